This is an optimization exercise on Yosys and OpenROAD, whose aim is small area and a short achievable clock period, not a production implementation.
At most, simulation tests tie the RTL to the original design; equivalence was not proved.
The runs stand in the order in which they began. Some may have run side by side, so a run need not build on the results above it, and the first need not be the original design.
The series may have gaps, and a smaller design here may also do less where the tests do not look.
Only the layout flow was run in runs 1 to 5, 11, 12, 14 and 20; the RTL was not checked for function there.
Power and IR drop assume default switching activity.

$ cat flow/run.sh
#!/bin/bash
# synth_recipe.tcl (not shown) runs the flow's synth.tcl, then flattens the netlist and writes it again
# the make line also repeats each setting of config.mk as NAME=value (left out here)
make -C /OpenROAD-flow-scripts/flow DESIGN_CONFIG=/design/flow/config.mk WORK_HOME=/design/flow/orfs CLKGATE_MAP_FILE= SYNTH_SCRIPT=/design/flow/synth_recipe.tcl finish
$ cat flow/config.mk
export PLATFORM = sky130hd
export DESIGN_NAME = hansen_icache
export DESIGN_NICKNAME = hansen_icache
export VERILOG_FILES = /design/flow/design.v
export SDC_FILE = /design/flow/constraint.sdc
export NUM_CORES = 4
export LEC_CHECK = 0
export CAP_MARGIN = 20
export CORE_MARGIN = 2
export CORE_UTILIZATION = 40
export SLEW_MARGIN = 20
$ cat flow/design.v
package hansen_icache_pkg;
    localparam int LINES    = 16;
    localparam int WORDS    = 4;
    localparam int OFFSET_W = 2;
    localparam int INDEX_W  = 4;
    localparam int TAG_W    = 24;
endpackage
module hansen_icache_data (
    input  logic        clk,
    input  logic [3:0]  rd_index,
    input  logic [1:0]  rd_offset,
    input  logic [23:0] rd_tag,
    input  logic [15:0] rd_valid,
    output logic [31:0] rd_data,
    output logic        rd_match,
    input  logic        wr_en,
    input  logic [3:0]  wr_index,
    input  logic [1:0]  wr_offset,
    input  logic [31:0] wr_data,
    input  logic        tag_we,
    input  logic [23:0] wr_tag
);
    logic [31:0] data_mem [64];
    logic [23:0] tag_mem  [16];
    logic [15:0] line_sel;
    logic [3:0]  word_sel;
    logic [15:0] line_match;
    always_comb begin
        for (int i = 0; i < 16; i++) begin
            line_sel[i]   = (rd_index == 4'(i));
            line_match[i] = rd_valid[i] && (tag_mem[i] == rd_tag);
        end
        for (int j = 0; j < 4; j++)
            word_sel[j] = (rd_offset == 2'(j));
        rd_match = |(line_sel & line_match);
        rd_data  = '0;
        for (int i = 0; i < 16; i++)
            for (int j = 0; j < 4; j++)
                rd_data = rd_data | (data_mem[i*4+j] & {32{line_sel[i] && word_sel[j]}});
    end
    always_ff @(posedge clk) begin
        for (int i = 0; i < 16; i++) begin
            for (int j = 0; j < 4; j++)
                if (wr_en && wr_index == 4'(i) && wr_offset == 2'(j))
                    data_mem[i*4+j] <= wr_data;
            if (tag_we && wr_index == 4'(i))
                tag_mem[i] <= wr_tag;
        end
    end
endmodule
module hansen_icache #(
    parameter int LINES      = 16,
    parameter int WORDS      = 4,
    parameter int MISS_CNT_W = 16
) (
    input  logic                  clk,
    input  logic                  reset_n,
    input  logic [31:0]           cpu_addr,
    output logic [31:0]           cpu_rdata,
    output logic                  cpu_hit,
    output logic                  cpu_stall,
    input  logic                  flush,
    output logic                  mem_req,
    output logic [31:0]           mem_addr,
    input  logic                  mem_ack,
    input  logic                  mem_rvalid,
    input  logic [31:0]           mem_rdata,
    output logic [MISS_CNT_W-1:0] miss_count
);
    logic        busy;
    logic [15:0] valid;
    logic [1:0]  beat;
    logic        flush_pending;
    logic [27:0] line_addr;
    logic [3:0]  fill_index;
    logic        line_match, start_miss, filling, beat_wr, last_beat;
    logic [1:0]  unused_addr_bits;
    assign unused_addr_bits = cpu_addr[1:0];
    assign mem_addr   = {line_addr, 4'b0000};
    assign fill_index = line_addr[3:0];
    assign cpu_hit    = !busy && line_match;
    assign cpu_stall  = !cpu_hit;
    assign start_miss = !busy && !line_match && !flush;
    assign filling    = busy && !mem_req;
    assign beat_wr    = filling && mem_rvalid;
    assign last_beat  = beat_wr && (beat == 2'd3);
    hansen_icache_data u_data (
        .clk       (clk),
        .rd_index  (cpu_addr[7:4]),
        .rd_offset (cpu_addr[3:2]),
        .rd_tag    (cpu_addr[31:8]),
        .rd_valid  (valid),
        .rd_data   (cpu_rdata),
        .rd_match  (line_match),
        .wr_en     (beat_wr),
        .wr_index  (fill_index),
        .wr_offset (beat),
        .wr_data   (mem_rdata),
        .tag_we    (last_beat),
        .wr_tag    (line_addr[27:4])
    );
    always_ff @(posedge clk or negedge reset_n) begin
        if (!reset_n) begin
            busy          <= 1'b0;
            valid         <= '0;
            mem_req       <= 1'b0;
            line_addr     <= '0;
            beat          <= '0;
            miss_count    <= '0;
            flush_pending <= 1'b0;
        end else begin
            if (start_miss) begin
                busy      <= 1'b1;
                mem_req   <= 1'b1;
                line_addr <= cpu_addr[31:4];
                if (miss_count != '1)
                    miss_count <= miss_count + MISS_CNT_W'(1);
            end
            if (mem_req && mem_ack) begin
                mem_req <= 1'b0;
                beat    <= '0;
            end
            if (beat_wr)
                beat <= beat + 2'd1;
            if (last_beat) begin
                busy              <= 1'b0;
                valid[fill_index] <= !flush_pending;
                flush_pending     <= 1'b0;
            end
            if (flush)
                valid <= '0;
            if (flush && busy && !last_beat)
                flush_pending <= 1'b1;
        end
    end
endmodule
$ cat flow/constraint.sdc
create_clock -name core_clock -period 5.5 [get_ports {clk}]
set_input_delay 1.1000 -clock core_clock [delete_from_list [all_inputs] [get_ports {clk}]]
set_output_delay 1.1000 -clock core_clock [all_outputs]
set_load 0.01 [all_outputs]
==> results of run 1 <==
## cells in the mapped netlist (52+ instances only)
cell,number,share of area
nor2_1,104,0.0042
nand4_1,183,0.012
xor2_1,176,0.017
clkbuf_1,191,0.0077
edfxtp_1,2432,0.79
dfrtp_1,65,0.018
xnor2_1,221,0.021
nand2_1,53,0.0021
a221oi_1,490,0.046
nor4_1,52,0.0035
and2_1,81,0.0055
a22oi_1,56,0.0045
a22o_1,490,0.046
## layer usage
| metal | vias to the layer above | share of wire |
|---|---|---|
| met2 | 5488 | 0.44 |
| met4 | 16 | 0.056 |
| li1 | 21920 | - |
| met1 | 30270 | 0.36 |
| met3 | 1019 | 0.15 |
| met5 | - | 0.00027 |
## cell families after synthesis
| logic type | Yosys count | synth area share |
|---|---|---|
| compound gates | 1060 | 0.09874 |
| fa+ha+maj | 10 | 0.001351 |
| mux | 33 | 0.003945 |
| xor+xnor | 397 | 0.03755 |
| flops | 2497 | 0.8062 |
| buf+inv | 281 | 0.01477 |
| simple gates | 601 | 0.03737 |
| other cells | 1 | 0.00004050 |
## layout make-up
type / instances / area (µm²)
Antenna cell: 19 / 47.55
Timing Repair Buffer: 751 / 8214
Clock buffer: 292 / 6177
Sequential cell: 2497 / 74660
Multi-Input combinational cell: 2107 / 17830
Clock inverter: 139 / 1350
Inverter: 9 / 33.78
Fill cell: 18620 / 118000
Tap cell: 3026 / 3786
## repair_timing
| action | CTS | global route |
|---|---|---|
| gates cloned | 0 | 3 |
| setup endpoints to repair | 34 | 28 |
| hold buffers | 0 | 0 |
| pin swaps | 21 | 18 |
| gates resized for setup | 61 | 65 |
| setup buffers | 33 | 8 |
## final timing paths
check	end	slack [ps]	cells after the start
setup reg to reg	u_data.data_mem[46][4]$_DFFE_PP_	2010	7
setup / recovery	cpu_rdata[13]	-100	12
hold reg to reg	miss_count[12]$_DFFE_PN0P_	500	1
min in group core_clock	miss_count[12]$_DFFE_PN0P_	500	1
max in group asynchronous	line_addr[26]$_DFFE_PN0P_	4470	1
hold / removal	line_addr[10]$_DFFE_PN0P_	350	1
## stage by stage
| step | utilization | power [mW] | setup TNS, ps |
|---|---|---|---|
| 6_report | 0.4871 | 42.00 | -255.4 |
| 5_1_grt | 0.4869 | 42.79 | -248.4 |
| 4_1_cts | 0.4846 | 41.84 | -81.59 |
| 3_5_place_dp | 0.4490 | 26.15 | -4568 |
| 3_3_place_gp | 0.4478 | 26.09 | -9910 |
| 2_1_floorplan | - | 23.75 | 0 |
## power breakdown
group | internal, mW | switching (mW)
combinational | 1.03 | 2.42
sequential | 21.9 | 0.545
clock | 8.78 | 7.34
total | 31.7 | 10.3
## flip-flops by register name, summed over array words and instances, names as in the netlist
register / count
beat: 2
busy: 1
u_data.data_mem: 2048
valid: 16
mem_req: 1
miss_count: 16
line_addr: 28
u_data.tag_mem: 384
flush_pending: 1
## critical path, delay by kind of cell
kind	cells	cell delay, ps
compound gates	1	110
buf+inv	6	1880
simple gates	5	1370
==> qor.txt, run 1 <==
Critical Path AT: 4500 ps
non-filler cells, final: 8840
DRC Markers: 0
Synth cell types: 46
Core Footprint: 230100 µm²
Worst R2R Start: busy$_DFFE_PN0P_
design area: 112100 µm²
die height: 485.1 µm
commonest non-fill, non-tap cell in the layout: edfxtp_1
clock insertion delay at the later pin of the skew report: 910 ps
DP Area: 103300 µm²
cells along the critical path: clkdlybuf4s50_1 > buf_12 > nand4b_1 > buf_4 > buf_4 > nor2_4 > buf_12 > a22oi_1 > nand4_1 > nor4_2 > nand2_1 > clkdlybuf4s50_1
Inserted Clock Buffers: 236
Vias: 58710
syn_area_per_cell: 18.98 µm²
Ports: 152
post-synthesis async set-or-reset flop share: 0.02603
die area: 235400 µm²
Final Hold Fails: 0
final worst slack: -102.4 ps
startpoint types: input pin
commonest cells after routing, fill and taps aside: 2432 x edfxtp_1, 490 x a22o_1, 431 x a221oi_1
DIE WIDTH: 485.1 µm
maximum vdd drop: 0.3564 mV
DP Wirelength: 202700 µm
flops & latches, synth: 2497
period utilisation layout: 1.019
Hold WC Path Type: in2async
headroom to the max-slew limit: 0.1401
number of flops mapped to enable cells by yosys: 2432
GPL Wtd Cong: 0.8564
RSZ-0062 raised after global routing: true
worst-margin pin slew: 1290 ps
Synth Instances: 4880
max cap viols: 0
CTS tree: built
CP max stage cell: nor2_4
SO Faults: setup timing
met2 Resource Use GR: 0.4499
Setup Crit Path Kind: in2out
Via-to-Cell Ratio: 6.641
fmax: 0.1785 GHz
crit path from: cpu_addr[5]
drt pass-1 iters: 8
antenna-violating nets left: 0
Final min period: 5602 ps
Clock Skew: 104.0 ps
initial DRC count: 11790
max-slew violation count: 0
H-tree depth: 4
GR Util met1: 0.4075
M3 GR Usage: 0.08876
LEAKAGE: 36.20 nW
Worst Path Max Fanout: 16
final wirelength: 367400 µm
Worst EP required: 4400 ps
initial antenna violation count: 19
CTS Buffer Depth: 3
Final nets: 5681
outcome: failed layout checks
Synth Flop Type: edfxtp_1
Clock Sinks: 2497
final hold slack: 345.5 ps
P&R area growth vs syn: 21.05%
Crit. End Element: output pin
Setup-failing EPs final: 7
mean routed wirelength per cell: 41.56 µm
wire length of the first global-routing pass: 480200 µm
synth warn: 4
Worst-path clk slew: 70 ps
slowest cell delay on critical path: 760 ps
cell total after placement: 8343
vias in the first global route: 54180
pre-CTS WS: -359.5 ps
IO Port Bufs: 145
fraction of layout cells with a size suffix above 1: 0.2114
Pwr per Cell Area: 374.7 nW/µm²
Total GRT Usage: 0.3025
post-synthesis sequential area ratio: 0.8062
row cnt: 176
CTS Root Cell: clkbuf_16
final global-route overflow total: 0
global route hottest layer: met2
mapped cell area: 92600 µm²
Initial Util: 0.4024
largest net degree at the start of global routing: 66
==> run 2, diff against run 1 <==
--- a/flow/config.mk
+++ b/flow/config.mk
@@ -9,3 +9,4 @@
 export CORE_MARGIN = 2
 export CORE_UTILIZATION = 40
+export SETUP_SLACK_MARGIN = 1.5
 export SLEW_MARGIN = 20
==> qor.txt, run 2 <==
maximum vdd drop: 0.4037 mV (+13%)
die area: 235400 µm² (unchanged)
Final nets: 6043 (+6.4%)
switching power of the nets: 10.62 mW (+3.0%)
outcome: finished clean
Final Hold Fails: 0 (unchanged)
post-synthesis async set-or-reset flop share: 0.02603 (unchanged)
Synth Flop Type: edfxtp_1
worst-margin pin slew: 1261 ps (-29.18 ps)
fillers: 17870 (-4.0%)
Critical R2R Capture: u_data.data_mem[7][6]$_DFFE_PP_
flops & latches, synth: 2497 (unchanged)
die height: 485.1 µm (unchanged)
final wirelength: 384000 µm (+4.5%)
number of flops mapped to enable cells by yosys: 2432 (unchanged)
DP Wirelength: 209600 µm (+3.4%)
Total GRT Usage: 0.3156 (+0.01302)
most used cell, CP: buf_12
leading area contributor after synthesis: edfxtp_1
Ports: 152 (unchanged)
commonest cells in the netlist: 2432 x edfxtp_1, 490 x a221oi_1, 490 x a22o_1, 221 x xnor2_1, 191 x clkbuf_1
startpoint types: input pin
CTS Buffer Depth: 3 (unchanged)
initial antenna violation count: 24 (+5)
max FFs per register: 2048 (unchanged)
Hold WC Path Type: in2async
IO Port Bufs: 145 (unchanged)
vias in the first global route: 56640 (+4.5%)
DRC Markers: 0 (unchanged)
Synth Instances: 4880 (unchanged)
Logic pwr share: 0.093 (+0.011)
reg2reg setup slack: 2030 ps (+20 ps)
Clock Skew: 82.47 ps (-21.52 ps)
setup TNS: 0 ps (+255.4 ps)
CTS tree: built
Seq. cell area: 74660 µm² (about the same)
cts hold-fix bufs: 0 (unchanged)
Synth cell types: 46 (unchanged)
Initial Util: 0.4024 (unchanged)
CP max stage cell: or4_4
Reg2Reg Depth: 6 (-1)
Worst EP required: 4400 ps (about the same)
GPL Wtd Cong: 0.8698 (+1.6%)
H-tree depth: 4 (unchanged)
largest net degree at the start of global routing: 66 (unchanged)
commonest non-fill, non-tap cell in the layout: edfxtp_1
fmax: 0.2069 GHz (+16%)
Sw Share: 0.2468 (+0.001404)
design area: 119600 µm² (+6.7%)
antenna-violating nets left: 0 (unchanged)
drt pass-1 iters: 7 (-1)
Inserted Clock Buffers: 239 (+1.3%)
Power Internal: 32.40 mW (+2.2%)
Final min period: 4833 ps (-768.9 ps)
Clock Sinks: 2497 (unchanged)
Flop pwr share: 0.518 (-0.016)
DIE WIDTH: 485.1 µm (unchanged)
Setup-failing EPs final: 0 (-7)
synth warn: 4 (unchanged)
Synth area leaders: edfxtp_1 79%, a221oi_1 4.6%, a22o_1 4.6%
Worst R2R Start: busy$_DFFE_PN0P_
Regs by FF count: u_data.data_mem (2048), u_data.tag_mem (384), line_addr (28)
LEAKAGE: 39.59 nW (+9.4%)
Biggest register: u_data.data_mem
Worst-path clk slew: 60 ps (about the same)
Clk network pwr share: 0.388 (+0.004)
wire length of the first global-routing pass: 501400 µm (+4.4%)
Via-to-Cell Ratio: 6.661 (+0.30%)
commonest cells after routing, fill and taps aside: 2432 x edfxtp_1, 546 x buf_4, 482 x a22o_1
Pwr per Cell Area: 359.7 nW/µm² (-4.0%)
Setup Crit Path Kind: in2out
Worst Path Max Fanout: 5 (-11)
multi-input logic area: 19940 µm² (+12%)
initial DRC count: 12170 (+3.2%)
period utilisation layout: 0.8788 (-0.1398)
fraction of layout cells with a size suffix above 1: 0.3146 (+0.1032)
DP Area: 104500 µm² (+1.2%)
most common cell in the netlist: edfxtp_1
row cnt: 176 (unchanged)
headroom to the max-slew limit: 0.1595 (+0.01945)
RSZ-0062 raised after global routing: true
syn_area_per_cell: 18.98 µm² (unchanged)
max cap viols: 0 (unchanged)
Crit. End Element: output pin
Synth top area share: 0.7887 (unchanged)
post-synthesis sequential area ratio: 0.8062 (unchanged)
final global-route overflow total: 0 (unchanged)
Core Footprint: 230100 µm² (unchanged)
mapped cell area: 92600 µm² (unchanged)
clock insertion delay at the later pin of the skew report: 900 ps (about the same)
max-slew violation count: 0 (unchanged)
mean routed wirelength per cell: 41.68 µm (+0.28%)
Critical Path AT: 3730 ps (-770 ps)
CTS Root Cell: clkbuf_16
final hold slack: 363.3 ps (+17.82 ps)
P&R area growth vs syn: 29.15%
cells along the critical path: buf_12 > buf_16 > buf_6 > or4b_4 > buf_12 > nor2_4 > buf_12 > buf_12 > buf_6 > a22o_1 > a221oi_2 > nand4_1 > or4_4 > buf_6
slowest cell delay on critical path: 610 ps (-150 ps)
Vias: 61370 (+4.5%)
## run 2: cell counts after synthesis
Identical to the previous run, type by type.
## run 2: layout make-up
class	instances	area share
sequential	2497	0.6243
tap	3026	0.03166
clock buffer	301	0.05254
multi-input combinational	2106	0.1667
clock inverter	149	0.01363
antenna	14	0.0002929
timing repair buffer	1111	0.1106
inverter	9	0.0002825
## run 2: through the flow
stage                       util  total power, mW  std cells  setup WS, ps
after floorplan                -            23.75       4883          1500
after detailed placement  0.4542            26.25       8432        -437.1
after global routing      0.5196            43.76       9201         632.7
final                     0.5197            43.02       9213         666.5
after CTS                 0.5137            42.78       9145         734.5
after global placement    0.4528            26.18       8420        -421.0
## run 2: what timing repair did
item / in CTS / in global routing
gates cloned: 20 / 1
gates resized for setup: 715 / 138
pin swaps: 209 / 127
endpoints found under the setup margin: 34 / 34
setup buffers: 243 / 50
## run 2: worst max-delay path by stage
stage | to | startpoint
after floorplan | cpu_rdata[24] | cpu_addr[6]
after global placement | cpu_rdata[14] | cpu_addr[7]
after detailed placement | cpu_rdata[14] | cpu_addr[7]
after CTS | cpu_rdata[30] | cpu_addr[4]
after global routing | cpu_rdata[12] | cpu_addr[4]
final | cpu_rdata[12] | cpu_addr[4]
## run 2: critical path, delay by kind of cell
family                 cells  cell delay, ps
buffers and inverters      8            1030
AND/OR/NAND/NOR            4            1160
AO/OA/AOI/OAI              2             410
## run 2: layer usage
layer	GRT usage	vias to the layer above	wire length [µm]
met4	0.1685	24	25610
met1	0.4148	31380	133000
li1	-	22690	-
met2	0.4675	5929	166400
met5	0	-	127
met3	0.1000	1353	58770
## run 2: logic make-up after synthesis
kind of cell,synth area share
DFF,0.8062
muxes,0.003945
buffers and inverters,0.01477
AOI/OAI and AO/OA,0.09874
xor gates and xnor gates,0.03755
adders and majority gates,0.001351
and+or+nand+nor,0.03737
other,0.00004050
## run 2: power by group through the flow
| stage | clock, mW | combinational [mW] | sequential (mW) |
|---|---|---|---|
| floorplan | 0 | 1.04 | 22.7 |
| global placement | 0 | 3.54 | 22.6 |
| detailed placement | 0 | 3.59 | 22.7 |
| CTS | 16.6 | 3.86 | 22.3 |
| global route | 17.4 | 4.08 | 22.3 |
| finish | 16.7 | 4.02 | 22.3 |
==> run 3, diff against run 2 <==
--- a/flow/design.v
+++ b/flow/design.v
@@ -6,4 +6,64 @@
     localparam int TAG_W    = 24;
 endpackage
+module hansen_icache_aoi222 (input logic a1, a2, b1, b2, c1, c2, output logic y);
+    assign y = !((a1 && a2) || (b1 && b2) || (c1 && c2));
+endmodule
+module hansen_icache_nand2 (input logic a, b, output logic y);
+    assign y = !(a && b);
+endmodule
+module hansen_icache_nand3 (input logic a, b, c, output logic y);
+    assign y = !(a && b && c);
+endmodule
+module hansen_icache_nand4 (input logic a, b, c, d, output logic y);
+    assign y = !(a && b && c && d);
+endmodule
+module hansen_icache_nor2 (input logic a, b, output logic y);
+    assign y = !(a || b);
+endmodule
+module hansen_icache_xnor2 (input logic a, b, output logic y);
+    assign y = !(a ^ b);
+endmodule
+module hansen_icache_rdbit (
+    input  logic [63:0] sel,
+    input  logic [63:0] d,
+    output logic        y
+);
+    logic [21:0] t;    
+    logic [5:0]  u;    
+    logic [2:0]  v;
+    for (genvar k = 0; k < 21; k++) begin : g_t
+        hansen_icache_aoi222 u_t (.a1(sel[3*k]), .a2(d[3*k]), .b1(sel[3*k+1]), .b2(d[3*k+1]),
+                                  .c1(sel[3*k+2]), .c2(d[3*k+2]), .y(t[k]));
+    end
+    hansen_icache_nand2 u_t21 (.a(sel[63]), .b(d[63]), .y(t[21]));
+    for (genvar m = 0; m < 5; m++) begin : g_u
+        hansen_icache_nand4 u_u (.a(t[4*m]), .b(t[4*m+1]), .c(t[4*m+2]), .d(t[4*m+3]), .y(u[m]));
+    end
+    hansen_icache_nand2 u_u5 (.a(t[20]), .b(t[21]), .y(u[5]));
+    for (genvar n = 0; n < 3; n++) begin : g_v
+        hansen_icache_nor2 u_v (.a(u[2*n]), .b(u[2*n+1]), .y(v[n]));
+    end
+    hansen_icache_nand3 u_y (.a(v[0]), .b(v[1]), .c(v[2]), .y(y));
+endmodule
+module hansen_icache_tagcmp (
+    input  logic [23:0] stored,
+    input  logic [23:0] tag,
+    input  logic        vsel,
+    output logic        y
+);
+    logic [23:0] eq;
+    logic [5:0]  n;
+    logic [2:0]  m;
+    for (genvar j = 0; j < 24; j++) begin : g_eq
+        hansen_icache_xnor2 u_eq (.a(stored[j]), .b(tag[j]), .y(eq[j]));
+    end
+    for (genvar k = 0; k < 6; k++) begin : g_n
+        hansen_icache_nand4 u_n (.a(eq[4*k]), .b(eq[4*k+1]), .c(eq[4*k+2]), .d(eq[4*k+3]), .y(n[k]));
+    end
+    for (genvar k = 0; k < 3; k++) begin : g_m
+        hansen_icache_nor2 u_m (.a(n[2*k]), .b(n[2*k+1]), .y(m[k]));
+    end
+    hansen_icache_nand4 u_y (.a(m[0]), .b(m[1]), .c(m[2]), .d(vsel), .y(y));
+endmodule
 module hansen_icache_data (
     input  logic        clk,
@@ -13,5 +73,5 @@
     input  logic [15:0] rd_valid,
     output logic [31:0] rd_data,
-    output logic        rd_match,
+    output logic [1:0]  rd_miss,     
     input  logic        wr_en,
     input  logic [3:0]  wr_index,
@@ -23,20 +83,30 @@
     logic [31:0] data_mem [64];
     logic [23:0] tag_mem  [16];
-    logic [15:0] line_sel;
-    logic [3:0]  word_sel;
-    logic [15:0] line_match;
+    logic [63:0] word_sel;
+    logic [15:0] vsel, line_hit_n;
+    logic [3:0]  q;
     always_comb begin
         for (int i = 0; i < 16; i++) begin
-            line_sel[i]   = (rd_index == 4'(i));
-            line_match[i] = rd_valid[i] && (tag_mem[i] == rd_tag);
-        end
-        for (int j = 0; j < 4; j++)
-            word_sel[j] = (rd_offset == 2'(j));
-        rd_match = |(line_sel & line_match);
-        rd_data  = '0;
-        for (int i = 0; i < 16; i++)
+            vsel[i] = rd_valid[i] && (rd_index == 4'(i));
             for (int j = 0; j < 4; j++)
-                rd_data = rd_data | (data_mem[i*4+j] & {32{line_sel[i] && word_sel[j]}});
-    end
+                word_sel[i*4+j] = (rd_index == 4'(i)) && (rd_offset == 2'(j));
+        end
+    end
+    for (genvar b = 0; b < 32; b++) begin : g_rd
+        logic [63:0] d;
+        for (genvar w = 0; w < 64; w++) begin : g_d
+            assign d[w] = data_mem[w][b];
+        end
+        hansen_icache_rdbit u_bit (.sel(word_sel), .d(d), .y(rd_data[b]));
+    end
+    for (genvar i = 0; i < 16; i++) begin : g_tag
+        hansen_icache_tagcmp u_cmp (.stored(tag_mem[i]), .tag(rd_tag), .vsel(vsel[i]), .y(line_hit_n[i]));
+    end
+    for (genvar k = 0; k < 4; k++) begin : g_q
+        hansen_icache_nand4 u_q (.a(line_hit_n[4*k]), .b(line_hit_n[4*k+1]), .c(line_hit_n[4*k+2]),
+                                 .d(line_hit_n[4*k+3]), .y(q[k]));
+    end
+    hansen_icache_nor2 u_miss0 (.a(q[0]), .b(q[1]), .y(rd_miss[0]));
+    hansen_icache_nor2 u_miss1 (.a(q[2]), .b(q[3]), .y(rd_miss[1]));
     always_ff @(posedge clk) begin
         for (int i = 0; i < 16; i++) begin
@@ -74,12 +144,13 @@
     logic [27:0] line_addr;
     logic [3:0]  fill_index;
-    logic        line_match, start_miss, filling, beat_wr, last_beat;
+    logic [1:0]  line_miss;
+    logic        start_miss, filling, beat_wr, last_beat;
     logic [1:0]  unused_addr_bits;
     assign unused_addr_bits = cpu_addr[1:0];
     assign mem_addr   = {line_addr, 4'b0000};
     assign fill_index = line_addr[3:0];
-    assign cpu_hit    = !busy && line_match;
+    assign cpu_hit    = !(busy || (line_miss[0] && line_miss[1]));
     assign cpu_stall  = !cpu_hit;
-    assign start_miss = !busy && !line_match && !flush;
+    assign start_miss = !busy && line_miss[0] && line_miss[1] && !flush;
     assign filling    = busy && !mem_req;
     assign beat_wr    = filling && mem_rvalid;
@@ -92,5 +163,5 @@
         .rd_valid  (valid),
         .rd_data   (cpu_rdata),
-        .rd_match  (line_match),
+        .rd_miss   (line_miss),
         .wr_en     (beat_wr),
         .wr_index  (fill_index),
--- a/flow/config.mk
+++ b/flow/config.mk
@@ -9,4 +9,6 @@
 export CORE_MARGIN = 2
 export CORE_UTILIZATION = 40
-export SETUP_SLACK_MARGIN = 1.5
+export SETUP_SLACK_MARGIN = 2.0
 export SLEW_MARGIN = 20
+export SYNTH_HIERARCHICAL = 1
+export SYNTH_MINIMUM_KEEP_SIZE = 0
==> qor.txt, run 3 <==
Vias: 52610 (-14%)
Worst-path clk slew: 60 ps (about the same)
initial antenna violation count: 13 (-46%)
max FFs per register: 2048 (unchanged)
H-tree depth: 4 (unchanged)
max-slew violation count: 0 (unchanged)
wire length of the first global-routing pass: 372000 µm (-26%)
Clock Skew: 47.99 ps (-34.47 ps)
Clock Sinks: 2497 (unchanged)
die area: 229500 µm² (-2.5%)
commonest cells in the netlist: 2432 x edfxtp_1, 672 x a222oi_1, 384 x xnor2_1, 315 x nor2_1, 293 x nand4_1
post-synthesis async set-or-reset flop share: 0.02603 (unchanged)
Synth area leaders: edfxtp_1 81%, a222oi_1 7.5%, xnor2_1 3.7%
Critical Path AT: 3640 ps (-90 ps)
IO Port Bufs: 145 (unchanged)
Final Hold Fails: 0 (unchanged)
die height: 479.0 µm (-1.3%)
DP Wirelength: 147800 µm (-29%)
Synth Instances: 4547 (-6.8%)
crit-path leading delay family: simple AND/OR/NAND/NOR gates
vias in the first global route: 50840 (-10%)
Total GRT Usage: 0.2256 (-0.08998)
overall power: 42.47 mW (-1.3%)
cells along the critical path: buf_6 > buf_12 > buf_8 > or4b_4 > buf_12 > nor2_4 > buf_12 > buf_4 > a222oi_1 > nand4_1 > nor2_4 > buf_6 > nand3_4 > buf_6
commonest non-fill, non-tap cell in the layout: edfxtp_1
CP bufs+invs: 8 (unchanged)
fraction of layout cells with a size suffix above 1: 0.2470 (-0.06763)
Ports: 152 (unchanged)
Synth top area share: 0.8091 (+0.02048)
Via-to-Cell Ratio: 5.997 (-10%)
commonest cells after routing, fill and taps aside: 2432 x edfxtp_1, 672 x a222oi_1, 407 x buf_4
most common cell in the netlist: edfxtp_1
antenna-violating nets left: 0 (unchanged)
Setup-failing EPs final: 0 (unchanged)
leading area contributor after synthesis: edfxtp_1
Synth Flop Type: edfxtp_1
Hold WC Path Type: in2async
maximum vdd drop: 0.3172 mV (-21%)
DRC Markers: 0 (unchanged)
Biggest register: u_data.data_mem
Reg2Reg Depth: 6 (unchanged)
DIE WIDTH: 479.0 µm (-1.3%)
slowest cell delay on critical path: 400 ps (-210 ps)
post-synthesis sequential area ratio: 0.8272 (+0.02093)
fmax: 0.2111 GHz (+2.0%)
Setup Crit Path Kind: in2out
Worst Path Max Fanout: 7 (+2)
Crit. End Element: output pin
max cap viols: 0 (unchanged)
CTS Root Cell: clkbuf_16
initial DRC count: 8718 (-28%)
DP Area: 101100 µm² (-3.3%)
GPL Wtd Cong: 0.8244 (-5.2%)
fillers: 17960 (+0.50%)
final wirelength: 264900 µm (-31%)
Regs by FF count: u_data.data_mem (2048), u_data.tag_mem (384), line_addr (28)
Core Footprint: 224500 µm² (-2.5%)
period utilisation layout: 0.8615 (-0.01735)
setup TNS: 0 ps (unchanged)
LEAKAGE: 35.45 nW (-10%)
headroom to the max-slew limit: 0.3253 (+0.1658)
Worst path depth: 14 (unchanged)
outcome: finished clean
clock insertion delay at the later pin of the skew report: 880 ps (-20 ps)
flops & latches, synth: 2497 (unchanged)
CP max stage cell: nor2_4
worst-margin pin slew: 1012 ps (-248.7 ps)
final global-route overflow total: 0 (unchanged)
Final min period: 4738 ps (-95.40 ps)
Pwr per Cell Area: 378.1 nW/µm² (+5.1%)
CTS tree: built
Final nets: 5650 (-6.5%)
RSZ-0062 raised after global routing: true
CTS Buffer Depth: 3 (unchanged)
design area: 112400 µm² (-6.1%)
P&R area growth vs syn: 24.48%
mapped cell area: 90260 µm² (-2.5%)
synth warn: 12 (+8)
syn_area_per_cell: 19.85 µm² (+4.6%)
Synth cell types: 67 (+46%)
drt pass-1 iters: 8 (+1)
largest net degree at the start of global routing: 66 (unchanged)
row cnt: 174 (-1.1%)
Inserted Clock Buffers: 240 (+0.42%)
Initial Util: 0.4021 (about the same)
mean routed wirelength per cell: 30.20 µm (-28%)
cts hold-fix bufs: 0 (unchanged)
Worst EP required: 4400 ps (about the same)
startpoint types: input pin
number of flops mapped to enable cells by yosys: 2432 (unchanged)
==> run 3: changes by cell type after synthesis, sizes merged, moves of 111 or more <==
cell	change
a222oi	+672
a221oi	-490
a22o	-488
nor2	+211
clkbuf	-169
xor2	-166
xnor2	+163
nand4	+111
==> run 3: final cells by class <==
cell class | count | area (µm²) | area share
sequential | 2497 | 74680 | 0.6647
inverter | 25 | 93.84 | 0.0008352
tap | 2992 | 3744 | 0.03332
antenna | 7 | 17.52 | 0.0001559
clock inverter | 132 | 1376 | 0.01225
clock buffer | 309 | 6377 | 0.05676
multi-input combinational | 2007 | 17290 | 0.1539
timing repair buffer | 804 | 8768 | 0.07805
==> run 3: where the power goes <==
part	switching [mW]	total [mW]	internal (mW)
logic	2.32	3.48	1.16
clock network	7.06	16.3	9.21
registers	0.718	22.7	22.0
==> run 3: what timing repair did <==
item	CTS	global route
endpoints found under the setup margin	59	118
resized for setup	469	79
setup buffers	147	25
cloned	32	0
pin swaps	205	88
==> run 3: worst paths after layout <==
check,from,endpoint,slack [ps]
min reg2reg,flush_pending$_DFFE_PN0P_,flush_pending$_DFFE_PN0P_,510
max reg2reg,beat[0]$_DFFE_PN0P_,u_data.tag_mem[0][0]$_DFFE_PP_,2290
max in group asynchronous,reset_n,line_addr[24]$_DFFE_PN0P_,4390
min in group core_clock,flush_pending$_DFFE_PN0P_,flush_pending$_DFFE_PN0P_,510
min,reset_n,line_addr[4]$_DFFE_PN0P_,320
max,cpu_addr[7],cpu_rdata[19],760
==> run 3: metrics by stage <==
step                worst slack (ps)  cells  hold WS (ps)    util
floorplan                       1691   4550         463.5       -
global placement              -389.8   8118         481.6  0.4500
detailed placement            -374.7   8121         497.5  0.4503
CTS                            719.2   8741         299.9  0.4981
global route                   720.7   8769         369.5  0.5005
finish                         761.9   8773         321.6  0.5005
==> run 3: worst register-to-register path, delay by kind of cell, from the launching register on <==
family	cells	cell delay, ps
buffers and inverters	2	630
DFF	1	700
and+or+nand+nor	3	1260
adders and majority gates	1	260
==> run 3: cells by family after synthesis <==
logic type | synth area share
flip-flops | 0.8272
other | 0.00004155
AO/OA/AOI/OAI | 0.07863
buffers and inverters | 0.003230
multiplexers | 0.004006
adder cells (fa/ha/maj) | 0.0008317
XOR/XNOR | 0.03823
AND/OR/NAND/NOR | 0.04787
==> run 3: per-layer routing <==
metal  share of wire  vias up  track usage
met1            0.39    27290       0.3112
li1                -    22040            -
met5         0.00013        -            0
met2            0.47     2867       0.3571
met3            0.10      409      0.04200
met4           0.037        6      0.08471
==> run 3: per-module statistics from Yosys, one instance, submodules excluded, a selection <==
module,times used,flip-flops and latches,area (µm²)
hansen_icache,1,65,3283
hansen_icache_data,1,2432,74210
hansen_icache_nor2,146,0,3.754
hansen_icache_nand4,276,0,6.256
hansen_icache_xnor2,384,0,8.758
hansen_icache_nand2,64,0,3.754
hansen_icache_aoi222,672,0,10.01
hansen_icache_nand3,32,0,5.005
==> run 4, diff against run 3 <==
--- a/flow/config.mk
+++ b/flow/config.mk
@@ -8,5 +8,9 @@
 export CAP_MARGIN = 20
 export CORE_MARGIN = 2
-export CORE_UTILIZATION = 40
+export CORE_UTILIZATION = 60
+export CTS_BUF_LIST = sky130_fd_sc_hd__clkbuf_16
+export CTS_CLUSTER_DIAMETER = 60
+export CTS_CLUSTER_SIZE = 24
+export PLACE_DENSITY = 0.75
 export SETUP_SLACK_MARGIN = 2.0
 export SLEW_MARGIN = 20
==> qor.txt, run 4 <==
Ports: 152 (unchanged)
clock insertion delay at the later pin of the skew report: 820 ps (-60 ps)
Clock Sinks: 2497 (unchanged)
wire length of the first global-routing pass: 370200 µm (-0.48%)
cell total after placement: 7026 (-13%)
post-synthesis sequential area ratio: 0.8272 (unchanged)
Setup Crit Path Kind: in2out
syn_area_per_cell: 19.85 µm² (unchanged)
Synth top area share: 0.8091 (unchanged)
maximum vdd drop: 0.3758 mV (+19%)
initial antenna violation count: 4 (-9)
Synth area leaders: edfxtp_1 81%, a222oi_1 7.5%, xnor2_1 3.7%
final global-route overflow total: 0 (unchanged)
Total GRT Usage: 0.3413 (+0.1157)
Setup-failing EPs final: 0 (unchanged)
Synth Instances: 4547 (unchanged)
Worst EP required: 4400 ps (about the same)
flops & latches, synth: 2497 (unchanged)
Core Footprint: 149600 µm² (-33%)
P&R area growth vs syn: 19.79%
mean routed wirelength per cell: 35.05 µm (+16%)
Worst-path clk slew: 80 ps (+20 ps)
die height: 391.9 µm (-18%)
Inserted Clock Buffers: 140 (-42%)
Crit. End Element: output pin
GPL Wtd Cong: 0.8728 (+5.9%)
cells along the critical path: buf_6 > buf_12 > buf_8 > or4b_4 > buf_4 > nor2_4 > buf_12 > buf_12 > buf_16 > a222oi_1 > nand4_1 > nor2_1 > buf_4 > nand3_4 > buf_6
non-filler cells, final: 7573 (-14%)
largest net degree at the start of global routing: 65 (-1.5%)
worst-margin pin slew: 1195 ps (+182.7 ps)
outcome: finished clean
Pwr per Cell Area: 349.9 nW/µm² (-7.4%)
commonest cells in the netlist: 2432 x edfxtp_1, 672 x a222oi_1, 384 x xnor2_1, 315 x nor2_1, 293 x nand4_1
Final Hold Fails: 0 (unchanged)
Final nets: 5548 (-1.8%)
H-tree depth: 4 (unchanged)
commonest cells after routing, fill and taps aside: 2432 x edfxtp_1, 672 x a222oi_1, 384 x xnor2_1
post-synthesis async set-or-reset flop share: 0.02603 (unchanged)
Clock Skew: 34.60 ps (-13.40 ps)
row cnt: 142 (-18%)
CP max stage cell: a222oi_1
final wirelength: 265400 µm (+0.17%)
synth warn: 12 (unchanged)
Vias: 54560 (+3.7%)
vias in the first global route: 52160 (+2.6%)
max-slew violation count: 0 (unchanged)
Regs by FF count: u_data.data_mem (2048), u_data.tag_mem (384), line_addr (28)
Worst Path Max Fanout: 7 (unchanged)
DP Wirelength: 139400 µm (-5.7%)
max cap viols: 0 (unchanged)
period utilisation layout: 0.8871 (+0.02568)
slowest cell delay on critical path: 410 ps (about the same)
initial DRC count: 12830 (+47%)
most used cell, CP: buf_12
CTS Buffer Depth: 3 (unchanged)
CTS Root Cell: clkbuf_16
DIE WIDTH: 391.9 µm (-18%)
die area: 153500 µm² (-33%)
headroom to the max-slew limit: 0.2035 (-0.1218)
CTS tree: built
fraction of layout cells with a size suffix above 1: 0.2262 (-0.02073)
Initial Util: 0.6033 (+0.2012)
fmax: 0.2049 GHz (-2.9%)
Biggest register: u_data.data_mem
number of flops mapped to enable cells by yosys: 2432 (unchanged)
Synth Flop Type: edfxtp_1
RSZ-0062 raised after global routing: true
Via-to-Cell Ratio: 7.205 (+20%)
Critical Path AT: 3780 ps (+140 ps)
DRC Markers: 0 (unchanged)
commonest non-fill, non-tap cell in the layout: edfxtp_1
mapped cell area: 90260 µm² (unchanged)
LEAKAGE: 34.00 nW (-4.1%)
startpoint types: input pin
overall power: 37.84 mW (-11%)
drt pass-1 iters: 17 (+9)
final hold slack: 124.2 ps (-197.5 ps)
leading area contributor after synthesis: edfxtp_1
Hold WC Path Type: in2async
most common cell in the netlist: edfxtp_1
max FFs per register: 2048 (unchanged)
Synth cell types: 67 (unchanged)
Final min period: 4879 ps (+141.2 ps)
antenna-violating nets left: 0 (unchanged)
cts hold-fix bufs: 0 (unchanged)
IO Port Bufs: 145 (unchanged)
[run 4: final cells by class]
cell class              count  area (µm²)
flip-flops and latches   2497       74670
fillers                  8453       41480
multi-input cells        2026       17340
repair buffers            783        8966
clock buffers             145        3628
well taps                2016        2522
clock inverters            80       903.4
inverters                  25       97.59
diodes                      1       2.502
[run 4: metrics by stage]
| stage | area (µm²) | utilization | TNS, ps | worst slack, ps |
|---|---|---|---|---|
| floorplan | 90950 | - | 0 | 1691 |
| global placement | 98150 | 0.6561 | -2324 | -245.3 |
| detailed placement | 98590 | 0.6590 | -2703 | -259.3 |
| CTS | 107300 | 0.7170 | 0 | 835.8 |
| global route | 108100 | 0.7227 | 0 | 649.5 |
| finish | 108100 | 0.7228 | 0 | 620.7 |
[run 4: logic make-up after synthesis]
family                   count (synthesis)  share of synthesized area
XOR/XNOR                               394                    0.03823
flip-flops                            2497                     0.8272
multiplexers                            32                   0.004006
AO/OA/AOI/OAI                          726                    0.07863
AND/OR/NAND/NOR                        826                    0.04787
other                                    1                 0.00004155
adder cells (fa/ha/maj)                  6                  0.0008317
buffers and inverters                   65                   0.003230
[run 4: worst max-delay path: cells and delay by family]
family	cells	cell delay [ps]
buf+inv	9	1230
simple gates	5	1010
compound gates	1	410
[run 4: layer usage]
layer | wire (µm) | vias up | GRT usage
li1 | - | 21730 | -
met1 | 87790 | 27110 | 0.4544
met2 | 122500 | 4938 | 0.5263
met3 | 40460 | 781 | 0.09838
met4 | 14590 | 6 | 0.1572
met5 | 23 | - | 0
[run 4: power breakdown]
group          switching, mW  internal [mW]  total, mW
sequential             0.707           22.0       22.7
combinational           2.36           1.20       3.56
clock                   6.22           5.38       11.6
total                   9.29           28.5       37.8
[run 4: final timing paths]
path                                                start                         endpoint  slack [ps]  depth (start not counted)
worst max-delay path                          cpu_addr[6]                    cpu_rdata[22]         620                         15
worst min-delay path                              reset_n        line_addr[27]$_DFFE_PN0P_         120                          1
worst max register to register        beat[0]$_DFFE_PN0P_  u_data.tag_mem[3][16]$_DFFE_PP_        2130                          6
worst min register to register  flush_pending$_DFFE_PN0P_        flush_pending$_DFFE_PN0P_         510                          2
max in group asynchronous                         reset_n        line_addr[12]$_DFFE_PN0P_        4230                          2
min in group core_clock         flush_pending$_DFFE_PN0P_        flush_pending$_DFFE_PN0P_         510                          2
[run 4: per-module statistics from Yosys (local to each module, per instance), excerpt]
module / area (µm²) / flip-flops and latches / cells / copies in the design
hansen_icache_nand2: 3.754 / 0 / 1 / 64
hansen_icache: 3283 / 65 / 294 / 1
hansen_icache_nand3: 5.005 / 0 / 1 / 32
hansen_icache_aoi222: 10.01 / 0 / 1 / 672
hansen_icache_data: 74210 / 2432 / 2679 / 1
hansen_icache_xnor2: 8.758 / 0 / 1 / 384
hansen_icache_nand4: 6.256 / 0 / 1 / 276
hansen_icache_nor2: 3.754 / 0 / 1 / 146
[run 4: timing repair]
item	4_1_cts	5_1_grt
resized for setup	483	89
pin swaps	231	97
setup buffers	218	36
gates cloned	58	5
endpoints found under the setup margin	134	38
==> run 5, diff against run 4 <==
--- a/flow/design.v
+++ b/flow/design.v
@@ -6,13 +6,4 @@
     localparam int TAG_W    = 24;
 endpackage
-module hansen_icache_aoi222 (input logic a1, a2, b1, b2, c1, c2, output logic y);
-    assign y = !((a1 && a2) || (b1 && b2) || (c1 && c2));
-endmodule
-module hansen_icache_nand2 (input logic a, b, output logic y);
-    assign y = !(a && b);
-endmodule
-module hansen_icache_nand3 (input logic a, b, c, output logic y);
-    assign y = !(a && b && c);
-endmodule
 module hansen_icache_nand4 (input logic a, b, c, d, output logic y);
     assign y = !(a && b && c && d);
@@ -24,25 +15,33 @@
     assign y = !(a ^ b);
 endmodule
+module hansen_icache_a21oi (input logic a1, a2, b, output logic y);
+    assign y = !((a1 && a2) || b);
+endmodule
+module hansen_icache_a21o (input logic a1, a2, b, output logic y);
+    assign y = (a1 && a2) || b;
+endmodule
+module hansen_icache_and3 (input logic a, b, c, output logic y);
+    assign y = a && b && c;
+endmodule
+module hansen_icache_dec2 (input logic [1:0] a, output logic [3:0] y);
+    assign y = 4'b0001 << a;
+endmodule
+module hansen_icache_mux4 (input logic [1:0] s, input logic [3:0] d, output logic y);
+    assign y = d[s];
+endmodule
 module hansen_icache_rdbit (
-    input  logic [63:0] sel,
+    input  logic [5:0]  addr,
     input  logic [63:0] d,
     output logic        y
 );
-    logic [21:0] t;    
-    logic [5:0]  u;    
-    logic [2:0]  v;
-    for (genvar k = 0; k < 21; k++) begin : g_t
-        hansen_icache_aoi222 u_t (.a1(sel[3*k]), .a2(d[3*k]), .b1(sel[3*k+1]), .b2(d[3*k+1]),
-                                  .c1(sel[3*k+2]), .c2(d[3*k+2]), .y(t[k]));
-    end
-    hansen_icache_nand2 u_t21 (.a(sel[63]), .b(d[63]), .y(t[21]));
-    for (genvar m = 0; m < 5; m++) begin : g_u
-        hansen_icache_nand4 u_u (.a(t[4*m]), .b(t[4*m+1]), .c(t[4*m+2]), .d(t[4*m+3]), .y(u[m]));
-    end
-    hansen_icache_nand2 u_u5 (.a(t[20]), .b(t[21]), .y(u[5]));
-    for (genvar n = 0; n < 3; n++) begin : g_v
-        hansen_icache_nor2 u_v (.a(u[2*n]), .b(u[2*n+1]), .y(v[n]));
-    end
-    hansen_icache_nand3 u_y (.a(v[0]), .b(v[1]), .c(v[2]), .y(y));
+    logic [15:0] l1;
+    logic [3:0]  l2;
+    for (genvar k = 0; k < 16; k++) begin : g_l1
+        hansen_icache_mux4 u_m (.s(addr[1:0]), .d(d[4*k+3:4*k]), .y(l1[k]));
+    end
+    for (genvar k = 0; k < 4; k++) begin : g_l2
+        hansen_icache_mux4 u_m (.s(addr[3:2]), .d(l1[4*k+3:4*k]), .y(l2[k]));
+    end
+    hansen_icache_mux4 u_y (.s(addr[5:4]), .d(l2), .y(y));
 endmodule
 module hansen_icache_tagcmp (
@@ -83,13 +82,11 @@
     logic [31:0] data_mem [64];
     logic [23:0] tag_mem  [16];
-    logic [63:0] word_sel;
     logic [15:0] vsel, line_hit_n;
     logic [3:0]  q;
-    always_comb begin
-        for (int i = 0; i < 16; i++) begin
-            vsel[i] = rd_valid[i] && (rd_index == 4'(i));
-            for (int j = 0; j < 4; j++)
-                word_sel[i*4+j] = (rd_index == 4'(i)) && (rd_offset == 2'(j));
-        end
+    logic [3:0]  dec_lo, dec_hi;
+    hansen_icache_dec2 u_dec_lo (.a(rd_index[1:0]), .y(dec_lo));
+    hansen_icache_dec2 u_dec_hi (.a(rd_index[3:2]), .y(dec_hi));
+    for (genvar i = 0; i < 16; i++) begin : g_sel
+        hansen_icache_and3 u_vsel (.a(rd_valid[i]), .b(dec_lo[i%4]), .c(dec_hi[i/4]), .y(vsel[i]));
     end
     for (genvar b = 0; b < 32; b++) begin : g_rd
@@ -98,5 +95,5 @@
             assign d[w] = data_mem[w][b];
         end
-        hansen_icache_rdbit u_bit (.sel(word_sel), .d(d), .y(rd_data[b]));
+        hansen_icache_rdbit u_bit (.addr({rd_index, rd_offset}), .d(d), .y(rd_data[b]));
     end
     for (genvar i = 0; i < 16; i++) begin : g_tag
@@ -150,6 +147,6 @@
     assign mem_addr   = {line_addr, 4'b0000};
     assign fill_index = line_addr[3:0];
-    assign cpu_hit    = !(busy || (line_miss[0] && line_miss[1]));
-    assign cpu_stall  = !cpu_hit;
+    hansen_icache_a21oi u_hit   (.a1(line_miss[0]), .a2(line_miss[1]), .b(busy), .y(cpu_hit));
+    hansen_icache_a21o  u_stall (.a1(line_miss[0]), .a2(line_miss[1]), .b(busy), .y(cpu_stall));
     assign start_miss = !busy && line_miss[0] && line_miss[1] && !flush;
     assign filling    = busy && !mem_req;
==> qor.txt, run 5 <==
fillers: 8990 (+6.4%)
maximum vdd drop: 0.3807 mV (+1.3%)
row cnt: 147 (+3.5%)
most common cell in the netlist: edfxtp_1
largest net degree at the start of global routing: 66 (+1.5%)
Ports: 152 (unchanged)
DP Wirelength: 136000 µm (-2.5%)
crit path from: cpu_addr[2]
die height: 405.0 µm (+3.4%)
flops & latches, synth: 2497 (unchanged)
Pwr per Cell Area: 341.1 nW/µm² (-2.5%)
die area: 164000 µm² (+6.8%)
final global-route overflow total: 0 (unchanged)
wire length of the first global-routing pass: 369300 µm (-0.23%)
vias in the first global route: 48580 (-6.9%)
worst-margin pin slew: 1096 ps (-98.74 ps)
Via-to-Cell Ratio: 7.020 (-2.6%)
synth warn: 12 (unchanged)
Final min period: 4755 ps (-124.2 ps)
outcome: finished clean
final wirelength: 266700 µm (+0.50%)
Regs by FF count: u_data.data_mem (2048), u_data.tag_mem (384), line_addr (28)
fraction of layout cells with a size suffix above 1: 0.3288 (+0.1026)
Biggest register: u_data.data_mem
drt pass-1 iters: 6 (-11)
commonest cells in the netlist: 2432 x edfxtp_1, 672 x mux4_2, 389 x xnor2_1, 140 x nor2_1, 134 x nand4_1
CTS tree: built
headroom to the max-slew limit: 0.2693 (+0.06583)
crit path to: cpu_rdata[24]
max FFs per register: 2048 (unchanged)
Synth Instances: 4138 (-9.0%)
final hold slack: 483.1 ps (+359.0 ps)
pre-CTS WS: 275.5 ps (+534.8 ps)
Setup Crit Path Kind: in2out
antenna-violating nets left: 0 (unchanged)
Reg2Reg Depth: 6 (unchanged)
CTS Root Cell: clkbuf_16
DRC Markers: 0 (unchanged)
DIE WIDTH: 405.0 µm (+3.4%)
Core Footprint: 160200 µm² (+7.1%)
P&R area growth vs syn: 16.70%
Final nets: 4919 (-11%)
post-synthesis async set-or-reset flop share: 0.02603 (unchanged)
IO Port Bufs: 145 (unchanged)
Synth area leaders: edfxtp_1 76%, mux4_2 16%, xnor2_1 3.5%
post-synthesis sequential area ratio: 0.7738 (-0.05334)
period utilisation layout: 0.8646 (-0.02258)
initial DRC count: 7467 (-42%)
Synth top area share: 0.7570 (-0.05217)
setup TNS: 0 ps (unchanged)
Crit. End Element: output pin
Synth cell types: 66 (-1.5%)
Setup-failing EPs final: 0 (unchanged)
commonest non-fill, non-tap cell in the layout: edfxtp_1
fmax: 0.2103 GHz (+2.6%)
Worst-path clk slew: 90 ps (about the same)
Final Hold Fails: 0 (unchanged)
initial antenna violation count: 13 (+9)
leading area contributor after synthesis: edfxtp_1
Worst R2R Start: beat[0]$_DFFE_PN0P_
Synth Flop Type: edfxtp_1
CTS Buffer Depth: 3 (unchanged)
LEAKAGE: 35.46 nW (+4.3%)
DP Area: 103700 µm² (+5.2%)
design area: 112600 µm² (+4.1%)
H-tree depth: 4 (unchanged)
final worst slack: 744.9 ps (+124.2 ps)
Initial Util: 0.6022 (-0.001093)
GPL Wtd Cong: 0.8530 (-2.3%)
syn_area_per_cell: 23.32 µm² (+17%)
max cap viols: 0 (unchanged)
Clock Sinks: 2497 (unchanged)
startpoint types: input pin
Worst EP required: 4400 ps (about the same)
number of flops mapped to enable cells by yosys: 2432 (unchanged)
mean routed wirelength per cell: 37.58 µm (+7.2%)
max-slew violation count: 0 (unchanged)
reg2reg setup slack: 2270 ps (+140 ps)
clock insertion delay at the later pin of the skew report: 820 ps (about the same)
Critical R2R Capture: u_data.tag_mem[11][13]$_DFFE_PP_
Clock Skew: 42.10 ps (+7.508 ps)
Worst Path Max Fanout: 8 (+1)
Inserted Clock Buffers: 144 (+2.9%)
commonest cells after routing, fill and taps aside: 2432 x edfxtp_1, 672 x mux4_2, 349 x xnor2_1
mapped cell area: 96480 µm² (+6.9%)
Vias: 49820 (-8.7%)
cts hold-fix bufs: 0 (unchanged)
Hold WC Path Type: in2async
Critical Path AT: 3660 ps (-120 ps)
RSZ-0062 raised after global routing: true
Total GRT Usage: 0.3286 (-0.01266)
-- run 5: changes by cell type after synthesis, sizes merged, moves of 7 or more --
cell    delta
clkbuf    -13
and3      +14
a222oi   -672
mux4     +672
nor2     -175
inv       -19
nand2     +12
nand3     -29
nand2b     -7
mux2      -25
nand4    -159
-- run 5: power by group --
| group | switching [mW] | total [mW] | internal [mW] |
|---|---|---|---|
| Sequential | 0.758 | 22.5 | 21.8 |
| Clock | 6.33 | 11.8 | 5.48 |
| Combinational | 2.32 | 4.05 | 1.73 |
| Total | 9.41 | 38.4 | 29.0 |
-- run 5: Yosys stat by module, one instance, submodules excluded, a selection --
module	cells inside	area (µm²)
hansen_icache_a21oi	1	8.758
hansen_icache	338	3247
hansen_icache_and3	1	6.256
hansen_icache_dec2	4	26.28
hansen_icache_xnor2	1	8.758
hansen_icache_data	2552	73650
hansen_icache_a21o	1	7.507
hansen_icache_nor2	1	3.754
hansen_icache_mux4	1	22.52
hansen_icache_nand4	1	6.256
-- run 5: cell type report --
type                       count  area [µm²]  area share
inverter                       6       22.52   0.0002000
clock buffer                 150        3754     0.03334
tap                         2160        2703     0.02400
antenna                        1       2.502  0.00002223
sequential                  2497       74670      0.6632
multi-input combinational   1606       22730      0.2018
clock inverter                88       947.2    0.008413
timing repair buffer         589        7766     0.06898
-- run 5: kinds of logic (layout without fill, tap and decap cells) --
logic type               Yosys count  after routing  share of synthesized area
flip-flops                      2497           2497                     0.7738
multiplexers                     679            679                     0.1577
AND/OR/NAND/NOR                  471            471                    0.02624
XOR/XNOR                         394            394                    0.03577
AO/OA/AOI/OAI                     52             52                   0.003722
buffers and inverters             38            833                   0.001971
adder cells (fa/ha/maj)            6              6                  0.0007781
other                              1              5                 0.00003887
-- run 5: worst min path at each step --
| stage | from | to | slack [ps] | cells past startpoint |
|---|---|---|---|---|
| 2_1_floorplan | valid[0]$_DFFE_PN0P_ | valid[0]$_DFFE_PN0P_ | 480 | 2 |
| 3_3_place_gp | miss_count[9]$_DFFE_PN0P_ | miss_count[9]$_DFFE_PN0P_ | 510 | 1 |
| 3_5_place_dp | miss_count[9]$_DFFE_PN0P_ | miss_count[9]$_DFFE_PN0P_ | 510 | 1 |
| 4_1_cts | reset_n | line_addr[20]$_DFFE_PN0P_ | 490 | 2 |
| 5_1_grt | reset_n | line_addr[21]$_DFFE_PN0P_ | 540 | 2 |
| 6_report | reset_n | line_addr[20]$_DFFE_PN0P_ | 480 | 2 |
-- run 5: through the flow --
stage	utilization	power, mW	instances
6_report	0.7028	38.40	7097
5_1_grt	0.7028	39.29	7096
4_1_cts	0.6998	38.31	7064
3_5_place_dp	0.6472	26.50	6662
3_3_place_gp	0.6472	26.39	6662
2_1_floorplan	-	24.25	4141
-- run 5: critical path, cell delays in order --
cell and delay (ps):
buf_16 170, buf_16 170, buf_12 160, buf_12 120, mux4_2 550, mux4_2 550
mux4_2 620, buf_6 170
-- run 5: what timing repair did --
item,in CTS,in global routing
setup buffers,114,28
gates cloned,50,2
pin swaps,92,7
setup endpoints to repair,216,170
resized for setup,557,36
-- run 5: metal layers --
metal,vias up,track usage,wire length (µm),share of wire
met2,3837,0.5211,130300,0.49
met3,659,0.07567,31350,0.12
li1,19020,-,-,-
met5,-,0,130,0.00049
met1,26280,0.4494,92650,0.35
met4,22,0.1328,12340,0.046
==> run 6, diff against run 5 <==
--- a/flow/design.v
+++ b/flow/design.v
@@ -6,4 +6,13 @@
     localparam int TAG_W    = 24;
 endpackage
+module hansen_icache_aoi222 (input logic a1, a2, b1, b2, c1, c2, output logic y);
+    assign y = !((a1 && a2) || (b1 && b2) || (c1 && c2));
+endmodule
+module hansen_icache_nand2 (input logic a, b, output logic y);
+    assign y = !(a && b);
+endmodule
+module hansen_icache_nand3 (input logic a, b, c, output logic y);
+    assign y = !(a && b && c);
+endmodule
 module hansen_icache_nand4 (input logic a, b, c, d, output logic y);
     assign y = !(a && b && c && d);
@@ -15,10 +24,4 @@
     assign y = !(a ^ b);
 endmodule
-module hansen_icache_a21oi (input logic a1, a2, b, output logic y);
-    assign y = !((a1 && a2) || b);
-endmodule
-module hansen_icache_a21o (input logic a1, a2, b, output logic y);
-    assign y = (a1 && a2) || b;
-endmodule
 module hansen_icache_and3 (input logic a, b, c, output logic y);
     assign y = a && b && c;
@@ -27,21 +30,25 @@
     assign y = 4'b0001 << a;
 endmodule
-module hansen_icache_mux4 (input logic [1:0] s, input logic [3:0] d, output logic y);
-    assign y = d[s];
-endmodule
 module hansen_icache_rdbit (
-    input  logic [5:0]  addr,
+    input  logic [63:0] sel,
     input  logic [63:0] d,
     output logic        y
 );
-    logic [15:0] l1;
-    logic [3:0]  l2;
-    for (genvar k = 0; k < 16; k++) begin : g_l1
-        hansen_icache_mux4 u_m (.s(addr[1:0]), .d(d[4*k+3:4*k]), .y(l1[k]));
-    end
-    for (genvar k = 0; k < 4; k++) begin : g_l2
-        hansen_icache_mux4 u_m (.s(addr[3:2]), .d(l1[4*k+3:4*k]), .y(l2[k]));
-    end
-    hansen_icache_mux4 u_y (.s(addr[5:4]), .d(l2), .y(y));
+    logic [21:0] t;    
+    logic [5:0]  u;    
+    logic [2:0]  v;
+    for (genvar k = 0; k < 21; k++) begin : g_t
+        hansen_icache_aoi222 u_t (.a1(sel[3*k]), .a2(d[3*k]), .b1(sel[3*k+1]), .b2(d[3*k+1]),
+                                  .c1(sel[3*k+2]), .c2(d[3*k+2]), .y(t[k]));
+    end
+    hansen_icache_nand2 u_t21 (.a(sel[63]), .b(d[63]), .y(t[21]));
+    for (genvar m = 0; m < 5; m++) begin : g_u
+        hansen_icache_nand4 u_u (.a(t[4*m]), .b(t[4*m+1]), .c(t[4*m+2]), .d(t[4*m+3]), .y(u[m]));
+    end
+    hansen_icache_nand2 u_u5 (.a(t[20]), .b(t[21]), .y(u[5]));
+    for (genvar n = 0; n < 3; n++) begin : g_v
+        hansen_icache_nor2 u_v (.a(u[2*n]), .b(u[2*n+1]), .y(v[n]));
+    end
+    hansen_icache_nand3 u_y (.a(v[0]), .b(v[1]), .c(v[2]), .y(y));
 endmodule
 module hansen_icache_tagcmp (
@@ -82,11 +89,16 @@
     logic [31:0] data_mem [64];
     logic [23:0] tag_mem  [16];
+    logic [63:0] word_sel;
     logic [15:0] vsel, line_hit_n;
     logic [3:0]  q;
-    logic [3:0]  dec_lo, dec_hi;
+    logic [3:0]  dec_w, dec_lo, dec_hi;
+    hansen_icache_dec2 u_dec_w  (.a(rd_offset),     .y(dec_w));
     hansen_icache_dec2 u_dec_lo (.a(rd_index[1:0]), .y(dec_lo));
     hansen_icache_dec2 u_dec_hi (.a(rd_index[3:2]), .y(dec_hi));
     for (genvar i = 0; i < 16; i++) begin : g_sel
         hansen_icache_and3 u_vsel (.a(rd_valid[i]), .b(dec_lo[i%4]), .c(dec_hi[i/4]), .y(vsel[i]));
+        for (genvar j = 0; j < 4; j++) begin : g_w
+            hansen_icache_and3 u_wsel (.a(dec_w[j]), .b(dec_lo[i%4]), .c(dec_hi[i/4]), .y(word_sel[i*4+j]));
+        end
     end
     for (genvar b = 0; b < 32; b++) begin : g_rd
@@ -95,5 +107,5 @@
             assign d[w] = data_mem[w][b];
         end
-        hansen_icache_rdbit u_bit (.addr({rd_index, rd_offset}), .d(d), .y(rd_data[b]));
+        hansen_icache_rdbit u_bit (.sel(word_sel), .d(d), .y(rd_data[b]));
     end
     for (genvar i = 0; i < 16; i++) begin : g_tag
@@ -147,6 +159,6 @@
     assign mem_addr   = {line_addr, 4'b0000};
     assign fill_index = line_addr[3:0];
-    hansen_icache_a21oi u_hit   (.a1(line_miss[0]), .a2(line_miss[1]), .b(busy), .y(cpu_hit));
-    hansen_icache_a21o  u_stall (.a1(line_miss[0]), .a2(line_miss[1]), .b(busy), .y(cpu_stall));
+    assign cpu_hit    = !(busy || (line_miss[0] && line_miss[1]));
+    assign cpu_stall  = !cpu_hit;
     assign start_miss = !busy && line_miss[0] && line_miss[1] && !flush;
     assign filling    = busy && !mem_req;
--- a/flow/config.mk
+++ b/flow/config.mk
@@ -8,9 +8,9 @@
 export CAP_MARGIN = 20
 export CORE_MARGIN = 2
-export CORE_UTILIZATION = 60
+export CORE_UTILIZATION = 40
 export CTS_BUF_LIST = sky130_fd_sc_hd__clkbuf_16
 export CTS_CLUSTER_DIAMETER = 60
 export CTS_CLUSTER_SIZE = 24
-export PLACE_DENSITY = 0.75
+export GPL_TIMING_DRIVEN = 1
 export SETUP_SLACK_MARGIN = 2.0
 export SLEW_MARGIN = 20
==> qor.txt, run 6 <==
wire length of the first global-routing pass: 373500 µm (+1.1%)
pre-CTS WS: -629.2 ps (-904.7 ps)
max cap viols: 0 (unchanged)
initial antenna violation count: 16 (+3)
Inserted Clock Buffers: 154 (+6.9%)
final wirelength: 267900 µm (+0.45%)
non-filler cells, final: 8720 (+23%)
IO Port Bufs: 145 (unchanged)
maximum vdd drop: 0.3244 mV (-15%)
DP Area: 100800 µm² (-2.8%)
Worst Path Max Fanout: 7 (-1)
DIE WIDTH: 478.7 µm (+18%)
Worst-path clk slew: 80 ps (about the same)
RSZ-0062 raised after global routing: true
P&R area growth vs syn: 23.23%
Reg2Reg Depth: 5 (-1)
Total GRT Usage: 0.2265 (-0.1021)
Setup-failing EPs final: 0 (unchanged)
Core Util, Final: 0.4949 (-0.2079)
Synth Flop Type: edfxtp_1
startpoint types: input pin
Biggest register: u_data.data_mem
max FFs per register: 2048 (unchanged)
max-slew violation count: 0 (unchanged)
Regs by FF count: u_data.data_mem (2048), u_data.tag_mem (384), line_addr (28)
Initial Util: 0.4016 (-0.2007)
Synth top area share: 0.8102 (+0.05324)
Setup Crit Path Kind: in2out
Hold WC Path Type: in2async
Via-to-Cell Ratio: 6.099 (-13%)
initial DRC count: 9534 (+28%)
post-synthesis sequential area ratio: 0.8283 (+0.05443)
Crit. End Element: output pin
Synth cell types: 66 (unchanged)
largest net degree at the start of global routing: 66 (unchanged)
clock insertion delay at the later pin of the skew report: 840 ps (+20 ps)
H-tree depth: 4 (unchanged)
design area: 111100 µm² (-1.3%)
Worst R2R Start: beat[1]$_DFFE_PN0P_
CTS tree: built
CTS Root Cell: clkbuf_16
final worst slack: 747.9 ps (+3.019 ps)
synth warn: 12 (unchanged)
post-synthesis async set-or-reset flop share: 0.02603 (unchanged)
mapped cell area: 90140 µm² (-6.6%)
Core Footprint: 224500 µm² (+40%)
LEAKAGE: 35.71 nW (+0.69%)
Final nets: 5683 (+16%)
leading area contributor after synthesis: edfxtp_1
die height: 478.7 µm (+18%)
number of flops mapped to enable cells by yosys: 2432 (unchanged)
cell total after placement: 8196 (+23%)
fmax: 0.2104 GHz (about the same)
mean routed wirelength per cell: 30.73 µm (-18%)
DRC Markers: 0 (unchanged)
antenna-violating nets left: 0 (unchanged)
Pwr per Cell Area: 351.2 nW/µm² (+3.0%)
Clock Skew: 63.92 ps (+21.81 ps)
Ports: 152 (unchanged)
drt pass-1 iters: 10 (+4)
flops & latches, synth: 2497 (unchanged)
DP Wirelength: 151600 µm (+12%)
final global-route overflow total: 0 (unchanged)
Final Hold Fails: 0 (unchanged)
Synth area leaders: edfxtp_1 81%, a222oi_1 7.5%, xnor2_1 3.7%
most common cell in the netlist: edfxtp_1
outcome: finished clean
Clock Sinks: 2497 (unchanged)
row cnt: 174 (+18%)
setup TNS: 0 ps (unchanged)
syn_area_per_cell: 19.83 µm² (-15%)
commonest non-fill, non-tap cell in the layout: edfxtp_1
vias in the first global route: 50470 (+3.9%)
CTS Buffer Depth: 3 (unchanged)
Final min period: 4752 ps (-3.019 ps)
period utilisation layout: 0.8640 (about the same)
Vias: 53180 (+6.8%)
commonest cells after routing, fill and taps aside: 2432 x edfxtp_1, 672 x a222oi_1, 478 x buf_4
Worst EP required: 4400 ps (about the same)
Synth Instances: 4545 (+9.8%)
die area: 229200 µm² (+40%)
fillers: 18150 (+100%)
cts hold-fix bufs: 0 (unchanged)
headroom to the max-slew limit: 0.3673 (+0.09791)
worst-margin pin slew: 949.1 ps (-146.9 ps)
commonest cells in the netlist: 2432 x edfxtp_1, 672 x a222oi_1, 385 x xnor2_1, 284 x nand4_1, 235 x nor2_1
reg2reg setup slack: 2210 ps (-60 ps)
fraction of layout cells with a size suffix above 1: 0.2601 (-0.06868)
GPL Wtd Cong: 0.8023 (-5.9%)
Critical Path AT: 3650 ps (about the same)
Critical R2R Capture: u_data.tag_mem[8][4]$_DFFE_PP_
[run 6: repair_timing]
| action | 4_1_cts | 5_1_grt |
|---|---|---|
| setup endpoints to repair | 178 | 473 |
| pin swaps | 318 | 151 |
| setup buffers | 145 | 43 |
| endpoints found under the hold margin | 0 | 0 |
| resized for setup | 620 | 124 |
| cloned | 57 | 3 |
[run 6: area by class of cell]
type / count / area (µm²) / share of cell area
clock inverters: 113 / 1458 / 0.01312
repair buffers: 901 / 9806 / 0.08828
diodes: 4 / 10.01 / 0.00009012
inverters: 12 / 45.04 / 0.0004055
flip-flops and latches: 2497 / 74690 / 0.6724
multi-input cells: 2042 / 17350 / 0.1562
clock buffers: 159 / 3979 / 0.03582
well taps: 2992 / 3744 / 0.03370
[run 6: layer usage]
metal	vias to the layer above	global-route usage	wire, µm
met2	3023	0.3612	126800
met3	368	0.04002	26580
li1	22100	-	-
met1	27690	0.3173	105300
met4	10	0.07149	9214
met5	-	0	69
[run 6: per-module statistics from Yosys, one instance, submodules excluded, excerpt]
| module | cells | flip-flops and latches |
|---|---|---|
| hansen_icache_data | 2552 | 2432 |
| hansen_icache_nand2 | 1 | 0 |
| hansen_icache_nand4 | 1 | 0 |
| hansen_icache_xnor2 | 1 | 0 |
| hansen_icache_aoi222 | 1 | 0 |
| hansen_icache_dec2 | 4 | 0 |
| hansen_icache | 327 | 65 |
| hansen_icache_nand3 | 1 | 0 |
| hansen_icache_and3 | 1 | 0 |
| hansen_icache_nor2 | 1 | 0 |
[run 6: worst max-delay path by stage]
| stage | start | to | slack, ps | depth (start not counted) |
|---|---|---|---|---|
| 2_1_floorplan | mem_rvalid | u_data.data_mem[19][0]$_DFFE_PP_ | 1550 | 7 |
| 3_3_place_gp | cpu_addr[5] | cpu_rdata[27] | -660 | 13 |
| 3_5_place_dp | cpu_addr[5] | cpu_rdata[27] | -630 | 13 |
| 4_1_cts | cpu_addr[4] | cpu_rdata[22] | 800 | 13 |
| 5_1_grt | cpu_addr[4] | cpu_rdata[22] | 760 | 13 |
| 6_report | cpu_addr[4] | cpu_rdata[22] | 750 | 13 |
[run 6: cells by family after synthesis]
logic type / count (synthesis) / share of synthesized area
flip-flops: 2497 / 0.8283
AND/OR/NAND/NOR: 885 / 0.05162
AO/OA/AOI/OAI: 716 / 0.07797
XOR/XNOR: 395 / 0.03838
buffers and inverters: 39 / 0.002138
adder cells (fa/ha/maj): 6 / 0.0008328
multiplexers: 6 / 0.0007634
other: 1 / 0.00004160
[run 6: stage by stage]
| step | hold slack (ps) | total power, mW |
|---|---|---|
| after floorplan | 494.8 | 23.90 |
| after global placement | 508.7 | 26.07 |
| after detailed placement | 526.4 | 26.14 |
| after CTS | 379.8 | 39.11 |
| after global routing | 434.6 | 40.11 |
| final | 415.8 | 39.01 |
[run 6: power breakdown]
group | leakage (nW) | switching [mW] | total (mW) | internal, mW
clock | 2.65 | 6.74 | 12.9 | 6.16
sequential | 22.7 | 0.747 | 22.6 | 21.9
combinational | 10.3 | 2.23 | 3.47 | 1.23
total | 35.7 | 9.72 | 39.0 | 29.3
[run 6: critical path: stages]
cell and delay, ps:
buf_8 100, buf_6 120, and2b_4 250, buf_12 180
buf_8 130, and3_4 200, buf_12 130, a222oi_1 390
nand4_1 340, nor2_2 290, nand3_1 130, buf_6 150
buf_6 110
==> run 7, diff against run 6 <==
--- a/flow/config.mk
+++ b/flow/config.mk
@@ -12,5 +12,4 @@
 export CTS_CLUSTER_DIAMETER = 60
 export CTS_CLUSTER_SIZE = 24
-export GPL_TIMING_DRIVEN = 1
 export SETUP_SLACK_MARGIN = 2.0
 export SLEW_MARGIN = 20
==> qor.txt, run 7 <==
final worst slack: 747.9 ps (unchanged)
Via-to-Cell Ratio: 6.099 (unchanged)
max-slew violation count: 0 (unchanged)
Ports: 152 (unchanged)
post-synthesis async set-or-reset flop share: 0.02603 (unchanged)
commonest cells after routing, fill and taps aside: 2432 x edfxtp_1, 672 x a222oi_1, 478 x buf_4
period utilisation layout: 0.8640 (unchanged)
CTS tree: built
Sw Share: 0.2492 (unchanged)
initial DRC count: 9534 (unchanged)
commonest cells in the netlist: 2432 x edfxtp_1, 672 x a222oi_1, 385 x xnor2_1, 284 x nand4_1, 235 x nor2_1
flops & latches, synth: 2497 (unchanged)
pre-CTS WS: -629.2 ps (unchanged)
DIE WIDTH: 478.7 µm (unchanged)
Worst R2R Start: beat[1]$_DFFE_PN0P_
Initial Util: 0.4016 (unchanged)
fmax: 0.2104 GHz (unchanged)
H-tree depth: 4 (unchanged)
die area: 229200 µm² (unchanged)
Clk network pwr share: 0.331 (about the same)
most common cell in the netlist: edfxtp_1
RSZ-0062 raised after global routing: true
cell total after placement: 8196 (unchanged)
vias in the first global route: 50470 (unchanged)
Logic pwr share: 0.089 (about the same)
Crit. End Element: output pin
initial antenna violation count: 16 (unchanged)
Synth area leaders: edfxtp_1 81%, a222oi_1 7.5%, xnor2_1 3.7%
outcome: finished clean
Hold WC Path Type: in2async
Worst EP required: 4400 ps (about the same)
wire length of the first global-routing pass: 373500 µm (unchanged)
startpoint types: input pin
Final min period: 4752 ps (unchanged)
number of flops mapped to enable cells by yosys: 2432 (unchanged)
synth warn: 12 (unchanged)
die height: 478.7 µm (unchanged)
max FFs per register: 2048 (unchanged)
Clock Skew: 63.92 ps (unchanged)
switching power of the nets: 9.721 mW (unchanged)
Power Internal: 29.29 mW (unchanged)
Critical Path AT: 3650 ps (about the same)
Regs by FF count: u_data.data_mem (2048), u_data.tag_mem (384), line_addr (28)
Clock Sinks: 2497 (unchanged)
worst-margin pin slew: 949.1 ps (unchanged)
headroom to the max-slew limit: 0.3673 (unchanged)
syn_area_per_cell: 19.83 µm² (unchanged)
Worst Path Max Fanout: 7 (unchanged)
P&R area growth vs syn: 23.23% (unchanged)
CTS Root Cell: clkbuf_16
antenna-violating nets left: 0 (unchanged)
DRC Markers: 0 (unchanged)
post-synthesis sequential area ratio: 0.8283 (unchanged)
leading area contributor after synthesis: edfxtp_1
Flop pwr share: 0.580 (about the same)
row cnt: 174 (unchanged)
Final Hold Fails: 0 (unchanged)
Total GRT Usage: 0.2265 (unchanged)
Setup-failing EPs final: 0 (unchanged)
IO Port Bufs: 145 (unchanged)
Setup Crit Path Kind: in2out
largest net degree at the start of global routing: 66 (unchanged)
cts hold-fix bufs: 0 (unchanged)
Biggest register: u_data.data_mem
mean routed wirelength per cell: 30.73 µm (unchanged)
GPL Wtd Cong: 0.8023 (unchanged)
Core Footprint: 224500 µm² (unchanged)
Synth top area share: 0.8102 (unchanged)
Pwr per Cell Area: 351.2 nW/µm² (unchanged)
mapped cell area: 90140 µm² (unchanged)
overall power: 39.01 mW (unchanged)
crit path from: cpu_addr[4]
Final nets: 5683 (unchanged)
LEAKAGE: 35.71 nW (unchanged)
non-filler cells, final: 8720 (unchanged)
final wirelength: 267900 µm (unchanged)
drt pass-1 iters: 10 (unchanged)
Inserted Clock Buffers: 154 (unchanged)
Synth Instances: 4545 (unchanged)
Worst-path clk slew: 80 ps (about the same)
fraction of layout cells with a size suffix above 1: 0.2601 (unchanged)
commonest non-fill, non-tap cell in the layout: edfxtp_1
max cap viols: 0 (unchanged)
Synth cell types: 66 (unchanged)
Synth Flop Type: edfxtp_1
maximum vdd drop: 0.3244 mV (unchanged)
clock insertion delay at the later pin of the skew report: 840 ps (about the same)
CTS Buffer Depth: 3 (unchanged)
DP Wirelength: 151600 µm (unchanged)
Vias: 53180 (unchanged)
final global-route overflow total: 0 (unchanged)
run 7: cell counts in the layout (fill, tap and decap cells not counted):
Identical to the previous run, type by type.
run 7: routing by layer:
metal | vias to the layer above | global-route usage | wire [µm]
li1 | 22100 | - | -
met1 | 27690 | 0.3173 | 105300
met2 | 3023 | 0.3612 | 126800
met3 | 368 | 0.04002 | 26580
met4 | 10 | 0.07149 | 9214
met5 | - | 0 | 69
run 7: critical path: stages:
cell      delay [ps]
buf_8            100
buf_6            120
and2b_4          250
buf_12           180
buf_8            130
and3_4           200
buf_12           130
a222oi_1         390
nand4_1          340
nor2_2           290
nand3_1          130
buf_6            150
buf_6            110
run 7: path summary, 6_finish.rpt:
check | depth (start not counted) | end | slack (ps)
min | 1 | miss_count[4]$_DFFE_PN0P_ | 420
max in group asynchronous | 1 | line_addr[2]$_DFFE_PN0P_ | 4350
min in group core_clock | 1 | miss_count[0]$_DFFE_PN0P_ | 540
max reg2reg | 5 | u_data.tag_mem[8][4]$_DFFE_PP_ | 2210
min reg2reg | 1 | miss_count[0]$_DFFE_PN0P_ | 540
max | 13 | cpu_rdata[22] | 750
run 7: modules after synthesis, one instance, submodules excluded, a selection:
module                cells  flops+latches  times used  cell area (µm²)
hansen_icache_nand4       1              0         276            6.256
hansen_icache_nand3       1              0          32            5.005
hansen_icache_data     2552           2432           1            73650
hansen_icache_dec2        4              0           3            26.28
hansen_icache_xnor2       1              0         384            8.758
hansen_icache_and3        1              0          80            6.256
hansen_icache_nor2        1              0         146            3.754
hansen_icache_aoi222      1              0         672            10.01
hansen_icache_nand2       1              0          64            3.754
hansen_icache           327             65           1             3143
run 7: power by group through the flow:
stage | logic (mW) | clock network (mW) | registers [mW]
3_5_place_dp | 3.07 | 0 | 23.1
6_report | 3.47 | 12.9 | 22.6
3_3_place_gp | 3.03 | 0 | 23.0
5_1_grt | 3.64 | 13.7 | 22.7
4_1_cts | 3.41 | 13.1 | 22.6
2_1_floorplan | 1.16 | 0 | 22.7
run 7: cells by family (layout without fill, tap and decap cells):
group	Yosys count	count (layout)	synth area share
other	1	8	0.00004160
AO/OA/AOI/OAI	716	716	0.07797
flip-flops	2497	2497	0.8283
XOR/XNOR	395	395	0.03838
AND/OR/NAND/NOR	885	915	0.05162
adder cells (fa/ha/maj)	6	6	0.0008328
buffers and inverters	39	1185	0.002138
multiplexers	6	6	0.0007634
run 7: cell type report:
| type | instances | area, µm² |
|---|---|---|
| fillers | 18150 | 113400 |
| flip-flops and latches | 2497 | 74690 |
| multi-input cells | 2042 | 17350 |
| repair buffers | 901 | 9806 |
| clock buffers | 159 | 3979 |
| well taps | 2992 | 3744 |
| clock inverters | 113 | 1458 |
| inverters | 12 | 45.04 |
| diodes | 4 | 10.01 |
run 7: stage by stage:
stage	hold WS, ps	setup TNS [ps]	cell area [µm²]	util
global placement	508.7	-8033	100800	0.4492
CTS	379.8	0	110300	0.4914
global route	434.6	0	111100	0.4948
finish	415.8	0	111100	0.4949
floorplan	494.8	0	90550	-
detailed placement	526.4	-5222	100800	0.4492
run 7: what timing repair did:
action,CTS,global route
endpoints found under the setup margin,178,473
setup buffers,145,43
hold endpoints to repair,0,0
resized for setup,620,124
pin swaps,318,151
gates cloned,57,3
==> run 8, diff against run 7 <==
--- a/flow/design.v
+++ b/flow/design.v
@@ -89,16 +89,21 @@
     logic [31:0] data_mem [64];
     logic [23:0] tag_mem  [16];
-    logic [63:0] word_sel;
+    logic [63:0] word_sel [2];
     logic [15:0] vsel, line_hit_n;
     logic [3:0]  q;
-    logic [3:0]  dec_w, dec_lo, dec_hi;
-    hansen_icache_dec2 u_dec_w  (.a(rd_offset),     .y(dec_w));
-    hansen_icache_dec2 u_dec_lo (.a(rd_index[1:0]), .y(dec_lo));
-    hansen_icache_dec2 u_dec_hi (.a(rd_index[3:2]), .y(dec_hi));
-    for (genvar i = 0; i < 16; i++) begin : g_sel
-        hansen_icache_and3 u_vsel (.a(rd_valid[i]), .b(dec_lo[i%4]), .c(dec_hi[i/4]), .y(vsel[i]));
-        for (genvar j = 0; j < 4; j++) begin : g_w
-            hansen_icache_and3 u_wsel (.a(dec_w[j]), .b(dec_lo[i%4]), .c(dec_hi[i/4]), .y(word_sel[i*4+j]));
-        end
+    logic [3:0]  dec_w [2], dec_lo [2], dec_hi [2];
+    for (genvar c = 0; c < 2; c++) begin : g_dec
+        hansen_icache_dec2 u_dec_w  (.a(rd_offset),     .y(dec_w[c]));
+        hansen_icache_dec2 u_dec_lo (.a(rd_index[1:0]), .y(dec_lo[c]));
+        hansen_icache_dec2 u_dec_hi (.a(rd_index[3:2]), .y(dec_hi[c]));
+        for (genvar i = 0; i < 16; i++) begin : g_sel
+            for (genvar j = 0; j < 4; j++) begin : g_w
+                hansen_icache_and3 u_wsel (.a(dec_w[c][j]), .b(dec_lo[c][i%4]), .c(dec_hi[c][i/4]),
+                                           .y(word_sel[c][i*4+j]));
+            end
+        end
+    end
+    for (genvar i = 0; i < 16; i++) begin : g_vsel
+        hansen_icache_and3 u_vsel (.a(rd_valid[i]), .b(dec_lo[0][i%4]), .c(dec_hi[0][i/4]), .y(vsel[i]));
     end
     for (genvar b = 0; b < 32; b++) begin : g_rd
@@ -107,5 +112,5 @@
             assign d[w] = data_mem[w][b];
         end
-        hansen_icache_rdbit u_bit (.sel(word_sel), .d(d), .y(rd_data[b]));
+        hansen_icache_rdbit u_bit (.sel(word_sel[b/16]), .d(d), .y(rd_data[b]));
     end
     for (genvar i = 0; i < 16; i++) begin : g_tag
--- a/flow/config.mk
+++ b/flow/config.mk
@@ -8,9 +8,10 @@
 export CAP_MARGIN = 20
 export CORE_MARGIN = 2
-export CORE_UTILIZATION = 40
+export CORE_UTILIZATION = 60
 export CTS_BUF_LIST = sky130_fd_sc_hd__clkbuf_16
 export CTS_CLUSTER_DIAMETER = 60
 export CTS_CLUSTER_SIZE = 24
-export SETUP_SLACK_MARGIN = 2.0
+export PLACE_DENSITY = 0.75
+export SETUP_SLACK_MARGIN = 1.0
 export SLEW_MARGIN = 20
 export SYNTH_HIERARCHICAL = 1
==> qor.txt, run 8 <==
Sw Share: 0.2388 (-0.01033)
antenna-violating nets left: 0 (unchanged)
RSZ-0062 raised after global routing: true
DIE WIDTH: 392.3 µm (-18%)
row cnt: 142 (-18%)
die area: 153900 µm² (-33%)
max cap viols: 0 (unchanged)
Flop pwr share: 0.615 (+0.035)
syn_area_per_cell: 19.84 µm² (about the same)
max FFs per register: 2048 (unchanged)
post-synthesis sequential area ratio: 0.8252 (-0.003001)
fraction of layout cells with a size suffix above 1: 0.2144 (-0.04569)
Setup-failing EPs final: 0 (unchanged)
max-slew violation count: 0 (unchanged)
Crit. End Element: output pin
Clock Sinks: 2497 (unchanged)
Synth Flop Type: edfxtp_1
maximum vdd drop: 0.3189 mV (-1.7%)
startpoint types: input pin
initial DRC count: 10210 (+7.1%)
Critical Path AT: 3590 ps (-60 ps)
H-tree depth: 4 (unchanged)
Via-to-Cell Ratio: 7.031 (+15%)
DP Wirelength: 136100 µm (-10%)
final global-route overflow total: 0 (unchanged)
Initial Util: 0.6040 (+0.2024)
initial antenna violation count: 3 (-13)
DP Area: 99170 µm² (-1.6%)
most common cell in the netlist: edfxtp_1
Worst Path Max Fanout: 8 (+1)
Synth cell types: 54 (-18%)
outcome: finished clean
leading area contributor after synthesis: edfxtp_1
synth warn: 16 (+4)
commonest cells after routing, fill and taps aside: 2432 x edfxtp_1, 672 x a222oi_1, 397 x buf_4
IO Port Bufs: 145 (unchanged)
LEAKAGE: 33.88 nW (-5.1%)
Inserted Clock Buffers: 136 (-12%)
mean routed wirelength per cell: 31.97 µm (+4.0%)
period utilisation layout: 0.8532 (-0.01085)
flops & latches, synth: 2497 (unchanged)
clock insertion delay at the later pin of the skew report: 820 ps (-20 ps)
vias in the first global route: 50000 (-0.93%)
Power Internal: 28.18 mW (-3.8%)
design area: 106500 µm² (-4.2%)
Total GRT Usage: 0.3074 (+0.08091)
Worst EP required: 4400 ps (about the same)
Setup Crit Path Kind: in2out
Final nets: 5465 (-3.8%)
Hold WC Path Type: in2async
worst-margin pin slew: 1131 ps (+182.0 ps)
cts hold-fix bufs: 0 (unchanged)
die height: 392.3 µm (-18%)
Worst-path clk slew: 80 ps (about the same)
Clock Skew: 32.98 ps (-30.94 ps)
CTS tree: built
headroom to the max-slew limit: 0.2459 (-0.1213)
Biggest register: u_data.data_mem
final wirelength: 239300 µm (-11%)
commonest cells in the netlist: 2432 x edfxtp_1, 672 x a222oi_1, 387 x xnor2_1, 279 x nand4_1, 247 x nor2_1
commonest non-fill, non-tap cell in the layout: edfxtp_1
Vias: 52640 (-1.0%)
Final min period: 4692 ps (-59.67 ps)
Final Hold Fails: 0 (unchanged)
Core Footprint: 149800 µm² (-33%)
Antenna Cells: 0 (-4)
Regs by FF count: u_data.data_mem (2048), u_data.tag_mem (384), line_addr (28)
setup TNS: 0 ps (unchanged)
P&R area growth vs syn: 17.68%
Synth area leaders: edfxtp_1 81%, a222oi_1 7.4%, xnor2_1 3.7%
wire length of the first global-routing pass: 340900 µm (-8.7%)
Pwr per Cell Area: 347.7 nW/µm² (-1.0%)
CTS Root Cell: clkbuf_16
Synth Instances: 4559 (+0.31%)
largest net degree at the start of global routing: 66 (unchanged)
mapped cell area: 90470 µm² (+0.36%)
number of flops mapped to enable cells by yosys: 2432 (unchanged)
switching power of the nets: 8.841 mW (-9.0%)
DRC Markers: 0 (unchanged)
GPL Wtd Cong: 0.8741 (+8.9%)
Synth top area share: 0.8073 (-0.002936)
Logic pwr share: 0.084 (-0.005)
fmax: 0.2131 GHz (+1.3%)
drt pass-1 iters: 10 (unchanged)
Clk network pwr share: 0.300 (-0.031)
CTS Buffer Depth: 3 (unchanged)
post-synthesis async set-or-reset flop share: 0.02603 (unchanged)
Ports: 152 (unchanged)
==> run 8: cell types whose count changed after synthesis, moves of 6 or more <==
| cell | change |
|---|---|
| nand2_1 | -79 |
| nand2b_1 | +8 |
| nor2_1 | +12 |
| nor3_1 | -7 |
| o21ai_1 | +15 |
| mux2_2 | +22 |
| or2_2 | -6 |
| and3_1 | +66 |
| o311ai_0 | -6 |
| nor2b_1 | +12 |
==> run 8: logic make-up after synthesis <==
kind of cell             Yosys count  synth area share
other                              1        0.00004145
XOR/XNOR                         396           0.03834
AO/OA/AOI/OAI                    715           0.07720
AND/OR/NAND/NOR                  882           0.05281
adder cells (fa/ha/maj)            6         0.0008298
flip-flops                      2497            0.8252
buffers and inverters             31          0.001674
multiplexers                      31          0.003859
==> run 8: routing by layer <==
metal	global-route usage	routed length (µm)	share of wire
met1	0.4461	87350	0.37
met2	0.4723	111600	0.47
met5	0	11	0.000046
met4	0.09790	7323	0.031
met3	0.06650	33050	0.14
==> run 8: metrics by stage <==
stage | hold WS (ps) | util | power, mW | setup slack, ps | cells
finish | 415.4 | 0.7108 | 37.02 | 807.6 | 7486
global placement | 491.5 | 0.6621 | 25.92 | -303.9 | 7153
floorplan | 481.3 | - | 23.96 | 1568 | 4562
CTS | 433.3 | 0.7075 | 36.93 | 968.1 | 7468
global route | 486.2 | 0.7108 | 37.91 | 859.9 | 7486
detailed placement | 497.3 | 0.6621 | 26.04 | -362.5 | 7153
==> run 8: cell type report <==
type / count / area (µm²)
clock buffer: 137 / 3428
clock inverter: 81 / 902.1
fill: 8621 / 43310
inverter: 8 / 30.03
multi-input combinational: 2045 / 17290
sequential: 2497 / 74660
tap: 2016 / 2522
timing repair buffer: 702 / 7630
==> run 8: power by group through the flow <==
stage	logic, mW	registers (mW)	clock network [mW]
detailed placement	2.83	23.2	0
CTS	3.02	22.8	11.1
global placement	2.75	23.2	0
global route	3.26	22.9	11.8
finish	3.12	22.8	11.1
floorplan	1.10	22.9	0
==> run 8: timing repair <==
action	4_1_cts	5_1_grt
setup endpoints to repair	34	33
resized for setup	555	61
setup buffers	66	16
pin swaps	287	153
gates cloned	31	2
==> run 8: path summary, 6_finish.rpt <==
check                                     startpoint                              to  slack (ps)  cells past startpoint
max in group asynchronous                    reset_n        line_addr[6]$_DFFE_PN0P_        4370                      1
max reg2reg                      beat[1]$_DFFE_PN0P_  u_data.tag_mem[0][4]$_DFFE_PP_        2020                      6
max                                      cpu_addr[6]                    cpu_rdata[0]         810                     12
min reg2reg                miss_count[5]$_DFFE_PN0P_       miss_count[5]$_DFFE_PN0P_         510                      1
min in group core_clock    miss_count[5]$_DFFE_PN0P_       miss_count[5]$_DFFE_PN0P_         510                      1
min                                          reset_n       miss_count[5]$_DFFE_PN0P_         420                      1
==> run 8: worst max-delay path, cell delays in order <==
cell and delay [ps]:
buf_6 90, buf_8 130, buf_12 150, buf_12 150, and2_4 200, and3_4 260, a222oi_1 510, nand4_1 370
nor2_1 250, nand3_2 100, buf_6 150, buf_6 110
==> run 8: Yosys stat by module, one instance, submodules excluded, a selection <==
module                copies in the design  cells inside  cell area (µm²)  flops+latches
hansen_icache_data                       1          2552            73650           2432
hansen_icache                            1           265             2992             65
hansen_icache_dec2                       6             4            26.28              0
hansen_icache_aoi222                   672             1            10.01              0
hansen_icache_xnor2                    384             1            8.758              0
hansen_icache_and3                     144             1            6.256              0
hansen_icache_nand4                    276             1            6.256              0
hansen_icache_nand3                     32             1            5.005              0
hansen_icache_nand2                     64             1            3.754              0
hansen_icache_nor2                     146             1            3.754              0
==> run 9, diff against run 8 <==
--- a/flow/config.mk
+++ b/flow/config.mk
@@ -13,5 +13,5 @@
 export CTS_CLUSTER_SIZE = 24
 export PLACE_DENSITY = 0.75
-export SETUP_SLACK_MARGIN = 1.0
+export SETUP_SLACK_MARGIN = 2.0
 export SLEW_MARGIN = 20
 export SYNTH_HIERARCHICAL = 1
==> qor.txt, run 9 <==
Regs by FF count: u_data.data_mem (2048), u_data.tag_mem (384), line_addr (28)
adder-cell area share of the yosys netlist: 0.0008298 (unchanged)
Clock Skew: 37.77 ps (+4.796 ps)
RSZ-0062 raised after global routing: true
drt pass-1 iters: 10 (unchanged)
Final Hold Fails: 0 (unchanged)
met2 Resource Use GR: 0.4689 (-0.003431)
Final min period: 4596 ps (-96.59 ps)
Initial Util: 0.6040 (unchanged)
max cap viols: 0 (unchanged)
fillers: 8609 (-0.14%)
Worst R2R Start: beat[1]$_DFFE_PN0P_
P&R area growth vs syn: 17.66% (about the same)
clock insertion delay at the later pin of the skew report: 820 ps (about the same)
most used cell, CP: buf_12
Worst EP required: 4400 ps (about the same)
Pwr per Cell Area: 347.9 nW/µm² (about the same)
LEAKAGE: 33.84 nW (-0.13%)
Synth area leaders: edfxtp_1 81%, a222oi_1 7.4%, xnor2_1 3.7%
period utilisation layout: 0.8356 (-0.01756)
maximum vdd drop: 0.4813 mV (+51%)
slowest cell delay on critical path: 430 ps (-80 ps)
syn_area_per_cell: 19.84 µm² (unchanged)
post-synthesis simple-gate area fraction: 0.05281 (unchanged)
DIE WIDTH: 392.3 µm (unchanged)
die height: 392.3 µm (unchanged)
max FFs per register: 2048 (unchanged)
CTS tree: built
non-filler cells, final: 7426 (-0.80%)
wire length of the first global-routing pass: 338900 µm (-0.57%)
Total GRT Usage: 0.3057 (-0.001766)
CP max stage cell: a222oi_1
Via-to-Cell Ratio: 7.068 (+0.53%)
M3 GR Usage: 0.06709 (+0.0005900)
Crit. End Element: output pin
commonest cells after routing, fill and taps aside: 2432 x edfxtp_1, 672 x a222oi_1, 386 x xnor2_1
final wirelength: 237800 µm (-0.65%)
reg2reg setup slack: 2150 ps (+130 ps)
IO Port Bufs: 145 (unchanged)
Reg2Reg Depth: 6 (unchanged)
global route hottest layer: met2
Synth cell types: 54 (unchanged)
commonest non-fill, non-tap cell in the layout: edfxtp_1
Worst-path clk slew: 80 ps (about the same)
Synth top area share: 0.8073 (unchanged)
post-synthesis sequential area ratio: 0.8252 (unchanged)
headroom to the max-slew limit: 0.3413 (+0.09534)
Critical Path AT: 3500 ps (-90 ps)
design area: 106400 µm² (about the same)
Synth Instances: 4559 (unchanged)
leading area contributor after synthesis: edfxtp_1
row cnt: 142 (unchanged)
GR Util met1: 0.4401 (-0.005998)
Biggest register: u_data.data_mem
multi-input logic area: 17320 µm² (+0.13%)
Core Footprint: 149800 µm² (unchanged)
CTS Root Cell: clkbuf_16
most common cell in the netlist: edfxtp_1
post-synthesis mux area share: 0.003859 (unchanged)
largest net degree at the start of global routing: 66 (unchanged)
crit-path leading delay family: buffers and inverters
Compound-Gate Fraction of Synth Area: 0.07720 (unchanged)
cts hold-fix bufs: 0 (unchanged)
startpoint types: input pin
Core Util, Final: 0.7107 (about the same)
antenna-violating nets left: 0 (unchanged)
DP Area: 98890 µm² (-0.29%)
outcome: finished clean
CP bufs+invs: 7 (+1)
fmax: 0.2176 GHz (+2.1%)
H-tree depth: 4 (unchanged)
post-synthesis async set-or-reset flop share: 0.02603 (unchanged)
vias in the first global route: 49410 (-1.2%)
Seq. cell area: 74670 µm² (about the same)
mapped cell area: 90470 µm² (unchanged)
synth warn: 16 (unchanged)
Final nets: 5409 (-1.0%)
flops & latches, synth: 2497 (unchanged)
CTS Buffer Depth: 3 (unchanged)
DP Wirelength: 135700 µm (-0.25%)
DRC Markers: 0 (unchanged)
XOR/XNOR Fraction of Synth Area: 0.03834 (unchanged)
initial DRC count: 10270 (+0.60%)
Worst Path Max Fanout: 8 (unchanged)
Ports: 152 (unchanged)
number of flops mapped to enable cells by yosys: 2432 (unchanged)
largest family of logic cells by synthesized area: compound AO/OA/AOI/OAI gates
fraction of layout cells with a size suffix above 1: 0.2054 (-0.009044)
Clock Sinks: 2497 (unchanged)
Critical R2R Capture: u_data.tag_mem[3][9]$_DFFE_PP_
initial antenna violation count: 4 (+1)
Setup Crit Path Kind: in2out
worst-margin pin slew: 985.8 ps (-145.4 ps)
die area: 153900 µm² (unchanged)
Setup-failing EPs final: 0 (unchanged)
cells along the critical path: buf_12 > buf_12 > and2_4 > buf_12 > and3_4 > buf_12 > a222oi_1 > nand4_1 > nor2_1 > buf_4 > nand3_2 > buf_6 > buf_6
max-slew violation count: 0 (unchanged)
commonest cells in the netlist: 2432 x edfxtp_1, 672 x a222oi_1, 387 x xnor2_1, 279 x nand4_1, 247 x nor2_1
GPL Wtd Cong: 0.8338 (-4.6%)
Vias: 52490 (-0.28%)
Inserted Clock Buffers: 136 (unchanged)
final global-route overflow total: 0 (unchanged)
mean routed wirelength per cell: 32.02 µm (+0.15%)
Hold WC Path Type: in2async
cell total after placement: 7099 (-0.75%)
Synth Flop Type: edfxtp_1
==> run 9: cell count changes in the layout (fill, tap and decap cells not counted), sizes merged, moves of 6 or more <==
cell / before / now
dlygate4sd2: 10 / 18
clkdlybuf4s50: 63 / 48
bufbuf: 14 / 20
clkinvlp: 7 / 1
clkdlybuf4s15: 1 / 8
buf: 611 / 552
==> run 9: worst max path at each step <==
stage	endpoint	start	slack [ps]	depth (start not counted)
finish	cpu_rdata[7]	cpu_addr[3]	900	13
global route	cpu_rdata[0]	cpu_addr[4]	870	13
CTS	cpu_rdata[1]	cpu_addr[4]	990	13
detailed placement	cpu_rdata[22]	cpu_addr[5]	-260	10
global placement	cpu_rdata[30]	cpu_addr[5]	-160	11
floorplan	u_data.data_mem[19][0]$_DFFE_PP_	mem_rvalid	1750	6
==> run 9: area by class of cell <==
cell class / instances / share of cell area
sequential: 2497 / 0.7015
multi-input combinational: 2044 / 0.1627
timing repair buffer: 647 / 0.07185
clock buffer: 139 / 0.03268
tap: 2016 / 0.02370
clock inverter: 74 / 0.007288
inverter: 8 / 0.0002821
antenna: 1 / 0.00002351
==> run 9: per-module statistics from Yosys (local to each module, per instance), a selection <==
module | cells inside | copies in the design | flops+latches
hansen_icache_and3 | 1 | 144 | 0
hansen_icache | 265 | 1 | 65
hansen_icache_nor2 | 1 | 146 | 0
hansen_icache_data | 2552 | 1 | 2432
hansen_icache_dec2 | 4 | 6 | 0
hansen_icache_nand3 | 1 | 32 | 0
hansen_icache_xnor2 | 1 | 384 | 0
hansen_icache_aoi222 | 1 | 672 | 0
hansen_icache_nand4 | 1 | 276 | 0
hansen_icache_nand2 | 1 | 64 | 0
==> run 9: power by group <==
part / switching [mW] / internal [mW]
combinational: 1.98 / 1.19
sequential: 0.872 / 22.0
clock: 5.92 / 5.10
total: 8.78 / 28.3
==> run 9: worst reg2reg max path: cells and delay by family, from the launching register on <==
family	cells	cell delay [ps]
simple gates	3	1300
flops	1	790
fa+ha+maj	1	270
buf+inv	2	650
==> run 9: logic make-up (layout without fill, tap and decap cells) <==
family	after synthesis	in the layout
DFF	2497	2497
xor gates and xnor gates	396	396
muxes	31	31
AOI/OAI and AO/OA	715	715
buffers and inverters	31	868
adders and majority gates	6	6
and+or+nand+nor	882	892
other	1	5
==> run 9: repair_timing <==
item | 4_1_cts | 5_1_grt
setup buffers | 57 | 11
gates resized for setup | 629 | 32
pin swaps | 299 | 95
gates cloned | 40 | 2
endpoints found under the setup margin | 70 | 107
==> run 9: per-stage QoR <==
stage	hold WS (ps)	TNS (ps)	setup WS, ps	power, mW
2_1_floorplan	481.3	0	1747	23.98
3_3_place_gp	490.5	-875.3	-157.4	25.94
3_5_place_dp	496.3	-2610	-255.8	26.05
4_1_cts	435.4	0	990.0	36.96
5_1_grt	450.4	0	865.9	37.93
6_report	400.2	0	904.2	37.03
==> run 9: routing by layer <==
| layer | up-vias | share of wire |
|---|---|---|
| li1 | 21500 | - |
| met1 | 26540 | 0.36 |
| met2 | 3998 | 0.46 |
| met3 | 448 | 0.14 |
| met4 | 2 | 0.036 |
| met5 | - | 0.000055 |
==> run 10, diff against run 9 <==
--- a/flow/design.v
+++ b/flow/design.v
@@ -89,9 +89,9 @@
     logic [31:0] data_mem [64];
     logic [23:0] tag_mem  [16];
-    logic [63:0] word_sel [2];
+    logic [63:0] word_sel [4];
     logic [15:0] vsel, line_hit_n;
     logic [3:0]  q;
-    logic [3:0]  dec_w [2], dec_lo [2], dec_hi [2];
-    for (genvar c = 0; c < 2; c++) begin : g_dec
+    logic [3:0]  dec_w [4], dec_lo [4], dec_hi [4];
+    for (genvar c = 0; c < 4; c++) begin : g_dec
         hansen_icache_dec2 u_dec_w  (.a(rd_offset),     .y(dec_w[c]));
         hansen_icache_dec2 u_dec_lo (.a(rd_index[1:0]), .y(dec_lo[c]));
@@ -112,5 +112,5 @@
             assign d[w] = data_mem[w][b];
         end
-        hansen_icache_rdbit u_bit (.sel(word_sel[b/16]), .d(d), .y(rd_data[b]));
+        hansen_icache_rdbit u_bit (.sel(word_sel[b/8]), .d(d), .y(rd_data[b]));
     end
     for (genvar i = 0; i < 16; i++) begin : g_tag
==> flow/flow/run.sh (new file) <==
#!/bin/bash
# Layout flow: the standard ORFS flow (standard.sh: its synthesis, floorplan, power grid and
# tap cells unchanged) with two settings it does not expose:
#  - clock tree synthesis clusters up to 24 flip-flops per clkbuf_16 leaf and adds no dummy
#    balancing loads;
#  - every input and output port gets a buf_2 port buffer (the resizer still upsizes the ones
#    on critical paths) instead of the default delay-cell-sized buffer.
# make's full output goes to flow_make.log here; each ORFS step also keeps its own log under
# orfs/logs/.
set -euo pipefail
CTS="-sink_clustering_enable -repair_clock_nets -sink_clustering_size 24"
CTS="$CTS -sink_clustering_max_diameter 60 -buf_list sky130_fd_sc_hd__clkbuf_16 -dont_use_dummy_load"
bash standard.sh "CTS_ARGS=$CTS" "BUFFER_PORTS_ARGS=-buffer_cell sky130_fd_sc_hd__buf_2" finish \
    > flow_make.log 2>&1
==> flow/standard.sh (new file) <==
#!/bin/bash
# synth_recipe.tcl (not shown) runs the flow's synth.tcl, then flattens the netlist and writes it again
# the make line also repeats each setting of config.mk as NAME=value (left out here)
make -C /OpenROAD-flow-scripts/flow DESIGN_CONFIG=/design/flow/config.mk WORK_HOME=/design/flow/orfs CLKGATE_MAP_FILE= SYNTH_SCRIPT=/design/flow/synth_recipe.tcl "${@:-finish}"
removed: flow/run.sh
==> qor.txt, run 10 <==
Synth Instances: 4763 (+4.5%)
GPL Wtd Cong: 0.8680 (+4.1%)
Setup Crit Path Kind: in2out
RSZ-0062 raised after global routing: true
die area: 155800 µm² (+1.2%)
crit-path leading delay family: simple AND/OR/NAND/NOR gates
Clock Skew: 75.27 ps (+37.50 ps)
Inserted Clock Buffers: 141 (+3.7%)
DRC Markers: 0 (unchanged)
worst-margin pin slew: 1506 ps (+520.3 ps)
Worst Path Max Fanout: 18 (+10)
cell total after placement: 7024 (-1.1%)
initial antenna violation count: 4 (unchanged)
H-tree depth: 4 (unchanged)
Regs by FF count: u_data.data_mem (2048), u_data.tag_mem (384), line_addr (28)
vias in the first global route: 49440 (+0.071%)
Final min period: 4314 ps (-282.0 ps)
max-slew violation count: 23 (+23)
post-synthesis async set-or-reset flop share: 0.02603 (unchanged)
CTS tree: built
Core Util, Final: 0.6806 (-0.03013)
Synth top area share: 0.7975 (-0.009794)
mean routed wirelength per cell: 31.12 µm (-2.8%)
Final Hold Fails: 0 (unchanged)
P&R area growth vs syn: 12.76%
Vias: 52220 (-0.51%)
Synth Flop Type: edfxtp_1
DP Area: 96140 µm² (-2.8%)
initial DRC count: 9214 (-10%)
Worst EP required: 4400 ps (about the same)
IO Port Bufs: 145 (unchanged)
Synth area leaders: edfxtp_1 80%, a222oi_1 7.3%, xnor2_1 3.7%
global route hottest layer: met2
drt pass-1 iters: 10 (unchanged)
Via-to-Cell Ratio: 7.133 (+0.92%)
DP Wirelength: 134200 µm (-1.1%)
Hold WC Path Type: in2async
commonest cells in the netlist: 2432 x edfxtp_1, 672 x a222oi_1, 388 x xnor2_1, 280 x nand4_1, 273 x and3_1
slowest cell delay on critical path: 510 ps (+80 ps)
wire length of the first global-routing pass: 321800 µm (-5.0%)
met2 Resource Use GR: 0.4568 (-0.01211)
antenna-violating nets left: 0 (unchanged)
reg2reg setup slack: 1980 ps (-170 ps)
final wirelength: 227800 µm (-4.2%)
Worst-path clk slew: 80 ps (about the same)
CP max stage cell: a222oi_1
number of flops mapped to enable cells by yosys: 2432 (unchanged)
flops & latches, synth: 2497 (unchanged)
commonest non-fill, non-tap cell in the layout: edfxtp_1
non-filler cells, final: 7321 (-1.4%)
max cap viols: 1 (+1)
outcome: failed layout checks
overall power: 35.71 mW (-3.6%)
SO Faults: capacitance limit, slew limit
Initial Util: 0.6036 (about the same)
post-synthesis sequential area ratio: 0.8152 (-0.01001)
startpoint types: input pin
cells along the critical path: buf_12 > nor2_2 > buf_6 > and3_2 > a222oi_1 > nand4_1 > nor2_2 > nand3_2 > buf_6
Total GRT Usage: 0.2784 (-0.02721)
Ports: 152 (unchanged)
mapped cell area: 91580 µm² (+1.2%)
die height: 394.7 µm (+0.61%)
DIE WIDTH: 394.7 µm (+0.61%)
Pwr per Cell Area: 345.8 nW/µm² (-0.58%)
max FFs per register: 2048 (unchanged)
maximum vdd drop: 0.3622 mV (-25%)
period utilisation layout: 0.7843 (-0.05126)
Biggest register: u_data.data_mem
headroom to the max-slew limit: -0.004076 (-0.3453)
most common cell in the netlist: edfxtp_1
CP bufs+invs: 3 (-4)
cts hold-fix bufs: 0 (unchanged)
leading area contributor after synthesis: edfxtp_1
LEAKAGE: 32.53 nW (-3.9%)
CTS Buffer Depth: 3 (unchanged)
final global-route overflow total: 0 (unchanged)
design area: 103300 µm² (-3.0%)
Final nets: 5367 (-0.78%)
CTS Root Cell: clkbuf_16
Core Footprint: 151700 µm² (+1.3%)
fraction of layout cells with a size suffix above 1: 0.1849 (-0.02052)
row cnt: 143 (+0.70%)
clock insertion delay at the later pin of the skew report: 800 ps (-20 ps)
Setup-failing EPs final: 0 (unchanged)
Clock Sinks: 2497 (unchanged)
largest net degree at the start of global routing: 66 (unchanged)
synth warn: 16 (unchanged)
GR Util met1: 0.3802 (-0.05984)
Synth cell types: 60 (+11%)
fmax: 0.2318 GHz (+6.5%)
Crit. End Element: output pin
setup TNS: 0 ps (unchanged)
commonest cells after routing, fill and taps aside: 2432 x edfxtp_1, 672 x a222oi_1, 388 x xnor2_1
M3 GR Usage: 0.05429 (-0.01280)
Critical Path AT: 3210 ps (-290 ps)
syn_area_per_cell: 19.23 µm² (-3.1%)
fillers: 9409 (+9.3%)
-- run 10: layout make-up --
class / count / area, µm² / area share
multi-input combinational: 2253 / 19020 / 0.1842
antenna: 1 / 2.502 / 0.00002423
clock buffer: 141 / 3528 / 0.03417
inverter: 11 / 41.29 / 0.0003999
timing repair buffer: 388 / 3473 / 0.03364
tap: 2030 / 2540 / 0.02460
sequential: 2497 / 74660 / 0.7230
-- run 10: cell families after synthesis --
kind of cell / synth area share
AO/OA/AOI/OAI: 0.07620
XOR/XNOR: 0.03787
adder cells (fa/ha/maj): 0.0008198
buffers and inverters: 0.002213
flip-flops: 0.8152
multiplexers: 0.001079
other: 0.00004095
AND/OR/NAND/NOR: 0.06654
-- run 10: per-stage QoR --
stage,hold slack (ps),setup WS [ps]
finish,416.3,1186
CTS,413.3,1277
floorplan,478.1,1545
detailed placement,502.6,166.3
global route,466.5,1201
global placement,504.3,329.5
-- run 10: metal layers --
metal,share of wire,vias to the layer above,wire length (µm)
li1,-,21640,-
met1,0.36,26460,81920
met2,0.49,3629,111800
met3,0.11,495,25670
met4,0.037,4,8333
met5,0.00026,-,60
-- run 10: timing repair --
action                     4_1_cts  5_1_grt
gates cloned                    22       18
setup buffers                   31       78
pin swaps                      277      159
setup endpoints to repair      198      497
gates resized for setup        561       74
-- run 10: worst paths after layout --
check                                     start                                 to  cells after the start
max in group asynchronous               reset_n          line_addr[10]$_DFFE_PN0P_                      1
min reg2reg                valid[0]$_DFFE_PN0P_               valid[0]$_DFFE_PN0P_                      2
min in group core_clock                 mem_ack                mem_req$_DFFE_PN0P_                      2
max reg2reg                    busy$_DFFE_PN0P_  u_data.data_mem[49][11]$_DFFE_PP_                      6
max                                 cpu_addr[4]                       cpu_rdata[7]                      9
min                                     reset_n          line_addr[25]$_DFFE_PN0P_                      1
-- run 10: Yosys stat by module (local to each module, per instance), excerpt --
module | flops+latches | copies in the design
hansen_icache_nand3 | 0 | 32
hansen_icache_data | 2432 | 1
hansen_icache_and3 | 0 | 272
hansen_icache | 65 | 1
hansen_icache_dec2 | 0 | 12
hansen_icache_aoi222 | 0 | 672
hansen_icache_nand2 | 0 | 64
-- run 10: where the power goes --
group | switching [mW] | total, mW | internal [mW]
registers | 0.684 | 22.6 | 21.9
clock network | 5.49 | 10.1 | 4.56
logic | 2.19 | 3.09 | 0.897
==> run 11, diff against run 10 <==
--- a/flow/design.v
+++ b/flow/design.v
@@ -6,13 +6,4 @@
     localparam int TAG_W    = 24;
 endpackage
-module hansen_icache_aoi222 (input logic a1, a2, b1, b2, c1, c2, output logic y);
-    assign y = !((a1 && a2) || (b1 && b2) || (c1 && c2));
-endmodule
-module hansen_icache_nand2 (input logic a, b, output logic y);
-    assign y = !(a && b);
-endmodule
-module hansen_icache_nand3 (input logic a, b, c, output logic y);
-    assign y = !(a && b && c);
-endmodule
 module hansen_icache_nand4 (input logic a, b, c, d, output logic y);
     assign y = !(a && b && c && d);
@@ -29,4 +20,11 @@
 module hansen_icache_dec2 (input logic [1:0] a, output logic [3:0] y);
     assign y = 4'b0001 << a;
+endmodule
+module hansen_icache_rd8 (
+    input  logic [7:0] sel,
+    input  logic [7:0] d,
+    output logic       y
+);
+    assign y = |(sel & d);
 endmodule
 module hansen_icache_rdbit (
@@ -35,20 +33,13 @@
     output logic        y
 );
-    logic [21:0] t;    
-    logic [5:0]  u;    
-    logic [2:0]  v;
-    for (genvar k = 0; k < 21; k++) begin : g_t
-        hansen_icache_aoi222 u_t (.a1(sel[3*k]), .a2(d[3*k]), .b1(sel[3*k+1]), .b2(d[3*k+1]),
-                                  .c1(sel[3*k+2]), .c2(d[3*k+2]), .y(t[k]));
-    end
-    hansen_icache_nand2 u_t21 (.a(sel[63]), .b(d[63]), .y(t[21]));
-    for (genvar m = 0; m < 5; m++) begin : g_u
-        hansen_icache_nand4 u_u (.a(t[4*m]), .b(t[4*m+1]), .c(t[4*m+2]), .d(t[4*m+3]), .y(u[m]));
-    end
-    hansen_icache_nand2 u_u5 (.a(t[20]), .b(t[21]), .y(u[5]));
-    for (genvar n = 0; n < 3; n++) begin : g_v
+    logic [7:0] u;    
+    logic [3:0] v;
+    for (genvar k = 0; k < 8; k++) begin : g_u
+        hansen_icache_rd8 u_u (.sel(sel[8*k+7:8*k]), .d(d[8*k+7:8*k]), .y(u[k]));
+    end
+    for (genvar n = 0; n < 4; n++) begin : g_v
         hansen_icache_nor2 u_v (.a(u[2*n]), .b(u[2*n+1]), .y(v[n]));
     end
-    hansen_icache_nand3 u_y (.a(v[0]), .b(v[1]), .c(v[2]), .y(y));
+    hansen_icache_nand4 u_y (.a(v[0]), .b(v[1]), .c(v[2]), .d(v[3]), .y(y));
 endmodule
 module hansen_icache_tagcmp (
==> flow/run.sh (new file) <==
#!/bin/bash
# synth_recipe.tcl (not shown) runs the flow's synth.tcl, then flattens the netlist and writes it again
# the make line also repeats each setting of config.mk as NAME=value (left out here)
make -C /OpenROAD-flow-scripts/flow DESIGN_CONFIG=/design/flow/config.mk WORK_HOME=/design/flow/orfs CLKGATE_MAP_FILE= SYNTH_SCRIPT=/design/flow/synth_recipe.tcl finish
removed: flow/flow/run.sh
removed: flow/standard.sh
==> qor.txt, run 11 <==
Synth Instances: 5179 (+8.7%)
Final min period: 4527 ps (+213.2 ps)
Final nets: 5904 (+10%)
post-synthesis async set-or-reset flop share: 0.02603 (unchanged)
Critical Path AT: 3430 ps (+220 ps)
headroom to the max-slew limit: 0.2687 (+0.2727)
initial DRC count: 7324 (-21%)
vias in the first global route: 52460 (+6.1%)
DP Area: 99250 µm² (+3.2%)
Clock Sinks: 2497 (unchanged)
Pwr per Cell Area: 343.3 nW/µm² (-0.74%)
final wirelength: 253500 µm (+11%)
Setup Crit Path Kind: in2out
Total GRT Usage: 0.3099 (+0.03145)
post-synthesis sequential area ratio: 0.8023 (-0.01298)
initial antenna violation count: 9 (+5)
syn_area_per_cell: 17.97 µm² (-6.5%)
DRC Markers: 0 (unchanged)
Worst Path Max Fanout: 8 (-10)
Inserted Clock Buffers: 143 (+1.4%)
pre-CTS WS: -307.7 ps (-473.9 ps)
LEAKAGE: 34.03 nW (+4.6%)
Clock Skew: 28.73 ps (-46.54 ps)
DP Wirelength: 145500 µm (+8.5%)
max FFs per register: 2048 (unchanged)
CTS tree: built
Synth cell types: 60 (unchanged)
row cnt: 144 (+0.70%)
Worst-path clk slew: 80 ps (about the same)
setup TNS: 0 ps (unchanged)
worst-margin pin slew: 1094 ps (-411.7 ps)
startpoint types: input pin
synth warn: 16 (unchanged)
commonest cells in the netlist: 2432 x edfxtp_1, 1024 x a22oi_1, 408 x nand4_1, 388 x xnor2_1, 284 x nor2_1
H-tree depth: 4 (unchanged)
Regs by FF count: u_data.data_mem (2048), u_data.tag_mem (384), line_addr (28)
Ports: 152 (unchanged)
max cap viols: 0 (-1)
mean routed wirelength per cell: 31.81 µm (+2.2%)
fmax: 0.2209 GHz (-4.7%)
design area: 109700 µm² (+6.2%)
GPL Wtd Cong: 0.8807 (+1.5%)
multi-input logic area: 21910 µm² (+15%)
antenna-violating nets left: 0 (unchanged)
period utilisation layout: 0.8231 (+0.03877)
clock insertion delay at the later pin of the skew report: 810 ps (about the same)
non-filler cells, final: 7967 (+8.8%)
die area: 158300 µm² (+1.6%)
Synth area leaders: edfxtp_1 78%, a22oi_1 8.3%, xnor2_1 3.7%
Setup-failing EPs final: 0 (unchanged)
die height: 397.8 µm (+0.80%)
cell total after placement: 7540 (+7.3%)
Core Footprint: 154000 µm² (+1.5%)
number of flops mapped to enable cells by yosys: 2432 (unchanged)
maximum vdd drop: 0.3490 mV (-3.6%)
commonest non-fill, non-tap cell in the layout: edfxtp_1
Via-to-Cell Ratio: 6.902 (-3.2%)
final worst slack: 972.9 ps (-213.2 ps)
Worst EP required: 4400 ps (about the same)
CTS Buffer Depth: 3 (unchanged)
outcome: finished clean
fillers: 8990 (-4.5%)
IO Port Bufs: 145 (unchanged)
Synth top area share: 0.7848 (-0.01270)
DIE WIDTH: 397.8 µm (+0.80%)
Crit. End Element: output pin
flops & latches, synth: 2497 (unchanged)
P&R area growth vs syn: 17.83%
most common cell in the netlist: edfxtp_1
leading area contributor after synthesis: edfxtp_1
Final Hold Fails: 0 (unchanged)
RSZ-0062 raised after global routing: true
commonest cells after routing, fill and taps aside: 2432 x edfxtp_1, 799 x a22oi_1, 408 x nand4_1
fraction of layout cells with a size suffix above 1: 0.2459 (+0.06107)
final global-route overflow total: 0 (unchanged)
Initial Util: 0.6041 (about the same)
mapped cell area: 93060 µm² (+1.6%)
CTS Root Cell: clkbuf_16
drt pass-1 iters: 6 (-4)
Synth Flop Type: edfxtp_1
wire length of the first global-routing pass: 354000 µm (+10%)
Vias: 54990 (+5.3%)
largest net degree at the start of global routing: 66 (unchanged)
max-slew violation count: 0 (-100%)
Seq. cell area: 74680 µm² (about the same)
Hold WC Path Type: in2async
cts hold-fix bufs: 0 (unchanged)
Biggest register: u_data.data_mem
[run 11: final timing paths]
check	depth (start not counted)	startpoint	to	slack [ps]
worst max-delay path	13	cpu_addr[4]	cpu_rdata[2]	970
worst min-delay path	1	reset_n	mem_req$_DFFE_PN0P_	400
worst max register to register	7	busy$_DFFE_PN0P_	u_data.data_mem[19][13]$_DFFE_PP_	2310
worst min register to register	1	miss_count[13]$_DFFE_PN0P_	miss_count[13]$_DFFE_PN0P_	530
max in group asynchronous	1	reset_n	line_addr[10]$_DFFE_PN0P_	4420
min in group core_clock	1	miss_count[13]$_DFFE_PN0P_	miss_count[13]$_DFFE_PN0P_	530
[run 11: stage by stage]
| step | utilization | total power, mW | hold slack (ps) |
|---|---|---|---|
| floorplan | - | 23.94 | 478.1 |
| CTS | 0.6939 | 37.45 | 398.6 |
| finish | 0.7118 | 37.64 | 402.7 |
| global route | 0.7117 | 38.55 | 472.5 |
| detailed placement | 0.6443 | 25.91 | 509.4 |
| global placement | 0.6440 | 25.79 | 504.3 |
[run 11: cell families after synthesis]
kind of cell    after synthesis  share of synthesized area
flops                      2497                     0.8023
simple gates               1172                    0.07107
compound gates             1058                    0.08531
xor+xnor                    396                    0.03727
buf+inv                      40                   0.002178
mux                           9                   0.001062
fa+ha+maj                     6                  0.0008067
other cells                   1                 0.00004030
[run 11: repair_timing]
item	CTS	global route
pin swaps	176	223
endpoints found under the setup margin	326	519
resized for setup	847	429
endpoints found under the hold margin	0	0
gates cloned	35	15
setup buffers	33	103
[run 11: final cells by class]
cell class / count / share of cell area
flip-flops and latches: 2497 / 0.6810
repair buffers: 512 / 0.05247
clock buffers: 149 / 0.03400
diodes: 7 / 0.0001597
clock inverters: 83 / 0.008843
multi-input cells: 2664 / 0.1998
inverters: 11 / 0.0003765
well taps: 2044 / 0.02332
[run 11: per-module statistics from Yosys (local to each module, per instance), a selection]
module	cells inside	times used	area, µm²	flip-flops and latches
hansen_icache_data	2552	1	73650	2432
hansen_icache	317	1	3144	65
hansen_icache_rd8	5	256	36.28	0
hansen_icache_dec2	4	12	26.28	0
hansen_icache_xnor2	1	384	8.758	0
hansen_icache_and3	1	272	6.256	0
hansen_icache_nand4	1	148	6.256	0
hansen_icache_nor2	1	178	3.754	0
[run 11: per-layer routing]
metal | track usage | vias to the layer above | wire [µm]
met1 | 0.4063 | 27840 | 90120
met5 | 0 | - | 61
li1 | - | 22840 | -
met2 | 0.4955 | 3626 | 120600
met4 | 0.1468 | 10 | 14710
met3 | 0.07200 | 672 | 27950
[run 11: critical path: stages]
cell     delay, ps
buf_6           90
buf_6          120
buf_12         140
buf_12         160
buf_4          140
and2b_2        270
and3_4         210
a22oi_1        290
nand4_1        160
nor2_2         150
nand4_1        240
buf_4          220
buf_6          110
[run 11: power breakdown]
part	internal (mW)	switching (mW)	total [mW]
combinational	1.10	2.11	3.22
sequential	21.9	0.833	22.7
clock	5.49	6.21	11.7
==> run 12, diff against run 11 <==
--- a/flow/design.v
+++ b/flow/design.v
@@ -14,4 +14,10 @@
 module hansen_icache_xnor2 (input logic a, b, output logic y);
     assign y = !(a ^ b);
+endmodule
+module hansen_icache_a21oi (input logic a1, a2, b, output logic y);
+    assign y = !((a1 && a2) || b);
+endmodule
+module hansen_icache_a21o (input logic a1, a2, b, output logic y);
+    assign y = (a1 && a2) || b;
 endmodule
 module hansen_icache_and3 (input logic a, b, c, output logic y);
@@ -95,6 +101,9 @@
         end
     end
+    logic [3:0] vdec_lo, vdec_hi;
+    hansen_icache_dec2 u_vdec_lo (.a(rd_index[1:0]), .y(vdec_lo));
+    hansen_icache_dec2 u_vdec_hi (.a(rd_index[3:2]), .y(vdec_hi));
     for (genvar i = 0; i < 16; i++) begin : g_vsel
-        hansen_icache_and3 u_vsel (.a(rd_valid[i]), .b(dec_lo[0][i%4]), .c(dec_hi[0][i/4]), .y(vsel[i]));
+        hansen_icache_and3 u_vsel (.a(rd_valid[i]), .b(vdec_lo[i%4]), .c(vdec_hi[i/4]), .y(vsel[i]));
     end
     for (genvar b = 0; b < 32; b++) begin : g_rd
@@ -155,6 +164,6 @@
     assign mem_addr   = {line_addr, 4'b0000};
     assign fill_index = line_addr[3:0];
-    assign cpu_hit    = !(busy || (line_miss[0] && line_miss[1]));
-    assign cpu_stall  = !cpu_hit;
+    hansen_icache_a21oi u_hit   (.a1(line_miss[0]), .a2(line_miss[1]), .b(busy), .y(cpu_hit));
+    hansen_icache_a21o  u_stall (.a1(line_miss[0]), .a2(line_miss[1]), .b(busy), .y(cpu_stall));
     assign start_miss = !busy && line_miss[0] && line_miss[1] && !flush;
     assign filling    = busy && !mem_req;
==> flow/flow/run.sh (new file) <==
#!/bin/bash
# Layout flow: the standard ORFS flow (standard.sh: its synthesis, floorplan, power grid and
# tap cells unchanged) with two settings it does not expose:
#  - clock tree synthesis clusters up to 24 flip-flops per clkbuf_16 leaf and adds no dummy
#    balancing loads;
#  - every input and output port gets a buf_2 port buffer (the resizer still upsizes the ones
#    on critical paths) instead of the default delay-cell-sized buffer.
# make's full output goes to flow_make.log here; each ORFS step also keeps its own log under
# orfs/logs/.
set -euo pipefail
CTS="-sink_clustering_enable -repair_clock_nets -sink_clustering_size 24"
CTS="$CTS -sink_clustering_max_diameter 60 -buf_list sky130_fd_sc_hd__clkbuf_16 -dont_use_dummy_load"
bash standard.sh "CTS_ARGS=$CTS" "BUFFER_PORTS_ARGS=-buffer_cell sky130_fd_sc_hd__buf_2" finish \
    > flow_make.log 2>&1
==> flow/standard.sh (new file) <==
#!/bin/bash
# synth_recipe.tcl (not shown) runs the flow's synth.tcl, then flattens the netlist and writes it again
# the make line also repeats each setting of config.mk as NAME=value (left out here)
make -C /OpenROAD-flow-scripts/flow DESIGN_CONFIG=/design/flow/config.mk WORK_HOME=/design/flow/orfs CLKGATE_MAP_FILE= SYNTH_SCRIPT=/design/flow/synth_recipe.tcl "${@:-finish}"
==> flow/config.mk (replaced) <==
export PLATFORM = sky130hd
export DESIGN_NAME = hansen_icache
export DESIGN_NICKNAME = hansen_icache
export VERILOG_FILES = /design/flow/design.v
export SDC_FILE = /design/flow/constraint.sdc
export NUM_CORES = 4
export LEC_CHECK = 0
export CAP_MARGIN = 30
export CORE_MARGIN = 2
export CORE_UTILIZATION = 60
export PLACE_DENSITY = 0.75
export SETUP_SLACK_MARGIN = 2.0
export SLEW_MARGIN = 30
export SYNTH_HIERARCHICAL = 1
export SYNTH_MINIMUM_KEEP_SIZE = 0
removed: flow/run.sh
==> qor.txt, run 12 <==
outcome: finished clean
final global-route overflow total: 0 (unchanged)
CTS Buffer Depth: 3 (unchanged)
Crit. End Element: output pin
H-tree depth: 4 (unchanged)
Pwr per Cell Area: 332.4 nW/µm² (-3.2%)
fraction of layout cells with a size suffix above 1: 0.2249 (-0.02104)
synth warn: 16 (unchanged)
drt pass-1 iters: 6 (unchanged)
post-synthesis mux area share: 0.0008322 (-0.0002300)
IO Port Bufs: 145 (unchanged)
setup TNS: 0 ps (unchanged)
fillers: 9378 (+4.3%)
DP Wirelength: 140200 µm (-3.7%)
Inserted Clock Buffers: 141 (-1.4%)
commonest non-fill, non-tap cell in the layout: edfxtp_1
syn_area_per_cell: 17.87 µm² (-0.55%)
fmax: 0.2304 GHz (+4.3%)
Synth cell types: 60 (unchanged)
Regs by FF count: u_data.data_mem (2048), u_data.tag_mem (384), line_addr (28)
initial DRC count: 6839 (-6.6%)
Vias: 53150 (-3.3%)
adder-cell area share of the yosys netlist: 0.0008053 (-0.000001408)
clock insertion delay at the later pin of the skew report: 800 ps (about the same)
commonest cells after routing, fill and taps aside: 2432 x edfxtp_1, 742 x a22oi_1, 422 x nand4_1
worst-margin pin slew: 957.4 ps (-137.0 ps)
Setup Crit Path Kind: in2out
CTS Root Cell: clkbuf_16
Final min period: 4340 ps (-187.4 ps)
max cap viols: 0 (unchanged)
Initial Util: 0.6044 (about the same)
DIE WIDTH: 398.2 µm (about the same)
Clock Skew: 80.04 ps (+51.31 ps)
most common cell in the netlist: edfxtp_1
Synth top area share: 0.7834 (-0.001369)
Critical Path AT: 3240 ps (-190 ps)
CTS tree: built
Worst Path Max Fanout: 8 (unchanged)
mapped cell area: 93220 µm² (+0.17%)
max FFs per register: 2048 (unchanged)
post-synthesis sequential area ratio: 0.8009 (-0.001400)
largest net degree at the start of global routing: 66 (unchanged)
pre-CTS WS: 502.7 ps (+810.4 ps)
P&R area growth vs syn: 13.92%
Worst EP required: 4400 ps (about the same)
Clock Sinks: 2497 (unchanged)
flops & latches, synth: 2497 (unchanged)
Synth Instances: 5217 (+0.73%)
maximum vdd drop: 0.2500 mV (-28%)
Ports: 152 (unchanged)
wire length of the first global-routing pass: 332100 µm (-6.2%)
Core Footprint: 154200 µm² (+0.12%)
final worst slack: 1160 ps (+187.4 ps)
final wirelength: 230800 µm (-8.9%)
die height: 398.2 µm (about the same)
number of flops mapped to enable cells by yosys: 2432 (unchanged)
Setup-failing EPs final: 0 (unchanged)
mean routed wirelength per cell: 29.85 µm (-6.2%)
headroom to the max-slew limit: 0.3602 (+0.09153)
largest family of logic cells by synthesized area: compound AO/OA/AOI/OAI gates
leading area contributor after synthesis: edfxtp_1
metal3 WL: 26290 µm (-5.9%)
post-synthesis async set-or-reset flop share: 0.02603 (unchanged)
die area: 158500 µm² (+0.17%)
Worst-path clk slew: 60 ps (-20 ps)
Final nets: 5764 (-2.4%)
Synth area leaders: edfxtp_1 78%, a22oi_1 8.3%, xnor2_1 3.6%
metal2 WL: 111600 µm (-7.5%)
Hold WC Path Type: in2async
post-synthesis simple-gate area fraction: 0.07204 (+0.0009632)
DRC Markers: 0 (unchanged)
startpoint types: input pin
LEAKAGE: 32.13 nW (-5.6%)
row cnt: 144 (unchanged)
DR top layer: met5
GPL Wtd Cong: 0.8964 (+1.8%)
period utilisation layout: 0.7890 (-0.03408)
RSZ-0062 raised after global routing: true
vias in the first global route: 50860 (-3.1%)
Compound-Gate Fraction of Synth Area: 0.08646 (+0.001153)
commonest cells in the netlist: 2432 x edfxtp_1, 1025 x a22oi_1, 422 x nand4_1, 385 x xnor2_1, 277 x nor2_1
antenna-violating nets left: 0 (unchanged)
Total GRT Usage: 0.2867 (-0.02321)
max-slew violation count: 0 (unchanged)
Biggest register: u_data.data_mem
Synth Flop Type: edfxtp_1
Via-to-Cell Ratio: 6.874 (-0.41%)
met1 wire length: 85730 µm (-4.9%)
XOR/XNOR Fraction of Synth Area: 0.03674 (-0.0005348)
initial antenna violation count: 7 (-2)
Final Hold Fails: 0 (unchanged)
-- run 12: cell types whose count changed in the layout (fill, tap and decap cells not counted), moves of 17 or more --
cell and change:
a22oi_2 +58, buf_12 -70, clkbuf_16 -21, clkdlybuf4s50_1 -48
buf_2 +66, buf_4 -73, dlymetal6s2s_1 -17, a22oi_1 -57
buf_16 +29
-- run 12: logic make-up (layout without fill, tap and decap cells) --
group,count (synthesis),in the layout
flops,2497,2497
simple gates,1194,1207
compound gates,1081,1081
xor+xnor,391,391
buf+inv,40,494
mux,7,7
fa+ha+maj,6,6
other cells,1,5
-- run 12: critical path, cell delays in order --
cell and delay, ps:
buf_16 130, buf_12 160, and2b_4 240, and3_4 220, a22oi_2 180, nand4_1 270, nor2_2 280, nand4_1 350
buf_2 270
-- run 12: path summary, 6_finish.rpt --
kind / from / cells after the start / slack (ps) / end
max: cpu_addr[4] / 9 / 1160 / cpu_rdata[28]
min: reset_n / 2 / 420 / miss_count[7]$_DFFE_PN0P_
max reg2reg: busy$_DFFE_PN0P_ / 6 / 2140 / u_data.data_mem[29][9]$_DFFE_PP_
min reg2reg: miss_count[14]$_DFFE_PN0P_ / 1 / 520 / miss_count[14]$_DFFE_PN0P_
max in group asynchronous: reset_n / 2 / 4590 / valid[7]$_DFFE_PN0P_
min in group core_clock: miss_count[14]$_DFFE_PN0P_ / 1 / 520 / miss_count[14]$_DFFE_PN0P_
-- run 12: cell type report --
type,count,area [µm²],share of cell area
Multi-Input combinational cell,2696,22110,0.2082
Tap cell,2044,2557,0.02408
Clock buffer,141,3528,0.03322
Timing Repair Buffer,346,3317,0.03123
Sequential cell,2497,74660,0.7030
Inverter,7,26.28,0.0002474
Antenna cell,1,2.502,0.00002356
-- run 12: modules after synthesis, one instance, submodules excluded, a selection --
module	flops+latches	copies in the design
hansen_icache	65	1
hansen_icache_a21o	0	1
hansen_icache_dec2	0	14
hansen_icache_a21oi	0	1
hansen_icache_data	2432	1
hansen_icache_nand4	0	148
hansen_icache_and3	0	272
hansen_icache_nor2	0	178
hansen_icache_rd8	0	256
hansen_icache_xnor2	0	384
-- run 12: through the flow --
step,instance area [µm²],total power [mW],hold slack (ps),std cells,utilization
finish,106200,35.30,422.8,7732,0.6886
global route,106200,36.22,426.5,7731,0.6886
CTS,105100,35.28,502.5,7692,0.6817
detailed placement,98350,25.42,511.8,7504,0.6377
global placement,97700,25.28,501.4,7483,0.6335
floorplan,93340,23.79,492.2,5220,-
-- run 12: timing repair --
item,4_1_cts,5_1_grt
hold buffers,0,0
setup buffers,30,34
pin swaps,243,176
resized for setup,865,164
endpoints found under the setup margin,91,61
cloned,17,3
-- run 12: metal layers --
metal / GRT usage / up-vias
li1: - / 22550
met1: 0.3933 / 27080
met2: 0.4604 / 3113
met3: 0.06603 / 404
met4: 0.09279 / 4
met5: 0 / -
-- run 12: where the power goes --
group | switching [mW] | internal [mW]
logic | 1.98 | 0.798
registers | 0.724 | 21.8
clock network | 5.46 | 4.56
total | 8.16 | 27.1
==> run 13, diff against run 12 <==
==> flow/design.v: back to that of run 10 <==
==> qor.txt, run 13 <==
Synth Instances: 4763 (-8.7%)
fillers: 9377 (-0.011%)
IO Port Bufs: 145 (unchanged)
post-synthesis async set-or-reset flop share: 0.02603 (unchanged)
commonest non-fill, non-tap cell in the layout: edfxtp_1
synth warn: 16 (unchanged)
setup TNS: 0 ps (unchanged)
Sw Share: 0.2318 (+0.0004907)
Worst EP required: 4400 ps (about the same)
Final nets: 5310 (-7.9%)
max-slew violation count: 0 (unchanged)
period utilisation layout: 0.7900 (+0.0009545)
largest net degree at the start of global routing: 66 (unchanged)
row cnt: 143 (-0.69%)
H-tree depth: 4 (unchanged)
worst-margin pin slew: 944.9 ps (-12.50 ps)
DP Wirelength: 134900 µm (-3.7%)
antenna-violating nets left: 0 (unchanged)
drt pass-1 iters: 14 (+8)
Crit. End Element: output pin
Total GRT Usage: 0.2776 (-0.009047)
fmax: 0.2302 GHz (-0.12%)
final wirelength: 225100 µm (-2.5%)
Synth Flop Type: edfxtp_1
crit path from: cpu_addr[5]
Hold WC Path Type: in2async
startpoint types: input pin
Synth cell types: 60 (unchanged)
fraction of layout cells with a size suffix above 1: 0.1800 (-0.04489)
Seq. cell area: 74660 µm² (about the same)
max cap viols: 0 (unchanged)
cts hold-fix bufs: 0 (unchanged)
switching power of the nets: 8.252 mW (+1.1%)
headroom to the max-slew limit: 0.3701 (+0.009847)
Flop pwr share: 0.634 (-0.004)
commonest cells in the netlist: 2432 x edfxtp_1, 672 x a222oi_1, 388 x xnor2_1, 280 x nand4_1, 273 x and3_1
most common cell in the netlist: edfxtp_1
initial DRC count: 8909 (+30%)
CP max stage cell: a222oi_1
cells along the critical path: buf_16 > nor2b_4 > buf_6 > and3_4 > a222oi_1 > nand4_1 > nor2_4 > nand3_4 > buf_6
wire length of the first global-routing pass: 321200 µm (-3.3%)
Critical R2R Capture: u_data.tag_mem[2][9]$_DFFE_PP_
Logic pwr share: 0.084 (+0.005)
Worst-path clk slew: 90 ps (+30 ps)
GPL Wtd Cong: 0.8680 (-3.2%)
mean routed wirelength per cell: 30.98 µm (+3.8%)
maximum vdd drop: 0.4014 mV (+61%)
DIE WIDTH: 394.7 µm (-0.88%)
Reg2Reg Depth: 6 (unchanged)
Final Hold Fails: 0 (unchanged)
Ports: 152 (unchanged)
vias in the first global route: 49110 (-3.4%)
Core Footprint: 151700 µm² (-1.6%)
Via-to-Cell Ratio: 7.103 (+3.3%)
commonest cells after routing, fill and taps aside: 2432 x edfxtp_1, 672 x a222oi_1, 388 x xnor2_1
Initial Util: 0.6036 (-0.0008670)
Synth top area share: 0.7975 (+0.01406)
flops & latches, synth: 2497 (unchanged)
Inserted Clock Buffers: 142 (+0.71%)
Vias: 51610 (-2.9%)
P&R area growth vs syn: 12.70%
Power Internal: 27.35 mW (+0.80%)
CTS tree: built
reg2reg setup slack: 2110 ps (-30 ps)
slowest cell delay on critical path: 560 ps (+210 ps)
leading area contributor after synthesis: edfxtp_1
most used cell, CP: buf_6
Clk network pwr share: 0.282 (-0.002)
max FFs per register: 2048 (unchanged)
Biggest register: u_data.data_mem
initial antenna violation count: 6 (-1)
LEAKAGE: 32.35 nW (+0.68%)
syn_area_per_cell: 19.23 µm² (+7.6%)
Clock Skew: 72.16 ps (-7.888 ps)
mapped cell area: 91580 µm² (-1.8%)
post-synthesis sequential area ratio: 0.8152 (+0.01438)
cell total after placement: 7041 (-6.2%)
outcome: finished clean
final global-route overflow total: 0 (unchanged)
Synth area leaders: edfxtp_1 80%, a222oi_1 7.3%, xnor2_1 3.7%
Regs by FF count: u_data.data_mem (2048), u_data.tag_mem (384), line_addr (28)
DRC Markers: 0 (unchanged)
Setup-failing EPs final: 0 (unchanged)
CTS Root Cell: clkbuf_16
clock insertion delay at the later pin of the skew report: 790 ps (about the same)
die height: 394.7 µm (-0.88%)
Worst Path Max Fanout: 7 (-1)
die area: 155800 µm² (-1.7%)
Final min period: 4345 ps (+5.250 ps)
Clock Sinks: 2497 (unchanged)
RSZ-0062 raised after global routing: true
Setup Crit Path Kind: in2out
multi-input logic area: 19040 µm² (-14%)
Critical Path AT: 3240 ps (about the same)
Pwr per Cell Area: 345.0 nW/µm² (+3.8%)
Worst R2R Start: beat[0]$_DFFE_PN0P_
number of flops mapped to enable cells by yosys: 2432 (unchanged)
non-filler cells, final: 7266 (-6.0%)
CTS Buffer Depth: 3 (unchanged)
-- run 13: changes by cell type in the layout (fill, tap and decap cells not counted), moves of 19 or more --
cell      change
a222oi_1    +672
a22oi_1     -742
a22oi_2     -283
and3_1       +43
and3_4       -49
buf_2        -19
buf_6        +19
nand2_1      +66
nand3_2      +20
nand4_1     -142
nor2_2       -33
-- run 13: how the worst max path moves through the flow --
stage / endpoint / slack, ps / cells after the start
global placement: cpu_rdata[18] / 330 / 8
floorplan: u_data.data_mem[19][0]$_DFFE_PP_ / 1540 / 7
finish: cpu_rdata[18] / 1160 / 9
global route: cpu_rdata[29] / 1200 / 8
CTS: cpu_rdata[18] / 1260 / 9
detailed placement: cpu_rdata[18] / 180 / 8
-- run 13: per-layer routing --
metal  part of all wire  GRT usage
met1               0.36     0.3831
met2               0.49     0.4542
met3               0.12    0.05334
met4              0.031    0.08499
met5                  0          0
-- run 13: logic make-up (layout without fill, tap and decap cells) --
family          count (synthesis)  in the layout  share of synthesized area
mux                             9              9                   0.001079
compound gates                706            706                    0.07620
xor+xnor                      396            396                    0.03787
simple gates                 1108           1125                    0.06654
buf+inv                        40            490                   0.002213
fa+ha+maj                       6              6                  0.0008198
flops                        2497           2497                     0.8152
other cells                     1              7                 0.00004095
-- run 13: power groups by stage --
stage          Combinational, mW  Clock (mW)  Sequential [mW]
3_3_place_gp                2.51           0             23.0
6_report                    2.99        10.0             22.6
2_1_floorplan               1.18           0             22.8
4_1_cts                     2.86        10.1             22.6
5_1_grt                     3.15        10.8             22.7
3_5_place_dp                2.65           0             23.0
-- run 13: final cells by class --
cell class,instances,share of cell area
diodes,3,0.00007274
clock buffers,142,0.03443
inverters,11,0.0004001
multi-input cells,2246,0.1845
flip-flops and latches,2497,0.7234
well taps,2030,0.02461
repair buffers,337,0.03266
-- run 13: stage by stage --
stage	area (µm²)	util	hold WS, ps	power [mW]	worst slack [ps]
floorplan	91690	-	478.1	23.94	1545
finish	103200	0.6802	306.6	35.61	1155
global route	103200	0.6802	329.3	36.58	1196
CTS	102400	0.6747	418.3	35.55	1258
global placement	96080	0.6333	504.3	25.48	329.5
detailed placement	96630	0.6369	502.6	25.65	175.5
-- run 13: critical path, delay by kind of cell --
family,cells,cell delay (ps)
simple gates,5,1160
buf+inv,3,400
compound gates,1,560
-- run 13: what timing repair did --
action / 4_1_cts / 5_1_grt
setup endpoints to repair: 73 / 230
setup buffers: 25 / 23
pin swaps: 262 / 162
gates resized for setup: 573 / 100
cloned: 19 / 13
-- run 13: per-module statistics from Yosys (local to each module, per instance), excerpt --
module,flip-flops and latches,cell area (µm²)
hansen_icache_data,2432,73650
hansen_icache,65,3144
hansen_icache_dec2,0,26.28
hansen_icache_nand2,0,3.754
hansen_icache_and3,0,6.256
hansen_icache_xnor2,0,8.758
hansen_icache_nor2,0,3.754
hansen_icache_nand3,0,5.005
hansen_icache_nand4,0,6.256
hansen_icache_aoi222,0,10.01
==> run 14, diff against run 13 <==
==> flow/design.v: back to that of run 12 <==
==> flow/flow/run.sh (replaced) <==
#!/bin/bash
# Layout flow: the standard ORFS flow (standard.sh: its synthesis, floorplan, power grid and
# tap cells unchanged) with two settings it does not expose:
#  - clock tree synthesis clusters up to 30 flip-flops per clkbuf_16 leaf and adds no dummy
#    balancing loads;
#  - every input and output port gets a buf_2 port buffer (the resizer still upsizes the ones
#    on critical paths) instead of the default delay-cell-sized buffer.
# make's full output goes to flow_make.log here; each ORFS step also keeps its own log under
# orfs/logs/.
set -euo pipefail
CTS="-sink_clustering_enable -repair_clock_nets -sink_clustering_size 30"
CTS="$CTS -sink_clustering_max_diameter 60 -buf_list sky130_fd_sc_hd__clkbuf_16 -dont_use_dummy_load"
bash standard.sh "CTS_ARGS=$CTS" "BUFFER_PORTS_ARGS=-buffer_cell sky130_fd_sc_hd__buf_2" finish \
    > flow_make.log 2>&1
==> qor.txt, run 14 <==
CTS Root Cell: clkbuf_16
DIE WIDTH: 398.2 µm (+0.88%)
Synth area leaders: edfxtp_1 78%, a22oi_1 8.3%, xnor2_1 3.6%
period utilisation layout: 0.7823 (-0.007680)
Synth Flop Type: edfxtp_1
Final Hold Fails: 0 (unchanged)
LEAKAGE: 31.81 nW (-1.7%)
Setup-failing EPs final: 0 (unchanged)
DRC Markers: 0 (unchanged)
cts hold-fix bufs: 0 (unchanged)
fillers: 9636 (+2.8%)
Worst R2R Start: busy$_DFFE_PN0P_
Worst Path Max Fanout: 8 (+1)
commonest cells in the netlist: 2432 x edfxtp_1, 1025 x a22oi_1, 422 x nand4_1, 385 x xnor2_1, 277 x nor2_1
outcome: finished clean
drt pass-1 iters: 6 (-8)
post-synthesis async set-or-reset flop share: 0.02603 (unchanged)
P&R area growth vs syn: 12.41%
max-slew violation count: 0 (unchanged)
max FFs per register: 2048 (unchanged)
synth warn: 16 (unchanged)
vias in the first global route: 50280 (+2.4%)
mean routed wirelength per cell: 29.34 µm (-5.3%)
Hold WC Path Type: in2async
DP Wirelength: 140200 µm (+3.9%)
die height: 398.2 µm (+0.88%)
syn_area_per_cell: 17.87 µm² (-7.1%)
final global-route overflow total: 0 (unchanged)
die area: 158500 µm² (+1.8%)
Critical Path AT: 3200 ps (-40 ps)
leading area contributor after synthesis: edfxtp_1
fmax: 0.2324 GHz (+0.98%)
setup TNS: 0 ps (unchanged)
GPL Wtd Cong: 0.8964 (+3.3%)
overall power: 34.96 mW (-1.8%)
mapped cell area: 93220 µm² (+1.8%)
IO Port Bufs: 145 (unchanged)
Pwr per Cell Area: 333.6 nW/µm² (-3.3%)
max cap viols: 0 (unchanged)
row cnt: 144 (+0.70%)
initial DRC count: 6822 (-23%)
H-tree depth: 4 (unchanged)
Synth top area share: 0.7834 (-0.01406)
multi-input logic area: 21320 µm² (+12%)
global route hottest layer: met2
clock insertion delay at the later pin of the skew report: 820 ps (+30 ps)
final wirelength: 225600 µm (+0.23%)
Crit. End Element: output pin
RSZ-0062 raised after global routing: true
Initial Util: 0.6044 (+0.0008670)
Worst EP required: 4400 ps (about the same)
Final nets: 5719 (+7.7%)
antenna-violating nets left: 0 (unchanged)
Ports: 152 (unchanged)
met2 Resource Use GR: 0.4535 (-0.0007010)
CTS Buffer Depth: 3 (unchanged)
startpoint types: input pin
Total GRT Usage: 0.2796 (+0.001993)
Seq. cell area: 74660 µm² (about the same)
Core Footprint: 154200 µm² (+1.6%)
fraction of layout cells with a size suffix above 1: 0.1943 (+0.01425)
maximum vdd drop: 0.3037 mV (-24%)
Via-to-Cell Ratio: 6.825 (-3.9%)
Clock Sinks: 2497 (unchanged)
Final min period: 4303 ps (-42.24 ps)
crit path from: cpu_addr[4]
largest net degree at the start of global routing: 66 (unchanged)
commonest non-fill, non-tap cell in the layout: edfxtp_1
Biggest register: u_data.data_mem
flops & latches, synth: 2497 (unchanged)
initial antenna violation count: 8 (+2)
headroom to the max-slew limit: 0.3133 (-0.05671)
Clock Skew: 74.31 ps (+2.150 ps)
most common cell in the netlist: edfxtp_1
pre-CTS WS: 502.7 ps (+327.2 ps)
M3 GR Usage: 0.05650 (+0.003152)
Vias: 52470 (+1.7%)
Synth Instances: 5217 (+9.5%)
CTS tree: built
number of flops mapped to enable cells by yosys: 2432 (unchanged)
worst-margin pin slew: 1029 ps (+83.95 ps)
Inserted Clock Buffers: 134 (-5.6%)
Synth cell types: 60 (unchanged)
final worst slack: 1197 ps (+42.24 ps)
commonest cells after routing, fill and taps aside: 2432 x edfxtp_1, 845 x a22oi_1, 422 x nand4_1
post-synthesis sequential area ratio: 0.8009 (-0.01438)
GR Util met1: 0.3875 (+0.004407)
Worst-path clk slew: 60 ps (-30 ps)
wire length of the first global-routing pass: 324700 µm (+1.1%)
Regs by FF count: u_data.data_mem (2048), u_data.tag_mem (384), line_addr (28)
Setup Crit Path Kind: in2out
-- run 14: cell count changes in the layout (fill, tap and decap cells not counted), sizes merged, moves of 9 or more --
cell,delta
nand4,+141
o21ai,+14
nand2,-66
a222oi,-672
nand3,-32
a22oi,+1025
o2111ai,+10
buf,-24
clkbuf,-9
nor2,+25
-- run 14: metal layers --
layer,share of wire,vias to the layer above
met5,0.00010,-
met4,0.031,4
met3,0.11,376
met2,0.49,2938
met1,0.37,26730
li1,-,22420
-- run 14: cell type report --
type	instances	area share
clock buffer	134	0.03200
timing repair buffer	312	0.02738
sequential	2497	0.7125
inverter	7	0.0002508
antenna	2	0.00004776
tap	2044	0.02441
multi-input combinational	2692	0.2034
-- run 14: metrics by stage --
step	cells	util	cell area [µm²]	hold slack [ps]
after floorplan	5220	-	93340	492.2
after global placement	7483	0.6335	97700	501.4
after detailed placement	7504	0.6377	98350	511.8
after CTS	7663	0.6711	103500	490.9
after global routing	7686	0.6794	104800	420.5
final	7688	0.6794	104800	395.8
-- run 14: worst paths after layout --
| kind | cells after the start | slack, ps | endpoint |
|---|---|---|---|
| min in group core_clock | 1 | 530 | miss_count[12]$_DFFE_PN0P_ |
| max in group asynchronous | 2 | 4590 | line_addr[1]$_DFFE_PN0P_ |
| worst min-delay path | 2 | 400 | miss_count[13]$_DFFE_PN0P_ |
| worst min register to register | 1 | 530 | miss_count[12]$_DFFE_PN0P_ |
| worst max-delay path | 9 | 1200 | cpu_rdata[1] |
| worst max register to register | 6 | 2150 | u_data.data_mem[29][10]$_DFFE_PP_ |
-- run 14: critical path, stage by stage --
cell	delay, ps
buf_16	130
buf_12	150
and2b_4	240
and3_4	220
a22oi_1	200
nand4_1	260
nor2_4	270
nand4_1	340
buf_2	260
-- run 14: modules after synthesis, one instance, submodules excluded, a selection --
module | area, µm² | flip-flops and latches
hansen_icache_a21o | 7.507 | 0
hansen_icache_rd8 | 36.28 | 0
hansen_icache | 3238 | 65
hansen_icache_nand4 | 6.256 | 0
hansen_icache_xnor2 | 8.758 | 0
hansen_icache_a21oi | 8.758 | 0
hansen_icache_and3 | 6.256 | 0
hansen_icache_data | 73650 | 2432
hansen_icache_dec2 | 26.28 | 0
hansen_icache_nor2 | 3.754 | 0
-- run 14: report_power, final --
part / internal, mW / switching (mW) / total (mW)
sequential: 21.8 / 0.717 / 22.5
clock: 4.34 / 5.40 / 9.75
combinational: 0.764 / 1.95 / 2.72
-- run 14: what timing repair did --
item / CTS / global route
setup buffers: 17 / 17
gates cloned: 8 / 4
pin swaps: 114 / 140
setup endpoints to repair: 104 / 61
resized for setup: 544 / 261
-- run 14: cells by family (layout without fill, tap and decap cells) --
kind of cell	Yosys count	after routing	share of synthesized area
adder cells (fa/ha/maj)	6	6	0.0008053
buffers and inverters	40	453	0.002228
multiplexers	7	7	0.0008321
XOR/XNOR	391	391	0.03674
AND/OR/NAND/NOR	1194	1203	0.07204
flip-flops	2497	2497	0.8009
AO/OA/AOI/OAI	1081	1081	0.08646
other	1	6	0.00004023
==> run 15, diff against run 14 <==
==> flow/design.v: back to that of run 10 <==
--- a/flow/config.mk
+++ b/flow/config.mk
@@ -10,5 +10,5 @@
 export CORE_UTILIZATION = 60
 export PLACE_DENSITY = 0.75
-export SETUP_SLACK_MARGIN = 2.0
+export SETUP_SLACK_MARGIN = 3.0
 export SLEW_MARGIN = 30
 export SYNTH_HIERARCHICAL = 1
==> qor.txt, run 15 <==
Regs by FF count: u_data.data_mem (2048), u_data.tag_mem (384), line_addr (28)
Core Footprint: 151700 µm² (-1.6%)
worst-margin pin slew: 954.1 ps (-74.82 ps)
die area: 155800 µm² (-1.7%)
final worst slack: 1180 ps (-17.34 ps)
post-synthesis async set-or-reset flop share: 0.02603 (unchanged)
fillers: 9065 (-5.9%)
post-synthesis sequential area ratio: 0.8152 (+0.01438)
fmax: 0.2315 GHz (-0.40%)
Worst R2R Start: u_data.tag_mem[10][23]$_DFFE_PP_
period utilisation layout: 0.7855 (+0.003153)
Final Hold Fails: 0 (unchanged)
Via-to-Cell Ratio: 7.246 (+6.2%)
commonest non-fill, non-tap cell in the layout: edfxtp_1
reg2reg setup slack: 2610 ps (+460 ps)
max-slew violation count: 0 (unchanged)
outcome: finished clean
Synth Flop Type: edfxtp_1
synth warn: 16 (unchanged)
CTS Root Cell: clkbuf_16
multi-input logic area: 19770 µm² (-7.3%)
cts hold-fix bufs: 0 (unchanged)
Reg2Reg Depth: 18 (+12)
number of flops mapped to enable cells by yosys: 2432 (unchanged)
Inserted Clock Buffers: 135 (+0.75%)
mean routed wirelength per cell: 34.24 µm (+17%)
Final min period: 4320 ps (+17.34 ps)
Worst-path clk slew: 70 ps (about the same)
final global-route overflow total: 0 (unchanged)
leading area contributor after synthesis: edfxtp_1
Critical R2R Capture: line_addr[7]$_DFFE_PN0P_
Synth Instances: 4763 (-8.7%)
Worst Path Max Fanout: 8 (unchanged)
Synth top area share: 0.7975 (+0.01406)
max FFs per register: 2048 (unchanged)
commonest cells after routing, fill and taps aside: 2432 x edfxtp_1, 672 x a222oi_1, 387 x xnor2_1
DIE WIDTH: 394.7 µm (-0.88%)
Clock Skew: 89.19 ps (+14.88 ps)
die height: 394.7 µm (-0.88%)
Total GRT Usage: 0.3222 (+0.04259)
non-filler cells, final: 7529 (-2.1%)
most common cell in the netlist: edfxtp_1
initial antenna violation count: 9 (+1)
GPL Wtd Cong: 0.8713 (-2.8%)
drt pass-1 iters: 12 (+6)
LEAKAGE: 33.85 nW (+6.4%)
initial DRC count: 11030 (+62%)
flops & latches, synth: 2497 (unchanged)
Final nets: 5571 (-2.6%)
Critical Path AT: 3220 ps (+20 ps)
Pwr per Cell Area: 343.2 nW/µm² (+2.9%)
Hold WC Path Type: in2async
maximum vdd drop: 0.3160 mV (+4.1%)
setup TNS: 0 ps (unchanged)
Ports: 152 (unchanged)
Initial Util: 0.6036 (-0.0008670)
DP Wirelength: 143600 µm (+2.4%)
row cnt: 143 (-0.69%)
final wirelength: 257800 µm (+14%)
H-tree depth: 4 (unchanged)
Crit. End Element: output pin
headroom to the max-slew limit: 0.3640 (+0.05062)
RSZ-0062 raised after global routing: true
cell total after placement: 7027 (-6.4%)
IO Port Bufs: 145 (unchanged)
clock insertion delay at the later pin of the skew report: 790 ps (-30 ps)
syn_area_per_cell: 19.23 µm² (+7.6%)
Worst EP required: 4400 ps (about the same)
largest net degree at the start of global routing: 66 (unchanged)
Synth area leaders: edfxtp_1 80%, a222oi_1 7.3%, xnor2_1 3.7%
pre-CTS WS: 382.5 ps (-120.2 ps)
Clock Sinks: 2497 (unchanged)
wire length of the first global-routing pass: 361600 µm (+11%)
fraction of layout cells with a size suffix above 1: 0.2388 (+0.04455)
Synth cell types: 60 (unchanged)
Seq. cell area: 74730 µm² (about the same)
mapped cell area: 91580 µm² (-1.8%)
antenna-violating nets left: 0 (unchanged)
commonest cells in the netlist: 2432 x edfxtp_1, 672 x a222oi_1, 388 x xnor2_1, 280 x nand4_1, 273 x and3_1
max cap viols: 0 (unchanged)
Biggest register: u_data.data_mem
vias in the first global route: 51870 (+3.2%)
CTS tree: built
Setup Crit Path Kind: in2out
Vias: 54560 (+4.0%)
startpoint types: input pin
P&R area growth vs syn: 16.56%
Setup-failing EPs final: 0 (unchanged)
DRC Markers: 0 (unchanged)
CTS Buffer Depth: 3 (unchanged)
[run 15: logic make-up (layout without fill, tap and decap cells)]
| group | count (synthesis) | in the layout | share of synthesized area |
|---|---|---|---|
| AO/OA/AOI/OAI | 706 | 706 | 0.07620 |
| XOR/XNOR | 396 | 396 | 0.03787 |
| adder cells (fa/ha/maj) | 6 | 6 | 0.0008198 |
| buffers and inverters | 40 | 730 | 0.002213 |
| flip-flops | 2497 | 2497 | 0.8152 |
| multiplexers | 9 | 9 | 0.001079 |
| other | 1 | 9 | 0.00004095 |
| AND/OR/NAND/NOR | 1108 | 1146 | 0.06654 |
[run 15: worst max path at each step]
stage                           start            end  slack, ps  cells past startpoint
final                     cpu_addr[7]  cpu_rdata[24]       1180                      9
after global routing      cpu_addr[3]   cpu_rdata[0]       1230                      8
after CTS                 cpu_addr[6]  cpu_rdata[26]       1280                      9
after detailed placement  cpu_addr[2]   cpu_rdata[1]        380                      8
after global placement    cpu_addr[4]   cpu_rdata[1]        460                      8
after floorplan           cpu_addr[7]   cpu_rdata[0]       2260                      6
[run 15: Yosys stat by module (local to each module, per instance), excerpt]
module | copies in the design | flops+latches | cell area, µm²
hansen_icache | 1 | 65 | 3144
hansen_icache_nand4 | 276 | 0 | 6.256
hansen_icache_xnor2 | 384 | 0 | 8.758
hansen_icache_dec2 | 12 | 0 | 26.28
hansen_icache_aoi222 | 672 | 0 | 10.01
hansen_icache_data | 1 | 2432 | 73650
hansen_icache_nand2 | 64 | 0 | 3.754
hansen_icache_nand3 | 32 | 0 | 5.005
hansen_icache_nor2 | 146 | 0 | 3.754
hansen_icache_and3 | 272 | 0 | 6.256
[run 15: report_power, final]
group          internal (mW)  switching (mW)  leakage [nW]
clock                   4.37            5.51          1.66
sequential              21.9           0.278          22.7
combinational           1.51            3.04          9.48
[run 15: final cells by class]
| type | instances | area share |
|---|---|---|
| Inverter | 11 | 0.0004337 |
| Multi-Input combinational cell | 2267 | 0.1852 |
| Tap cell | 2030 | 0.02379 |
| Antenna cell | 5 | 0.0001172 |
| Timing Repair Buffer | 584 | 0.05877 |
| Clock buffer | 135 | 0.03165 |
| Sequential cell | 2497 | 0.7001 |
[run 15: stage by stage]
step           utilization  hold slack, ps  power [mW]  cell area (µm²)
4_1_cts             0.6955           428.3       36.30           105500
3_3_place_gp        0.6417           497.9       25.70            97360
5_1_grt             0.7035           336.2       37.52           106700
2_1_floorplan            -           478.1       24.17            93280
3_5_place_dp        0.6423           501.3       25.81            97450
6_report            0.7035           316.7       36.64           106700
[run 15: repair_timing]
item	4_1_cts	5_1_grt
resized for setup	482	154
pin swaps	319	200
setup buffers	250	54
setup endpoints to repair	2281	563
gates cloned	48	10
[run 15: critical path, cell delays in order]
cell	delay (ps)
buf_16	150
buf_8	160
nor2b_4	170
and3_4	230
a222oi_1	520
nand4_1	320
nor2_2	270
nand3_2	130
buf_2	160
[run 15: layer usage]
layer | vias up | part of all wire | track usage
li1 | 22080 | - | -
met1 | 27660 | 0.35 | 0.4451
met2 | 4231 | 0.47 | 0.5006
met3 | 578 | 0.13 | 0.07589
met4 | 6 | 0.046 | 0.1302
met5 | - | 0.00072 | 0.007081
==> run 16, diff against run 15 <==
--- a/flow/config.mk
+++ b/flow/config.mk
@@ -10,5 +10,5 @@
 export CORE_UTILIZATION = 60
 export PLACE_DENSITY = 0.75
-export SETUP_SLACK_MARGIN = 3.0
+export SETUP_SLACK_MARGIN = 2.0
 export SLEW_MARGIN = 30
 export SYNTH_HIERARCHICAL = 1
==> qor.txt, run 16 <==
outcome: finished clean
GPL Wtd Cong: 0.8680 (-0.38%)
Setup Crit Path Kind: in2out
Synth Flop Type: edfxtp_1
leading area contributor after synthesis: edfxtp_1
worst-margin pin slew: 916.4 ps (-37.65 ps)
max-slew violation count: 0 (unchanged)
H-tree depth: 4 (unchanged)
CP max stage cell: a222oi_1
drt pass-1 iters: 9 (-3)
commonest cells after routing, fill and taps aside: 2432 x edfxtp_1, 672 x a222oi_1, 388 x xnor2_1
die area: 155800 µm² (unchanged)
Final min period: 4298 ps (-22.42 ps)
final wirelength: 225400 µm (-13%)
Inserted Clock Buffers: 135 (unchanged)
Seq. cell area: 74660 µm² (about the same)
initial DRC count: 8980 (-19%)
CTS tree: built
non-filler cells, final: 7270 (-3.4%)
antenna-violating nets left: 0 (unchanged)
Total GRT Usage: 0.2772 (-0.04504)
flops & latches, synth: 2497 (unchanged)
Synth Instances: 4763 (unchanged)
mean routed wirelength per cell: 31.00 µm (-9.5%)
CTS Buffer Depth: 3 (unchanged)
largest net degree at the start of global routing: 66 (unchanged)
RSZ-0062 raised after global routing: true
startpoint types: input pin
setup TNS: 0 ps (unchanged)
Final Hold Fails: 0 (unchanged)
IO Port Bufs: 145 (unchanged)
initial antenna violation count: 6 (-3)
Clock Sinks: 2497 (unchanged)
commonest non-fill, non-tap cell in the layout: edfxtp_1
Initial Util: 0.6036 (unchanged)
max cap viols: 0 (unchanged)
final global-route overflow total: 0 (unchanged)
DP Wirelength: 134900 µm (-6.0%)
number of flops mapped to enable cells by yosys: 2432 (unchanged)
CTS Root Cell: clkbuf_16
Synth cell types: 60 (unchanged)
syn_area_per_cell: 19.23 µm² (unchanged)
DRC Markers: 0 (unchanged)
commonest cells in the netlist: 2432 x edfxtp_1, 672 x a222oi_1, 388 x xnor2_1, 280 x nand4_1, 273 x and3_1
maximum vdd drop: 0.3605 mV (+14%)
overall power: 35.33 mW (-3.6%)
P&R area growth vs syn: 12.56%
Regs by FF count: u_data.data_mem (2048), u_data.tag_mem (384), line_addr (28)
multi-input logic area: 19050 µm² (-3.6%)
Synth area leaders: edfxtp_1 80%, a222oi_1 7.3%, xnor2_1 3.7%
headroom to the max-slew limit: 0.3891 (+0.02510)
LEAKAGE: 32.30 nW (-4.6%)
most common cell in the netlist: edfxtp_1
synth warn: 16 (unchanged)
Worst Path Max Fanout: 20 (+12)
Core Footprint: 151700 µm² (unchanged)
Crit. End Element: output pin
mapped cell area: 91580 µm² (unchanged)
Core Util, Final: 0.6794 (-0.02415)
Critical Path AT: 3200 ps (-20 ps)
fraction of layout cells with a size suffix above 1: 0.1796 (-0.05918)
Pwr per Cell Area: 342.7 nW/µm² (-0.14%)
Setup-failing EPs final: 0 (unchanged)
wire length of the first global-routing pass: 320400 µm (-11%)
cells along the critical path: buf_16 > and2_4 > and3_4 > a222oi_1 > nand4_1 > nor2_4 > nand3_2 > buf_2
post-synthesis sequential area ratio: 0.8152 (unchanged)
Worst-path clk slew: 90 ps (+20 ps)
Ports: 152 (unchanged)
max FFs per register: 2048 (unchanged)
vias in the first global route: 49380 (-4.8%)
post-synthesis async set-or-reset flop share: 0.02603 (unchanged)
Synth top area share: 0.7975 (unchanged)
DIE WIDTH: 394.7 µm (unchanged)
Via-to-Cell Ratio: 7.109 (-1.9%)
Final nets: 5310 (-4.7%)
period utilisation layout: 0.7814 (-0.004076)
Clock Skew: 85.27 ps (-3.918 ps)
fmax: 0.2327 GHz (+0.52%)
slowest cell delay on critical path: 610 ps (+90 ps)
cell total after placement: 7041 (+0.20%)
fillers: 9404 (+3.7%)
row cnt: 143 (unchanged)
Hold WC Path Type: in2async
Worst EP required: 4400 ps (about the same)
die height: 394.7 µm (unchanged)
Biggest register: u_data.data_mem
Vias: 51680 (-5.3%)
clock insertion delay at the later pin of the skew report: 810 ps (+20 ps)
[run 16: cell counts after synthesis]
Identical to the previous run, type by type.
[run 16: kinds of logic after synthesis]
family                   after synthesis  share of synthesized area
adder cells (fa/ha/maj)                6                  0.0008198
AND/OR/NAND/NOR                     1108                    0.06654
buffers and inverters                 40                   0.002213
XOR/XNOR                             396                    0.03787
multiplexers                           9                   0.001079
flip-flops                          2497                     0.8152
other                                  1                 0.00004095
AO/OA/AOI/OAI                        706                    0.07620
[run 16: timing repair]
action                                 in CTS  in global routing
hold buffers                                0                  0
gates resized for setup                   573                113
pin swaps                                 271                174
gates cloned                               19                 17
endpoints found under the hold margin       0                  0
setup buffers                              24                 27
setup endpoints to repair                  72                193
[run 16: worst paths after layout]
path | startpoint | end | slack [ps] | cells past startpoint
worst min register to register | valid[0]$_DFFE_PN0P_ | valid[0]$_DFFE_PN0P_ | 520 | 2
max in group asynchronous | reset_n | line_addr[10]$_DFFE_PN0P_ | 4700 | 1
worst min-delay path | reset_n | miss_count[11]$_DFFE_PN0P_ | 300 | 1
worst max-delay path | cpu_addr[4] | cpu_rdata[5] | 1200 | 8
worst max register to register | beat[0]$_DFFE_PN0P_ | u_data.tag_mem[2][9]$_DFFE_PP_ | 2140 | 6
min in group core_clock | mem_ack | mem_req$_DFFE_PN0P_ | 490 | 2
[run 16: stage by stage]
stage	instance area [µm²]	setup WS (ps)	hold WS, ps
finish	103100	1202	301.1
global placement	96080	329.5	504.3
floorplan	91690	1545	478.1
detailed placement	96630	175.5	502.6
global route	103100	1228	314.2
CTS	102100	1256	407.1
[run 16: per-layer routing]
metal	GRT usage	routed length, µm
met5	0	14
met4	0.08131	6798
met3	0.05334	26140
met2	0.4591	111500
met1	0.3785	80880
[run 16: power by group]
group | total, mW | leakage (nW) | internal, mW | switching [mW]
Sequential | 22.6 | 22.7 | 21.9 | 0.689
Clock | 9.76 | 1.66 | 4.37 | 5.39
Combinational | 2.99 | 7.89 | 0.883 | 2.11
[run 16: final cells by class]
type / instances / share of cell area
diodes: 7 / 0.0001699
clock buffers: 135 / 0.03277
inverters: 11 / 0.0004006
multi-input cells: 2249 / 0.1848
flip-flops and latches: 2497 / 0.7243
well taps: 2030 / 0.02464
repair buffers: 341 / 0.03293
[run 16: per-module statistics from Yosys, one instance, submodules excluded, a selection]
module / times used / cells inside / flip-flops and latches
hansen_icache_nand3: 32 / 1 / 0
hansen_icache_aoi222: 672 / 1 / 0
hansen_icache_nor2: 146 / 1 / 0
hansen_icache_and3: 272 / 1 / 0
hansen_icache_dec2: 12 / 4 / 0
hansen_icache: 1 / 317 / 65
hansen_icache_nand2: 64 / 1 / 0
hansen_icache_data: 1 / 2552 / 2432
hansen_icache_nand4: 276 / 1 / 0
hansen_icache_xnor2: 384 / 1 / 0
[run 16: worst max-delay path, delay by kind of cell]
| family | cells | cell delay [ps] |
|---|---|---|
| AO/OA/AOI/OAI | 1 | 610 |
| buffers and inverters | 2 | 310 |
| AND/OR/NAND/NOR | 5 | 1140 |
==> run 17, diff against run 16 <==
--- a/flow/config.mk
+++ b/flow/config.mk
@@ -8,6 +8,6 @@
 export CAP_MARGIN = 30
 export CORE_MARGIN = 2
-export CORE_UTILIZATION = 60
-export PLACE_DENSITY = 0.75
+export CORE_UTILIZATION = 65
+export PLACE_DENSITY = 0.8
 export SETUP_SLACK_MARGIN = 2.0
 export SLEW_MARGIN = 30
==> qor.txt, run 17 <==
DP Area: 96410 µm² (-0.23%)
post-synthesis async set-or-reset flop share: 0.02603 (unchanged)
Final Hold Fails: 0 (unchanged)
CTS Root Cell: clkbuf_16
fmax: 0.2231 GHz (-4.1%)
max-slew violation count: 0 (unchanged)
final wirelength: 245600 µm (+9.0%)
startpoint types: input pin
final hold slack: 169.2 ps (-131.9 ps)
Flop pwr share: 0.639 (about the same)
non-filler cells, final: 7131 (-1.9%)
Biggest register: u_data.data_mem
antenna-violating nets left: 0 (unchanged)
GPL Wtd Cong: 0.8710 (+0.35%)
Initial Util: 0.6555 (+0.05194)
post-synthesis sequential area ratio: 0.8152 (unchanged)
DP Wirelength: 143400 µm (+6.2%)
final worst slack: 1018 ps (-184.6 ps)
maximum vdd drop: 0.5596 mV (+55%)
DIE WIDTH: 379.4 µm (-3.9%)
pre-CTS WS: 294.7 ps (+119.2 ps)
H-tree depth: 4 (unchanged)
final global-route overflow total: 0 (unchanged)
Final min period: 4482 ps (+184.6 ps)
outcome: finished clean
flops & latches, synth: 2497 (unchanged)
leading area contributor after synthesis: edfxtp_1
Regs by FF count: u_data.data_mem (2048), u_data.tag_mem (384), line_addr (28)
largest net degree at the start of global routing: 65 (-1.5%)
Synth top area share: 0.7975 (unchanged)
clock insertion delay at the later pin of the skew report: 810 ps (about the same)
Hold WC Path Type: in2async
mean routed wirelength per cell: 34.43 µm (+11%)
mapped cell area: 91580 µm² (unchanged)
Clk network pwr share: 0.274 (-0.002)
die height: 379.4 µm (-3.9%)
Final nets: 5327 (+0.32%)
Via-to-Cell Ratio: 7.517 (+5.8%)
Critical R2R Capture: u_data.data_mem[51][10]$_DFFE_PP_
cell total after placement: 6904 (-1.9%)
reg2reg setup slack: 2150 ps (about the same)
max FFs per register: 2048 (unchanged)
Total GRT Usage: 0.3252 (+0.04798)
worst-margin pin slew: 1049 ps (+132.8 ps)
most common cell in the netlist: edfxtp_1
Synth Flop Type: edfxtp_1
Worst-path clk slew: 60 ps (-30 ps)
commonest non-fill, non-tap cell in the layout: edfxtp_1
setup TNS: 0 ps (unchanged)
Sw Share: 0.2346 (+0.002789)
drt pass-1 iters: 13 (+4)
Vias: 53610 (+3.7%)
IO Port Bufs: 145 (unchanged)
row cnt: 137 (-4.2%)
Synth area leaders: edfxtp_1 80%, a222oi_1 7.3%, xnor2_1 3.7%
fraction of layout cells with a size suffix above 1: 0.1901 (+0.01047)
Inserted Clock Buffers: 132 (-2.2%)
commonest cells in the netlist: 2432 x edfxtp_1, 672 x a222oi_1, 388 x xnor2_1, 280 x nand4_1, 273 x and3_1
wire length of the first global-routing pass: 335500 µm (+4.7%)
CTS Buffer Depth: 3 (unchanged)
Reg2Reg Depth: 7 (+1)
headroom to the max-slew limit: 0.2989 (-0.09021)
Synth Instances: 4763 (unchanged)
die area: 143900 µm² (-7.6%)
Power Internal: 27.06 mW (-0.31%)
initial DRC count: 11510 (+28%)
Critical Path AT: 3380 ps (+180 ps)
switching power of the nets: 8.292 mW (+1.3%)
Pwr per Cell Area: 343.5 nW/µm² (+0.21%)
cts hold-fix bufs: 0 (unchanged)
vias in the first global route: 50290 (+1.9%)
Setup Crit Path Kind: in2out
commonest cells after routing, fill and taps aside: 2432 x edfxtp_1, 672 x a222oi_1, 387 x xnor2_1
Clock Skew: 76.83 ps (-8.439 ps)
period utilisation layout: 0.8149 (+0.03357)
Worst EP required: 4400 ps (about the same)
synth warn: 16 (unchanged)
design area: 102900 µm² (-0.15%)
P&R area growth vs syn: 12.39%
initial antenna violation count: 7 (+1)
Ports: 152 (unchanged)
LEAKAGE: 32.29 nW (about the same)
Worst Path Max Fanout: 8 (-60%)
Synth cell types: 60 (unchanged)
RSZ-0062 raised after global routing: true
Crit. End Element: output pin
Clock Sinks: 2497 (unchanged)
DRC Markers: 0 (unchanged)
syn_area_per_cell: 19.23 µm² (unchanged)
Setup-failing EPs final: 0 (unchanged)
Worst R2R Start: busy$_DFFE_PN0P_
number of flops mapped to enable cells by yosys: 2432 (unchanged)
CTS tree: built
Core Footprint: 139700 µm² (-7.9%)
Logic pwr share: 0.087 (+0.002)
max cap viols: 0 (unchanged)
==> run 17: worst max-delay path by stage <==
stage | start | to | slack [ps] | cells after the start
floorplan | mem_rvalid | u_data.data_mem[19][0]$_DFFE_PP_ | 1540 | 7
global placement | cpu_addr[5] | cpu_rdata[12] | 440 | 8
detailed placement | cpu_addr[7] | cpu_rdata[7] | 290 | 8
CTS | cpu_addr[5] | cpu_rdata[3] | 1130 | 9
global route | cpu_addr[4] | cpu_rdata[20] | 1070 | 10
finish | cpu_addr[7] | cpu_rdata[18] | 1020 | 9
==> run 17: per-module statistics from Yosys (local to each module, per instance), a selection <==
| module | flops+latches | area, µm² | cells inside | times used |
|---|---|---|---|---|
| hansen_icache | 65 | 3144 | 317 | 1 |
| hansen_icache_nand4 | 0 | 6.256 | 1 | 276 |
| hansen_icache_xnor2 | 0 | 8.758 | 1 | 384 |
| hansen_icache_aoi222 | 0 | 10.01 | 1 | 672 |
| hansen_icache_nand2 | 0 | 3.754 | 1 | 64 |
| hansen_icache_dec2 | 0 | 26.28 | 4 | 12 |
| hansen_icache_data | 2432 | 73650 | 2552 | 1 |
| hansen_icache_and3 | 0 | 6.256 | 1 | 272 |
| hansen_icache_nor2 | 0 | 3.754 | 1 | 146 |
| hansen_icache_nand3 | 0 | 5.005 | 1 | 32 |
==> run 17: what timing repair did <==
action	in CTS	in global routing
cloned	14	20
pin swaps	255	235
gates resized for setup	489	255
setup endpoints to repair	69	109
setup buffers	23	30
==> run 17: metrics by stage <==
step | power [mW] | utilization
finish | 35.35 | 0.7367
global route | 36.11 | 0.7366
global placement | 25.52 | 0.6889
CTS | 35.08 | 0.7264
detailed placement | 25.67 | 0.6901
floorplan | 23.94 | -
==> run 17: logic make-up (layout without fill, tap and decap cells) <==
| kind of cell | Yosys count | count (layout) | share of synthesized area |
|---|---|---|---|
| other | 1 | 9 | 0.00004095 |
| and+or+nand+nor | 1108 | 1126 | 0.06654 |
| muxes | 9 | 9 | 0.001079 |
| buffers and inverters | 40 | 506 | 0.002213 |
| adders and majority gates | 6 | 6 | 0.0008198 |
| xor gates and xnor gates | 396 | 396 | 0.03787 |
| AOI/OAI and AO/OA | 706 | 706 | 0.07620 |
| DFF | 2497 | 2497 | 0.8152 |
==> run 17: layout make-up <==
| type | count | area (µm²) |
|---|---|---|
| diodes | 5 | 12.51 |
| clock buffers | 132 | 3303 |
| fillers | 7492 | 36780 |
| inverters | 11 | 41.29 |
| multi-input cells | 2247 | 19180 |
| flip-flops and latches | 2497 | 74660 |
| well taps | 1876 | 2347 |
| repair buffers | 363 | 3374 |
==> run 17: power groups by stage <==
stage / Sequential, mW / Combinational (mW) / Clock [mW]
2_1_floorplan: 22.8 / 1.18 / 0
3_3_place_gp: 23.0 / 2.56 / 0
3_5_place_dp: 23.0 / 2.67 / 0
5_1_grt: 22.7 / 3.19 / 10.3
4_1_cts: 22.6 / 2.85 / 9.66
6_report: 22.6 / 3.08 / 9.69
==> run 17: worst max-delay path, stage by stage <==
cell and delay [ps]:
buf_16 150, buf_8 180, and2b_4 250, and3_4 220
a222oi_1 620, nand4_1 340, nor2_2 240, nand3_4 100
buf_2 160
==> run 17: layer usage <==
metal | global-route usage | vias to the layer above | share of wire
li1 | - | 21540 | -
met1 | 0.4347 | 26440 | 0.33
met2 | 0.5146 | 4879 | 0.47
met3 | 0.06816 | 745 | 0.14
met4 | 0.1637 | 6 | 0.060
met5 | 0 | - | 0.00013
==> run 18, diff against run 17 <==
--- a/flow/config.mk
+++ b/flow/config.mk
@@ -8,6 +8,7 @@
 export CAP_MARGIN = 30
 export CORE_MARGIN = 2
-export CORE_UTILIZATION = 65
-export PLACE_DENSITY = 0.8
+export CORE_UTILIZATION = 60
+export GPL_ROUTABILITY_DRIVEN = 0
+export PLACE_DENSITY = 0.75
 export SETUP_SLACK_MARGIN = 2.0
 export SLEW_MARGIN = 30
==> qor.txt, run 18 <==
outcome: finished clean
DP Wirelength: 134900 µm (-5.9%)
Synth top area share: 0.7975 (unchanged)
max cap viols: 0 (unchanged)
final worst slack: 1202 ps (+184.6 ps)
max-slew violation count: 0 (unchanged)
Initial Util: 0.6036 (-0.05194)
Critical Path AT: 3200 ps (-180 ps)
number of flops mapped to enable cells by yosys: 2432 (unchanged)
Inserted Clock Buffers: 135 (+2.3%)
final global-route overflow total: 0 (unchanged)
Clock Skew: 85.27 ps (+8.439 ps)
antenna-violating nets left: 0 (unchanged)
period utilisation layout: 0.7814 (-0.03357)
initial antenna violation count: 6 (-1)
largest net degree at the start of global routing: 66 (+1.5%)
Setup-failing EPs final: 0 (unchanged)
Final Hold Fails: 0 (unchanged)
fraction of layout cells with a size suffix above 1: 0.1796 (-0.01047)
die height: 394.7 µm (+4.0%)
Worst Path Max Fanout: 20 (+12)
Final nets: 5310 (-0.32%)
post-synthesis sequential area ratio: 0.8152 (unchanged)
syn_area_per_cell: 19.23 µm² (unchanged)
Synth area leaders: edfxtp_1 80%, a222oi_1 7.3%, xnor2_1 3.7%
Final min period: 4298 ps (-184.6 ps)
Synth Flop Type: edfxtp_1
most common cell in the netlist: edfxtp_1
LEAKAGE: 32.30 nW (about the same)
maximum vdd drop: 0.3605 mV (-36%)
synth warn: 16 (unchanged)
RSZ-0062 raised after global routing: true
pre-CTS WS: 175.5 ps (-119.2 ps)
commonest cells in the netlist: 2432 x edfxtp_1, 672 x a222oi_1, 388 x xnor2_1, 280 x nand4_1, 273 x and3_1
Worst EP required: 4400 ps (about the same)
Setup Crit Path Kind: in2out
CTS tree: built
Hold WC Path Type: in2async
post-synthesis async set-or-reset flop share: 0.02603 (unchanged)
P&R area growth vs syn: 12.56%
CTS Root Cell: clkbuf_16
commonest non-fill, non-tap cell in the layout: edfxtp_1
die area: 155800 µm² (+8.2%)
clock insertion delay at the later pin of the skew report: 810 ps (about the same)
Clock Sinks: 2497 (unchanged)
DRC Markers: 0 (unchanged)
Biggest register: u_data.data_mem
wire length of the first global-routing pass: 320400 µm (-4.5%)
row cnt: 143 (+4.4%)
final wirelength: 225400 µm (-8.2%)
H-tree depth: 4 (unchanged)
setup TNS: 0 ps (unchanged)
Crit. End Element: output pin
headroom to the max-slew limit: 0.3891 (+0.09021)
max FFs per register: 2048 (unchanged)
cts hold-fix bufs: 0 (unchanged)
startpoint types: input pin
Core Footprint: 151700 µm² (+8.6%)
drt pass-1 iters: 9 (-4)
IO Port Bufs: 145 (unchanged)
Via-to-Cell Ratio: 7.109 (-5.4%)
CTS Buffer Depth: 3 (unchanged)
initial DRC count: 8980 (-22%)
leading area contributor after synthesis: edfxtp_1
commonest cells after routing, fill and taps aside: 2432 x edfxtp_1, 672 x a222oi_1, 388 x xnor2_1
fmax: 0.2327 GHz (+4.3%)
vias in the first global route: 49380 (-1.8%)
Total GRT Usage: 0.2772 (-0.04798)
flops & latches, synth: 2497 (unchanged)
Worst-path clk slew: 90 ps (+30 ps)
Vias: 51680 (-3.6%)
Synth Instances: 4763 (unchanged)
Synth cell types: 60 (unchanged)
Ports: 152 (unchanged)
mean routed wirelength per cell: 31.00 µm (-10%)
Regs by FF count: u_data.data_mem (2048), u_data.tag_mem (384), line_addr (28)
Pwr per Cell Area: 342.7 nW/µm² (-0.21%)
worst-margin pin slew: 916.4 ps (-132.8 ps)
mapped cell area: 91580 µm² (unchanged)
DIE WIDTH: 394.7 µm (+4.0%)
-- run 18: per-module statistics from Yosys (local to each module, per instance), excerpt --
module	times used	cells	area, µm²
hansen_icache_nand4	276	1	6.256
hansen_icache_data	1	2552	73650
hansen_icache_nand2	64	1	3.754
hansen_icache_xnor2	384	1	8.758
hansen_icache_nand3	32	1	5.005
hansen_icache_nor2	146	1	3.754
hansen_icache	1	317	3144
hansen_icache_aoi222	672	1	10.01
-- run 18: worst paths after layout --
kind,from,end,slack (ps),cells after the start
worst max-delay path,cpu_addr[4],cpu_rdata[5],1200,8
worst min-delay path,reset_n,miss_count[11]$_DFFE_PN0P_,300,1
worst max register to register,beat[0]$_DFFE_PN0P_,u_data.tag_mem[2][9]$_DFFE_PP_,2140,6
worst min register to register,valid[0]$_DFFE_PN0P_,valid[0]$_DFFE_PN0P_,520,2
max in group asynchronous,reset_n,line_addr[10]$_DFFE_PN0P_,4700,1
min in group core_clock,mem_ack,mem_req$_DFFE_PN0P_,490,2
-- run 18: area by class of cell --
class                   count  area [µm²]
fillers                  9404       48640
diodes                      7       17.52
flip-flops and latches   2497       74660
inverters                  11       41.29
repair buffers            341        3395
well taps                2030        2540
clock buffers             135        3378
multi-input cells        2249       19050
-- run 18: worst max-delay path, cell delays in order --
cell	delay (ps)
buf_16	150
and2_4	260
and3_4	230
a222oi_1	610
nand4_1	300
nor2_4	230
nand3_2	120
buf_2	160
-- run 18: timing repair --
| item | CTS | global route |
|---|---|---|
| pin swaps | 271 | 174 |
| gates resized for setup | 573 | 113 |
| cloned | 19 | 17 |
| setup endpoints to repair | 72 | 193 |
| setup buffers | 24 | 27 |
-- run 18: metal layers --
metal / GRT usage / up-vias / wire length (µm)
li1: - / 21530 / -
met1: 0.3785 / 26320 / 80880
met2: 0.4591 / 3436 / 111500
met3: 0.05334 / 396 / 26140
met4: 0.08131 / 2 / 6798
met5: 0 / - / 14
-- run 18: logic make-up (layout without fill, tap and decap cells) --
logic type	count (synthesis)	count (layout)	share of synthesized area
AOI/OAI and AO/OA	706	706	0.07620
xor gates and xnor gates	396	396	0.03787
adders and majority gates	6	6	0.0008198
buffers and inverters	40	487	0.002213
DFF	2497	2497	0.8152
muxes	9	9	0.001079
other	1	11	0.00004095
and+or+nand+nor	1108	1128	0.06654
-- run 18: per-stage QoR --
stage          power [mW]  hold WS, ps  cells  cell area [µm²]    util
2_1_floorplan       23.94        478.1   4766            91690       -
3_3_place_gp        25.48        504.3   7020            96080  0.6333
3_5_place_dp        25.65        502.6   7041            96630  0.6369
4_1_cts             35.25        407.1   7219           102100  0.6729
5_1_grt             36.29        314.2   7266           103100  0.6793
6_report            35.33        301.1   7270           103100  0.6794
-- run 18: report_power, final --
| part | internal, mW | total [mW] | switching [mW] |
|---|---|---|---|
| clock | 4.37 | 9.76 | 5.39 |
| sequential | 21.9 | 22.6 | 0.689 |
| combinational | 0.883 | 2.99 | 2.11 |
==> run 19, diff against run 18 <==
--- a/flow/design.v
+++ b/flow/design.v
@@ -6,6 +6,6 @@
     localparam int TAG_W    = 24;
 endpackage
-module hansen_icache_aoi222 (input logic a1, a2, b1, b2, c1, c2, output logic y);
-    assign y = !((a1 && a2) || (b1 && b2) || (c1 && c2));
+module hansen_icache_oai22 (input logic a1, a2, b1, b2, output logic y);
+    assign y = !((a1 || a2) && (b1 || b2));
 endmodule
 module hansen_icache_nand2 (input logic a, b, output logic y);
@@ -31,24 +31,25 @@
 endmodule
 module hansen_icache_rdbit (
-    input  logic [63:0] sel,
-    input  logic [63:0] d,
+    input  logic [63:0] sel_n,
+    input  logic [63:0] d_n,
     output logic        y
 );
-    logic [21:0] t;    
-    logic [5:0]  u;    
-    logic [2:0]  v;
-    for (genvar k = 0; k < 21; k++) begin : g_t
-        hansen_icache_aoi222 u_t (.a1(sel[3*k]), .a2(d[3*k]), .b1(sel[3*k+1]), .b2(d[3*k+1]),
-                                  .c1(sel[3*k+2]), .c2(d[3*k+2]), .y(t[k]));
-    end
-    hansen_icache_nand2 u_t21 (.a(sel[63]), .b(d[63]), .y(t[21]));
-    for (genvar m = 0; m < 5; m++) begin : g_u
-        hansen_icache_nand4 u_u (.a(t[4*m]), .b(t[4*m+1]), .c(t[4*m+2]), .d(t[4*m+3]), .y(u[m]));
-    end
-    hansen_icache_nand2 u_u5 (.a(t[20]), .b(t[21]), .y(u[5]));
-    for (genvar n = 0; n < 3; n++) begin : g_v
-        hansen_icache_nor2 u_v (.a(u[2*n]), .b(u[2*n+1]), .y(v[n]));
-    end
-    hansen_icache_nand3 u_y (.a(v[0]), .b(v[1]), .c(v[2]), .y(y));
+    logic [31:0] t;    
+    logic [15:0] u;    
+    logic [3:0]  v;    
+    logic [1:0]  w;
+    for (genvar k = 0; k < 32; k++) begin : g_t
+        hansen_icache_oai22 u_t (.a1(sel_n[2*k]), .a2(d_n[2*k]), .b1(sel_n[2*k+1]), .b2(d_n[2*k+1]),
+                                 .y(t[k]));
+    end
+    for (genvar m = 0; m < 16; m++) begin : g_u
+        hansen_icache_nor2 u_u (.a(t[2*m]), .b(t[2*m+1]), .y(u[m]));
+    end
+    for (genvar n = 0; n < 4; n++) begin : g_v
+        hansen_icache_nand4 u_v (.a(u[4*n]), .b(u[4*n+1]), .c(u[4*n+2]), .d(u[4*n+3]), .y(v[n]));
+    end
+    hansen_icache_nor2 u_w0 (.a(v[0]), .b(v[1]), .y(w[0]));
+    hansen_icache_nor2 u_w1 (.a(v[2]), .b(v[3]), .y(w[1]));
+    hansen_icache_nand2 u_y (.a(w[0]), .b(w[1]), .y(y));
 endmodule
 module hansen_icache_tagcmp (
@@ -87,7 +88,7 @@
     input  logic [23:0] wr_tag
 );
-    logic [31:0] data_mem [64];
+    logic [31:0] data_n_mem [64];    
     logic [23:0] tag_mem  [16];
-    logic [63:0] word_sel [4];
+    logic [63:0] word_sel_n [4];
     logic [15:0] vsel, line_hit_n;
     logic [3:0]  q;
@@ -99,6 +100,6 @@
         for (genvar i = 0; i < 16; i++) begin : g_sel
             for (genvar j = 0; j < 4; j++) begin : g_w
-                hansen_icache_and3 u_wsel (.a(dec_w[c][j]), .b(dec_lo[c][i%4]), .c(dec_hi[c][i/4]),
-                                           .y(word_sel[c][i*4+j]));
+                hansen_icache_nand3 u_wsel (.a(dec_w[c][j]), .b(dec_lo[c][i%4]), .c(dec_hi[c][i/4]),
+                                            .y(word_sel_n[c][i*4+j]));
             end
         end
@@ -110,7 +111,7 @@
         logic [63:0] d;
         for (genvar w = 0; w < 64; w++) begin : g_d
-            assign d[w] = data_mem[w][b];
-        end
-        hansen_icache_rdbit u_bit (.sel(word_sel[b/8]), .d(d), .y(rd_data[b]));
+            assign d[w] = data_n_mem[w][b];
+        end
+        hansen_icache_rdbit u_bit (.sel_n(word_sel_n[b/8]), .d_n(d), .y(rd_data[b]));
     end
     for (genvar i = 0; i < 16; i++) begin : g_tag
@@ -127,5 +128,5 @@
             for (int j = 0; j < 4; j++)
                 if (wr_en && wr_index == 4'(i) && wr_offset == 2'(j))
-                    data_mem[i*4+j] <= wr_data;
+                    data_n_mem[i*4+j] <= ~wr_data;
             if (tag_we && wr_index == 4'(i))
                 tag_mem[i] <= wr_tag;
--- a/flow/config.mk
+++ b/flow/config.mk
@@ -9,7 +9,6 @@
 export CORE_MARGIN = 2
 export CORE_UTILIZATION = 60
-export GPL_ROUTABILITY_DRIVEN = 0
 export PLACE_DENSITY = 0.75
-export SETUP_SLACK_MARGIN = 2.0
+export SETUP_SLACK_MARGIN = 1.5
 export SLEW_MARGIN = 30
 export SYNTH_HIERARCHICAL = 1
==> qor.txt, run 19 <==
row cnt: 144 (+0.70%)
period utilisation layout: 0.7766 (-0.004813)
Worst-path clk slew: 90 ps (about the same)
largest family of logic cells by synthesized area: simple AND/OR/NAND/NOR gates
Synth area leaders: edfxtp_1 79%, o22ai_1 6.9%, xnor2_1 3.6%
Inserted Clock Buffers: 136 (+0.74%)
commonest cells after routing, fill and taps aside: 2432 x edfxtp_1, 942 x o22ai_1, 560 x nor2_1
Worst Path Max Fanout: 15 (-25%)
Final nets: 6198 (+17%)
Compound-Gate Fraction of Synth Area: 0.07299 (-0.003212)
fillers: 9276 (-1.4%)
Final Hold Fails: 0 (unchanged)
Vias: 56270 (+8.9%)
Pwr per Cell Area: 336.7 nW/µm² (-1.8%)
commonest cells in the netlist: 2432 x edfxtp_1, 1024 x o22ai_1, 732 x nor2_1, 384 x xnor2_1, 274 x nand3_1
final wirelength: 251600 µm (+12%)
Ports: 152 (unchanged)
final global-route overflow total: 0 (unchanged)
Synth Instances: 5564 (+17%)
IO Port Bufs: 145 (unchanged)
post-synthesis async set-or-reset flop share: 0.02603 (unchanged)
design area: 106500 µm² (+3.3%)
Hold WC Path Type: in2async
final worst slack: 1229 ps (+26.47 ps)
GPL Wtd Cong: 0.9037
mean routed wirelength per cell: 30.80 µm (-0.65%)
drt pass-1 iters: 7 (-2)
initial DRC count: 7773 (-13%)
most used cell, CP: nor2_1
maximum vdd drop: 0.3403 mV (-5.6%)
CP max stage cell: nor2_1
Synth top area share: 0.7896 (-0.007843)
CTS tree: built
startpoint types: input pin
wire length of the first global-routing pass: 354400 µm (+11%)
pre-CTS WS: 359.0 ps (+183.5 ps)
max FFs per register: 2048 (unchanged)
DP Wirelength: 149200 µm (+11%)
headroom to the max-slew limit: 0.2998 (-0.08922)
leading area contributor after synthesis: edfxtp_1
fmax: 0.2341 GHz (+0.62%)
Clock Sinks: 2497 (unchanged)
slowest cell delay on critical path: 280 ps (-330 ps)
max-slew violation count: 0 (unchanged)
Crit. End Element: output pin
Final min period: 4271 ps (-26.47 ps)
clock insertion delay at the later pin of the skew report: 830 ps (+20 ps)
Total GRT Usage: 0.3106 (+0.03341)
CP bufs+invs: 5 (+3)
commonest non-fill, non-tap cell in the layout: edfxtp_1
antenna-violating nets left: 0 (unchanged)
vias in the first global route: 53370 (+8.1%)
post-synthesis sequential area ratio: 0.8072 (-0.008018)
CTS Buffer Depth: 3 (unchanged)
Synth Flop Type: edfxtp_1
flops & latches, synth: 2497 (unchanged)
max cap viols: 0 (unchanged)
met2 Resource Use GR: 0.5027 (+0.04353)
worst-margin pin slew: 1048 ps (+131.3 ps)
multi-input logic area: 21380 µm² (+12%)
outcome: finished clean
post-synthesis simple-gate area fraction: 0.07715 (+0.01061)
Biggest register: u_data.data_n_mem
P&R area growth vs syn: 15.14%
Synth cell types: 64 (+6.7%)
synth warn: 16 (unchanged)
setup TNS: 0 ps (unchanged)
Setup Crit Path Kind: in2out
Regs by FF count: u_data.data_n_mem (2048), u_data.tag_mem (384), line_addr (28)
XOR/XNOR Fraction of Synth Area: 0.03730 (-0.0005754)
die height: 396.6 µm (+0.49%)
syn_area_per_cell: 16.62 µm² (-14%)
Initial Util: 0.6025 (-0.001080)
LEAKAGE: 32.21 nW (-0.29%)
global route hottest layer: met2
Clock Skew: 117.5 ps (+32.21 ps)
post-synthesis mux area share: 0.001055 (-0.00002414)
fraction of layout cells with a size suffix above 1: 0.1944 (+0.01478)
GR Util met1: 0.4061 (+0.02765)
crit-path leading delay family: simple AND/OR/NAND/NOR gates
Setup-failing EPs final: 0 (unchanged)
Worst EP required: 4400 ps (about the same)
RSZ-0062 raised after global routing: true
Via-to-Cell Ratio: 6.889 (-3.1%)
die area: 157300 µm² (+0.98%)
largest net degree at the start of global routing: 66 (unchanged)
cts hold-fix bufs: 0 (unchanged)
Critical Path AT: 3170 ps (-30 ps)
CTS Root Cell: clkbuf_16
Seq. cell area: 74660 µm² (unchanged)
cells along the critical path: buf_12 > buf_16 > nor2b_1 > clkbuf_16 > buf_4 > nand3_4 > o22ai_1 > nor2_1 > nand4_1 > nor2_1 > nand2_1 > buf_2
M3 GR Usage: 0.06130 (+0.007956)
Core Footprint: 153500 µm² (+1.2%)
DIE WIDTH: 396.6 µm (+0.49%)
adder-cell area share of the yosys netlist: 0.0008117 (-0.000008063)
DP Area: 97530 µm² (+0.94%)
H-tree depth: 4 (unchanged)
number of flops mapped to enable cells by yosys: 2432 (unchanged)
initial antenna violation count: 7 (+1)
DRC Markers: 0 (unchanged)
mapped cell area: 92490 µm² (+0.99%)
most common cell in the netlist: edfxtp_1
[run 19: cell types whose count changed after synthesis, sizes merged, moves of 31 or more]
cell,previous run,this run
nor2,253,732
a222oi,672,0
nand2,161,130
and3,273,21
o22ai,0,1024
nand3,51,274
inv,11,46
[run 19: worst paths after layout]
kind                       cells past startpoint  slack (ps)                 startpoint                             endpoint
max                                           12        1230                cpu_addr[2]                         cpu_rdata[4]
min                                            1         290                    reset_n            line_addr[23]$_DFFE_PN0P_
max reg2reg                                    6        1970        mem_req$_DFFE_PN0P_  u_data.data_n_mem[44][12]$_DFFE_PP_
min reg2reg                                    1         510  miss_count[4]$_DFFE_PN0P_            miss_count[4]$_DFFE_PN0P_
max in group asynchronous                      1        4620                    reset_n            line_addr[15]$_DFFE_PN0P_
min in group core_clock                        1         510  miss_count[4]$_DFFE_PN0P_            miss_count[4]$_DFFE_PN0P_
[run 19: final cells by class]
type	instances	share of cell area
flip-flops and latches	2497	0.7011
multi-input cells	3008	0.2007
repair buffers	434	0.03995
clock buffers	136	0.03196
well taps	2044	0.02402
inverters	46	0.002209
diodes	3	0.00007050
[run 19: cells by family after synthesis]
kind of cell	Yosys count
and+or+nand+nor	1513
AOI/OAI and AO/OA	1072
muxes	9
DFF	2497
xor gates and xnor gates	393
other	1
adders and majority gates	6
buffers and inverters	73
[run 19: per-module statistics from Yosys (local to each module, per instance), excerpt]
module,area (µm²),cells inside,copies in the design
hansen_icache_data,73750,2583,1
hansen_icache,3271,351,1
hansen_icache_dec2,26.28,4,12
hansen_icache_xnor2,8.758,1,384
hansen_icache_and3,6.256,1,16
hansen_icache_nand4,6.256,1,244
hansen_icache_oai22,6.256,1,1024
hansen_icache_nand3,5.005,1,256
hansen_icache_nand2,3.754,1,32
hansen_icache_nor2,3.754,1,626
[run 19: per-layer routing]
| layer | vias up | wire [µm] |
|---|---|---|
| li1 | 23430 | - |
| met1 | 28180 | 86420 |
| met2 | 3988 | 121000 |
| met3 | 662 | 29760 |
| met4 | 8 | 14280 |
| met5 | - | 55 |
[run 19: per-stage QoR]
step	hold slack, ps	util	total power [mW]	std cells
CTS	419.0	0.6851	35.68	8111
global route	313.8	0.6937	36.70	8165
finish	289.1	0.6937	35.86	8168
global placement	497.4	0.6332	25.73	7865
floorplan	481.3	-	24.09	5567
detailed placement	501.1	0.6354	25.87	7876
[run 19: power breakdown]
group	internal [mW]	switching [mW]	total (mW)	leakage, nW
Sequential	21.9	0.660	22.6	22.8
Combinational	0.932	2.47	3.40	7.77
Clock	4.40	5.49	9.90	1.68
Total	27.2	8.62	35.9	32.2
[run 19: what timing repair did]
item | in CTS | in global routing
setup buffers | 77 | 45
gates resized for setup | 668 | 131
gates cloned | 22 | 6
pin swaps | 141 | 100
endpoints found under the setup margin | 34 | 34
==> run 20, diff against run 19 <==
--- a/flow/design.v
+++ b/flow/design.v
@@ -90,9 +90,9 @@
     logic [31:0] data_n_mem [64];    
     logic [23:0] tag_mem  [16];
-    logic [63:0] word_sel_n [4];
+    logic [63:0] word_sel_n [2];
     logic [15:0] vsel, line_hit_n;
     logic [3:0]  q;
-    logic [3:0]  dec_w [4], dec_lo [4], dec_hi [4];
-    for (genvar c = 0; c < 4; c++) begin : g_dec
+    logic [3:0]  dec_w [2], dec_lo [2], dec_hi [2];
+    for (genvar c = 0; c < 2; c++) begin : g_dec
         hansen_icache_dec2 u_dec_w  (.a(rd_offset),     .y(dec_w[c]));
         hansen_icache_dec2 u_dec_lo (.a(rd_index[1:0]), .y(dec_lo[c]));
@@ -113,5 +113,5 @@
             assign d[w] = data_n_mem[w][b];
         end
-        hansen_icache_rdbit u_bit (.sel_n(word_sel_n[b/8]), .d_n(d), .y(rd_data[b]));
+        hansen_icache_rdbit u_bit (.sel_n(word_sel_n[b/16]), .d_n(d), .y(rd_data[b]));
     end
     for (genvar i = 0; i < 16; i++) begin : g_tag
--- a/flow/config.mk
+++ b/flow/config.mk
@@ -10,5 +10,5 @@
 export CORE_UTILIZATION = 60
 export PLACE_DENSITY = 0.75
-export SETUP_SLACK_MARGIN = 1.5
+export SETUP_SLACK_MARGIN = 2.0
 export SLEW_MARGIN = 30
 export SYNTH_HIERARCHICAL = 1
==> qor.txt, run 20 <==
initial DRC count: 7881 (+1.4%)
wire length of the first global-routing pass: 347900 µm (-1.8%)
cell total after placement: 7754 (-1.5%)
commonest cells in the netlist: 2432 x edfxtp_1, 1026 x o22ai_1, 721 x nor2_1, 387 x xnor2_1, 253 x nand4_1
CTS Root Cell: clkbuf_16
final wirelength: 257900 µm (+2.5%)
P&R area growth vs syn: 17.34%
non-filler cells, final: 8222 (+0.66%)
cts hold-fix bufs: 0 (unchanged)
DP Wirelength: 138300 µm (-7.3%)
Hold WC Path Type: in2async
fillers: 8919 (-3.8%)
row cnt: 143 (-0.69%)
Synth cell types: 62 (-3.1%)
Logic pwr share: 0.091 (-0.004)
mean routed wirelength per cell: 31.36 µm (+1.8%)
M3 GR Usage: 0.05446 (-0.006842)
Synth Instances: 5400 (-2.9%)
max-slew violation count: 0 (unchanged)
CTS tree: built
mapped cell area: 91640 µm² (-0.92%)
Flop pwr share: 0.634 (+0.005)
Clock Sinks: 2497 (unchanged)
Worst EP required: 4400 ps (about the same)
drt pass-1 iters: 12 (+5)
DIE WIDTH: 394.8 µm (-0.46%)
Clk network pwr share: 0.275 (about the same)
CTS Buffer Depth: 3 (unchanged)
switching power of the nets: 8.567 mW (-0.65%)
die height: 394.8 µm (-0.46%)
commonest cells after routing, fill and taps aside: 2432 x edfxtp_1, 953 x o22ai_1, 474 x nor2_1
Total GRT Usage: 0.3060 (-0.004548)
Final min period: 4504 ps (+232.8 ps)
fmax: 0.2220 GHz (-5.2%)
Clock Skew: 106.8 ps (-10.72 ps)
die area: 155900 µm² (-0.91%)
RSZ-0062 raised after global routing: true
syn_area_per_cell: 16.97 µm² (+2.1%)
Pwr per Cell Area: 331.8 nW/µm² (-1.5%)
Via-to-Cell Ratio: 6.894 (about the same)
synth warn: 16 (unchanged)
final global-route overflow total: 0 (unchanged)
Biggest register: u_data.data_n_mem
Core Footprint: 151700 µm² (-1.2%)
H-tree depth: 4 (unchanged)
DRC Markers: 0 (unchanged)
IO Port Bufs: 145 (unchanged)
LEAKAGE: 33.31 nW (+3.4%)
GPL Wtd Cong: 0.9075 (+0.42%)
global route hottest layer: met2
GR Util met1: 0.4072 (+0.001078)
worst-margin pin slew: 1001 ps (-46.40 ps)
outcome: finished clean
Setup Crit Path Kind: in2out
vias in the first global route: 52560 (-1.5%)
Setup-failing EPs final: 0 (unchanged)
leading area contributor after synthesis: edfxtp_1
period utilisation layout: 0.8189 (+0.04232)
Synth area leaders: edfxtp_1 80%, o22ai_1 7.0%, xnor2_1 3.7%
met2 Resource Use GR: 0.4922 (-0.01051)
max cap viols: 0 (unchanged)
largest net degree at the start of global routing: 66 (unchanged)
setup TNS: 0 ps (unchanged)
commonest non-fill, non-tap cell in the layout: edfxtp_1
fraction of layout cells with a size suffix above 1: 0.2186 (+0.02420)
flops & latches, synth: 2497 (unchanged)
most common cell in the netlist: edfxtp_1
Synth Flop Type: edfxtp_1
Final Hold Fails: 0 (unchanged)
Worst Path Max Fanout: 7 (-8)
Vias: 56680 (+0.73%)
max FFs per register: 2048 (unchanged)
Sw Share: 0.2401 (-0.0003586)
maximum vdd drop: 0.2583 mV (-24%)
Synth top area share: 0.7969 (+0.007310)
Critical Path AT: 3400 ps (+230 ps)
Power Internal: 27.11 mW (-0.45%)
antenna-violating nets left: 0 (unchanged)
startpoint types: input pin
Initial Util: 0.6040 (+0.001484)
number of flops mapped to enable cells by yosys: 2432 (unchanged)
clock insertion delay at the later pin of the skew report: 820 ps (about the same)
Worst-path clk slew: 90 ps (about the same)
Regs by FF count: u_data.data_n_mem (2048), u_data.tag_mem (384), line_addr (28)
Ports: 152 (unchanged)
Inserted Clock Buffers: 132 (-2.9%)
post-synthesis async set-or-reset flop share: 0.02603 (unchanged)
DP Area: 97620 µm² (about the same)
headroom to the max-slew limit: 0.3304 (+0.03058)
Crit. End Element: output pin
post-synthesis sequential area ratio: 0.8147 (+0.007473)
initial antenna violation count: 8 (+1)
Final nets: 6266 (+1.1%)
design area: 107500 µm² (+0.98%)
==> run 20: cell count changes after synthesis, moves of 6 or more <==
cell	delta
and2_2	-6
inv_1	-6
mux2_2	-6
a21oi_1	-11
o21ai_0	+7
nand3_1	-131
and2b_2	-6
nor2_1	-11
o2bb2ai_1	-7
==> run 20: kinds of logic after synthesis <==
logic type / count (synthesis) / synth area share
buf+inv: 71 / 0.003495
compound gates: 1067 / 0.07313
other cells: 1 / 0.00004092
flops: 2497 / 0.8147
mux: 7 / 0.0008056
xor+xnor: 396 / 0.03785
simple gates: 1355 / 0.06917
fa+ha+maj: 6 / 0.0008192
==> run 20: worst paths after layout <==
| path | from | end | slack, ps | depth (start not counted) |
|---|---|---|---|---|
| min reg2reg | miss_count[7]$_DFFE_PN0P_ | miss_count[7]$_DFFE_PN0P_ | 500 | 1 |
| max in group asynchronous | reset_n | miss_count[9]$_DFFE_PN0P_ | 4600 | 1 |
| max | cpu_addr[6] | cpu_rdata[23] | 1000 | 13 |
| min | reset_n | line_addr[23]$_DFFE_PN0P_ | 250 | 1 |
| max reg2reg | line_addr[2]$_DFFE_PN0P_ | u_data.data_n_mem[19][23]$_DFFE_PP_ | 2050 | 3 |
| min in group core_clock | miss_count[7]$_DFFE_PN0P_ | miss_count[7]$_DFFE_PN0P_ | 500 | 1 |
==> run 20: worst max-delay path, cell delays in order <==
cell and delay [ps]:
buf_16 130, buf_12 160, nor2_4 50, buf_12 140, buf_6 120, nand3_4 140, buf_4 130, o22ai_1 60
nor2_1 440, nand4_1 360, nor2_2 280, nand2_2 140, buf_6 150
==> run 20: power by group through the flow <==
stage          registers [mW]  logic (mW)  clock network (mW)
3_5_place_dp             23.0        2.71                   0
3_3_place_gp             23.0        2.57                   0
2_1_floorplan            22.8        1.32                   0
5_1_grt                  22.7        3.38                10.4
4_1_cts                  22.6        2.97                9.77
6_report                 22.6        3.24                9.80
==> run 20: through the flow <==
stage	hold slack (ps)	utilization	total power, mW	setup slack [ps]
finish	249.8	0.7087	35.68	996.1
global route	285.2	0.7087	36.50	1176
CTS	392.8	0.6898	35.34	1368
detailed placement	498.0	0.6434	25.74	574.9
global placement	485.4	0.6403	25.56	618.6
floorplan	481.3	-	24.08	1536
==> run 20: cell type report <==
type / count / area, µm² / share of cell area
Timing Repair Buffer: 645 / 6419 / 0.05969
Inverter: 40 / 215.2 / 0.002001
Tap cell: 2030 / 2540 / 0.02362
Clock buffer: 132 / 3303 / 0.03072
Multi-Input combinational cell: 2875 / 20390 / 0.1896
Sequential cell: 2497 / 74660 / 0.6943
Antenna cell: 3 / 7.507 / 0.00006981
==> run 20: per-module statistics from Yosys, one instance, submodules excluded, excerpt <==
module | area [µm²] | flops+latches
hansen_icache_oai22 | 6.256 | 0
hansen_icache_dec2 | 26.28 | 0
hansen_icache_nand2 | 3.754 | 0
hansen_icache_nor2 | 3.754 | 0
hansen_icache | 3221 | 65
hansen_icache_xnor2 | 8.758 | 0
==> run 20: metal layers <==
| layer | vias to the layer above | routed length (µm) |
|---|---|---|
| li1 | 23290 | - |
| met4 | 10 | 17270 |
| met2 | 4310 | 121500 |
| met5 | - | 59 |
| met1 | 28210 | 87710 |
| met3 | 858 | 31290 |
==> run 20: timing repair <==
action	4_1_cts	5_1_grt
endpoints found under the setup margin	37	121
gates resized for setup	482	293
pin swaps	155	196
gates cloned	40	31
setup buffers	147	113
==> run 21, diff against run 20 <==
--- a/flow/design.v
+++ b/flow/design.v
@@ -90,9 +90,9 @@
     logic [31:0] data_n_mem [64];    
     logic [23:0] tag_mem  [16];
-    logic [63:0] word_sel_n [2];
+    logic [63:0] word_sel_n [4];
     logic [15:0] vsel, line_hit_n;
     logic [3:0]  q;
-    logic [3:0]  dec_w [2], dec_lo [2], dec_hi [2];
-    for (genvar c = 0; c < 2; c++) begin : g_dec
+    logic [3:0]  dec_w [4], dec_lo [4], dec_hi [4];
+    for (genvar c = 0; c < 4; c++) begin : g_dec
         hansen_icache_dec2 u_dec_w  (.a(rd_offset),     .y(dec_w[c]));
         hansen_icache_dec2 u_dec_lo (.a(rd_index[1:0]), .y(dec_lo[c]));
@@ -113,5 +113,5 @@
             assign d[w] = data_n_mem[w][b];
         end
-        hansen_icache_rdbit u_bit (.sel_n(word_sel_n[b/16]), .d_n(d), .y(rd_data[b]));
+        hansen_icache_rdbit u_bit (.sel_n(word_sel_n[b/8]), .d_n(d), .y(rd_data[b]));
     end
     for (genvar i = 0; i < 16; i++) begin : g_tag
==> qor.txt, run 21 <==
Inserted Clock Buffers: 134 (+1.5%)
flops & latches, synth: 2497 (unchanged)
Clock Sinks: 2497 (unchanged)
P&R area growth vs syn: 15.91%
fraction of layout cells with a size suffix above 1: 0.2092 (-0.009413)
Synth Instances: 5564 (+3.0%)
Regs by FF count: u_data.data_n_mem (2048), u_data.tag_mem (384), line_addr (28)
Final Hold Fails: 0 (unchanged)
DP Wirelength: 143900 µm (+4.1%)
GPL Wtd Cong: 0.9009 (-0.73%)
outcome: finished clean
DP Area: 97680 µm² (about the same)
Worst-path clk slew: 80 ps (about the same)
post-synthesis sequential area ratio: 0.8072 (-0.007473)
CTS Buffer Depth: 3 (unchanged)
fmax: 0.2401 GHz (+8.2%)
Setup-failing EPs final: 0 (unchanged)
commonest cells in the netlist: 2432 x edfxtp_1, 1024 x o22ai_1, 732 x nor2_1, 384 x xnor2_1, 274 x nand3_1
Critical R2R Capture: u_data.tag_mem[12][7]$_DFFE_PP_
fillers: 9308 (+4.4%)
final worst slack: 1336 ps (+339.6 ps)
setup TNS: 0 ps (unchanged)
wire length of the first global-routing pass: 346800 µm (-0.31%)
Power Internal: 27.19 mW (+0.29%)
design area: 107200 µm² (-0.31%)
Hold WC Path Type: in2async
M3 GR Usage: 0.06278 (+0.008318)
die height: 396.6 µm (+0.46%)
Biggest register: u_data.data_n_mem
row cnt: 144 (+0.70%)
Synth cell types: 64 (+3.2%)
synth warn: 16 (unchanged)
Synth top area share: 0.7896 (-0.007310)
Flop pwr share: 0.628 (-0.006)
Core Footprint: 153500 µm² (+1.2%)
global route hottest layer: met2
antenna-violating nets left: 0 (unchanged)
switching power of the nets: 8.632 mW (+0.76%)
Clk network pwr share: 0.275 (about the same)
GR Util met1: 0.4155 (+0.008285)
drt pass-1 iters: 8 (-4)
non-filler cells, final: 8202 (-0.24%)
multi-input logic area: 21930 µm² (+7.5%)
Reg2Reg Depth: 6 (+3)
Final nets: 6229 (-0.59%)
max-slew violation count: 0 (unchanged)
Pwr per Cell Area: 334.2 nW/µm² (+0.71%)
H-tree depth: 4 (unchanged)
clock insertion delay at the later pin of the skew report: 830 ps (about the same)
DIE WIDTH: 396.6 µm (+0.46%)
Setup Crit Path Kind: in2out
max FFs per register: 2048 (unchanged)
max cap viols: 0 (unchanged)
DRC Markers: 0 (unchanged)
Ports: 152 (unchanged)
mean routed wirelength per cell: 30.84 µm (-1.7%)
most common cell in the netlist: edfxtp_1
overall power: 35.82 mW (+0.40%)
largest net degree at the start of global routing: 65 (-1.5%)
initial antenna violation count: 6 (-2)
worst-margin pin slew: 1051 ps (+49.87 ps)
headroom to the max-slew limit: 0.2975 (-0.03289)
die area: 157300 µm² (+0.92%)
Initial Util: 0.6025 (-0.001484)
Critical Path AT: 3060 ps (-340 ps)
LEAKAGE: 32.48 nW (-2.5%)
crit path to: cpu_rdata[24]
final global-route overflow total: 0 (unchanged)
crit path from: cpu_addr[7]
met2 Resource Use GR: 0.4787 (-0.01352)
Logic pwr share: 0.098 (+0.007)
CTS tree: built
Total GRT Usage: 0.3046 (-0.001473)
RSZ-0062 raised after global routing: true
Final min period: 4164 ps (-339.6 ps)
post-synthesis async set-or-reset flop share: 0.02603 (unchanged)
Synth Flop Type: edfxtp_1
initial DRC count: 8301 (+5.3%)
startpoint types: input pin
syn_area_per_cell: 16.62 µm² (-2.0%)
number of flops mapped to enable cells by yosys: 2432 (unchanged)
IO Port Bufs: 145 (unchanged)
Worst EP required: 4400 ps (about the same)
cell total after placement: 7892 (+1.8%)
mapped cell area: 92490 µm² (+0.93%)
CTS Root Cell: clkbuf_16
Clock Skew: 102.5 ps (-4.221 ps)
Worst Path Max Fanout: 8 (+1)
Seq. cell area: 74660 µm² (unchanged)
final wirelength: 252900 µm (-1.9%)
Synth area leaders: edfxtp_1 79%, o22ai_1 6.9%, xnor2_1 3.6%
Crit. End Element: output pin
Sw Share: 0.2410 (+0.0008445)
commonest cells after routing, fill and taps aside: 2432 x edfxtp_1, 908 x o22ai_1, 539 x nor2_1
commonest non-fill, non-tap cell in the layout: edfxtp_1
maximum vdd drop: 0.3308 mV (+28%)
Vias: 56610 (-0.13%)
period utilisation layout: 0.7571 (-0.06174)
pre-CTS WS: 517.7 ps (-57.17 ps)
vias in the first global route: 52210 (-0.68%)
Via-to-Cell Ratio: 6.902 (+0.12%)
leading area contributor after synthesis: edfxtp_1
Worst R2R Start: beat[0]$_DFFE_PN0P_
reg2reg setup slack: 1950 ps (-100 ps)
## run 21: repair_timing
item,4_1_cts,5_1_grt
cloned,21,15
endpoints found under the setup margin,72,37
hold buffers,0,0
setup buffers,69,59
resized for setup,561,275
pin swaps,108,163
## run 21: power by group through the flow
stage	clock, mW	sequential (mW)	combinational, mW
2_1_floorplan	0	22.8	1.35
3_3_place_gp	0	22.9	2.87
3_5_place_dp	0	22.9	2.98
4_1_cts	9.82	22.5	3.26
5_1_grt	10.4	22.5	3.65
6_report	9.84	22.5	3.50
## run 21: cell families (layout without fill, tap and decap cells)
kind of cell | after synthesis | after routing | synth area share
flops | 2497 | 2497 | 0.8072
compound gates | 1072 | 1072 | 0.07299
mux | 9 | 9 | 0.001055
other cells | 1 | 10 | 0.00004055
xor+xnor | 393 | 393 | 0.03730
fa+ha+maj | 6 | 6 | 0.0008117
buf+inv | 73 | 635 | 0.003436
simple gates | 1513 | 1536 | 0.07715
## run 21: final cells by class
| class | instances | area share |
|---|---|---|
| sequential | 2497 | 0.6964 |
| antenna | 6 | 0.0001401 |
| multi-input combinational | 3020 | 0.2045 |
| inverter | 46 | 0.002101 |
| timing repair buffer | 455 | 0.04169 |
| clock buffer | 134 | 0.03128 |
| tap | 2044 | 0.02386 |
## run 21: metrics by stage
stage               utilization  hold slack, ps
global placement         0.6347           496.7
detailed placement       0.6364           501.3
CTS                      0.6826           222.9
floorplan                     -           481.3
finish                   0.6984           241.9
global route             0.6983           242.2
## run 21: worst max-delay path: stages
cell	delay, ps
buf_16	150
buf_4	180
and2_4	260
nand3_4	170
o22ai_1	110
nor2_1	210
nand4_1	270
nor2_2	280
nand2_1	130
buf_2	170
## run 21: worst min-delay path by stage
stage / cells after the start / startpoint / slack (ps) / end
after detailed placement: 1 / miss_count[11]$_DFFE_PN0P_ / 500 / miss_count[11]$_DFFE_PN0P_
final: 1 / reset_n / 240 / line_addr[6]$_DFFE_PN0P_
after global routing: 1 / reset_n / 240 / line_addr[6]$_DFFE_PN0P_
after global placement: 1 / miss_count[11]$_DFFE_PN0P_ / 500 / miss_count[11]$_DFFE_PN0P_
after CTS: 1 / reset_n / 220 / line_addr[6]$_DFFE_PN0P_
after floorplan: 2 / valid[0]$_DFFE_PN0P_ / 480 / valid[0]$_DFFE_PN0P_
## run 21: per-module statistics from Yosys (local to each module, per instance), excerpt
module / copies in the design / cell area [µm²] / cells inside
hansen_icache_nand2: 32 / 3.754 / 1
hansen_icache_data: 1 / 73750 / 2583
hansen_icache_xnor2: 384 / 8.758 / 1
hansen_icache_nor2: 626 / 3.754 / 1
hansen_icache_nand4: 244 / 6.256 / 1
hansen_icache: 1 / 3271 / 351
hansen_icache_nand3: 256 / 5.005 / 1
hansen_icache_dec2: 12 / 26.28 / 4
hansen_icache_and3: 16 / 6.256 / 1
hansen_icache_oai22: 1024 / 6.256 / 1
## run 21: metal layers
metal	vias to the layer above	share of wire
li1	23480	-
met1	28190	0.35
met2	4206	0.46
met3	739	0.13
met4	2	0.060
met5	-	0.000063

[static timing again, ports no longer ideal]
In the flow no input, the clock included, has a driving cell. The finished layouts below were timed again as built, in two steps.
Step 1: set_driving_cell puts a clkbuf_16 on clk and a buf_2 on each other input, an assumption about the parent block.
Step 2 times the ports against the registers' clock, not the clock port: input delays grow and output delays shrink by t, the midpoint of the rising clock arrivals with the driver on.
Slacks: ideal ports / drivers / drivers and shift; pairs: ideal ports / drivers.
run | t, ns | slack for setup (ns) | worst slew at a driven data input, ns
run 1 | 0.966 | -0.102 / -0.220 / -0.220 | 0.22
run 2 | 0.972 | 0.667 / 0.526 / 0.526 | 0.24
run 3 | 0.956 | 0.762 / 0.691 / 0.691 | 0.18
run 4 | 0.890 | 0.621 / 0.586 / 0.586 | 0.15
run 5 | 0.890 | 0.745 / 0.489 / 0.489 | 0.27
run 6 | 0.893 | 0.748 / 0.661 / 0.661 | 0.13
run 7 | 0.893 | 0.748 / 0.661 / 0.661 | 0.13
run 8 | 0.895 | 0.808 / 0.689 / 0.689 | 0.17
run 9 | 0.875 | 0.904 / 0.843 / 0.843 | 0.10
run 10 | 0.861 | 1.186 / 0.859 / 0.859 | 0.42
run 11 | 0.885 | 0.973 / 0.941 / 0.941 | 0.16
run 12 | 0.849 | 1.160 / 0.879 / 0.879 | 0.43
run 13 | 0.850 | 1.155 / 0.848 / 0.848 | 0.36
run 14 | 0.872 | 1.197 / 1.023 / 1.023 | 0.27
run 15 | 0.853 | 1.180 / 0.792 / 0.792 | 0.50
run 16 | 0.863 | 1.202 / 0.866 / 0.866 | 0.44
run 17 | 0.857 | 1.018 / 0.724 / 0.724 | 0.40
run 18 | 0.863 | 1.202 / 0.866 / 0.866 | 0.44
run 19 | 0.856 | 1.229 / 1.086 / 1.086 | 0.30
run 20 | 0.848 | 0.996 / 0.782 / 0.782 | 0.29
run 21 | 0.863 | 1.336 / 1.049 / 1.049 | 0.36
The setup slack of run 15, which loses most, moves by -0.388 ns with the drivers and by -0.388 ns with both steps.
